Source: an optimization exercise on an open RTL-to-GDS flow (aim: small area, a short achievable clock period and few clock cycles per item). Production flows keep margins and buffers that such runs may drop. RTL that was checked went through simulation tests only; none was proved equivalent to the original. Order is by start time. A run may have started before the one above it ended, and the first run may already hold edits. Some runs may be left out. An edit can pass the tests and still lose a function that they never use. Only the layout flow was run in runs 2 to 6 and 15 to 17; the RTL was not checked for function there. No activity file was given, so power comes from the tool's default toggle rates.

==> design/flow/config.mk <==
export PLATFORM = sky130hd
export DESIGN_NAME = lc4_core
export DESIGN_NICKNAME = lc4_core
export VERILOG_FILES = /design/flow/design.v
export SDC_FILE = /design/flow/constraint.sdc
export NUM_CORES = 4
export LEC_CHECK = 0
export CAP_MARGIN = 20
export CORE_MARGIN = 2
export CORE_UTILIZATION = 40
export PLACE_DENSITY = 0.6
export SLEW_MARGIN = 20
==> design/flow/design.v <==
`timescale 1ns/1ps
package lc4_pkg;
    parameter int XLEN = 16;
    typedef logic [XLEN-1:0] word_t;
    typedef logic [2:0]      reg_idx_t;
    typedef logic [2:0]      nzp_t;
    typedef word_t           imm_t;
    localparam nzp_t NZP_NEG  = 3'b100;
    localparam nzp_t NZP_ZERO = 3'b010;
    localparam nzp_t NZP_POS  = 3'b001;
    typedef enum logic [3:0] {
        OPC_ARITH   = 4'b0001,
        OPC_LOGIC   = 4'b0101,
        OPC_CONST   = 4'b1001,
        OPC_HICONST = 4'b1101
    } opcode_e;
    typedef enum logic [3:0] {
        ALU_ADD,
        ALU_SUB,
        ALU_MUL,
        ALU_ADDI,
        ALU_AND,
        ALU_OR,
        ALU_XOR,
        ALU_NOT,
        ALU_ANDI,
        ALU_CONST,
        ALU_HICONST,
        ALU_NOP
    } alu_op_e;
endpackage
`timescale 1ns/1ps
module lc4_regfile
(
    input  logic     gwe,
    input  logic     i_arst_n,
    input  lc4_pkg::reg_idx_t i_rs,
    input  lc4_pkg::reg_idx_t i_rt,
    output lc4_pkg::word_t    o_rs_data,
    output lc4_pkg::word_t    o_rt_data,
    input  logic     i_we,
    input  lc4_pkg::reg_idx_t i_wsel,
    input  lc4_pkg::word_t    i_wdata
);
    lc4_pkg::word_t regs [8];
    assign o_rs_data = regs[i_rs];
    assign o_rt_data = regs[i_rt];
    always_ff @(posedge gwe or negedge i_arst_n) begin
        if (!i_arst_n) begin
            for (int i = 0; i < 8; i++) begin
                regs[i] <= '0;
            end
        end else if (i_we) begin
            regs[i_wsel] <= i_wdata;
        end
    end
endmodule
`timescale 1ns/1ps
module lc4_decode
(
    input  logic     gwe,
    input  logic     i_arst_n,
    input  logic     i_insn_valid,
    input  lc4_pkg::word_t    i_insn,
    output logic     o_insn_ready,
    output logic     o_dec_valid,
    input  logic     i_dec_ready,
    output lc4_pkg::word_t    o_dec_insn,
    output lc4_pkg::alu_op_e  o_dec_op,
    output lc4_pkg::reg_idx_t o_dec_rd,
    output lc4_pkg::reg_idx_t o_dec_rs,
    output lc4_pkg::reg_idx_t o_dec_rt,
    output lc4_pkg::imm_t     o_dec_imm,
    output logic     o_dec_we
);
    lc4_pkg::opcode_e    opcode;
    logic [2:0] sub_op;
    lc4_pkg::alu_op_e    op_next;
    lc4_pkg::reg_idx_t   rs_next;
    lc4_pkg::imm_t       imm_next;
    logic       we_next;
    logic       accept;
    assign opcode = lc4_pkg::opcode_e'(i_insn[15:12]);
    assign sub_op = i_insn[5:3];
    always_comb begin
        op_next  = lc4_pkg::ALU_NOP;
        rs_next  = i_insn[8:6];
        imm_next = '0;
        we_next  = 1'b1;
        case (opcode)
            lc4_pkg::OPC_ARITH: begin
                case (sub_op)
                    3'b000:  op_next = lc4_pkg::ALU_ADD;
                    3'b001:  op_next = lc4_pkg::ALU_MUL;
                    3'b010:  op_next = lc4_pkg::ALU_SUB;
                    3'b011:  we_next = 1'b0;
                    default: op_next = lc4_pkg::ALU_ADDI;
                endcase
                imm_next = {{(lc4_pkg::XLEN-5){i_insn[4]}}, i_insn[4:0]};
            end
            lc4_pkg::OPC_LOGIC: begin
                case (sub_op)
                    3'b000:  op_next = lc4_pkg::ALU_AND;
                    3'b001:  op_next = lc4_pkg::ALU_NOT;
                    3'b010:  op_next = lc4_pkg::ALU_OR;
                    3'b011:  op_next = lc4_pkg::ALU_XOR;
                    default: op_next = lc4_pkg::ALU_ANDI;
                endcase
                imm_next = {{(lc4_pkg::XLEN-5){i_insn[4]}}, i_insn[4:0]};
            end
            lc4_pkg::OPC_CONST: begin
                op_next  = lc4_pkg::ALU_CONST;
                imm_next = {{(lc4_pkg::XLEN-9){i_insn[8]}}, i_insn[8:0]};
            end
            lc4_pkg::OPC_HICONST: begin
                op_next  = lc4_pkg::ALU_HICONST;
                rs_next  = i_insn[11:9];
                imm_next = {8'h00, i_insn[7:0]};
            end
            default: we_next = 1'b0;
        endcase
    end
    assign o_insn_ready = ~o_dec_valid | i_dec_ready;
    assign accept       = i_insn_valid & o_insn_ready;
    always_ff @(posedge gwe or negedge i_arst_n) begin
        if (!i_arst_n) begin
            o_dec_valid <= 1'b0;
        end else if (o_insn_ready) begin
            o_dec_valid <= i_insn_valid;
        end
    end
    always_ff @(posedge gwe) begin
        if (accept) begin
            o_dec_insn <= i_insn;
            o_dec_op   <= op_next;
            o_dec_rd   <= i_insn[11:9];
            o_dec_rs   <= rs_next;
            o_dec_rt   <= i_insn[2:0];
            o_dec_imm  <= imm_next;
            o_dec_we   <= we_next;
        end
    end
endmodule
`timescale 1ns/1ps
module insn_queue
#(
    parameter int QUEUE_DEPTH = 4
) (
    input  logic     gwe,
    input  logic     i_arst_n,
    input  logic     i_push_valid,
    output logic     o_push_ready,
    input  lc4_pkg::word_t    i_push_insn,
    input  lc4_pkg::alu_op_e  i_push_op,
    input  lc4_pkg::reg_idx_t i_push_rd,
    input  lc4_pkg::reg_idx_t i_push_rs,
    input  lc4_pkg::reg_idx_t i_push_rt,
    input  lc4_pkg::imm_t     i_push_imm,
    input  logic     i_push_we,
    output logic     o_pop_valid,
    input  logic     i_pop_ready,
    output lc4_pkg::word_t    o_pop_insn,
    output lc4_pkg::alu_op_e  o_pop_op,
    output lc4_pkg::reg_idx_t o_pop_rd,
    output lc4_pkg::reg_idx_t o_pop_rs,
    output lc4_pkg::reg_idx_t o_pop_rt,
    output lc4_pkg::imm_t     o_pop_imm,
    output logic     o_pop_we
);
    localparam int PTR_W   = $clog2(QUEUE_DEPTH);
    localparam int ENTRY_W = lc4_pkg::XLEN + 4 + 3 * 3 + lc4_pkg::XLEN + 1;
    logic [ENTRY_W-1:0] mem [QUEUE_DEPTH];
    logic [PTR_W-1:0]   wr_ptr;
    logic [PTR_W-1:0]   rd_ptr;
    logic [PTR_W:0]     count;
    logic [3:0]         pop_op_bits;
    logic               push;
    logic               pop;
    assign o_push_ready = (count != QUEUE_DEPTH[PTR_W:0]);
    assign o_pop_valid  = (count != '0);
    assign push         = i_push_valid & o_push_ready;
    assign pop          = o_pop_valid & i_pop_ready;
    assign {o_pop_insn, pop_op_bits, o_pop_rd, o_pop_rs, o_pop_rt,
            o_pop_imm, o_pop_we} = mem[rd_ptr];
    assign o_pop_op = lc4_pkg::alu_op_e'(pop_op_bits);
    always_ff @(posedge gwe) begin
        if (push) begin
            mem[wr_ptr] <= {i_push_insn, i_push_op, i_push_rd, i_push_rs, i_push_rt,
                            i_push_imm, i_push_we};
        end
    end
    always_ff @(posedge gwe or negedge i_arst_n) begin
        if (!i_arst_n) begin
            wr_ptr <= '0;
            rd_ptr <= '0;
            count  <= '0;
        end else begin
            if (push) begin
                wr_ptr <= wr_ptr + 1'b1;
            end
            if (pop) begin
                rd_ptr <= rd_ptr + 1'b1;
            end
            if (push && !pop) begin
                count <= count + 1'b1;
            end else if (pop && !push) begin
                count <= count - 1'b1;
            end
        end
    end
endmodule
`timescale 1ns/1ps
module lc4_execute
(
    input  logic     gwe,
    input  logic     i_arst_n,
    input  logic     i_iss_valid,
    output logic     o_iss_ready,
    input  lc4_pkg::word_t    i_iss_insn,
    input  lc4_pkg::alu_op_e  i_iss_op,
    input  lc4_pkg::reg_idx_t i_iss_rd,
    input  lc4_pkg::reg_idx_t i_iss_rs,
    input  lc4_pkg::reg_idx_t i_iss_rt,
    input  lc4_pkg::imm_t     i_iss_imm,
    input  logic     i_iss_we,
    output lc4_pkg::reg_idx_t o_rf_rs,
    output lc4_pkg::reg_idx_t o_rf_rt,
    input  lc4_pkg::word_t    i_rf_rs_data,
    input  lc4_pkg::word_t    i_rf_rt_data,
    output logic     o_rf_we,
    output lc4_pkg::reg_idx_t o_rf_wsel,
    output lc4_pkg::word_t    o_rf_wdata,
    output logic     o_ret_valid,
    input  logic     i_ret_ready,
    output lc4_pkg::word_t    o_ret_insn,
    output logic     o_ret_we,
    output lc4_pkg::reg_idx_t o_ret_wsel,
    output lc4_pkg::word_t    o_ret_data,
    output lc4_pkg::nzp_t     o_ret_nzp
);
    logic     x_valid;
    lc4_pkg::word_t    x_insn;
    lc4_pkg::alu_op_e  x_op;
    lc4_pkg::reg_idx_t x_rd;
    lc4_pkg::reg_idx_t x_rs;
    lc4_pkg::reg_idx_t x_rt;
    lc4_pkg::imm_t     x_imm;
    logic     x_we;
    lc4_pkg::word_t    rs_val;
    lc4_pkg::word_t    rt_val;
    lc4_pkg::word_t    alu_result;
    lc4_pkg::nzp_t     alu_nzp;
    logic     w_advance;
    assign o_rf_rs = x_rs;
    assign o_rf_rt = x_rt;
    assign rs_val = (o_ret_valid && o_ret_we && o_ret_wsel == x_rs) ? o_ret_data : i_rf_rs_data;
    assign rt_val = (o_ret_valid && o_ret_we && o_ret_wsel == x_rt) ? o_ret_data : i_rf_rt_data;
    always_comb begin
        case (x_op)
            lc4_pkg::ALU_ADD:     alu_result = rs_val + rt_val;
            lc4_pkg::ALU_SUB:     alu_result = rs_val - rt_val;
            lc4_pkg::ALU_MUL:     alu_result = rs_val * rt_val;
            lc4_pkg::ALU_ADDI:    alu_result = rs_val + x_imm;
            lc4_pkg::ALU_AND:     alu_result = rs_val & rt_val;
            lc4_pkg::ALU_OR:      alu_result = rs_val | rt_val;
            lc4_pkg::ALU_XOR:     alu_result = rs_val ^ rt_val;
            lc4_pkg::ALU_NOT:     alu_result = ~rs_val;
            lc4_pkg::ALU_ANDI:    alu_result = rs_val & x_imm;
            lc4_pkg::ALU_CONST:   alu_result = x_imm;
            lc4_pkg::ALU_HICONST: alu_result = {x_imm[7:0], rs_val[7:0]};
            default:     alu_result = '0;
        endcase
    end
    always_comb begin
        if (alu_result[lc4_pkg::XLEN-1]) begin
            alu_nzp = lc4_pkg::NZP_NEG;
        end else if (alu_result == '0) begin
            alu_nzp = lc4_pkg::NZP_ZERO;
        end else begin
            alu_nzp = lc4_pkg::NZP_POS;
        end
    end
    assign w_advance   = ~o_ret_valid | i_ret_ready;
    assign o_iss_ready = ~x_valid | w_advance;
    always_ff @(posedge gwe or negedge i_arst_n) begin
        if (!i_arst_n) begin
            x_valid     <= 1'b0;
            o_ret_valid <= 1'b0;
        end else begin
            if (o_iss_ready) begin
                x_valid <= i_iss_valid;
            end
            if (w_advance) begin
                o_ret_valid <= x_valid;
            end
        end
    end
    always_ff @(posedge gwe) begin
        if (o_iss_ready && i_iss_valid) begin
            x_insn <= i_iss_insn;
            x_op   <= i_iss_op;
            x_rd   <= i_iss_rd;
            x_rs   <= i_iss_rs;
            x_rt   <= i_iss_rt;
            x_imm  <= i_iss_imm;
            x_we   <= i_iss_we;
        end
        if (w_advance && x_valid) begin
            o_ret_insn <= x_insn;
            o_ret_we   <= x_we;
            o_ret_wsel <= x_rd;
            o_ret_data <= alu_result;
            o_ret_nzp  <= alu_nzp;
        end
    end
    assign o_rf_we    = o_ret_valid & o_ret_we & i_ret_ready;
    assign o_rf_wsel  = o_ret_wsel;
    assign o_rf_wdata = o_ret_data;
endmodule
`timescale 1ns/1ps
module lc4_core
#(
    parameter int QUEUE_DEPTH = 4
) (
    input  logic     gwe,
    input  logic     i_arst_n,
    input  logic     i_insn_valid,
    input  lc4_pkg::word_t    i_insn,
    output logic     o_insn_ready,
    output logic     o_ret_valid,
    input  logic     i_ret_ready,
    output lc4_pkg::word_t    o_ret_insn,
    output logic     o_ret_we,
    output lc4_pkg::reg_idx_t o_ret_wsel,
    output lc4_pkg::word_t    o_ret_data,
    output lc4_pkg::nzp_t     o_ret_nzp
);
    logic     dec_valid;
    logic     dec_ready;
    lc4_pkg::word_t    dec_insn;
    lc4_pkg::alu_op_e  dec_op;
    lc4_pkg::reg_idx_t dec_rd;
    lc4_pkg::reg_idx_t dec_rs;
    lc4_pkg::reg_idx_t dec_rt;
    lc4_pkg::imm_t     dec_imm;
    logic     dec_we;
    logic     iss_valid;
    logic     iss_ready;
    lc4_pkg::word_t    iss_insn;
    lc4_pkg::alu_op_e  iss_op;
    lc4_pkg::reg_idx_t iss_rd;
    lc4_pkg::reg_idx_t iss_rs;
    lc4_pkg::reg_idx_t iss_rt;
    lc4_pkg::imm_t     iss_imm;
    logic     iss_we;
    lc4_pkg::reg_idx_t rf_rs;
    lc4_pkg::reg_idx_t rf_rt;
    lc4_pkg::word_t    rf_rs_data;
    lc4_pkg::word_t    rf_rt_data;
    logic     rf_we;
    lc4_pkg::reg_idx_t rf_wsel;
    lc4_pkg::word_t    rf_wdata;
    lc4_decode u_decode (
        .gwe          (gwe),
        .i_arst_n     (i_arst_n),
        .i_insn_valid (i_insn_valid),
        .i_insn       (i_insn),
        .o_insn_ready (o_insn_ready),
        .o_dec_valid  (dec_valid),
        .i_dec_ready  (dec_ready),
        .o_dec_insn   (dec_insn),
        .o_dec_op     (dec_op),
        .o_dec_rd     (dec_rd),
        .o_dec_rs     (dec_rs),
        .o_dec_rt     (dec_rt),
        .o_dec_imm    (dec_imm),
        .o_dec_we     (dec_we)
    );
    insn_queue #(
        .QUEUE_DEPTH (QUEUE_DEPTH)
    ) u_queue (
        .gwe          (gwe),
        .i_arst_n     (i_arst_n),
        .i_push_valid (dec_valid),
        .o_push_ready (dec_ready),
        .i_push_insn  (dec_insn),
        .i_push_op    (dec_op),
        .i_push_rd    (dec_rd),
        .i_push_rs    (dec_rs),
        .i_push_rt    (dec_rt),
        .i_push_imm   (dec_imm),
        .i_push_we    (dec_we),
        .o_pop_valid  (iss_valid),
        .i_pop_ready  (iss_ready),
        .o_pop_insn   (iss_insn),
        .o_pop_op     (iss_op),
        .o_pop_rd     (iss_rd),
        .o_pop_rs     (iss_rs),
        .o_pop_rt     (iss_rt),
        .o_pop_imm    (iss_imm),
        .o_pop_we     (iss_we)
    );
    lc4_execute u_execute (
        .gwe          (gwe),
        .i_arst_n     (i_arst_n),
        .i_iss_valid  (iss_valid),
        .o_iss_ready  (iss_ready),
        .i_iss_insn   (iss_insn),
        .i_iss_op     (iss_op),
        .i_iss_rd     (iss_rd),
        .i_iss_rs     (iss_rs),
        .i_iss_rt     (iss_rt),
        .i_iss_imm    (iss_imm),
        .i_iss_we     (iss_we),
        .o_rf_rs      (rf_rs),
        .o_rf_rt      (rf_rt),
        .i_rf_rs_data (rf_rs_data),
        .i_rf_rt_data (rf_rt_data),
        .o_rf_we      (rf_we),
        .o_rf_wsel    (rf_wsel),
        .o_rf_wdata   (rf_wdata),
        .o_ret_valid  (o_ret_valid),
        .i_ret_ready  (i_ret_ready),
        .o_ret_insn   (o_ret_insn),
        .o_ret_we     (o_ret_we),
        .o_ret_wsel   (o_ret_wsel),
        .o_ret_data   (o_ret_data),
        .o_ret_nzp    (o_ret_nzp)
    );
    lc4_regfile u_regfile (
        .gwe       (gwe),
        .i_arst_n  (i_arst_n),
        .i_rs      (rf_rs),
        .i_rt      (rf_rt),
        .o_rs_data (rf_rs_data),
        .o_rt_data (rf_rt_data),
        .i_we      (rf_we),
        .i_wsel    (rf_wsel),
        .i_wdata   (rf_wdata)
    );
endmodule
==> design/flow/constraint.sdc <==
create_clock -name core_clock -period 8.2 [get_ports {gwe}]
set_input_delay 1.6400 -clock core_clock [delete_from_list [all_inputs] [get_ports {gwe}]]
set_output_delay 1.6400 -clock core_clock [all_outputs]
set_load 0.01 [all_outputs]
==> design/flow/run.sh <==
#!/bin/bash
# synth_recipe.tcl (not shown) runs the flow's synth.tcl, then flattens the netlist and writes it again
# the make line also repeats each setting of config.mk as NAME=value (left out here)
make -C /OpenROAD-flow-scripts/flow DESIGN_CONFIG=/design/flow/config.mk WORK_HOME=/design/flow/orfs CLKGATE_MAP_FILE= SYNTH_SCRIPT=/design/flow/synth_recipe.tcl finish
==> results of run 1 <==
==> state kept, by name (all words and copies together), names as in the netlist, 2 cells and up <==
signal                cells
u_decode.o_dec_rd         2
u_execute.o_ret_nzp       3
u_decode.o_dec_rs         3
u_execute.o_ret_data     16
u_execute.x_insn         16
u_decode.o_dec_insn      12
u_execute.x_imm           9
u_decode.o_dec_op         4
u_queue.rd_ptr            2
u_execute.x_op            4
u_execute.o_ret_wsel      2
u_decode.o_dec_imm        9
u_queue.count             3
u_decode.o_dec_rt         2
u_execute.o_ret_insn     14
u_queue.mem             132
u_regfile.regs          128
u_execute.x_rs            3
u_queue.wr_ptr            2
==> synthesized netlist by cell type (all sizes together), types with 6 or more instances <==
cell type / n / area (um^2)
o2bb2ai: 8 / 70.1
and3: 6 / 37.5
nor3: 24 / 120
nand2b: 29 / 181
or3: 7 / 43.8
or2: 7 / 43.8
buf: 34 / 173
mux2: 145 / 1630
dfrtp: 138 / 3450
a22o: 9 / 87.6
nor2: 162 / 608
nand2: 146 / 548
o21a: 6 / 45.0
a22oi: 13 / 103
a211oi: 24 / 180
xnor2: 35 / 307
xor2: 21 / 184
inv: 161 / 604
nand3: 25 / 125
a221o: 10 / 100
mux4: 46 / 1040
and2: 17 / 106
a221oi: 9 / 78.8
a21oi: 65 / 325
o21ai: 75 / 383
clkinv: 6 / 27.5
o221ai: 21 / 184
ha: 94 / 1180
nor2b: 23 / 144
fa: 82 / 1640
clkbuf: 78 / 293
a21o: 16 / 120
edfxtp: 234 / 7030
o22ai: 16 / 100
nand3b: 11 / 82.6
o211ai: 11 / 87.6
mux2i: 48 / 480
==> worst max-delay path, stage by stage, from the launching register on <==
cell and delay (ns):
edfxtp_1 0.43, buf_12 0.17, buf_2 0.16, or3_4 0.36, buf_6 0.16, o221ai_1 0.30
and2_4 0.27, nor2_1 0.08, fa_1 0.58, fa_1 0.44, ha_1 0.21, fa_1 0.49
inv_1 0.06, fa_1 0.48, fa_1 0.49, inv_1 0.04, ha_1 0.28, o21ai_1 0.09
a21o_1 0.12, nand2b_1 0.09, xor2_2 0.23, a221o_1 0.36, or4_1 0.48, or4_1 0.43
nor4_2 0.28, or4b_4 0.50, nor2b_1 0.14
==> layout by cell type, fill, tap and decap left out, types with 23 or more instances in the layout <==
master / count
a211oi_1: 23
a21oi_1: 62
buf_4: 126
clkbuf_16: 41
clkdlybuf4s50_1: 59
dfrtp_1: 137
edfxtp_1: 234
fa_1: 82
ha_1: 93
inv_1: 155
mux2_2: 143
mux2i_1: 47
mux4_2: 46
nand2_1: 145
nand2b_1: 29
nand3_1: 25
nor2_1: 158
o21ai_0: 59
xnor2_1: 30
==> metrics by stage <==
| step | util, % | setup TNS [ns] |
|---|---|---|
| 4_1_cts | 46.3 | 0 |
| 3_3_place_gp | 44.1 | 0 |
| 3_5_place_dp | 44.1 | 0 |
| 5_1_grt | 46.9 | -0.0625 |
| 6_report | 46.9 | 0 |
| 2_1_floorplan | - | 0 |
==> metal layers <==
layer / vias to the layer above / track usage (%)
li1: 7224 / -
met1: 8269 / 33.0
met2: 648 / 38.3
met3: 123 / 4.63
met4: 2 / 6.36
met5: - / 0
==> timing repair <==
action	4_1_cts	5_1_grt
resized for setup	0	50
setup buffers	0	15
endpoints found under the setup margin	0	4
hold buffers	0	0
==> cell type report <==
class | count | area (um^2) | share of cell area, %
clock buffers | 51 | 1060 | 4.04
clock inverters | 22 | 189 | 0.718
inverters | 167 | 636 | 2.42
multi-input cells | 1285 | 11200 | 42.6
flip-flops and latches | 372 | 10500 | 39.9
well taps | 756 | 946 | 3.60
repair buffers | 199 | 1770 | 6.74
==> kinds of logic (layout without fill, tap and decap cells) <==
kind of cell | count (synthesis) | in the layout | share of synthesized area [%]
simple gates | 482 | 482 | 9.88
flops | 372 | 372 | 46.4
xor+xnor | 58 | 58 | 2.37
fa+ha+maj | 176 | 176 | 12.5
mux | 239 | 239 | 13.9
compound gates | 330 | 330 | 10.0
buf+inv | 279 | 439 | 4.86
==> how the worst max path moves through the flow <==
stage / from / end / slack [ns] / depth (start not counted)
after floorplan: u_execute.x_insn[1] / u_execute.o_ret_nzp[0] / 0.04 / 29
after global placement: u_execute.x_rs[0] / u_execute.o_ret_nzp[1] / 0.03 / 26
after detailed placement: u_execute.x_rs[0] / u_execute.o_ret_nzp[1] / 0.11 / 28
after CTS: u_execute.x_rs[0] / u_execute.o_ret_nzp[1] / 0.04 / 26
after global routing: u_execute.x_insn[1] / u_execute.o_ret_nzp[0] / -0.05 / 26
final: u_execute.x_insn[1] / u_execute.o_ret_nzp[0] / 0.24 / 26
==> flow_summary.json, run 1 <==
{
  "slew_violations": 0,
  "met1_length_um": 30700,
  "hold-worst-slack_ns": 0.414,
  "clock_latency_ns": 0.57,
  "placedCellCount": 2763,
  "grt_pass1_vias": 16600,
  "gp_congestion": 0.961,
  "antenna_found_initial": 1,
  "post-route-cell-area_um2": 26300,
  "met2_wirelength_um": 32500,
  "avgRoutedWirePerCell_um": 24.6,
  "ys_warn_count": 5,
  "hold_path.class": "reg -> reg",
  "post_synth.cell_area_avg_um2": 11.7,
  "critical_path_class": "reg -> reg",
  "endpoint_kind": "flop",
  "worstPathRequired_ns": 8.53,
  "path_max_fanout": 13,
  "top_layer_used": "met5",
  "root_buffer": "clkbuf_16",
  "worst_pin_slew_ns": 1.13,
  "maxCapViolations": 0,
  "portBuffers": 60,
  "hold_depth": 0,
  "path_clk_slew_ns": 0.06,
  "period_share_pct": 97.1,
  "synth.cell_area_um2": 22600,
  "status": "timing/DRC/antenna clean",
  "ys_types": 80,
  "seq_area_frac_synth_pct": 46.4,
  "rr_endpoint": "u_execute.o_ret_nzp[0]",
  "antennaDiodeCount": 0,
  "clock.fmax_mhz": 126,
  "core.rowCount": 87,
  "area_delta_synth_final_pct": 16.5,
  "place_ws_ns": 0.113,
  "ys_async_sr_fraction_pct": 37.1,
  "drt_iter0_markers": 1538,
  "post-dp-hpwl_um": 50400,
  "initial_core_util_pct": 40.3,
  "cts_sinks": 372,
  "num-nets-final": 2261,
  "vias": 16300,
  "cts_tree": "done",
  "dr.pass1.iters": 5,
  "ant_nets": 0,
  "period_needed_ns": 7.96,
  "dominantRegCellSynth": "edfxtp_1",
  "grt.overflow.total": 0,
  "grt_max_degree": 77,
  "routed_via_density": 5.70,
  "skew_ns": 0.0148,
  "dieArea_um2": 58400,
  "dieHeight_um": 242,
  "grt_pass1_wl_um": 106000,
  "r2r_slack_ns": 0.24,
  "setup_viol": 0,
  "wl_met3_um": 5130,
  "io_pins": 61,
  "cts_made_buffers": 40,
  "synth-edff-count": 234,
  "hold_viol": 0,
  "postSynthCellCount": 1936,
  "placed_cell_area_um2": 24700,
  "setup_slack_ns": 0.239,
  "fp.dieW_um": 242,
  "slew-limit-headroom_pct": 24.4,
  "htreeDepth": 2,
  "worstPathArrival_ns": 8.29,
  "syn_nets": 2132,
  "r2r_cells": 26,
  "final_cells": 2852,
  "synth_seq_cells": 372,
  "worstSetupStartpointType": "flop",
  "fillers": 5087,
  "drive_gt1_share_pct": 21.8,
  "min_from": "u_execute.x_insn[10]",
  "globalRouteTotalUtil_pct": 23.8,
  "hold_end": "u_execute.o_ret_wsel[1]",
  "cts.path.max_buffers": 3,
  "r2r_start": "u_execute.x_insn[1]",
  "core_um2": 56100,
  "drcViolationCount": 0,
  "postRouteWirelength_um": 70100
}
Testbench counts, summed over its fixed seeds: cycles 16,032, items 16,000.
Power of run 1 is not shown: default switching activity piles up to over one toggle a cycle in this logic, so the estimate is an artifact.
==> run 2: changes to the inputs <==
==> design/flow/design.v (replaced) <==
`timescale 1ns/1ps
package lc4_pkg;
    parameter int XLEN = 16;
    typedef logic [XLEN-1:0] word_t;
    typedef logic [2:0]      reg_idx_t;
    typedef logic [2:0]      nzp_t;
    typedef word_t           imm_t;
    localparam nzp_t NZP_NEG  = 3'b100;
    localparam nzp_t NZP_ZERO = 3'b010;
    localparam nzp_t NZP_POS  = 3'b001;
    typedef enum logic [3:0] {
        OPC_ARITH   = 4'b0001,
        OPC_LOGIC   = 4'b0101,
        OPC_CONST   = 4'b1001,
        OPC_HICONST = 4'b1101
    } opcode_e;
    typedef enum logic [3:0] {
        ALU_ADD,
        ALU_SUB,
        ALU_MUL,
        ALU_ADDI,
        ALU_AND,
        ALU_OR,
        ALU_XOR,
        ALU_NOT,
        ALU_ANDI,
        ALU_CONST,
        ALU_HICONST,
        ALU_NOP
    } alu_op_e;
endpackage
`timescale 1ns/1ps
module lc4_regfile
(
    input  logic        gwe,
    input  logic        i_arst_n,
    input  logic [2:0]  i_rs,
    input  logic [2:0]  i_rt,
    output logic [15:0] o_rs_data,
    output logic [15:0] o_rt_data,
    input  logic        i_we,
    input  logic [2:0]  i_wsel,
    input  logic [15:0] i_wdata
);
    logic [15:0] regs [8];
    logic [15:0] wdata;
    logic [7:0]  wen;
    assign o_rs_data = regs[i_rs];
    assign o_rt_data = regs[i_rt];
    assign wdata = i_wdata & {16{i_arst_n}};
    always_comb begin
        for (int i = 0; i < 8; i++) begin
            wen[i] = ~i_arst_n | (i_we & (i_wsel == 3'(i)));
        end
    end
    always_ff @(posedge gwe) begin
        for (int i = 0; i < 8; i++) begin
            if (wen[i]) begin
                regs[i] <= wdata;
            end
        end
    end
endmodule
`timescale 1ns/1ps
module lc4_decode
(
    input  logic [15:0] i_insn,
    output logic        o_we,
    output logic        o_mul,
    output logic        o_use_a,
    output logic        o_use_b
);
    logic arith;
    logic logic_op;
    assign arith    = (i_insn[15:12] == 4'b0001);
    assign logic_op = (i_insn[15:12] == 4'b0101);
    assign o_we     = (arith & (i_insn[5:3] != 3'b011)) | logic_op |
                      (i_insn[15:12] == 4'b1001) | (i_insn[15:12] == 4'b1101);
    assign o_mul    = arith & (i_insn[5:3] == 3'b001);
    assign o_use_a  = arith | logic_op;
    assign o_use_b  = (arith & ~i_insn[5]) |
                      (logic_op & ~i_insn[5] & (i_insn[4:3] != 2'b01)) |
                      (i_insn[15:12] == 4'b1101);
endmodule
`timescale 1ns/1ps
module insn_queue
(
    input  logic        gwe,
    input  logic        i_arst_n,
    input  logic        i_load,
    input  logic        i_valid,
    input  logic [15:0] i_insn,
    output logic        o_valid,
    output logic [15:0] o_insn,
    output logic [2:0]  o_bsel
);
    always_ff @(posedge gwe or negedge i_arst_n) begin
        if (!i_arst_n) begin
            o_valid <= 1'b0;
        end else if (i_load) begin
            o_valid <= i_valid;
        end
    end
    always_ff @(posedge gwe) begin
        if (i_load) begin
            o_insn <= i_insn;
            o_bsel <= (i_insn[15:12] == 4'b1101) ? i_insn[11:9] : i_insn[2:0];
        end
    end
endmodule
`timescale 1ns/1ps
module lc4_execute
(
    input  logic [15:0] i_insn,
    input  logic        i_mul,
    input  logic [15:0] i_a,
    input  logic [15:0] i_b,
    output logic [15:0] o_s,
    output logic [15:0] o_c
);
    logic [15:0] imm5;
    logic [15:0] addend;
    logic        is_sub;
    logic [15:0] sum;
    logic [15:0] ms;
    logic [15:0] mc;
    logic [15:0] logic_res;
    logic [15:0] alu;
    assign imm5   = {{11{i_insn[4]}}, i_insn[4:0]};
    assign is_sub = ~i_insn[5] & i_insn[4];
    assign addend = i_insn[5] ? imm5 : (is_sub ? ~i_b : i_b);
    assign sum    = i_a + addend + {15'd0, is_sub};
    lc4_mul16 u_mul (.i_a(i_a), .i_b(i_b), .o_s(ms), .o_c(mc));
    always_comb begin
        if (i_insn[5]) begin
            logic_res = i_a & imm5;
        end else begin
            case (i_insn[4:3])
                2'd0:    logic_res = i_a & i_b;
                2'd1:    logic_res = ~i_a;
                2'd2:    logic_res = i_a | i_b;
                default: logic_res = i_a ^ i_b;
            endcase
        end
    end
    always_comb begin
        case (i_insn[15:14])
            2'b00:   alu = sum;
            2'b01:   alu = logic_res;
            2'b10:   alu = {{7{i_insn[8]}}, i_insn[8:0]};
            default: alu = {i_insn[7:0], i_b[7:0]};
        endcase
    end
    assign o_s = i_mul ? ms : alu;
    assign o_c = i_mul ? mc : 16'd0;
endmodule
module lc4_mul16
(
    input  logic [15:0] i_a,
    input  logic [15:0] i_b,
    output logic [15:0] o_s,
    output logic [15:0] o_c
);
    logic one0;
    logic two0;
    logic neg0;
    logic pp1;
    logic pp2;
    logic pp3;
    logic pp4;
    logic pp5;
    logic pp6;
    logic pp7;
    logic pp8;
    logic pp9;
    logic pp10;
    logic pp11;
    logic pp12;
    logic pp13;
    logic pp14;
    logic pp15;
    logic pp16;
    logic one1;
    logic two1;
    logic neg1;
    logic pp17;
    logic pp18;
    logic pp19;
    logic pp20;
    logic pp21;
    logic pp22;
    logic pp23;
    logic pp24;
    logic pp25;
    logic pp26;
    logic pp27;
    logic pp28;
    logic pp29;
    logic pp30;
    logic one2;
    logic two2;
    logic neg2;
    logic pp31;
    logic pp32;
    logic pp33;
    logic pp34;
    logic pp35;
    logic pp36;
    logic pp37;
    logic pp38;
    logic pp39;
    logic pp40;
    logic pp41;
    logic pp42;
    logic one3;
    logic two3;
    logic neg3;
    logic pp43;
    logic pp44;
    logic pp45;
    logic pp46;
    logic pp47;
    logic pp48;
    logic pp49;
    logic pp50;
    logic pp51;
    logic pp52;
    logic one4;
    logic two4;
    logic neg4;
    logic pp53;
    logic pp54;
    logic pp55;
    logic pp56;
    logic pp57;
    logic pp58;
    logic pp59;
    logic pp60;
    logic one5;
    logic two5;
    logic neg5;
    logic pp61;
    logic pp62;
    logic pp63;
    logic pp64;
    logic pp65;
    logic pp66;
    logic one6;
    logic two6;
    logic neg6;
    logic pp67;
    logic pp68;
    logic pp69;
    logic pp70;
    logic one7;
    logic two7;
    logic neg7;
    logic pp71;
    logic pp72;
    logic s73;
    logic c74;
    logic s75;
    logic c76;
    logic s77;
    logic c78;
    logic s79;
    logic c80;
    logic s81;
    logic c82;
    logic s83;
    logic c84;
    logic s85;
    logic c86;
    logic s87;
    logic c88;
    logic s89;
    logic c90;
    logic s91;
    logic s92;
    logic s93;
    logic s94;
    logic c95;
    logic s96;
    logic c97;
    logic s98;
    logic c99;
    logic s100;
    logic c101;
    logic s102;
    logic c103;
    logic s104;
    logic c105;
    logic s106;
    logic c107;
    logic s108;
    logic c109;
    logic s110;
    logic c111;
    logic s112;
    logic c113;
    logic s114;
    logic c115;
    logic s116;
    logic c117;
    logic s118;
    logic c119;
    logic s120;
    logic c121;
    logic s122;
    logic c123;
    logic s124;
    logic c125;
    logic s126;
    logic s127;
    logic s128;
    logic c129;
    logic s130;
    logic c131;
    logic s132;
    logic c133;
    logic s134;
    logic c135;
    logic s136;
    logic c137;
    logic s138;
    logic c139;
    logic s140;
    logic c141;
    logic s142;
    logic c143;
    logic s144;
    logic c145;
    logic s146;
    logic c147;
    logic s148;
    logic c149;
    logic s150;
    logic s151;
    logic c152;
    logic s153;
    logic c154;
    logic s155;
    logic c156;
    logic s157;
    logic c158;
    logic s159;
    logic c160;
    logic s161;
    logic c162;
    logic s163;
    logic c164;
    logic s165;
    logic c166;
    logic s167;
    logic c168;
    logic s169;
    logic c170;
    logic s171;
    logic c172;
    logic s173;
    logic c174;
    logic s175;
    logic c176;
    logic s177;
    assign one0 = i_b[0] ^ 1'b0;
    assign two0 = (i_b[1] & ~i_b[0] & ~1'b0) | (~i_b[1] & i_b[0] & 1'b0);
    assign neg0 = i_b[1];
    assign pp1 = (one0 & i_a[0]) ^ neg0;
    assign pp2 = ((one0 & i_a[1]) | (two0 & i_a[0])) ^ neg0;
    assign pp3 = ((one0 & i_a[2]) | (two0 & i_a[1])) ^ neg0;
    assign pp4 = ((one0 & i_a[3]) | (two0 & i_a[2])) ^ neg0;
    assign pp5 = ((one0 & i_a[4]) | (two0 & i_a[3])) ^ neg0;
    assign pp6 = ((one0 & i_a[5]) | (two0 & i_a[4])) ^ neg0;
    assign pp7 = ((one0 & i_a[6]) | (two0 & i_a[5])) ^ neg0;
    assign pp8 = ((one0 & i_a[7]) | (two0 & i_a[6])) ^ neg0;
    assign pp9 = ((one0 & i_a[8]) | (two0 & i_a[7])) ^ neg0;
    assign pp10 = ((one0 & i_a[9]) | (two0 & i_a[8])) ^ neg0;
    assign pp11 = ((one0 & i_a[10]) | (two0 & i_a[9])) ^ neg0;
    assign pp12 = ((one0 & i_a[11]) | (two0 & i_a[10])) ^ neg0;
    assign pp13 = ((one0 & i_a[12]) | (two0 & i_a[11])) ^ neg0;
    assign pp14 = ((one0 & i_a[13]) | (two0 & i_a[12])) ^ neg0;
    assign pp15 = ((one0 & i_a[14]) | (two0 & i_a[13])) ^ neg0;
    assign pp16 = ((one0 & i_a[15]) | (two0 & i_a[14])) ^ neg0;
    assign one1 = i_b[2] ^ i_b[1];
    assign two1 = (i_b[3] & ~i_b[2] & ~i_b[1]) | (~i_b[3] & i_b[2] & i_b[1]);
    assign neg1 = i_b[3];
    assign pp17 = (one1 & i_a[0]) ^ neg1;
    assign pp18 = ((one1 & i_a[1]) | (two1 & i_a[0])) ^ neg1;
    assign pp19 = ((one1 & i_a[2]) | (two1 & i_a[1])) ^ neg1;
    assign pp20 = ((one1 & i_a[3]) | (two1 & i_a[2])) ^ neg1;
    assign pp21 = ((one1 & i_a[4]) | (two1 & i_a[3])) ^ neg1;
    assign pp22 = ((one1 & i_a[5]) | (two1 & i_a[4])) ^ neg1;
    assign pp23 = ((one1 & i_a[6]) | (two1 & i_a[5])) ^ neg1;
    assign pp24 = ((one1 & i_a[7]) | (two1 & i_a[6])) ^ neg1;
    assign pp25 = ((one1 & i_a[8]) | (two1 & i_a[7])) ^ neg1;
    assign pp26 = ((one1 & i_a[9]) | (two1 & i_a[8])) ^ neg1;
    assign pp27 = ((one1 & i_a[10]) | (two1 & i_a[9])) ^ neg1;
    assign pp28 = ((one1 & i_a[11]) | (two1 & i_a[10])) ^ neg1;
    assign pp29 = ((one1 & i_a[12]) | (two1 & i_a[11])) ^ neg1;
    assign pp30 = ((one1 & i_a[13]) | (two1 & i_a[12])) ^ neg1;
    assign one2 = i_b[4] ^ i_b[3];
    assign two2 = (i_b[5] & ~i_b[4] & ~i_b[3]) | (~i_b[5] & i_b[4] & i_b[3]);
    assign neg2 = i_b[5];
    assign pp31 = (one2 & i_a[0]) ^ neg2;
    assign pp32 = ((one2 & i_a[1]) | (two2 & i_a[0])) ^ neg2;
    assign pp33 = ((one2 & i_a[2]) | (two2 & i_a[1])) ^ neg2;
    assign pp34 = ((one2 & i_a[3]) | (two2 & i_a[2])) ^ neg2;
    assign pp35 = ((one2 & i_a[4]) | (two2 & i_a[3])) ^ neg2;
    assign pp36 = ((one2 & i_a[5]) | (two2 & i_a[4])) ^ neg2;
    assign pp37 = ((one2 & i_a[6]) | (two2 & i_a[5])) ^ neg2;
    assign pp38 = ((one2 & i_a[7]) | (two2 & i_a[6])) ^ neg2;
    assign pp39 = ((one2 & i_a[8]) | (two2 & i_a[7])) ^ neg2;
    assign pp40 = ((one2 & i_a[9]) | (two2 & i_a[8])) ^ neg2;
    assign pp41 = ((one2 & i_a[10]) | (two2 & i_a[9])) ^ neg2;
    assign pp42 = ((one2 & i_a[11]) | (two2 & i_a[10])) ^ neg2;
    assign one3 = i_b[6] ^ i_b[5];
    assign two3 = (i_b[7] & ~i_b[6] & ~i_b[5]) | (~i_b[7] & i_b[6] & i_b[5]);
    assign neg3 = i_b[7];
    assign pp43 = (one3 & i_a[0]) ^ neg3;
    assign pp44 = ((one3 & i_a[1]) | (two3 & i_a[0])) ^ neg3;
    assign pp45 = ((one3 & i_a[2]) | (two3 & i_a[1])) ^ neg3;
    assign pp46 = ((one3 & i_a[3]) | (two3 & i_a[2])) ^ neg3;
    assign pp47 = ((one3 & i_a[4]) | (two3 & i_a[3])) ^ neg3;
    assign pp48 = ((one3 & i_a[5]) | (two3 & i_a[4])) ^ neg3;
    assign pp49 = ((one3 & i_a[6]) | (two3 & i_a[5])) ^ neg3;
    assign pp50 = ((one3 & i_a[7]) | (two3 & i_a[6])) ^ neg3;
    assign pp51 = ((one3 & i_a[8]) | (two3 & i_a[7])) ^ neg3;
    assign pp52 = ((one3 & i_a[9]) | (two3 & i_a[8])) ^ neg3;
    assign one4 = i_b[8] ^ i_b[7];
    assign two4 = (i_b[9] & ~i_b[8] & ~i_b[7]) | (~i_b[9] & i_b[8] & i_b[7]);
    assign neg4 = i_b[9];
    assign pp53 = (one4 & i_a[0]) ^ neg4;
    assign pp54 = ((one4 & i_a[1]) | (two4 & i_a[0])) ^ neg4;
    assign pp55 = ((one4 & i_a[2]) | (two4 & i_a[1])) ^ neg4;
    assign pp56 = ((one4 & i_a[3]) | (two4 & i_a[2])) ^ neg4;
    assign pp57 = ((one4 & i_a[4]) | (two4 & i_a[3])) ^ neg4;
    assign pp58 = ((one4 & i_a[5]) | (two4 & i_a[4])) ^ neg4;
    assign pp59 = ((one4 & i_a[6]) | (two4 & i_a[5])) ^ neg4;
    assign pp60 = ((one4 & i_a[7]) | (two4 & i_a[6])) ^ neg4;
    assign one5 = i_b[10] ^ i_b[9];
    assign two5 = (i_b[11] & ~i_b[10] & ~i_b[9]) | (~i_b[11] & i_b[10] & i_b[9]);
    assign neg5 = i_b[11];
    assign pp61 = (one5 & i_a[0]) ^ neg5;
    assign pp62 = ((one5 & i_a[1]) | (two5 & i_a[0])) ^ neg5;
    assign pp63 = ((one5 & i_a[2]) | (two5 & i_a[1])) ^ neg5;
    assign pp64 = ((one5 & i_a[3]) | (two5 & i_a[2])) ^ neg5;
    assign pp65 = ((one5 & i_a[4]) | (two5 & i_a[3])) ^ neg5;
    assign pp66 = ((one5 & i_a[5]) | (two5 & i_a[4])) ^ neg5;
    assign one6 = i_b[12] ^ i_b[11];
    assign two6 = (i_b[13] & ~i_b[12] & ~i_b[11]) | (~i_b[13] & i_b[12] & i_b[11]);
    assign neg6 = i_b[13];
    assign pp67 = (one6 & i_a[0]) ^ neg6;
    assign pp68 = ((one6 & i_a[1]) | (two6 & i_a[0])) ^ neg6;
    assign pp69 = ((one6 & i_a[2]) | (two6 & i_a[1])) ^ neg6;
    assign pp70 = ((one6 & i_a[3]) | (two6 & i_a[2])) ^ neg6;
    assign one7 = i_b[14] ^ i_b[13];
    assign two7 = (i_b[15] & ~i_b[14] & ~i_b[13]) | (~i_b[15] & i_b[14] & i_b[13]);
    assign neg7 = i_b[15];
    assign pp71 = (one7 & i_a[0]) ^ neg7;
    assign pp72 = ((one7 & i_a[1]) | (two7 & i_a[0])) ^ neg7;
    assign s73 = pp11 ^ pp25;
    assign c74 = pp11 & pp25;
    assign s75 = pp12 ^ pp26;
    assign c76 = pp12 & pp26;
    assign s77 = pp13 ^ pp27 ^ pp39;
    assign c78 = (pp13 & pp27) | (pp13 & pp39) | (pp27 & pp39);
    assign s79 = pp49 ^ pp57;
    assign c80 = pp49 & pp57;
    assign s81 = pp14 ^ pp28 ^ pp40;
    assign c82 = (pp14 & pp28) | (pp14 & pp40) | (pp28 & pp40);
    assign s83 = pp50 ^ pp58;
    assign c84 = pp50 & pp58;
    assign s85 = pp15 ^ pp29 ^ pp41;
    assign c86 = (pp15 & pp29) | (pp15 & pp41) | (pp29 & pp41);
    assign s87 = pp51 ^ pp59 ^ pp65;
    assign c88 = (pp51 & pp59) | (pp51 & pp65) | (pp59 & pp65);
    assign s89 = pp69 ^ pp71;
    assign c90 = pp69 & pp71;
    assign s91 = pp16 ^ pp30 ^ pp42;
    assign s92 = pp52 ^ pp60 ^ pp66;
    assign s93 = pp70 ^ pp72;
    assign s94 = pp7 ^ pp21;
    assign c95 = pp7 & pp21;
    assign s96 = pp8 ^ pp22;
    assign c97 = pp8 & pp22;
    assign s98 = pp9 ^ pp23 ^ pp35;
    assign c99 = (pp9 & pp23) | (pp9 & pp35) | (pp23 & pp35);
    assign s100 = pp45 ^ pp53;
    assign c101 = pp45 & pp53;
    assign s102 = pp10 ^ pp24 ^ pp36;
    assign c103 = (pp10 & pp24) | (pp10 & pp36) | (pp24 & pp36);
    assign s104 = pp46 ^ pp54;
    assign c105 = pp46 & pp54;
    assign s106 = s73 ^ pp37 ^ pp47;
    assign c107 = (s73 & pp37) | (s73 & pp47) | (pp37 & pp47);
    assign s108 = pp55 ^ pp61 ^ neg5;
    assign c109 = (pp55 & pp61) | (pp55 & neg5) | (pp61 & neg5);
    assign s110 = s75 ^ pp38 ^ pp48;
    assign c111 = (s75 & pp38) | (s75 & pp48) | (pp38 & pp48);
    assign s112 = pp56 ^ pp62 ^ c74;
    assign c113 = (pp56 & pp62) | (pp56 & c74) | (pp62 & c74);
    assign s114 = s77 ^ s79 ^ pp63;
    assign c115 = (s77 & s79) | (s77 & pp63) | (s79 & pp63);
    assign s116 = pp67 ^ neg6 ^ c76;
    assign c117 = (pp67 & neg6) | (pp67 & c76) | (neg6 & c76);
    assign s118 = s81 ^ s83 ^ pp64;
    assign c119 = (s81 & s83) | (s81 & pp64) | (s83 & pp64);
    assign s120 = pp68 ^ c78 ^ c80;
    assign c121 = (pp68 & c78) | (pp68 & c80) | (c78 & c80);
    assign s122 = s85 ^ s87 ^ s89;
    assign c123 = (s85 & s87) | (s85 & s89) | (s87 & s89);
    assign s124 = neg7 ^ c82 ^ c84;
    assign c125 = (neg7 & c82) | (neg7 & c84) | (c82 & c84);
    assign s126 = s91 ^ s92 ^ s93;
    assign s127 = c86 ^ c88 ^ c90;
    assign s128 = pp5 ^ pp19;
    assign c129 = pp5 & pp19;
    assign s130 = pp6 ^ pp20;
    assign c131 = pp6 & pp20;
    assign s132 = s94 ^ pp33 ^ pp43;
    assign c133 = (s94 & pp33) | (s94 & pp43) | (pp33 & pp43);
    assign s134 = s96 ^ pp34 ^ pp44;
    assign c135 = (s96 & pp34) | (s96 & pp44) | (pp34 & pp44);
    assign s136 = s98 ^ s100 ^ neg4;
    assign c137 = (s98 & s100) | (s98 & neg4) | (s100 & neg4);
    assign s138 = s102 ^ s104 ^ c99;
    assign c139 = (s102 & s104) | (s102 & c99) | (s104 & c99);
    assign s140 = s106 ^ s108 ^ c103;
    assign c141 = (s106 & s108) | (s106 & c103) | (s108 & c103);
    assign s142 = s110 ^ s112 ^ c107;
    assign c143 = (s110 & s112) | (s110 & c107) | (s112 & c107);
    assign s144 = s114 ^ s116 ^ c111;
    assign c145 = (s114 & s116) | (s114 & c111) | (s116 & c111);
    assign s146 = s118 ^ s120 ^ c115;
    assign c147 = (s118 & s120) | (s118 & c115) | (s120 & c115);
    assign s148 = s122 ^ s124 ^ c119;
    assign c149 = (s122 & s124) | (s122 & c119) | (s124 & c119);
    assign s150 = s126 ^ s127 ^ c123;
    assign s151 = pp3 ^ pp17;
    assign c152 = pp3 & pp17;
    assign s153 = pp4 ^ pp18;
    assign c154 = pp4 & pp18;
    assign s155 = s128 ^ pp31 ^ neg2;
    assign c156 = (s128 & pp31) | (s128 & neg2) | (pp31 & neg2);
    assign s157 = s130 ^ pp32 ^ c129;
    assign c158 = (s130 & pp32) | (s130 & c129) | (pp32 & c129);
    assign s159 = s132 ^ neg3 ^ c131;
    assign c160 = (s132 & neg3) | (s132 & c131) | (neg3 & c131);
    assign s161 = s134 ^ c95 ^ c133;
    assign c162 = (s134 & c95) | (s134 & c133) | (c95 & c133);
    assign s163 = s136 ^ c97 ^ c135;
    assign c164 = (s136 & c97) | (s136 & c135) | (c97 & c135);
    assign s165 = s138 ^ c101 ^ c137;
    assign c166 = (s138 & c101) | (s138 & c137) | (c101 & c137);
    assign s167 = s140 ^ c105 ^ c139;
    assign c168 = (s140 & c105) | (s140 & c139) | (c105 & c139);
    assign s169 = s142 ^ c109 ^ c141;
    assign c170 = (s142 & c109) | (s142 & c141) | (c109 & c141);
    assign s171 = s144 ^ c113 ^ c143;
    assign c172 = (s144 & c113) | (s144 & c143) | (c113 & c143);
    assign s173 = s146 ^ c117 ^ c145;
    assign c174 = (s146 & c117) | (s146 & c145) | (c117 & c145);
    assign s175 = s148 ^ c121 ^ c147;
    assign c176 = (s148 & c121) | (s148 & c147) | (c121 & c147);
    assign s177 = s150 ^ c125 ^ c149;
    assign o_s[0] = pp1;
    assign o_c[0] = neg0;
    assign o_s[1] = pp2;
    assign o_c[1] = 1'b0;
    assign o_s[2] = s151;
    assign o_c[2] = neg1;
    assign o_s[3] = s153;
    assign o_c[3] = c152;
    assign o_s[4] = s155;
    assign o_c[4] = c154;
    assign o_s[5] = s157;
    assign o_c[5] = c156;
    assign o_s[6] = s159;
    assign o_c[6] = c158;
    assign o_s[7] = s161;
    assign o_c[7] = c160;
    assign o_s[8] = s163;
    assign o_c[8] = c162;
    assign o_s[9] = s165;
    assign o_c[9] = c164;
    assign o_s[10] = s167;
    assign o_c[10] = c166;
    assign o_s[11] = s169;
    assign o_c[11] = c168;
    assign o_s[12] = s171;
    assign o_c[12] = c170;
    assign o_s[13] = s173;
    assign o_c[13] = c172;
    assign o_s[14] = s175;
    assign o_c[14] = c174;
    assign o_s[15] = s177;
    assign o_c[15] = c176;
endmodule
`timescale 1ns/1ps
module lc4_core
(
    input  logic        gwe,
    input  logic        i_arst_n,
    input  logic        i_insn_valid,
    input  logic [15:0] i_insn,
    output logic        o_insn_ready,
    output logic        o_ret_valid,
    input  logic        i_ret_ready,
    output logic [15:0] o_ret_insn,
    output logic        o_ret_we,
    output logic [2:0]  o_ret_wsel,
    output logic [15:0] o_ret_data,
    output logic [2:0]  o_ret_nzp
);
    logic        x_valid;
    logic [15:0] x_insn;
    logic [2:0]  x_bsel;
    logic        x_we;
    logic        x_mul;
    logic        x_use_a;
    logic        x_use_b;
    logic [15:0] rf_a;
    logic [15:0] rf_b;
    logic [15:0] a;
    logic [15:0] b;
    logic [15:0] x_s;
    logic [15:0] x_c;
    logic        hit_a;
    logic        hit_b;
    logic        stall;
    logic        y_free;
    logic        x_fire;
    logic        y_valid;
    logic [15:0] y_insn;
    logic [15:0] y_s;
    logic [15:0] y_c;
    logic        y_fwd;    
    logic        y_mw;     
    logic [15:0] y_sum;
    logic        y_zero;
    assign y_free       = ~y_valid | i_ret_ready;
    assign x_fire       = x_valid & y_free & ~stall;
    assign o_insn_ready = ~x_valid | (y_free & ~stall);
    insn_queue u_in (
        .gwe      (gwe),
        .i_arst_n (i_arst_n),
        .i_load   (o_insn_ready),
        .i_valid  (i_insn_valid),
        .i_insn   (i_insn),
        .o_valid  (x_valid),
        .o_insn   (x_insn),
        .o_bsel   (x_bsel)
    );
    lc4_decode u_xdec (
        .i_insn  (x_insn),
        .o_we    (x_we),
        .o_mul   (x_mul),
        .o_use_a (x_use_a),
        .o_use_b (x_use_b)
    );
    lc4_regfile u_rf (
        .gwe       (gwe),
        .i_arst_n  (i_arst_n),
        .i_rs      (x_insn[8:6]),
        .i_rt      (x_bsel),
        .o_rs_data (rf_a),
        .o_rt_data (rf_b),
        .i_we      (y_valid & i_ret_ready & (y_fwd | y_mw)),
        .i_wsel    (y_insn[11:9]),
        .i_wdata   (y_sum)
    );
    assign hit_a = (y_insn[11:9] == x_insn[8:6]);
    assign hit_b = (y_insn[11:9] == x_bsel);
    assign a     = (y_fwd & hit_a) ? y_s : rf_a;
    assign b     = (y_fwd & hit_b) ? y_s : rf_b;
    assign stall = y_valid & y_mw & ((hit_a & x_use_a) | (hit_b & x_use_b));
    lc4_execute u_alu (
        .i_insn (x_insn),
        .i_mul  (x_mul),
        .i_a    (a),
        .i_b    (b),
        .o_s    (x_s),
        .o_c    (x_c)
    );
    always_ff @(posedge gwe or negedge i_arst_n) begin
        if (!i_arst_n) begin
            y_valid <= 1'b0;
            y_fwd   <= 1'b0;
            y_mw    <= 1'b0;
        end else if (y_free) begin
            y_valid <= x_fire;
            y_fwd   <= x_fire & x_we & ~x_mul;
            y_mw    <= x_fire & x_mul;
        end
    end
    always_ff @(posedge gwe) begin
        if (y_free) begin
            y_insn <= x_insn;
            y_s    <= x_s;
            y_c    <= x_c;
        end
    end
    assign y_sum = y_s + y_c;
    assign y_zero = &(~(y_s ^ y_c ^ {y_s[14:0] | y_c[14:0], 1'b0}));
    assign o_ret_valid = y_valid;
    assign o_ret_insn  = y_insn;
    assign o_ret_we    = y_fwd | y_mw;
    assign o_ret_wsel  = y_insn[11:9];
    assign o_ret_data  = y_sum;
    assign o_ret_nzp   = {y_sum[15], y_zero, ~y_sum[15] & ~y_zero};
endmodule
--- a/design/flow/config.mk
+++ b/design/flow/config.mk
@@ -9,4 +9,5 @@
 export CORE_MARGIN = 2
 export CORE_UTILIZATION = 40
 export PLACE_DENSITY = 0.6
+export SETUP_SLACK_MARGIN = 4
 export SLEW_MARGIN = 20
==> flow_summary.json, run 2 <==
{
  "core.rowCount": 73,
  "slew-limit-headroom_pct": 26.3,
  "synth.cell_area_um2": 16100,
  "fp.dieW_um": 204,
  "worstPathArrival_ns": 5.81,
  "cts_made_buffers": 17,
  "htreeDepth": 4,
  "critical_path_class": "reg -> reg",
  "antennaDiodeCount": 0,
  "postCtsHoldBufs": 0,
  "postRouteWirelength_um": 62900,
  "cts_tree": "done",
  "synth-edff-count": 194,
  "num-nets-final": 2034,
  "area_delta_synth_final_pct": 33.9,
  "routed_via_density": 6.31,
  "path_max_fanout": 5,
  "grt_pass1_wl_um": 90300,
  "largest_register_ffs": 128,
  "most-common-layout-cells": "194 x edfxtp_1, 191 x buf_4, 142 x nor2_1",
  "globalRouteTotalUtil_pct": 29.0,
  "avgRoutedWirePerCell_um": 25.9,
  "drcViolationCount": 0,
  "gp_congestion": 0.962,
  "worstPathRequired_ns": 8.38,
  "fillers": 3395,
  "path_clk_slew_ns": 0.07,
  "skew_ns": 0.0107,
  "endpoint_kind": "flop",
  "ant_nets": 0,
  "tns_ns": 0,
  "synth_top_cell_by_area": "edfxtp_1",
  "hold_path.class": "reg -> reg",
  "ys_warn_count": 5,
  "p_total_uw": 8090,
  "cts.path.max_buffers": 2,
  "syn_nets": 1816,
  "post_synth.cell_area_avg_um2": 9.61,
  "regMostFlops": "u_rf.regs",
  "drive_gt1_share_pct": 34.2,
  "r2r_slack_ns": 2.57,
  "maxCapViolations": 0,
  "clock_latency_ns": 0.45,
  "setup_viol": 0,
  "dieHeight_um": 204,
  "slew_violations": 0,
  "multi_input_area_um2": 10500,
  "period_needed_ns": 5.63,
  "powerDensity_nw_per_um2": 376,
  "clock.fmax_mhz": 178,
  "p_leak_uw": 0.00836,
  "initial_core_util_pct": 40.5,
  "synth.top_cells.by_count": "194 x edfxtp_1, 163 x nor2_1, 156 x a21oi_1",
  "ys_types": 85,
  "worst_pin_slew_ns": 1.10,
  "post-dp-hpwl_um": 38900,
  "seq_area_frac_synth_pct": 36.9,
  "yosysTopAreaCellShare_pct": 36.2,
  "ys_async_sr_fraction_pct": 2.02,
  "drt_iter0_markers": 2291,
  "dr.pass1.iters": 6,
  "postSynthCellCount": 1674,
  "setup_slack_ns": 2.57,
  "antenna_found_initial": 1,
  "peakVddDrop_mv": 0.289,
  "grt_pass1_vias": 14300,
  "grt.overflow.total": 0,
  "synth_most_common_cell": "edfxtp_1",
  "cts_sinks": 198,
  "io_pins": 61,
  "root_buffer": "clkbuf_16",
  "worstSetupStartpointType": "flop",
  "dieArea_um2": 41800,
  "hold_viol": 0,
  "rsz0062_at_grt": "yes",
  "final_common_cell": "edfxtp_1",
  "period_share_pct": 68.6,
  "place_ws_ns": 1.32,
  "synth_area_leaders": "edfxtp_1 36%, ha_1 6.9%, a21oi_1 4.9%",
  "dominantRegCellSynth": "edfxtp_1",
  "grt_max_degree": 61,
  "register_area_um2": 5930,
  "core_um2": 39700,
  "synth_seq_cells": 198,
  "vias": 15300,
  "portBuffers": 60,
  "status": "timing/DRC/antenna clean"
}
==> run 2: cell types whose count changed in the layout (fill, tap and decap cells not counted), sizes merged, moves of 43 or more <==
| cell | previous run | this run |
|---|---|---|
| buf | 139 | 277 |
| fa | 82 | 33 |
| a21oi | 65 | 156 |
| inv | 164 | 94 |
| dfrtp | 138 | 4 |
| o21ai | 75 | 138 |
| nand2 | 146 | 103 |
| mux2 | 145 | 29 |
==> run 2: critical path: stages (launching register included) <==
cell and delay (ns):
edfxtp_1 0.51, buf_6 0.17, buf_6 0.10, or3_4 0.45, buf_6 0.16, buf_4 0.15, nor2_2 0.08, nor2_1 0.06
a22o_4 0.25, clkinvlp_4 0.12, buf_4 0.13, a21oi_2 0.04, a221oi_2 0.27, fa_1 0.49, inv_2 0.08, fa_1 0.41
fa_2 0.39, xnor2_2 0.14, xnor2_1 0.20, xnor2_1 0.15, xnor2_1 0.16, xnor2_1 0.16, xnor2_1 0.15, xnor3_1 0.24
xnor2_1 0.21, a21oi_1 0.10
==> run 2: final timing paths <==
check / startpoint / end / cells past startpoint
min in group asynchronous: i_arst_n / u_in.o_valid / 2
min reg2reg: u_in.o_insn[11] / y_insn[11] / 0
max reg2reg: u_in.o_bsel[1] / y_s[15] / 25
min: u_in.o_insn[11] / y_insn[11] / 0
max: u_in.o_bsel[1] / y_s[15] / 25
max in group asynchronous: i_arst_n / y_valid / 2
==> run 2: report_power, final <==
part	switching, uW	internal [uW]
clock network	401	435
registers	146	1390
logic	3080	2640
total	3620	4460
==> run 2: cell type report <==
| cell class | count | share of cell area [%] |
|---|---|---|
| inverters | 108 | 2.49 |
| clock inverters | 14 | 0.657 |
| repair inverters | 1 | 0.0407 |
| flip-flops and latches | 198 | 27.5 |
| clock buffers | 18 | 2.04 |
| repair buffers | 332 | 15.4 |
| multi-input cells | 1234 | 48.8 |
| well taps | 525 | 3.05 |
==> run 2: logic make-up (layout without fill, tap and decap cells) <==
family                     after synthesis  in the layout  synth area share [%]
AOI/OAI and AO/OA                      538            538                  21.8
and+or+nand+nor                        395            398                  11.2
buffers and inverters                  245            473                  6.72
DFF                                    198            198                  36.9
adders and majority gates              126            126                  11.3
xor gates and xnor gates                93             93                  5.27
muxes                                   79             79                  6.88
==> run 2: through the flow <==
stage | instances | instance area, um^2 | util [%] | hold slack (ns)
floorplan | 1674 | 16400 | - | 0.400
global placement | 2165 | 17200 | 43.3 | 0.403
detailed placement | 2165 | 17200 | 43.3 | 0.405
CTS | 2356 | 20400 | 51.3 | 0.423
global route | 2430 | 21500 | 54.2 | 0.430
finish | 2430 | 21500 | 54.2 | 0.426
==> run 2: metal layers <==
metal,part of all wire (%),GRT usage [%],vias up
met5,0,0,-
met4,4.8,12.9,0
met1,40,40.4,7470
li1,-,-,6597
met3,11,6.47,219
met2,44,43.2,1037
==> run 2: what timing repair did <==
action                                  in CTS  in global routing
endpoints found under the setup margin      44                 41
setup buffers                              145                 70
pin swaps                                   85                106
gates resized for setup                    356                126
cloned                                      14                  3
==> run 3: changes to the inputs <==
--- a/design/flow/config.mk
+++ b/design/flow/config.mk
@@ -9,5 +9,4 @@
 export CORE_MARGIN = 2
 export CORE_UTILIZATION = 40
 export PLACE_DENSITY = 0.6
-export SETUP_SLACK_MARGIN = 4
 export SLEW_MARGIN = 20
==> flow_summary.json, run 3 <==
{
  "status": "timing/DRC/antenna clean",
  "synth_top_cell_by_area": "edfxtp_1",
  "hold_depth": 0,
  "globalRouteTotalUtil_pct": 25.7,
  "area_delta_synth_final_pct": 10.5,
  "routed_via_density": 6.13,
  "synth.cell_area_um2": 16100,
  "rr_endpoint": "y_s[15]",
  "ys_warn_count": 5,
  "avgRoutedWirePerCell_um": 24.4,
  "r2r_cells": 22,
  "antennaDiodeCount": 0,
  "dieArea_um2": 41800,
  "initial_core_util_pct": 40.5,
  "drive_gt1_share_pct": 10.3,
  "clock_latency_ns": 0.45,
  "cts_resized": 0,
  "worstPathRequired_ns": 8.39,
  "synth_area_leaders": "edfxtp_1 36%, ha_1 6.9%, a21oi_1 4.9%",
  "clkPwrFrac_pct": 13.0,
  "p_seq_share_pct": 22.8,
  "register_area_um2": 5930,
  "place_ws_ns": 1.63,
  "gp_congestion": 0.972,
  "portBuffers": 60,
  "maxCapViolations": 0,
  "largest_register_ffs": 128,
  "cts_setup_buffers": 0,
  "setup_viol": 0,
  "io_pins": 61,
  "met2_wirelength_um": 23800,
  "period_needed_ns": 6.65,
  "vias": 13500,
  "grt_max_degree": 61,
  "most-common-layout-cells": "194 x edfxtp_1, 163 x nor2_1, 156 x a21oi_1",
  "peakVddDrop_mv": 0.335,
  "skew_ns": 0.0115,
  "num-nets-final": 1812,
  "htreeDepth": 4,
  "slew-limit-headroom_pct": 36.0,
  "cts.path.max_buffers": 2,
  "drt_iter0_markers": 1881,
  "synth_most_common_cell": "edfxtp_1",
  "met1_length_um": 23200,
  "ys_async_sr_fraction_pct": 2.02,
  "grt.overflow.total": 0,
  "internal-power_uw": 3660,
  "postCtsHoldBufs": 0,
  "synth.top_cells.by_count": "194 x edfxtp_1, 163 x nor2_1, 156 x a21oi_1",
  "grt_pass1_wl_um": 80100,
  "clock.fmax_mhz": 150,
  "p_total_uw": 6720,
  "root_buffer": "clkbuf_16",
  "slew_violations": 0,
  "worstSetupStartpointType": "flop",
  "p_sw_share_pct": 45.5,
  "top_layer_used": "met5",
  "r2r_slack_ns": 1.55,
  "path_clk_slew_ns": 0.08,
  "antenna_found_initial": 2,
  "min_from": "u_in.o_insn[11]",
  "cts_sinks": 198,
  "hold_path.class": "reg -> reg",
  "dieHeight_um": 204,
  "core.rowCount": 73,
  "cts_made_buffers": 17,
  "grt_pass1_vias": 12600,
  "path_max_fanout": 37,
  "postRouteWirelength_um": 53900,
  "period_share_pct": 81.1,
  "post_synth.cell_area_avg_um2": 9.61,
  "dr.pass1.iters": 8,
  "p_comb_share_pct": 64.2,
  "synth-edff-count": 194,
  "synth_seq_cells": 198,
  "core_um2": 39700,
  "rsz0062_at_grt": "no",
  "p_leak_uw": 0.00667,
  "worstPathArrival_ns": 6.84,
  "wl_met3_um": 5220,
  "endpoint_kind": "flop",
  "r2r_start": "y_insn[11]",
  "fp.dieW_um": 204,
  "yosysTopAreaCellShare_pct": 36.2,
  "worst_pin_slew_ns": 0.960,
  "ant_nets": 0,
  "dominantRegCellSynth": "edfxtp_1",
  "final_common_cell": "edfxtp_1",
  "multi_input_area_um2": 9130,
  "tns_ns": 0,
  "drcViolationCount": 0,
  "seq_area_frac_synth_pct": 36.9,
  "powerDensity_nw_per_um2": 378,
  "hold_viol": 0,
  "cts_tree": "done",
  "ys_types": 85,
  "hold_end": "y_insn[11]",
  "power_switching_uw": 3060,
  "fillers": 3777,
  "postSynthCellCount": 1674,
  "syn_nets": 1816,
  "regMostFlops": "u_rf.regs",
  "setup_slack_ns": 1.55,
  "post-dp-hpwl_um": 38800,
  "critical_path_class": "reg -> reg"
}
-- run 3: cell counts after synthesis --
Identical to the previous run, type by type.
-- run 3: worst max path at each step --
stage,from,endpoint,slack (ns),cells after the start
floorplan,u_in.o_insn[6],y_s[15],2.50,26
global placement,u_in.o_insn[6],y_s[15],1.66,24
global route,y_insn[10],y_s[15],1.06,22
finish,y_insn[11],y_s[15],1.55,22
CTS,u_in.o_bsel[0],y_s[15],1.56,24
detailed placement,y_insn[10],y_s[15],1.63,22
-- run 3: per-stage QoR --
step                hold WS, ns  instance area, um^2  std cells  util (%)
floorplan                 0.400                16100       1674         -
CTS                       0.424                17800       2207      44.7
finish                    0.424                17800       2208      44.7
global placement          0.405                17100       2173      43.1
detailed placement        0.405                17100       2175      43.1
global route              0.443                17800       2208      44.7
-- run 3: layer usage --
layer	up-vias	GRT usage, %
met5	-	0
met4	4	8.05
met3	100	5.71
met2	738	38.7
met1	6571	36.8
li1	6127	-
-- run 3: final cells by class --
| cell class | count | share of cell area [%] |
|---|---|---|
| flip-flops and latches | 198 | 33.3 |
| well taps | 525 | 3.70 |
| clock inverters | 15 | 1.06 |
| multi-input cells | 1231 | 51.4 |
| repair buffers | 114 | 5.72 |
| inverters | 108 | 2.37 |
| clock buffers | 17 | 2.39 |
-- run 3: power groups by stage --
stage | logic, uW | clock network (uW) | registers, uW
floorplan | 2990 | 0 | 1480
global placement | 4210 | 0 | 1540
detailed placement | 4230 | 0 | 1540
CTS | 4260 | 886 | 1530
global route | 4710 | 926 | 1550
finish | 4320 | 876 | 1530
-- run 3: worst max-delay path, cell delays in order, from the launching register on --
cell,delay [ns]
edfxtp_1,0.56
xnor2_1,0.25
and4_1,0.42
buf_4,0.38
nand2_1,0.15
o31ai_4,0.08
buf_4,0.39
clkinv_1,0.56
a221oi_1,0.40
nor2_1,0.07
a21oi_1,0.18
fa_1,0.48
fa_1,0.52
fa_1,0.44
xnor2_1,0.18
xnor2_1,0.16
xnor2_1,0.17
xnor2_1,0.16
xnor2_1,0.15
xnor2_1,0.15
xnor3_1,0.25
xnor2_1,0.18
a21oi_1,0.08
-- run 3: kinds of logic after synthesis --
group,synth area share (%)
buf+inv,6.72
flops,36.9
fa+ha+maj,11.3
xor+xnor,5.27
simple gates,11.2
compound gates,21.8
mux,6.88
==> run 4: changes to the inputs <==
--- a/design/flow/design.v
+++ b/design/flow/design.v
@@ -34,8 +34,8 @@
 (
     input  logic        gwe,
     input  logic        i_arst_n,
-    input  logic [2:0]  i_rs,
-    input  logic [2:0]  i_rt,
+    input  logic [7:0]  i_rs_hot,
+    input  logic [7:0]  i_rt_hot,
     output logic [15:0] o_rs_data,
     output logic [15:0] o_rt_data,
     input  logic        i_we,
@@ -45,8 +45,14 @@
     logic [15:0] regs [8];
     logic [15:0] wdata;
     logic [7:0]  wen;
-    assign o_rs_data = regs[i_rs];
-    assign o_rt_data = regs[i_rt];
+    always_comb begin
+        o_rs_data = '0;
+        o_rt_data = '0;
+        for (int i = 0; i < 8; i++) begin
+            o_rs_data = o_rs_data | (regs[i] & {16{i_rs_hot[i]}});
+            o_rt_data = o_rt_data | (regs[i] & {16{i_rt_hot[i]}});
+        end
+    end
     assign wdata = i_wdata & {16{i_arst_n}};
     always_comb begin
         for (int i = 0; i < 8; i++) begin
@@ -92,8 +98,16 @@
     input  logic [15:0] i_insn,
     output logic        o_valid,
     output logic [15:0] o_insn,
-    output logic [2:0]  o_bsel
+    output logic [7:0]  o_rs_hot,
+    output logic [7:0]  o_rt_hot,
+    output logic [15:0] o_nx_insn,
+    output logic [7:0]  o_nx_rs_hot,
+    output logic [7:0]  o_nx_rt_hot
 );
+    logic [2:0] bsel;
+    logic [7:0] rs_hot;
+    logic [7:0] rt_hot;
+    assign bsel = (i_insn[15:12] == 4'b1101) ? i_insn[11:9] : i_insn[2:0];
     always_ff @(posedge gwe or negedge i_arst_n) begin
         if (!i_arst_n) begin
             o_valid <= 1'b0;
@@ -101,12 +115,20 @@
             o_valid <= i_valid;
         end
     end
-    always_ff @(posedge gwe) begin
-        if (i_load) begin
-            o_insn <= i_insn;
-            o_bsel <= (i_insn[15:12] == 4'b1101) ? i_insn[11:9] : i_insn[2:0];
+    always_comb begin
+        for (int i = 0; i < 8; i++) begin
+            rs_hot[i] = (i_insn[8:6] == 3'(i));
+            rt_hot[i] = (bsel == 3'(i));
         end
     end
+    assign o_nx_insn   = i_load ? i_insn : o_insn;
+    assign o_nx_rs_hot = i_load ? rs_hot : o_rs_hot;
+    assign o_nx_rt_hot = i_load ? rt_hot : o_rt_hot;
+    always_ff @(posedge gwe) begin
+        o_insn   <= o_nx_insn;
+        o_rs_hot <= o_nx_rs_hot;
+        o_rt_hot <= o_nx_rt_hot;
+    end
 endmodule
 `timescale 1ns/1ps
 module lc4_execute
@@ -129,7 +151,7 @@
     assign imm5   = {{11{i_insn[4]}}, i_insn[4:0]};
     assign is_sub = ~i_insn[5] & i_insn[4];
     assign addend = i_insn[5] ? imm5 : (is_sub ? ~i_b : i_b);
-    assign sum    = i_a + addend + {15'd0, is_sub};
+    lc4_add16 u_add (.i_a(i_a), .i_b(addend), .i_cin(is_sub), .o_sum(sum));
     lc4_mul16 u_mul (.i_a(i_a), .i_b(i_b), .o_s(ms), .o_c(mc));
     always_comb begin
         if (i_insn[5]) begin
@@ -154,6 +176,38 @@
     assign o_s = i_mul ? ms : alu;
     assign o_c = i_mul ? mc : 16'd0;
 endmodule
+module lc4_add16
+(
+    input  logic [15:0] i_a,
+    input  logic [15:0] i_b,
+    input  logic        i_cin,
+    output logic [15:0] o_sum
+);
+    logic [15:0] p;
+    logic [15:0] g;
+    logic [15:0] gg;
+    logic [15:0] pp;
+    always_comb begin
+        p  = i_a ^ i_b;
+        g  = i_a & i_b;
+        g[0] = g[0] | (p[0] & i_cin);
+        gg = g;
+        pp = p;
+        for (int l = 0; l < 4; l++) begin
+            for (int i = (2 << l) - 1; i < 16; i += (2 << l)) begin
+                gg[i] = gg[i] | (pp[i] & gg[i - (1 << l)]);
+                pp[i] = pp[i] & pp[i - (1 << l)];
+            end
+        end
+        for (int l = 2; l >= 0; l--) begin
+            for (int i = (3 << l) - 1; i < 16; i += (2 << l)) begin
+                gg[i] = gg[i] | (pp[i] & gg[i - (1 << l)]);
+                pp[i] = pp[i] & pp[i - (1 << l)];
+            end
+        end
+        o_sum = p ^ {gg[14:0], i_cin};
+    end
+endmodule
 module lc4_mul16
 (
     input  logic [15:0] i_a,
@@ -614,7 +668,20 @@
 );
     logic        x_valid;
     logic [15:0] x_insn;
-    logic [2:0]  x_bsel;
+    logic [7:0]  x_rs_hot;
+    logic [7:0]  x_rt_hot;
+    logic [7:0]  y_rd_hot;
+    logic [7:0]  x_rd_hot;
+    logic [7:0]  xn_rs_hot;
+    logic [7:0]  xn_rt_hot;
+    logic [15:0] xn_insn;
+    logic        xn_use_a;
+    logic        xn_use_b;
+    logic [7:0]  yn_rd_hot;
+    logic        yn_fwd;
+    logic        yn_mw;
+    logic        byp_a;
+    logic        byp_b;
     logic        x_we;
     logic        x_mul;
     logic        x_use_a;
@@ -649,7 +716,18 @@
         .i_insn   (i_insn),
         .o_valid  (x_valid),
         .o_insn   (x_insn),
-        .o_bsel   (x_bsel)
+        .o_rs_hot (x_rs_hot),
+        .o_rt_hot (x_rt_hot),
+        .o_nx_insn   (xn_insn),
+        .o_nx_rs_hot (xn_rs_hot),
+        .o_nx_rt_hot (xn_rt_hot)
+    );
+    lc4_decode u_ndec (
+        .i_insn  (xn_insn),
+        .o_we    (),
+        .o_mul   (),
+        .o_use_a (xn_use_a),
+        .o_use_b (xn_use_b)
     );
     lc4_decode u_xdec (
         .i_insn  (x_insn),
@@ -661,19 +739,38 @@
     lc4_regfile u_rf (
         .gwe       (gwe),
         .i_arst_n  (i_arst_n),
-        .i_rs      (x_insn[8:6]),
-        .i_rt      (x_bsel),
+        .i_rs_hot  (x_rs_hot),
+        .i_rt_hot  (x_rt_hot),
         .o_rs_data (rf_a),
         .o_rt_data (rf_b),
         .i_we      (y_valid & i_ret_ready & (y_fwd | y_mw)),
         .i_wsel    (y_insn[11:9]),
         .i_wdata   (y_sum)
     );
-    assign hit_a = (y_insn[11:9] == x_insn[8:6]);
-    assign hit_b = (y_insn[11:9] == x_bsel);
-    assign a     = (y_fwd & hit_a) ? y_s : rf_a;
-    assign b     = (y_fwd & hit_b) ? y_s : rf_b;
-    assign stall = y_valid & y_mw & ((hit_a & x_use_a) | (hit_b & x_use_b));
+    always_comb begin
+        for (int i = 0; i < 8; i++) begin
+            y_rd_hot[i] = (y_insn[11:9] == 3'(i));
+            x_rd_hot[i] = (x_insn[11:9] == 3'(i));
+        end
+    end
+    assign yn_fwd    = y_free ? (x_fire & x_we & ~x_mul) : y_fwd;
+    assign yn_mw     = y_free ? (x_fire & x_mul) : y_mw;
+    assign yn_rd_hot = y_free ? x_rd_hot : y_rd_hot;
+    assign hit_a     = |(yn_rd_hot & xn_rs_hot);
+    assign hit_b     = |(yn_rd_hot & xn_rt_hot);
+    always_ff @(posedge gwe) begin
+        byp_a <= yn_fwd & hit_a;
+        byp_b <= yn_fwd & hit_b;
+    end
+    always_ff @(posedge gwe or negedge i_arst_n) begin
+        if (!i_arst_n) begin
+            stall <= 1'b0;
+        end else begin
+            stall <= yn_mw & ((hit_a & xn_use_a) | (hit_b & xn_use_b));
+        end
+    end
+    assign a = byp_a ? y_s : rf_a;
+    assign b = byp_b ? y_s : rf_b;
     lc4_execute u_alu (
         .i_insn (x_insn),
         .i_mul  (x_mul),
@@ -700,7 +797,7 @@
             y_c    <= x_c;
         end
     end
-    assign y_sum = y_s + y_c;
+    lc4_add16 u_cpa (.i_a(y_s), .i_b(y_c), .i_cin(1'b0), .o_sum(y_sum));
     assign y_zero = &(~(y_s ^ y_c ^ {y_s[14:0] | y_c[14:0], 1'b0}));
     assign o_ret_valid = y_valid;
     assign o_ret_insn  = y_insn;
==> flow_summary.json, run 4 <==
{
  "ys_warn_count": 6,
  "maxCapViolations": 0,
  "dominantRegCellSynth": "edfxtp_1",
  "clock.fmax_mhz": 159,
  "postCtsHoldBufs": 0,
  "synth_most_common_cell": "edfxtp_1",
  "setup_slack_ns": 1.91,
  "portBuffers": 60,
  "synthXorXnorAreaFrac_pct": 4.50,
  "period_share_pct": 76.7,
  "fillers": 3623,
  "most-common-layout-cells": "184 x edfxtp_1, 143 x a22oi_1, 118 x inv_1",
  "yosysTopAreaCellShare_pct": 35.3,
  "synth.cell_area_um2": 15700,
  "synth_comb_area_leader": "compound AO/OA/AOI/OAI gates",
  "io_pins": 61,
  "path_max_fanout": 4,
  "worstSetupStartpointType": "flop",
  "dieArea_um2": 40700,
  "postSynthCellCount": 1528,
  "endpoint_kind": "output pin",
  "multi_input_area_um2": 8380,
  "p_leak_uw": 0.00651,
  "critical_path_class": "reg -> out",
  "gp_congestion": 0.949,
  "cts_made_buffers": 24,
  "num-nets-final": 1689,
  "root_buffer": "clkbuf_16",
  "drt_iter0_markers": 1756,
  "place_ws_ns": 2.13,
  "drcViolationCount": 0,
  "hold-worst-slack_ns": 0.469,
  "rsz0062_at_grt": "no",
  "worstPathArrival_ns": 4.65,
  "avgRoutedWirePerCell_um": 24.9,
  "met1_length_um": 21100,
  "postRouteWirelength_um": 51500,
  "antennaDiodeCount": 0,
  "hold_viol": 0,
  "clock_latency_ns": 0.51,
  "met2_wirelength_um": 24100,
  "core.rowCount": 72,
  "drive_gt1_share_pct": 10.1,
  "routed_via_density": 6.15,
  "seq_area_frac_synth_pct": 39.3,
  "setup_viol": 0,
  "largest_register_ffs": 128,
  "synthAdderAreaFrac_pct": 13.1,
  "wl_met3_um": 4790,
  "powerDensity_nw_per_um2": 388,
  "peakVddDrop_mv": 0.381,
  "globalRouteTotalUtil_pct": 24.8,
  "cts_setup_buffers": 0,
  "synth_area_leaders": "edfxtp_1 35%, a22oi_1 6.9%, ha_1 6.8%",
  "fp.dieW_um": 202,
  "utilization_pct": 45.0,
  "r2r_slack_ns": 2.01,
  "synth.top_cells.by_count": "184 x edfxtp_1, 143 x a22oi_1, 118 x inv_1",
  "post_synth.cell_area_avg_um2": 10.2,
  "cts_sinks": 214,
  "synth_top_cell_by_area": "edfxtp_1",
  "placed_cell_area_um2": 16600,
  "worstPathRequired_ns": 6.56,
  "register_area_um2": 6150,
  "yosys.area_share.simple_pct": 9.40,
  "final_common_cell": "edfxtp_1",
  "core_um2": 38600,
  "cts_tree": "done",
  "hold_path.class": "reg -> reg",
  "post-dp-hpwl_um": 36900,
  "syn_nets": 1682,
  "synth-edff-count": 184,
  "worst_pin_slew_ns": 0.992,
  "regMostFlops": "u_rf.regs",
  "dieHeight_um": 202,
  "htreeDepth": 1,
  "slew_violations": 0,
  "skew_ns": 0.0210,
  "grt_pass1_wl_um": 77600,
  "area_delta_synth_final_pct": 11.0,
  "cts.path.max_buffers": 3,
  "status": "timing/DRC/antenna clean",
  "slew-limit-headroom_pct": 33.9,
  "antenna_found_initial": 0,
  "post-route-cell-area_um2": 17400,
  "tns_ns": 0,
  "grt_pass1_vias": 12200,
  "cts_resized": 0,
  "grt_max_degree": 44,
  "ys_async_sr_fraction_pct": 2.34,
  "ys_types": 77,
  "synth_compound_area_share_pct": 21.3,
  "top_layer_used": "met4",
  "vias": 12700,
  "path_clk_slew_ns": 0.06,
  "dr.pass1.iters": 6,
  "period_needed_ns": 6.29,
  "synth_seq_cells": 214,
  "initial_core_util_pct": 40.5,
  "ant_nets": 0,
  "grt.overflow.total": 0,
  "muxShareOfSynthArea_pct": 5.03
}
[run 4: cell types whose count changed after synthesis, sizes merged, moves of 21 or more]
cell,change
clkbuf,-21
nor2,-78
a22oi,+138
a21oi,-48
nand4,+35
dfxtp,+25
o21ai,-45
a221oi,-25
inv,+25
[run 4: cells by family (layout without fill, tap and decap cells)]
logic type	after synthesis	in the layout
flops	214	214
mux	48	48
fa+ha+maj	135	135
xor+xnor	78	78
simple gates	304	304
buf+inv	252	275
compound gates	497	497
[run 4: final timing paths]
| kind | start | to | cells after the start |
|---|---|---|---|
| max | y_s[0] | o_ret_data[15] | 15 |
| min | u_in.o_insn[13] | y_insn[13] | 0 |
| max reg2reg | u_in.o_rt_hot[5] | y_s[15] | 26 |
| min reg2reg | u_in.o_insn[13] | y_insn[13] | 0 |
| max in group asynchronous | i_arst_n | y_fwd | 2 |
| min in group asynchronous | i_arst_n | stall | 2 |
[run 4: power by group]
part	switching [uW]	internal [uW]
sequential	180	1470
combinational	2400	1670
clock	410	604
total	2990	3750
[run 4: critical path, stage by stage, from the launching register on]
cell and delay [ns]:
edfxtp_1 0.46, ha_1 0.22, ha_1 0.23, a21o_1 0.18, a21oi_1 0.34, o21bai_1 0.11
a21oi_1 0.32, nor2b_1 0.09, o21a_1 0.19, o21a_1 0.16, o21ai_0 0.23, a211o_1 0.25
o21a_1 0.22, fa_1 0.21, xnor2_1 0.29, clkdlybuf4s50_1 0.65
[run 4: metal layers]
layer | vias to the layer above | global-route usage (%)
li1 | 5693 | -
met3 | 115 | 3.42
met1 | 6201 | 34.2
met4 | 0 | 6.67
met5 | - | 0
met2 | 721 | 41.0
[run 4: metrics by stage]
| stage | std cells | power (uW) |
|---|---|---|
| floorplan | 1528 | 4420 |
| global placement | 2026 | 5620 |
| detailed placement | 2027 | 5690 |
| CTS | 2069 | 6720 |
| global route | 2069 | 7230 |
| finish | 2069 | 6740 |
[run 4: final cells by class]
cell class	count	share of cell area [%]
Tap cell	518	3.73
Timing Repair Buffer	106	5.52
Clock buffer	33	3.89
Inverter	127	2.80
Multi-Input combinational cell	1062	48.2
Clock inverter	9	0.418
Sequential cell	214	35.4
==> run 5: changes to the inputs <==
--- a/design/flow/config.mk
+++ b/design/flow/config.mk
@@ -7,6 +7,6 @@
 export LEC_CHECK = 0
 export CAP_MARGIN = 20
 export CORE_MARGIN = 2
-export CORE_UTILIZATION = 40
-export PLACE_DENSITY = 0.6
+export CORE_UTILIZATION = 65
+export PLACE_DENSITY = 0.8
 export SLEW_MARGIN = 20
==> flow_summary.json, run 5 <==
{
  "rsz0062_at_grt": "no",
  "postCtsHoldBufs": 0,
  "powerDensity_nw_per_um2": 394,
  "postSynthCellCount": 1528,
  "slew_violations": 0,
  "core.rowCount": 56,
  "antennaDiodeCount": 0,
  "period_needed_ns": 6.40,
  "grt_pass1_vias": 12300,
  "gp_congestion": 0.969,
  "globalRouteTotalUtil_pct": 37.3,
  "worstSetupStartpointType": "input pin",
  "cts_made_buffers": 23,
  "slew-limit-headroom_pct": 20.3,
  "cts_sinks": 214,
  "grt_max_degree": 46,
  "initial_core_util_pct": 66.5,
  "clock.fmax_mhz": 156,
  "portBuffers": 60,
  "postRouteWirelength_um": 48500,
  "critPathMaxStageDelay_ns": 0.77,
  "dr.pass1.iters": 7,
  "root_buffer": "clkbuf_16",
  "ys_warn_count": 6,
  "ys_async_sr_fraction_pct": 2.34,
  "setup_slack_ns": 1.80,
  "io_pins": 61,
  "path_common_cell": "clkdlybuf4s50_1",
  "seq_area_frac_synth_pct": 39.3,
  "cts_setup_buffers": 0,
  "setup_viol": 0,
  "placedCellCount": 1815,
  "dieArea_um2": 25300,
  "synth_top_cell_by_area": "edfxtp_1",
  "peakVddDrop_mv": 0.276,
  "routed_via_density": 7.12,
  "drt_iter0_markers": 2087,
  "p_leak_uw": 0.00645,
  "num-nets-final": 1675,
  "dominantRegCellSynth": "edfxtp_1",
  "hold_path.class": "reg -> reg",
  "worst_pin_slew_ns": 1.19,
  "period_share_pct": 78.1,
  "fp.dieW_um": 159,
  "cts_tree": "done",
  "endpoint_kind": "output pin",
  "final_cells": 1857,
  "htreeDepth": 1,
  "grt.overflow.total": 0,
  "worstPathRequired_ns": 6.56,
  "synth.top_cells.by_count": "184 x edfxtp_1, 143 x a22oi_1, 118 x inv_1",
  "path_max_fanout": 28,
  "syn_nets": 1682,
  "path_clk_slew_ns": 0.06,
  "cts.path.max_buffers": 3,
  "post_synth.cell_area_avg_um2": 10.2,
  "most-common-layout-cells": "184 x edfxtp_1, 143 x a22oi_1, 118 x inv_1",
  "critPathSlowestCell": "o21a_1",
  "synth-edff-count": 184,
  "largest_register_ffs": 128,
  "dieHeight_um": 159,
  "hold_viol": 0,
  "ant_nets": 0,
  "area_delta_synth_final_pct": 8.82,
  "synth.cell_area_um2": 15700,
  "drive_gt1_share_pct": 9.88,
  "post-dp-hpwl_um": 33800,
  "clock_latency_ns": 0.51,
  "path_cells": "clkdlybuf4s50_1 -> nor2b_1 -> o21a_1 -> inv_1 -> clkdlybuf4s50_1",
  "vias": 13200,
  "yosysTopAreaCellShare_pct": 35.3,
  "drcViolationCount": 0,
  "synth_most_common_cell": "edfxtp_1",
  "synth_seq_cells": 214,
  "antenna_found_initial": 0,
  "core_um2": 23500,
  "critical_path_class": "in -> out",
  "final_common_cell": "edfxtp_1",
  "ys_types": 77,
  "maxCapViolations": 0,
  "status": "timing/DRC/antenna clean",
  "worstPathArrival_ns": 4.76,
  "grt_pass1_wl_um": 73000,
  "avgRoutedWirePerCell_um": 26.1,
  "tns_ns": 0,
  "synth_area_leaders": "edfxtp_1 35%, a22oi_1 6.9%, ha_1 6.8%",
  "regMostFlops": "u_rf.regs",
  "cts_resized": 0,
  "skew_ns": 0.0178,
  "place_ws_ns": 1.87
}
==> run 5: cell types whose count changed in the layout (fill, tap and decap cells not counted) <==
cell / delta
buf_12: -1
buf_4: -12
clkbuf_1: -5
clkbuf_16: -2
clkinv_1: -3
clkinv_2: +3
clkinvlp_4: +1
inv_4: +1
inv_6: +5
o21ai_2: -4
o21ai_4: +4
==> run 5: layer usage <==
metal  vias up  part of all wire [%]  track usage, %
li1       5671                     -               -
met2      1117                    43            54.7
met4         2                   3.5            10.8
met3       145                    15            8.80
met5         -                 0.093            1.52
met1      6279                    39            55.6
==> run 5: area by class of cell <==
cell class	instances	area (um^2)
Tap cell	319	399
Fill cell	1738	6500
Sequential cell	214	6150
Inverter	127	487
Clock inverter	16	134
Timing Repair Buffer	93	848
Multi-Input combinational cell	1062	8410
Clock buffer	26	607
==> run 5: power breakdown <==
group,internal [uW],leakage [uW],switching (uW)
registers,1470,0.00215,186
logic,1650,0.00393,2390
clock network,574,0.000368,438
total,3700,0.00645,3020
==> run 5: kinds of logic (layout without fill, tap and decap cells) <==
logic type | count (synthesis) | in the layout | share of synthesized area [%]
buf+inv | 252 | 262 | 7.41
xor+xnor | 78 | 78 | 4.50
mux | 48 | 48 | 5.03
simple gates | 304 | 304 | 9.40
compound gates | 497 | 497 | 21.3
flops | 214 | 214 | 39.3
fa+ha+maj | 135 | 135 | 13.1
==> run 5: worst max-delay path, delay by kind of cell <==
kind / cells / cell delay, ns
compound gates: 1 / 0.77
buf+inv: 3 / 1.69
simple gates: 1 / 0.65
==> run 5: through the flow <==
step / power (uW) / area, um^2 / utilization (%) / hold slack, ns
after floorplan: 4420 / 15700 / - / 0.406
after detailed placement: 5620 / 16300 / 69.1 / 0.457
after global routing: 7170 / 17000 / 72.4 / 0.509
after CTS: 6640 / 17000 / 72.3 / 0.487
after global placement: 5520 / 16300 / 69.1 / 0.445
final: 6720 / 17000 / 72.4 / 0.491
==> run 5: worst paths after layout <==
kind | startpoint | endpoint | slack (ns) | cells past startpoint
worst max-delay path | i_ret_ready | o_insn_ready | 1.80 | 5
worst min register to register | u_in.o_insn[13] | y_insn[13] | 0.49 | 0
worst max register to register | u_in.o_rt_hot[2] | y_s[15] | 1.99 | 26
min in group asynchronous | i_arst_n | y_fwd | 1.58 | 2
worst min-delay path | u_in.o_insn[13] | y_insn[13] | 0.49 | 0
max in group asynchronous | i_arst_n | y_valid | 6.31 | 2
==> run 6: changes to the inputs <==
--- a/design/flow/design.v
+++ b/design/flow/design.v
@@ -144,14 +144,16 @@
     logic [15:0] addend;
     logic        is_sub;
     logic [15:0] sum;
+    logic [15:0] sum_raw;
     logic [15:0] ms;
     logic [15:0] mc;
     logic [15:0] logic_res;
     logic [15:0] alu;
     assign imm5   = {{11{i_insn[4]}}, i_insn[4:0]};
     assign is_sub = ~i_insn[5] & i_insn[4];
-    assign addend = i_insn[5] ? imm5 : (is_sub ? ~i_b : i_b);
-    lc4_add16 u_add (.i_a(i_a), .i_b(addend), .i_cin(is_sub), .o_sum(sum));
+    assign addend = i_insn[5] ? imm5 : i_b;
+    lc4_add16 u_add (.i_a(i_a ^ {16{is_sub}}), .i_b(addend), .o_sum(sum_raw));
+    assign sum    = sum_raw ^ {16{is_sub}};
     lc4_mul16 u_mul (.i_a(i_a), .i_b(i_b), .o_s(ms), .o_c(mc));
     always_comb begin
         if (i_insn[5]) begin
@@ -180,7 +182,6 @@
 (
     input  logic [15:0] i_a,
     input  logic [15:0] i_b,
-    input  logic        i_cin,
     output logic [15:0] o_sum
 );
     logic [15:0] p;
@@ -190,7 +191,6 @@
     always_comb begin
         p  = i_a ^ i_b;
         g  = i_a & i_b;
-        g[0] = g[0] | (p[0] & i_cin);
         gg = g;
         pp = p;
         for (int l = 0; l < 4; l++) begin
@@ -205,7 +205,7 @@
                 pp[i] = pp[i] & pp[i - (1 << l)];
             end
         end
-        o_sum = p ^ {gg[14:0], i_cin};
+        o_sum = p ^ {gg[14:0], 1'b0};
     end
 endmodule
 module lc4_mul16
@@ -797,7 +797,7 @@
             y_c    <= x_c;
         end
     end
-    lc4_add16 u_cpa (.i_a(y_s), .i_b(y_c), .i_cin(1'b0), .o_sum(y_sum));
+    lc4_add16 u_cpa (.i_a(y_s), .i_b(y_c), .o_sum(y_sum));
     assign y_zero = &(~(y_s ^ y_c ^ {y_s[14:0] | y_c[14:0], 1'b0}));
     assign o_ret_valid = y_valid;
     assign o_ret_insn  = y_insn;
==> design/flow/config.mk (replaced) <==
export PLATFORM = sky130hd
export DESIGN_NAME = lc4_core
export DESIGN_NICKNAME = lc4_core
export VERILOG_FILES = /design/flow/design.v
export SDC_FILE = /design/flow/constraint.sdc
export NUM_CORES = 4
export LEC_CHECK = 0
export ABC_AREA = 1
export CAP_MARGIN = 20
export CORE_MARGIN = 2
export CORE_UTILIZATION = 40
export PLACE_DENSITY = 0.6
export SLEW_MARGIN = 20
==> flow_summary.json, run 6 <==
{
  "status": "timing/DRC/antenna clean",
  "drcViolationCount": 0,
  "path_max_fanout": 5,
  "dr.pass1.iters": 6,
  "tns_ns": 0,
  "slew_violations": 0,
  "cts_sinks": 214,
  "globalRouteTotalUtil_pct": 25.4,
  "most-common-layout-cells": "488 x nand2_1, 201 x inv_1, 184 x edfxtp_1",
  "endpoint_kind": "output pin",
  "grt_max_degree": 61,
  "ys_async_sr_fraction_pct": 2.34,
  "worstPathBufferInverterCount": 4,
  "maxCapViolations": 0,
  "antenna_found_initial": 0,
  "skew_ns": 0.0318,
  "regMostFlops": "u_rf.regs",
  "initial_core_util_pct": 40.6,
  "yosysTopAreaCellShare_pct": 35.2,
  "clkPwrFrac_pct": 15.6,
  "p_sw_share_pct": 46.6,
  "fp.dieW_um": 202,
  "setup_viol": 0,
  "root_buffer": "clkbuf_16",
  "post_synth.cell_area_avg_um2": 8.40,
  "grt.overflow.total": 0,
  "place_ws_ns": 2.32,
  "setup_slack_ns": 2.17,
  "grt_pass1_wl_um": 79200,
  "antennaDiodeCount": 0,
  "cts.path.max_buffers": 3,
  "syn_nets": 2025,
  "hold_path.class": "reg -> reg",
  "cts_made_buffers": 24,
  "final_common_cell": "nand2_1",
  "worstPathArrival_ns": 4.39,
  "drive_gt1_share_pct": 6.07,
  "crit_family": "compound AO/OA/AOI/OAI gates",
  "placedCellCount": 2386,
  "worst_pin_slew_ns": 1.04,
  "postSynthCellCount": 1871,
  "ant_nets": 0,
  "dieArea_um2": 40900,
  "critPathSlowestCell": "clkdlybuf4s50_1",
  "num-nets-final": 2048,
  "final_cells": 2429,
  "synth_area_leaders": "edfxtp_1 35%, nand2_1 12%, ha_1 6.8%",
  "avgRoutedWirePerCell_um": 21.6,
  "cts_setup_buffers": 0,
  "drt_iter0_markers": 1543,
  "gp_congestion": 0.947,
  "routed_via_density": 5.64,
  "synth.top_cells.by_count": "488 x nand2_1, 202 x inv_1, 184 x edfxtp_1",
  "p_comb_share_pct": 60.9,
  "postCtsHoldBufs": 0,
  "slew-limit-headroom_pct": 30.3,
  "path_clk_slew_ns": 0.07,
  "critical_path_class": "reg -> out",
  "rsz0062_at_grt": "no",
  "peakVddDrop_mv": 0.344,
  "ys_types": 50,
  "grt_pass1_vias": 13100,
  "period_share_pct": 73.6,
  "p_seq_share_pct": 23.5,
  "synth.cell_area_um2": 15700,
  "vias": 13700,
  "area_delta_synth_final_pct": 10.8,
  "power_switching_uw": 3250,
  "synth_top_cell_by_area": "edfxtp_1",
  "post-dp-hpwl_um": 37700,
  "largest_register_ffs": 128,
  "p_leak_uw": 0.00779,
  "period_needed_ns": 6.03,
  "synth-edff-count": 184,
  "dominantRegCellSynth": "edfxtp_1",
  "synth_seq_cells": 214,
  "portBuffers": 60,
  "htreeDepth": 1,
  "cts_resized": 0,
  "critPathMaxStageDelay_ns": 0.54,
  "powerDensity_nw_per_um2": 401,
  "worstPathRequired_ns": 6.56,
  "path_cells": "inv_1 -> ha_1 -> nand2_1 -> nand2_1 -> a31oi_1 -> inv_1 -> a221o_1 -> a31oi_1 -> o21ai_0 -> a31oi_1 -> fa_1 -> xnor2_1 -> inv_1 -> nor2_1 -> clkdlybuf4s50_1",
  "core.rowCount": 72,
  "clock_latency_ns": 0.55,
  "dieHeight_um": 202,
  "hold_viol": 0,
  "clock.fmax_mhz": 166,
  "cts_tree": "done",
  "internal-power_uw": 3720,
  "ys_warn_count": 6,
  "io_pins": 61,
  "hold-worst-slack_ns": 0.470,
  "postRouteWirelength_um": 52500,
  "core_um2": 38700,
  "seq_area_frac_synth_pct": 39.1,
  "worstSetupStartpointType": "flop",
  "synth_most_common_cell": "nand2_1"
}
==> run 6: cell types whose count changed after synthesis, moves of 32 or more <==
cell and delta:
a22oi_1 -141, clkbuf_1 -36, inv_1 +84, nand2_1 +394
nand3_1 +131, o221ai_1 -32, o22ai_1 +43, xnor2_1 -37
xor2_1 +68
==> run 6: logic make-up after synthesis <==
logic type / synth area share, %
AND/OR/NAND/NOR: 21.1
AO/OA/AOI/OAI: 12.0
XOR/XNOR: 5.96
adder cells (fa/ha/maj): 13.0
buffers and inverters: 8.81
flip-flops: 39.1
==> run 6: power by group through the flow <==
stage	clock [uW]	combinational (uW)	sequential [uW]
floorplan	0	2960	1570
global placement	0	4110	1650
finish	1090	4250	1640
global route	1140	4750	1660
CTS	1100	4230	1630
detailed placement	0	4190	1650
==> run 6: final cells by class <==
| cell class | count | area (um^2) |
|---|---|---|
| clock buffers | 31 | 627 |
| flip-flops and latches | 214 | 6150 |
| multi-input cells | 1351 | 8210 |
| fillers | 3845 | 21300 |
| well taps | 518 | 648 |
| clock inverters | 12 | 155 |
| repair buffers | 89 | 818 |
| inverters | 214 | 806 |
==> run 6: metrics by stage <==
step / area, um^2 / util (%) / power (uW)
3_5_place_dp: 16600 / 42.9 / 5840
4_1_cts: 17400 / 44.9 / 6960
3_3_place_gp: 16600 / 42.9 / 5760
6_report: 17400 / 45.0 / 6980
2_1_floorplan: 15700 / - / 4530
5_1_grt: 17400 / 45.0 / 7560
==> run 6: final timing paths <==
path	start	end	slack (ns)	cells past startpoint
worst max register to register	u_in.o_rt_hot[1]	y_s[15]	2.20	27
worst min-delay path	u_in.o_insn[12]	y_insn[12]	0.47	0
max in group asynchronous	i_arst_n	u_in.o_valid	6.54	2
worst min register to register	u_in.o_insn[12]	y_insn[12]	0.47	0
worst max-delay path	y_s[3]	o_ret_nzp[0]	2.17	15
min in group asynchronous	i_arst_n	y_valid	1.45	2
==> run 6: metal layers <==
metal	part of all wire, %	track usage, %	vias to the layer above
met5	0	0	-
met3	10	4.80	106
met2	44	39.4	766
li1	-	-	6287
met1	42	35.4	6534
met4	3.6	9.10	0
==> run 7: changes to the inputs <==
--- a/design/flow/design.v
+++ b/design/flow/design.v
@@ -134,55 +134,57 @@
 module lc4_execute
 (
     input  logic [15:0] i_insn,
-    input  logic        i_mul,
     input  logic [15:0] i_a,
     input  logic [15:0] i_b,
     output logic [15:0] o_s,
     output logic [15:0] o_c
 );
-    logic [15:0] imm5;
-    logic [15:0] addend;
+    logic        arith;
+    logic        logic_op;
+    logic        is_const;
+    logic        is_hiconst;
     logic        is_sub;
+    logic        is_not;
+    logic        op_sum;
+    logic        op_mul;
+    logic        op_p;
+    logic        op_g;
+    logic [15:0] imm5;
+    logic [15:0] immv;
+    logic [15:0] y;
+    logic [15:0] p;
+    logic [15:0] g;
     logic [15:0] sum;
-    logic [15:0] sum_raw;
     logic [15:0] ms;
     logic [15:0] mc;
-    logic [15:0] logic_res;
-    logic [15:0] alu;
-    assign imm5   = {{11{i_insn[4]}}, i_insn[4:0]};
-    assign is_sub = ~i_insn[5] & i_insn[4];
-    assign addend = i_insn[5] ? imm5 : i_b;
-    lc4_add16 u_add (.i_a(i_a ^ {16{is_sub}}), .i_b(addend), .o_sum(sum_raw));
-    assign sum    = sum_raw ^ {16{is_sub}};
+    assign arith      = (i_insn[15:14] == 2'b00);
+    assign logic_op   = (i_insn[15:14] == 2'b01);
+    assign is_const   = (i_insn[15:14] == 2'b10);
+    assign is_hiconst = (i_insn[15:14] == 2'b11);
+    assign is_sub     = arith & (i_insn[5:3] == 3'b010);
+    assign is_not     = logic_op & (i_insn[5:3] == 3'b001);
+    assign op_mul     = arith & (i_insn[5:3] == 3'b001);
+    assign op_sum     = arith & ~op_mul;
+    assign op_p       = logic_op & ~i_insn[5] & (i_insn[4:3] != 2'b00);
+    assign op_g       = logic_op & (i_insn[5] | ~i_insn[3]);
+    assign imm5 = {{11{i_insn[4]}}, i_insn[4:0]};
+    assign immv = is_const ? {{7{i_insn[8]}}, i_insn[8:0]} : {i_insn[7:0], 8'h00};
+    assign y = ((i_insn[5] ? imm5 : i_b) ^ {16{is_sub}}) | {16{is_not}};
+    lc4_add16 u_add (.i_a(i_a), .i_b(y), .i_cin(is_sub), .o_sum(sum), .o_p(p), .o_g(g));
     lc4_mul16 u_mul (.i_a(i_a), .i_b(i_b), .o_s(ms), .o_c(mc));
-    always_comb begin
-        if (i_insn[5]) begin
-            logic_res = i_a & imm5;
-        end else begin
-            case (i_insn[4:3])
-                2'd0:    logic_res = i_a & i_b;
-                2'd1:    logic_res = ~i_a;
-                2'd2:    logic_res = i_a | i_b;
-                default: logic_res = i_a ^ i_b;
-            endcase
-        end
-    end
-    always_comb begin
-        case (i_insn[15:14])
-            2'b00:   alu = sum;
-            2'b01:   alu = logic_res;
-            2'b10:   alu = {{7{i_insn[8]}}, i_insn[8:0]};
-            default: alu = {i_insn[7:0], i_b[7:0]};
-        endcase
-    end
-    assign o_s = i_mul ? ms : alu;
-    assign o_c = i_mul ? mc : 16'd0;
+    assign o_s = (sum & {16{op_sum}}) | (p & {16{op_p}}) | (g & {16{op_g}}) |
+                 (ms & {16{op_mul}}) | (immv & {16{is_const | is_hiconst}}) |
+                 ({8'h00, i_b[7:0]} & {16{is_hiconst}});
+    assign o_c = mc & {16{op_mul}};
 endmodule
 module lc4_add16
 (
     input  logic [15:0] i_a,
     input  logic [15:0] i_b,
-    output logic [15:0] o_sum
+    input  logic        i_cin,
+    output logic [15:0] o_sum,
+    output logic [15:0] o_p,
+    output logic [15:0] o_g
 );
     logic [15:0] p;
     logic [15:0] g;
@@ -193,6 +195,7 @@
         g  = i_a & i_b;
         gg = g;
         pp = p;
+        gg[0] = g[0] | (p[0] & i_cin);
         for (int l = 0; l < 4; l++) begin
             for (int i = (2 << l) - 1; i < 16; i += (2 << l)) begin
                 gg[i] = gg[i] | (pp[i] & gg[i - (1 << l)]);
@@ -205,7 +208,9 @@
                 pp[i] = pp[i] & pp[i - (1 << l)];
             end
         end
-        o_sum = p ^ {gg[14:0], 1'b0};
+        o_sum = p ^ {gg[14:0], i_cin};
+        o_p   = p;
+        o_g   = g;
     end
 endmodule
 module lc4_mul16
@@ -773,7 +778,6 @@
     assign b = byp_b ? y_s : rf_b;
     lc4_execute u_alu (
         .i_insn (x_insn),
-        .i_mul  (x_mul),
         .i_a    (a),
         .i_b    (b),
         .o_s    (x_s),
@@ -797,7 +801,7 @@
             y_c    <= x_c;
         end
     end
-    lc4_add16 u_cpa (.i_a(y_s), .i_b(y_c), .o_sum(y_sum));
+    lc4_add16 u_cpa (.i_a(y_s), .i_b(y_c), .i_cin(1'b0), .o_sum(y_sum), .o_p(), .o_g());
     assign y_zero = &(~(y_s ^ y_c ^ {y_s[14:0] | y_c[14:0], 1'b0}));
     assign o_ret_valid = y_valid;
     assign o_ret_insn  = y_insn;
--- a/design/flow/config.mk
+++ b/design/flow/config.mk
@@ -5,7 +5,6 @@
 export SDC_FILE = /design/flow/constraint.sdc
 export NUM_CORES = 4
 export LEC_CHECK = 0
-export ABC_AREA = 1
 export CAP_MARGIN = 20
 export CORE_MARGIN = 2
 export CORE_UTILIZATION = 40
==> flow_summary.json, run 7 <==
{
  "status": "timing/DRC/antenna clean",
  "clock.fmax_mhz": 159,
  "initial_core_util_pct": 40.4,
  "period_share_pct": 76.9,
  "cts_made_buffers": 24,
  "ys_warn_count": 5,
  "seq_area_frac_synth_pct": 40.6,
  "portBuffers": 60,
  "met3_usage_pct": 4.09,
  "synth_area_leaders": "edfxtp_1 37%, a22oi_1 6.8%, fa_1 6.5%",
  "place_ws_ns": 2.06,
  "grt_max_degree": 47,
  "antenna_found_initial": 1,
  "synth.top_cells.by_count": "184 x edfxtp_1, 137 x a22oi_1, 117 x nor2_1",
  "dominantRegCellSynth": "edfxtp_1",
  "root_buffer": "clkbuf_16",
  "fp.dieW_um": 199,
  "drcViolationCount": 0,
  "setup_viol": 0,
  "slew-limit-headroom_pct": 24.3,
  "worstPathRequired_ns": 8.44,
  "globalRouteTotalUtil_pct": 26.0,
  "maxCapViolations": 0,
  "drive_gt1_share_pct": 8.70,
  "num-nets-final": 1648,
  "postCtsHoldBufs": 0,
  "io_pins": 61,
  "final_common_cell": "edfxtp_1",
  "peakVddDrop_mv": 0.310,
  "rsz0062_at_grt": "no",
  "drt_iter0_markers": 1986,
  "yosysTopAreaCellShare_pct": 36.5,
  "skew_ns": 0.0243,
  "vias": 12900,
  "antennaDiodeCount": 0,
  "p_leak_uw": 0.00617,
  "regMostFlops": "u_rf.regs",
  "hold_viol": 0,
  "setup_slack_ns": 1.89,
  "clock_latency_ns": 0.53,
  "routed_via_density": 6.28,
  "core_um2": 37500,
  "period_needed_ns": 6.31,
  "cts.path.max_buffers": 3,
  "placed_cell_area_um2": 16100,
  "postRouteWirelength_um": 51300,
  "syn_nets": 1648,
  "ys_types": 77,
  "use_met1_pct": 38.1,
  "core.rowCount": 71,
  "largest_register_ffs": 128,
  "hold_path.class": "reg -> reg",
  "busiest_layer": "met2",
  "worstSetupStartpointType": "flop",
  "critical_path_class": "reg -> reg",
  "cts_setup_buffers": 0,
  "dieHeight_um": 199,
  "synth-edff-count": 184,
  "synth_most_common_cell": "edfxtp_1",
  "postSynthCellCount": 1522,
  "synth_top_cell_by_area": "edfxtp_1",
  "slew_violations": 0,
  "hold-worst-slack_ns": 0.467,
  "dieArea_um2": 39400,
  "grt.overflow.total": 0,
  "ys_async_sr_fraction_pct": 2.34,
  "gr-usage-met2_pct": 39.0,
  "avgRoutedWirePerCell_um": 25.0,
  "path_clk_slew_ns": 0.06,
  "tns_ns": 0,
  "htreeDepth": 1,
  "dr.pass1.iters": 6,
  "most-common-layout-cells": "184 x edfxtp_1, 137 x a22oi_1, 115 x nor2_1",
  "post_synth.cell_area_avg_um2": 9.94,
  "post-route-cell-area_um2": 16900,
  "area_delta_synth_final_pct": 11.5,
  "grt_pass1_vias": 12100,
  "cts_tree": "done",
  "r2r_slack_ns": 1.89,
  "gp_congestion": 0.960,
  "ant_nets": 0,
  "post-dp-hpwl_um": 36200,
  "worst_pin_slew_ns": 1.11,
  "endpoint_kind": "flop",
  "cts_resized": 0,
  "synth.cell_area_um2": 15100,
  "path_max_fanout": 17,
  "grt_pass1_wl_um": 77300,
  "synth_seq_cells": 214,
  "powerDensity_nw_per_um2": 444,
  "cts_sinks": 214,
  "worstPathArrival_ns": 6.54
}
==> run 7: changes by cell type after synthesis, sizes merged, moves of 22 or more <==
cell and change:
a22oi +144, clkbuf +41, ha -29, inv -110
mux2i +24, nand2 -407, nand3 -138, nand4 +22
o22ai -37, xnor2 +37, xor2 -77
==> run 7: layer usage <==
layer / vias to the layer above / share of wire (%)
met4: 0 / 4.2
met1: 6178 / 43
met2: 890 / 43
li1: 5689 / -
met5: - / 0
met3: 130 / 10
==> run 7: per-stage QoR <==
stage               total power, uW  instances  util, %
global route                   7960       2051     45.0
floorplan                      4680       1522        -
CTS                            7460       2051     45.0
global placement               6390       2007     43.0
finish                         7490       2051     45.0
detailed placement             6380       2007     43.0
==> run 7: cell type report <==
class                   count  area [um^2]
repair buffers            102          916
well taps                 511          639
flip-flops and latches    214         6150
fillers                  3589        20600
clock inverters            13          104
clock buffers              31          647
multi-input cells        1077         8030
inverters                 103          387
==> run 7: cells by family (layout without fill, tap and decap cells) <==
family	count (synthesis)	count (layout)	synth area share, %
fa+ha+maj	113	113	11.7
buf+inv	231	249	6.84
xor+xnor	69	69	4.23
flops	214	214	40.6
compound gates	517	517	23.2
simple gates	346	346	11.0
mux	32	32	2.39
==> run 7: worst max-delay path: stages, from the launching register on <==
cell and delay, ns:
dfxtp_1 0.93, a22oi_1 0.22, nand4_1 0.15, nor2_1 0.05, a21oi_1 0.14, buf_4 0.25
clkinv_1 0.55, a21oi_1 0.31, o22ai_1 0.10, a21oi_1 0.21, fa_1 0.48, fa_1 0.51
fa_1 0.44, xnor2_1 0.17, xnor2_1 0.15, xnor2_1 0.15, xnor2_1 0.16, xnor2_1 0.15
xnor2_1 0.14, xnor3_1 0.42, xnor2_1 0.21, o211ai_2 0.09
==> run 7: where the power goes <==
group / switching [uW] / internal, uW
clock network: 439 / 589
logic: 2760 / 1970
registers: 217 / 1510
total: 3410 / 4070
==> run 7: final timing paths <==
path | start | endpoint | cells past startpoint
min | u_in.o_insn[12] | y_insn[12] | 0
max reg2reg | u_in.o_rs_hot[0] | y_s[15] | 21
min in group asynchronous | i_arst_n | y_fwd | 2
max in group asynchronous | i_arst_n | y_mw | 2
max | u_in.o_rs_hot[0] | y_s[15] | 21
min reg2reg | u_in.o_insn[12] | y_insn[12] | 0
Testbench counts for the RTL of run 7, summed over its fixed seeds: cycles 16,336, items 16,000.
==> run 8: changes to the inputs <==
--- a/design/flow/config.mk
+++ b/design/flow/config.mk
@@ -9,4 +9,6 @@
 export CORE_MARGIN = 2
 export CORE_UTILIZATION = 40
 export PLACE_DENSITY = 0.6
+export SETUP_SLACK_MARGIN = 2.9
 export SLEW_MARGIN = 20
+export TNS_END_PERCENT = 0
==> flow_summary.json, run 8 <==
{
  "vias": 13400,
  "synth_top_cell_by_area": "edfxtp_1",
  "status": "timing/DRC/antenna clean",
  "avgRoutedWirePerCell_um": 25.5,
  "synth.cell_area_um2": 15100,
  "dieArea_um2": 39400,
  "postCtsHoldBufs": 0,
  "ant_nets": 0,
  "most-common-layout-cells": "184 x edfxtp_1, 134 x a22oi_1, 114 x nor2_1",
  "synth_seq_cells": 214,
  "syn_nets": 1648,
  "r2r_start": "u_in.o_rt_hot[5]",
  "worst_pin_slew_ns": 1.15,
  "globalRouteTotalUtil_pct": 26.7,
  "yosysTopAreaCellShare_pct": 36.5,
  "fillers": 3540,
  "core_um2": 37500,
  "drcViolationCount": 0,
  "io_pins": 61,
  "dominantRegCellSynth": "edfxtp_1",
  "met3_usage_pct": 4.76,
  "multi_input_area_um2": 8270,
  "clock.fmax_mhz": 180,
  "drive_gt1_share_pct": 15.2,
  "final_common_cell": "edfxtp_1",
  "worstPathRequired_ns": 6.56,
  "critPathMaxStageDelay_ns": 0.95,
  "seq_area_frac_synth_pct": 40.6,
  "clock_latency_ns": 0.54,
  "antennaDiodeCount": 0,
  "fp.dieW_um": 199,
  "regMostFlops": "u_rf.regs",
  "min_from": "u_in.o_insn[12]",
  "path_cells": "inv_1 -> ha_1 -> xor2_1 -> nand4_1 -> or4_1 -> nor3_1 -> clkdlybuf4s50_1",
  "grt_pass1_wl_um": 78400,
  "htreeDepth": 1,
  "grt_pass1_vias": 12200,
  "critPathSlowestCell": "nor3_1",
  "dr.pass1.iters": 7,
  "endpoint_kind": "output pin",
  "cts_sinks": 214,
  "tns_ns": 0,
  "cts.path.max_buffers": 3,
  "synth_area_leaders": "edfxtp_1 37%, a22oi_1 6.8%, fa_1 6.5%",
  "largest_register_ffs": 128,
  "critical_path_class": "reg -> out",
  "ys_warn_count": 5,
  "initial_core_util_pct": 40.4,
  "synth-edff-count": 184,
  "num-nets-final": 1703,
  "worstPathArrival_ns": 3.93,
  "gp_congestion": 0.941,
  "grt.overflow.total": 0,
  "cp-startpoint": "y_s[8]",
  "post-dp-hpwl_um": 36300,
  "final_cells": 2105,
  "maxCapViolations": 0,
  "skew_ns": 0.0297,
  "use_met1_pct": 38.0,
  "setup_viol": 0,
  "dieHeight_um": 199,
  "rsz0062_at_grt": "yes",
  "core.rowCount": 71,
  "slew_violations": 0,
  "area_delta_synth_final_pct": 16.8,
  "synth.top_cells.by_count": "184 x edfxtp_1, 137 x a22oi_1, 117 x nor2_1",
  "portBuffers": 60,
  "postRouteWirelength_um": 53600,
  "antenna_found_initial": 0,
  "period_needed_ns": 5.57,
  "ys_async_sr_fraction_pct": 2.34,
  "register_area_um2": 6190,
  "synth_most_common_cell": "edfxtp_1",
  "placedCellCount": 2015,
  "slew-limit-headroom_pct": 22.7,
  "cts_tree": "done",
  "busiest_layer": "met2",
  "path_max_fanout": 3,
  "postSynthCellCount": 1522,
  "path_clk_slew_ns": 0.06,
  "routed_via_density": 6.36,
  "grt_max_degree": 47,
  "hold_viol": 0,
  "gr-usage-met2_pct": 40.3,
  "hold_path.class": "reg -> reg",
  "period_share_pct": 67.9,
  "post_synth.cell_area_avg_um2": 9.94,
  "ys_types": 77,
  "drt_iter0_markers": 2188,
  "root_buffer": "clkbuf_16",
  "cts_made_buffers": 23,
  "worstSetupStartpointType": "flop"
}
-- run 8: cell counts after synthesis --
Identical to the previous run, type by type.
-- run 8: cell type report --
cell class | instances | share of cell area, %
well taps | 511 | 3.62
clock buffers | 31 | 3.60
clock inverters | 11 | 0.736
flip-flops and latches | 214 | 35.0
inverters | 103 | 2.35
repair buffers | 154 | 7.91
multi-input cells | 1081 | 46.8
-- run 8: logic make-up after synthesis --
group	Yosys count	share of synthesized area (%)
AND/OR/NAND/NOR	346	11.0
AO/OA/AOI/OAI	517	23.2
flip-flops	214	40.6
buffers and inverters	231	6.84
multiplexers	32	2.39
adder cells (fa/ha/maj)	113	11.7
XOR/XNOR	69	4.23
-- run 8: worst max-delay path, delay by kind of cell, from the launching register on --
family | cells | cell delay (ns)
simple gates | 3 | 1.52
buf+inv | 2 | 0.87
flops | 1 | 0.48
fa+ha+maj | 1 | 0.28
xor+xnor | 1 | 0.26
-- run 8: per-stage QoR --
| stage | area, um^2 | util [%] | worst slack (ns) | hold slack [ns] |
|---|---|---|---|---|
| 6_report | 17700 | 47.2 | 2.63 | 0.473 |
| 5_1_grt | 17700 | 47.2 | 2.52 | 0.481 |
| 4_1_cts | 17500 | 46.6 | 2.68 | 0.468 |
| 3_3_place_gp | 16200 | 43.2 | 1.94 | 0.457 |
| 3_5_place_dp | 16200 | 43.2 | 1.85 | 0.453 |
| 2_1_floorplan | 15100 | - | 2.93 | 0.406 |
-- run 8: path summary, 6_finish.rpt --
| check | endpoint | slack, ns | cells past startpoint |
|---|---|---|---|
| min | y_insn[12] | 0.47 | 0 |
| max reg2reg | y_s[12] | 2.67 | 18 |
| max in group asynchronous | y_fwd | 6.37 | 2 |
| min reg2reg | y_insn[12] | 0.47 | 0 |
| max | o_ret_nzp[1] | 2.63 | 7 |
| min in group asynchronous | u_in.o_valid | 1.53 | 2 |
-- run 8: what timing repair did --
action | 4_1_cts | 5_1_grt
endpoints found under the setup margin | 19 | 16
cloned | 5 | 1
pin swaps | 15 | 11
setup buffers | 29 | 13
endpoints found under the hold margin | 0 | 0
resized for setup | 74 | 25
-- run 8: metal layers --
metal,part of all wire (%),up-vias
met2,43,963
met4,4.7,0
li1,-,5795
met5,0,-
met1,41,6461
met3,11,179
Power of run 8 is not shown: the default activity estimate is doubtful for this run.
==> run 9: changes to the inputs <==
==> design/flow/config.mk (replaced) <==
export PLATFORM = sky130hd
export DESIGN_NAME = lc4_core
export DESIGN_NICKNAME = lc4_core
export VERILOG_FILES = /design/flow/design.v
export SDC_FILE = /design/flow/constraint.sdc
export NUM_CORES = 4
export LEC_CHECK = 0
export ABC_AREA = 1
export CAP_MARGIN = 20
export CORE_MARGIN = 2
export CORE_UTILIZATION = 40
export PLACE_DENSITY = 0.6
export SLEW_MARGIN = 20
==> flow_summary.json, run 9 <==
{
  "status": "timing/DRC/antenna clean",
  "dr.pass1.iters": 7,
  "power_switching_uw": 3350,
  "clock.fmax_mhz": 166,
  "rsz0062_at_grt": "no",
  "peakVddDrop_mv": 0.455,
  "routed_via_density": 5.60,
  "p_seq_share_pct": 23.4,
  "globalRouteTotalUtil_pct": 25.2,
  "drt_iter0_markers": 1473,
  "area_delta_synth_final_pct": 11.5,
  "path_max_fanout": 4,
  "drive_gt1_share_pct": 8.31,
  "worstPathArrival_ns": 4.37,
  "seq_area_frac_synth_pct": 41.2,
  "setup_viol": 0,
  "p_leak_uw": 0.00735,
  "root_buffer": "clkbuf_16",
  "fp.dieW_um": 197,
  "grt_pass1_wl_um": 74000,
  "postCtsHoldBufs": 0,
  "worstSetupStartpointType": "flop",
  "path_clk_slew_ns": 0.06,
  "vias": 12700,
  "grt_max_degree": 61,
  "io_pins": 61,
  "critPathSlowestCell": "clkdlybuf4s50_1",
  "placed_cell_area_um2": 15800,
  "dominantRegCellSynth": "edfxtp_1",
  "cts_setup_buffers": 0,
  "antenna_found_initial": 0,
  "clock_latency_ns": 0.55,
  "cts_resized": 0,
  "dieHeight_um": 197,
  "utilization_pct": 45.4,
  "yosysTopAreaCellShare_pct": 37.0,
  "drcViolationCount": 0,
  "period_needed_ns": 6.01,
  "most-common-layout-cells": "479 x nand2_1, 201 x inv_1, 184 x edfxtp_1",
  "worst_pin_slew_ns": 0.963,
  "synth_most_common_cell": "nand2_1",
  "p_comb_share_pct": 61.1,
  "postRouteWirelength_um": 49100,
  "critPathMaxStageDelay_ns": 0.53,
  "initial_core_util_pct": 40.7,
  "r2r_slack_ns": 2.65,
  "clkPwrFrac_pct": 15.5,
  "synth-edff-count": 184,
  "tns_ns": 0,
  "core_um2": 36700,
  "p_sw_share_pct": 46.8,
  "post-dp-hpwl_um": 36100,
  "gp_congestion": 0.986,
  "worstPathRequired_ns": 6.56,
  "cts_sinks": 214,
  "maxCapViolations": 0,
  "grt_pass1_vias": 12300,
  "post_synth.cell_area_avg_um2": 8.59,
  "post-route-cell-area_um2": 16600,
  "avgRoutedWirePerCell_um": 21.7,
  "core.rowCount": 70,
  "critical_path_class": "reg -> out",
  "endpoint_kind": "output pin",
  "hold_path.class": "reg -> reg",
  "skew_ns": 0.0258,
  "regMostFlops": "u_rf.regs",
  "hold_viol": 0,
  "synth.top_cells.by_count": "480 x nand2_1, 201 x inv_1, 184 x edfxtp_1",
  "register_area_um2": 6150,
  "portBuffers": 60,
  "slew-limit-headroom_pct": 35.7,
  "fillers": 3532,
  "slew_violations": 0,
  "largest_register_ffs": 128,
  "multi_input_area_um2": 7450,
  "ys_async_sr_fraction_pct": 2.34,
  "cts_made_buffers": 26,
  "powerDensity_nw_per_um2": 431,
  "postSynthCellCount": 1737,
  "path_cells": "inv_1 -> ha_1 -> nand2_1 -> nand2_1 -> a31oi_1 -> inv_1 -> a221o_1 -> a31oi_1 -> o21ai_0 -> a31oi_1 -> fa_1 -> xnor2_1 -> inv_1 -> nor2_1 -> clkdlybuf4s50_1",
  "synth_seq_cells": 214,
  "synth_area_leaders": "edfxtp_1 37%, nand2_1 12%, fa_1 6.6%",
  "period_share_pct": 73.3,
  "grt.overflow.total": 0,
  "internal-power_uw": 3820,
  "num-nets-final": 1900,
  "final_common_cell": "nand2_1",
  "synth.cell_area_um2": 14900,
  "dieArea_um2": 38900,
  "ys_types": 60,
  "syn_nets": 1863,
  "ant_nets": 0,
  "cts.path.max_buffers": 3,
  "cts_tree": "done",
  "ys_warn_count": 5,
  "htreeDepth": 1,
  "antennaDiodeCount": 0,
  "synth_top_cell_by_area": "edfxtp_1"
}
==> run 9: cell count changes after synthesis, moves of 19 or more <==
cell / delta
xor2_1: +51
nand2_1: +385
o22ai_1: +26
buf_1: -19
xnor2_1: -37
inv_1: +105
a21oi_1: -54
a22oi_1: -126
nand3_1: +100
nand4_1: -22
o21ai_0: -46
clkbuf_1: -45
==> run 9: metrics by stage <==
step	hold WS [ns]	instances	setup slack (ns)	power, uW
3_3_place_gp	0.437	2213	2.71	5970
4_1_cts	0.445	2262	2.17	7150
5_1_grt	0.458	2262	1.88	7650
3_5_place_dp	0.422	2214	2.68	5990
6_report	0.453	2262	2.19	7170
2_1_floorplan	0.408	1737	3.79	4480
==> run 9: critical path: cells and delay by family, from the launching register on <==
family | cells | cell delay [ns]
buf+inv | 4 | 0.88
xor+xnor | 1 | 0.27
compound gates | 5 | 1.43
fa+ha+maj | 2 | 0.57
flops | 1 | 0.43
simple gates | 3 | 0.24
==> run 9: per-layer routing <==
| layer | wire [um] | share of wire, % | vias to the layer above | GRT usage (%) |
|---|---|---|---|---|
| met1 | 20500 | 42 | 5961 | 34.6 |
| met5 | 0 | 0 | - | 0 |
| met4 | 2350 | 4.8 | 0 | 11.1 |
| met3 | 4630 | 9.4 | 140 | 4.17 |
| li1 | - | - | 5866 | - |
| met2 | 21600 | 44 | 698 | 39.4 |
==> run 9: final timing paths <==
kind / start / to / cells past startpoint
setup / recovery: y_s[3] / o_ret_nzp[0] / 15
setup reg to reg: u_in.o_rt_hot[0] / y_s[12] / 18
max in group asynchronous: i_arst_n / u_in.o_valid / 1
hold / removal: u_in.o_insn[12] / y_insn[12] / 0
min in group asynchronous: i_arst_n / y_mw / 1
hold reg to reg: u_in.o_insn[12] / y_insn[12] / 0
==> run 9: final cells by class <==
type | count | share of cell area (%)
sequential | 214 | 37.0
inverter | 220 | 5.02
timing repair buffer | 85 | 4.74
multi-input combinational | 1227 | 44.8
tap | 468 | 3.52
clock buffer | 30 | 4.06
clock inverter | 18 | 0.947
==> run 9: kinds of logic (layout without fill, tap and decap cells) <==
kind of cell / count (synthesis) / after routing / share of synthesized area (%)
AND/OR/NAND/NOR: 788 / 788 / 22.5
buffers and inverters: 296 / 353 / 9.16
AO/OA/AOI/OAI: 251 / 251 / 10.9
flip-flops: 214 / 214 / 41.2
adder cells (fa/ha/maj): 106 / 106 / 11.3
XOR/XNOR: 82 / 82 / 4.91
==> run 9: power by group through the flow <==
stage          clock network, uW  logic (uW)  registers [uW]
6_report                    1110        4380            1680
5_1_grt                     1160        4780            1700
4_1_cts                     1130        4350            1670
3_5_place_dp                   0        4290            1690
3_3_place_gp                   0        4280            1690
2_1_floorplan                  0        2870            1610
==> run 10: changes to the inputs <==
--- a/design/flow/design.v
+++ b/design/flow/design.v
@@ -102,7 +102,9 @@
     output logic [7:0]  o_rt_hot,
     output logic [15:0] o_nx_insn,
     output logic [7:0]  o_nx_rs_hot,
-    output logic [7:0]  o_nx_rt_hot
+    output logic [7:0]  o_nx_rt_hot,
+    output logic [7:0]  o_in_rs_hot,
+    output logic [7:0]  o_in_rt_hot
 );
     logic [2:0] bsel;
     logic [7:0] rs_hot;
@@ -121,6 +123,8 @@
             rt_hot[i] = (bsel == 3'(i));
         end
     end
+    assign o_in_rs_hot = rs_hot;
+    assign o_in_rt_hot = rt_hot;
     assign o_nx_insn   = i_load ? i_insn : o_insn;
     assign o_nx_rs_hot = i_load ? rs_hot : o_rs_hot;
     assign o_nx_rt_hot = i_load ? rt_hot : o_rt_hot;
@@ -680,11 +684,23 @@
     logic [7:0]  xn_rs_hot;
     logic [7:0]  xn_rt_hot;
     logic [15:0] xn_insn;
-    logic        xn_use_a;
-    logic        xn_use_b;
-    logic [7:0]  yn_rd_hot;
-    logic        yn_fwd;
-    logic        yn_mw;
+    logic [7:0]  in_rs_hot;
+    logic [7:0]  in_rt_hot;
+    logic        in_use_a;
+    logic        in_use_b;
+    logic        h_xi_a;
+    logic        h_xi_b;
+    logic        h_yi_a;
+    logic        h_yi_b;
+    logic        h_yx_a;
+    logic        h_yx_b;
+    logic        x_go;
+    logic        byp_a_f;
+    logic        byp_b_f;
+    logic        stall_f;
+    logic        byp_a_h;
+    logic        byp_b_h;
+    logic        stall_h;
     logic        byp_a;
     logic        byp_b;
     logic        x_we;
@@ -697,8 +713,6 @@
     logic [15:0] b;
     logic [15:0] x_s;
     logic [15:0] x_c;
-    logic        hit_a;
-    logic        hit_b;
     logic        stall;
     logic        y_free;
     logic        x_fire;
@@ -725,14 +739,16 @@
         .o_rt_hot (x_rt_hot),
         .o_nx_insn   (xn_insn),
         .o_nx_rs_hot (xn_rs_hot),
-        .o_nx_rt_hot (xn_rt_hot)
+        .o_nx_rt_hot (xn_rt_hot),
+        .o_in_rs_hot (in_rs_hot),
+        .o_in_rt_hot (in_rt_hot)
     );
-    lc4_decode u_ndec (
-        .i_insn  (xn_insn),
+    lc4_decode u_idec (
+        .i_insn  (i_insn),
         .o_we    (),
         .o_mul   (),
-        .o_use_a (xn_use_a),
-        .o_use_b (xn_use_b)
+        .o_use_a (in_use_a),
+        .o_use_b (in_use_b)
     );
     lc4_decode u_xdec (
         .i_insn  (x_insn),
@@ -758,20 +774,29 @@
             x_rd_hot[i] = (x_insn[11:9] == 3'(i));
         end
     end
-    assign yn_fwd    = y_free ? (x_fire & x_we & ~x_mul) : y_fwd;
-    assign yn_mw     = y_free ? (x_fire & x_mul) : y_mw;
-    assign yn_rd_hot = y_free ? x_rd_hot : y_rd_hot;
-    assign hit_a     = |(yn_rd_hot & xn_rs_hot);
-    assign hit_b     = |(yn_rd_hot & xn_rt_hot);
+    assign h_xi_a = |(x_rd_hot & in_rs_hot);
+    assign h_xi_b = |(x_rd_hot & in_rt_hot);
+    assign h_yi_a = |(y_rd_hot & in_rs_hot);
+    assign h_yi_b = |(y_rd_hot & in_rt_hot);
+    assign h_yx_a = |(y_rd_hot & x_rs_hot);
+    assign h_yx_b = |(y_rd_hot & x_rt_hot);
+    assign x_go    = x_valid & ~stall;
+    assign byp_a_f = x_go & x_we & ~x_mul & h_xi_a;
+    assign byp_b_f = x_go & x_we & ~x_mul & h_xi_b;
+    assign stall_f = x_go & x_mul & ((h_xi_a & in_use_a) | (h_xi_b & in_use_b));
+    assign byp_a_h = y_fwd & (x_valid ? h_yx_a : h_yi_a);
+    assign byp_b_h = y_fwd & (x_valid ? h_yx_b : h_yi_b);
+    assign stall_h = y_mw & (x_valid ? ((h_yx_a & x_use_a) | (h_yx_b & x_use_b))
+                                     : ((h_yi_a & in_use_a) | (h_yi_b & in_use_b)));
     always_ff @(posedge gwe) begin
-        byp_a <= yn_fwd & hit_a;
-        byp_b <= yn_fwd & hit_b;
+        byp_a <= y_free ? byp_a_f : byp_a_h;
+        byp_b <= y_free ? byp_b_f : byp_b_h;
     end
     always_ff @(posedge gwe or negedge i_arst_n) begin
         if (!i_arst_n) begin
             stall <= 1'b0;
         end else begin
-            stall <= yn_mw & ((hit_a & xn_use_a) | (hit_b & xn_use_b));
+            stall <= y_free ? stall_f : stall_h;
         end
     end
     assign a = byp_a ? y_s : rf_a;
==> flow_summary.json, run 10 <==
{
  "status": "timing/DRC/antenna clean",
  "routed_via_density": 5.66,
  "hold_path.class": "reg -> reg",
  "path_common_cell": "inv_1",
  "dieArea_um2": 39000,
  "num-nets-final": 1894,
  "r2r_slack_ns": 2.05,
  "clock_latency_ns": 0.56,
  "antenna_found_initial": 0,
  "root_buffer": "clkbuf_16",
  "worstSetupStartpointType": "flop",
  "setup_viol": 0,
  "grt_pass1_vias": 12300,
  "synth_top_cell_by_area": "edfxtp_1",
  "htreeDepth": 1,
  "cp-startpoint": "y_s[3]",
  "worstPathArrival_ns": 4.64,
  "ys_async_sr_fraction_pct": 2.34,
  "drive_gt1_share_pct": 6.04,
  "synth_most_common_cell": "nand2_1",
  "cts.path.max_buffers": 3,
  "grt_pass1_wl_um": 74400,
  "crit_cells": 16,
  "postRouteWirelength_um": 49100,
  "rr_endpoint": "y_s[12]",
  "cts_tree": "done",
  "maxCapViolations": 0,
  "synth-edff-count": 207,
  "synth_seq_cells": 214,
  "drcViolationCount": 0,
  "antennaDiodeCount": 0,
  "path_clk_slew_ns": 0.06,
  "largest_register_ffs": 128,
  "regMostFlops": "u_rf.regs",
  "skew_ns": 0.0238,
  "ys_warn_count": 5,
  "critPathMaxStageDelay_ns": 0.55,
  "drt_iter0_markers": 1353,
  "grt_max_degree": 49,
  "endpoint_kind": "output pin",
  "synth.top_cells.by_count": "503 x nand2_1, 208 x inv_1, 207 x edfxtp_1",
  "postCtsHoldBufs": 0,
  "core_um2": 36700,
  "cts_resized": 0,
  "post_synth.cell_area_avg_um2": 8.64,
  "gp_congestion": 0.975,
  "path_cells": "inv_1 -> ha_1 -> nand2_1 -> nand2_1 -> a31oi_1 -> inv_1 -> a221oi_1 -> nor2_1 -> a211oi_1 -> o21ai_0 -> a31oi_1 -> fa_1 -> xnor2_1 -> inv_1 -> nor2_1 -> clkdlybuf4s50_1",
  "seq_area_frac_synth_pct": 42.6,
  "worstPathRequired_ns": 6.56,
  "ant_nets": 0,
  "vias": 12800,
  "globalRouteTotalUtil_pct": 25.4,
  "slew-limit-headroom_pct": 22.7,
  "cts_setup_buffers": 0,
  "cts_made_buffers": 26,
  "cts_sinks": 214,
  "postSynthCellCount": 1732,
  "synth_area_leaders": "edfxtp_1 42%, nand2_1 13%, fa_1 6.6%",
  "critPathCapture": "o_ret_nzp[0]",
  "r2r_start": "byp_b",
  "ys_types": 53,
  "dr.pass1.iters": 6,
  "period_needed_ns": 6.28,
  "path_max_fanout": 4,
  "syn_nets": 1858,
  "worst_pin_slew_ns": 1.16,
  "portBuffers": 60,
  "grt.overflow.total": 0,
  "r2r_cells": 19,
  "tns_ns": 0,
  "hold_viol": 0,
  "most-common-layout-cells": "503 x nand2_1, 207 x inv_1, 207 x edfxtp_1",
  "final_common_cell": "nand2_1",
  "period_share_pct": 76.6,
  "area_delta_synth_final_pct": 13.0,
  "io_pins": 61,
  "core.rowCount": 70,
  "worstPathBufferInverterCount": 4,
  "yosysTopAreaCellShare_pct": 41.5,
  "critical_path_class": "reg -> out",
  "synth.cell_area_um2": 15000,
  "crit_family": "compound AO/OA/AOI/OAI gates",
  "critPathSlowestCell": "a211oi_1",
  "rsz0062_at_grt": "no",
  "clock.fmax_mhz": 159,
  "dieHeight_um": 197,
  "post-dp-hpwl_um": 35800,
  "fp.dieW_um": 197,
  "slew_violations": 0,
  "avgRoutedWirePerCell_um": 21.8,
  "initial_core_util_pct": 40.8,
  "dominantRegCellSynth": "edfxtp_1"
}
run 10: cell types whose count changed in the layout (fill, tap and decap cells not counted), sizes merged, moves of 7 or more:
cell	previous run	this run
dfxtp	25	2
edfxtp	184	207
o21ai	58	46
nor2	133	126
o22ai	69	56
nand3	115	97
nor3	10	39
run 10: final cells by class:
type	count	area, um^2
multi-input combinational	1231	7380
timing repair buffer	80	751
sequential	214	6380
clock buffer	27	654
inverter	215	808
tap	468	586
clock inverter	21	347
fill	3451	19800
run 10: per-stage QoR:
step	setup WS, ns	hold slack, ns	instances	instance area [um^2]	utilization [%]
3_3_place_gp	2.24	0.429	2208	15900	43.3
6_report	1.92	0.452	2256	16900	46.1
3_5_place_dp	2.10	0.441	2208	15900	43.3
5_1_grt	1.55	0.460	2256	16900	46.1
4_1_cts	1.93	0.452	2256	16900	46.1
2_1_floorplan	3.64	0.426	1732	15000	-
run 10: layer usage:
| metal | global-route usage (%) | wire [um] |
|---|---|---|
| met1 | 35.7 | 20700 |
| met3 | 3.30 | 4630 |
| met2 | 40.7 | 22100 |
| met5 | 0 | 0 |
| met4 | 8.58 | 1720 |
run 10: cells by family after synthesis:
group,count (synthesis),share of synthesized area (%)
xor gates and xnor gates,83,4.86
adders and majority gates,106,11.3
DFF,214,42.6
AOI/OAI and AO/OA,243,10.8
and+or+nand+nor,799,22.2
buffers and inverters,287,8.17
run 10: worst min-delay path by stage:
stage / endpoint / from / slack, ns / cells past startpoint
CTS: y_insn[12] / u_in.o_insn[12] / 0.45 / 0
finish: y_insn[12] / u_in.o_insn[12] / 0.45 / 0
floorplan: y_insn[0] / u_in.o_insn[0] / 0.43 / 0
global route: y_insn[12] / u_in.o_insn[12] / 0.46 / 0
global placement: y_insn[12] / u_in.o_insn[12] / 0.43 / 0
detailed placement: y_insn[7] / u_in.o_insn[7] / 0.44 / 0
Testbench counts for the RTL of run 10, summed over its fixed seeds: cycles 16,336, items 16,000.
Power of run 10 is not shown: the default activity estimate is doubtful for this run.
==> run 11: changes to the inputs <==
--- a/design/flow/config.mk
+++ b/design/flow/config.mk
@@ -10,4 +10,6 @@
 export CORE_MARGIN = 2
 export CORE_UTILIZATION = 40
 export PLACE_DENSITY = 0.6
+export SETUP_SLACK_MARGIN = 3.5
 export SLEW_MARGIN = 20
+export TNS_END_PERCENT = 0
==> flow_summary.json, run 11 <==
{
  "cts_tree": "done",
  "postRouteWirelength_um": 51100,
  "critical_path_class": "reg -> out",
  "critPathSlowestCell": "edfxtp_1",
  "post_synth.cell_area_avg_um2": 8.64,
  "r2r_cells": 16,
  "grt_max_degree": 49,
  "fillers": 3362,
  "cts_sinks": 214,
  "seq_area_frac_synth_pct": 42.6,
  "synth_area_leaders": "edfxtp_1 42%, nand2_1 13%, fa_1 6.6%",
  "area_delta_synth_final_pct": 21.7,
  "clock.fmax_mhz": 203,
  "avgRoutedWirePerCell_um": 21.6,
  "dr.pass1.iters": 6,
  "slew-limit-headroom_pct": 23.1,
  "largest_register_ffs": 128,
  "ys_warn_count": 5,
  "worst_pin_slew_ns": 1.15,
  "period_share_pct": 60.0,
  "num-nets-final": 2002,
  "endpoint_kind": "output pin",
  "crit_family": "adder cells",
  "yosysTopAreaCellShare_pct": 41.5,
  "tns_ns": 0,
  "portBuffers": 60,
  "post-dp-hpwl_um": 35800,
  "synth_seq_cells": 214,
  "initial_core_util_pct": 40.8,
  "dieArea_um2": 39000,
  "drive_gt1_share_pct": 16.6,
  "globalRouteTotalUtil_pct": 25.9,
  "slew_violations": 0,
  "routed_via_density": 5.67,
  "postSynthCellCount": 1732,
  "worstSetupStartpointType": "flop",
  "status": "timing/DRC/antenna clean",
  "grt_pass1_wl_um": 75900,
  "rr_endpoint": "y_s[14]",
  "hold_path.class": "reg -> reg",
  "path_cells": "inv_1 -> ha_1 -> nand2_1 -> nor2_2 -> a221oi_4 -> nor2_1 -> a211oi_2 -> buf_4 -> buf_4 -> fa_1 -> or2_2 -> nand2_1 -> dlygate4sd2_1",
  "htreeDepth": 1,
  "setup_viol": 0,
  "crit_cells": 13,
  "io_pins": 61,
  "critPathMaxStageDelay_ns": 0.42,
  "register_area_um2": 6390,
  "worstPathRequired_ns": 6.56,
  "worstPathBufferInverterCount": 4,
  "hold_viol": 0,
  "dominantRegCellSynth": "edfxtp_1",
  "multi_input_area_um2": 7800,
  "r2r_slack_ns": 3.29,
  "vias": 13400,
  "rsz0062_at_grt": "yes",
  "root_buffer": "clkbuf_16",
  "ys_types": 53,
  "regMostFlops": "u_rf.regs",
  "syn_nets": 1858,
  "ys_async_sr_fraction_pct": 2.34,
  "drcViolationCount": 0,
  "utilization_pct": 49.6,
  "ant_nets": 0,
  "synth_most_common_cell": "nand2_1",
  "worstPathArrival_ns": 3.28,
  "final_common_cell": "nand2_1",
  "cp-startpoint": "y_s[4]",
  "critPathCapture": "o_ret_data[11]",
  "most-common-layout-cells": "484 x nand2_1, 207 x edfxtp_1, 189 x inv_1",
  "core_um2": 36700,
  "fp.dieW_um": 197,
  "skew_ns": 0.0203,
  "dieHeight_um": 197,
  "synth.top_cells.by_count": "503 x nand2_1, 208 x inv_1, 207 x edfxtp_1",
  "cts_made_buffers": 26,
  "path_max_fanout": 4,
  "r2r_start": "u_in.o_rs_hot[3]",
  "gp_congestion": 0.975,
  "antenna_found_initial": 0,
  "synth_top_cell_by_area": "edfxtp_1",
  "antennaDiodeCount": 0,
  "core.rowCount": 70,
  "synth.cell_area_um2": 15000,
  "path_clk_slew_ns": 0.06,
  "drt_iter0_markers": 1366,
  "clock_latency_ns": 0.56,
  "maxCapViolations": 0,
  "grt_pass1_vias": 12500,
  "cts.path.max_buffers": 3,
  "synth-edff-count": 207,
  "period_needed_ns": 4.92,
  "grt.overflow.total": 0
}
run 11: final cells by class:
class                           instances  share of cell area (%)
Clock inverter                         21                    1.90
Multi-Input combinational cell       1231                    42.8
Tap cell                              468                    3.22
Inverter                              215                    4.64
Sequential cell                       214                    35.1
Timing Repair inverter                  1                  0.0412
Timing Repair Buffer                  187                    8.69
Clock buffer                           27                    3.59
run 11: timing repair:
item,4_1_cts,5_1_grt
resized for setup,65,92
pin swaps,13,44
setup buffers,53,53
cloned,0,2
endpoints found under the hold margin,0,0
endpoints found under the setup margin,34,29
hold buffers,0,0
run 11: per-stage QoR:
stage	cells	hold WS [ns]	cell area, um^2	setup WS, ns
3_3_place_gp	2208	0.429	15900	2.24
3_5_place_dp	2208	0.441	15900	2.10
2_1_floorplan	1732	0.426	15000	3.64
6_report	2364	0.455	18200	3.28
5_1_grt	2364	0.460	18200	3.17
4_1_cts	2309	0.452	17500	3.16
run 11: how the worst min path moves through the flow:
| stage | cells past startpoint | start | slack, ns | end |
|---|---|---|---|---|
| 2_1_floorplan | 0 | u_in.o_insn[0] | 0.43 | y_insn[0] |
| 3_3_place_gp | 0 | u_in.o_insn[12] | 0.43 | y_insn[12] |
| 3_5_place_dp | 0 | u_in.o_insn[7] | 0.44 | y_insn[7] |
| 4_1_cts | 0 | u_in.o_insn[12] | 0.45 | y_insn[12] |
| 5_1_grt | 0 | u_in.o_insn[12] | 0.46 | y_insn[12] |
| 6_report | 0 | u_in.o_insn[12] | 0.46 | y_insn[12] |
run 11: cells by family (layout without fill, tap and decap cells):
family,count (synthesis),after routing,synth area share [%]
adders and majority gates,106,106,11.3
buffers and inverters,287,451,8.17
DFF,214,214,42.6
xor gates and xnor gates,83,83,4.86
and+or+nand+nor,799,799,22.2
AOI/OAI and AO/OA,243,243,10.8
run 11: routing by layer:
layer	part of all wire, %	track usage [%]	up-vias
met2	45	41.4	742
met1	41	36.3	6414
li1	-	-	6110
met5	0	0	-
met3	9.9	3.65	137
met4	4.2	8.77	0
Power of run 11 is not shown: the default activity estimate is doubtful for this run.
==> run 12: changes to the inputs <==
--- a/design/flow/config.mk
+++ b/design/flow/config.mk
@@ -10,6 +10,6 @@
 export CORE_MARGIN = 2
 export CORE_UTILIZATION = 40
 export PLACE_DENSITY = 0.6
-export SETUP_SLACK_MARGIN = 3.5
+export SETUP_SLACK_MARGIN = 3.0
 export SLEW_MARGIN = 20
 export TNS_END_PERCENT = 0
==> flow_summary.json, run 12 <==
{
  "synth_area_leaders": "edfxtp_1 42%, nand2_1 13%, fa_1 6.6%",
  "final_common_cell": "nand2_1",
  "ys_warn_count": 5,
  "largest_register_ffs": 128,
  "core_um2": 36700,
  "gp_congestion": 0.975,
  "synth_most_common_cell": "nand2_1",
  "skew_ns": 0.0229,
  "vias": 13100,
  "maxCapViolations": 0,
  "grt_pass1_vias": 12500,
  "worstSetupStartpointType": "flop",
  "grt.overflow.total": 0,
  "clock_latency_ns": 0.56,
  "grt_max_degree": 49,
  "synth_seq_cells": 214,
  "regMostFlops": "u_rf.regs",
  "status": "timing/DRC/antenna clean",
  "hold_path.class": "reg -> reg",
  "drt_iter0_markers": 1371,
  "tns_ns": 0,
  "area_delta_synth_final_pct": 16.5,
  "dominantRegCellSynth": "edfxtp_1",
  "synth_top_cell_by_area": "edfxtp_1",
  "cts_tree": "done",
  "cts.path.max_buffers": 3,
  "period_share_pct": 64.4,
  "initial_core_util_pct": 40.8,
  "core.rowCount": 70,
  "grt_pass1_wl_um": 75500,
  "root_buffer": "clkbuf_16",
  "syn_nets": 1858,
  "slew_violations": 0,
  "placedCellCount": 2208,
  "avgRoutedWirePerCell_um": 21.7,
  "placed_cell_area_um2": 15900,
  "routed_via_density": 5.69,
  "setup_viol": 0,
  "path_max_fanout": 18,
  "ant_nets": 0,
  "ys_types": 53,
  "rsz0062_at_grt": "yes",
  "cts_sinks": 214,
  "critical_path_class": "reg -> reg",
  "htreeDepth": 1,
  "ys_async_sr_fraction_pct": 2.34,
  "post-dp-hpwl_um": 35800,
  "globalRouteTotalUtil_pct": 25.8,
  "postRouteWirelength_um": 50100,
  "dieHeight_um": 197,
  "cts_made_buffers": 26,
  "post-route-cell-area_um2": 17400,
  "path_clk_slew_ns": 0.06,
  "seq_area_frac_synth_pct": 42.6,
  "endpoint_kind": "flop",
  "worst_pin_slew_ns": 1.16,
  "drive_gt1_share_pct": 9.96,
  "hold_viol": 0,
  "portBuffers": 60,
  "drcViolationCount": 0,
  "antennaDiodeCount": 0,
  "most-common-layout-cells": "498 x nand2_1, 207 x edfxtp_1, 205 x inv_1",
  "io_pins": 61,
  "dieArea_um2": 39000,
  "slew-limit-headroom_pct": 22.5,
  "final_cells": 2305,
  "synth.cell_area_um2": 15000,
  "worstPathArrival_ns": 5.57,
  "synth.top_cells.by_count": "503 x nand2_1, 208 x inv_1, 207 x edfxtp_1",
  "postCtsHoldBufs": 0,
  "clock.fmax_mhz": 189,
  "postSynthCellCount": 1732,
  "dr.pass1.iters": 6,
  "post_synth.cell_area_avg_um2": 8.64,
  "fp.dieW_um": 197,
  "yosysTopAreaCellShare_pct": 41.5,
  "antenna_found_initial": 0,
  "worstPathRequired_ns": 8.49,
  "period_needed_ns": 5.28,
  "num-nets-final": 1943,
  "synth-edff-count": 207
}
## run 12: cell count changes in the layout (fill, tap and decap cells not counted), sizes merged, moves of 2 or more
cell | before | now
clkinvlp | 9 | 4
buf | 130 | 69
clkbuf | 29 | 27
inv | 209 | 213
clkdlybuf4s50 | 51 | 54
dlygate4sd2 | 2 | 5
## run 12: worst paths after layout
| kind | start | end | slack [ns] | cells after the start |
|---|---|---|---|---|
| max | u_in.o_rt_hot[4] | y_s[12] | 2.92 | 18 |
| min | u_in.o_insn[12] | y_insn[12] | 0.45 | 0 |
| max reg2reg | u_in.o_rt_hot[4] | y_s[12] | 2.92 | 18 |
| min reg2reg | u_in.o_insn[12] | y_insn[12] | 0.45 | 0 |
| max in group asynchronous | i_arst_n | y_fwd | 6.18 | 1 |
| min in group asynchronous | i_arst_n | u_in.o_valid | 1.54 | 1 |
## run 12: through the flow
stage	utilization (%)	hold WS [ns]	setup WS (ns)
after floorplan	-	0.426	3.64
after global placement	43.3	0.429	2.24
after global routing	47.5	0.460	2.74
after CTS	47.2	0.452	2.85
final	47.5	0.451	2.92
after detailed placement	43.3	0.441	2.10
## run 12: kinds of logic after synthesis
kind of cell | Yosys count | synth area share [%]
compound gates | 243 | 10.8
xor+xnor | 83 | 4.86
fa+ha+maj | 106 | 11.3
buf+inv | 287 | 8.17
flops | 214 | 42.6
simple gates | 799 | 22.2
## run 12: what timing repair did
action,CTS,global route
endpoints found under the hold margin,0,0
pin swaps,5,3
setup buffers,43,6
setup endpoints to repair,26,16
gates resized for setup,22,19
## run 12: layout make-up
class	instances	area, um^2
sequential	214	6380
clock buffer	27	654
tap	468	586
timing repair buffer	129	1130
inverter	215	815
fill	3426	19300
multi-input combinational	1231	7520
clock inverter	21	347
## run 12: worst max-delay path: stages, from the launching register on
cell	delay [ns]
edfxtp_1	0.45
nand2_1	0.08
nand2_1	0.07
a21oi_1	0.04
nand3_1	0.15
nand2_2	0.17
inv_2	0.42
nand2_1	0.46
o22ai_1	0.32
xor2_1	0.17
inv_1	0.08
fa_1	0.56
inv_1	0.06
fa_1	0.53
inv_1	0.06
fa_1	0.50
fa_1	0.55
o21ai_0	0.08
a211o_1	0.26
## run 12: per-layer routing
metal / wire length [um] / vias to the layer above / global-route usage [%]
met2: 22600 / 709 / 41.3
met5: 0 / - / 0
met1: 21100 / 6291 / 36.3
li1: - / 5992 / -
met4: 1820 / 0 / 8.69
met3: 4670 / 118 / 3.36
Power of run 12 is not shown: the default activity estimate is doubtful for this run.
==> run 13: changes to the inputs <==
--- a/design/flow/config.mk
+++ b/design/flow/config.mk
@@ -10,6 +10,6 @@
 export CORE_MARGIN = 2
 export CORE_UTILIZATION = 40
 export PLACE_DENSITY = 0.6
-export SETUP_SLACK_MARGIN = 3.0
+export SETUP_SLACK_MARGIN = 4.5
 export SLEW_MARGIN = 20
 export TNS_END_PERCENT = 0
==> flow_summary.json, run 13 <==
{
  "dieHeight_um": 197,
  "cts_made_buffers": 24,
  "drt_iter0_markers": 1611,
  "setup_viol": 0,
  "postCtsHoldBufs": 0,
  "maxCapViolations": 0,
  "core.rowCount": 70,
  "io_pins": 61,
  "synth_top_cell_by_area": "edfxtp_1",
  "worstPathRequired_ns": 6.56,
  "grt.overflow.total": 0,
  "ys_types": 53,
  "tns_ns": 0,
  "gp_congestion": 1.02,
  "synthAdderAreaFrac_pct": 11.3,
  "initial_core_util_pct": 40.8,
  "worstPathArrival_ns": 3.32,
  "skew_ns": 0.0249,
  "endpoint_kind": "output pin",
  "worst_pin_slew_ns": 0.968,
  "path_max_fanout": 17,
  "cts.path.max_buffers": 3,
  "synth.top_cells.by_count": "503 x nand2_1, 208 x inv_1, 207 x edfxtp_1",
  "period_share_pct": 60.5,
  "clock_latency_ns": 0.54,
  "yosys.area_share.simple_pct": 22.2,
  "ys_warn_count": 5,
  "synth_comb_area_leader": "simple AND/OR/NAND/NOR gates",
  "syn_nets": 1858,
  "grt_max_degree": 49,
  "dr.pass1.iters": 7,
  "post_synth.cell_area_avg_um2": 8.64,
  "path_clk_slew_ns": 0.06,
  "slew-limit-headroom_pct": 35.0,
  "dominantRegCellSynth": "edfxtp_1",
  "post-dp-hpwl_um": 37000,
  "largest_register_ffs": 128,
  "cts_tree": "done",
  "drive_gt1_share_pct": 12.6,
  "grt_pass1_wl_um": 75500,
  "num-nets-final": 1967,
  "postSynthCellCount": 1732,
  "hold_path.class": "reg -> reg",
  "drcViolationCount": 0,
  "grt_pass1_vias": 12700,
  "ys_async_sr_fraction_pct": 2.34,
  "most-common-layout-cells": "491 x nand2_1, 207 x edfxtp_1, 194 x inv_1",
  "synth_most_common_cell": "nand2_1",
  "yosysTopAreaCellShare_pct": 41.5,
  "hold_viol": 0,
  "postRouteWirelength_um": 50900,
  "routed_via_density": 5.65,
  "synthXorXnorAreaFrac_pct": 4.86,
  "synth_seq_cells": 214,
  "dieArea_um2": 39000,
  "synth_compound_area_share_pct": 10.8,
  "muxShareOfSynthArea_pct": 0,
  "synth_area_leaders": "edfxtp_1 42%, nand2_1 13%, fa_1 6.6%",
  "seq_area_frac_synth_pct": 42.6,
  "final_common_cell": "nand2_1",
  "fp.dieW_um": 197,
  "vias": 13200,
  "critical_path_class": "in -> out",
  "antennaDiodeCount": 0,
  "globalRouteTotalUtil_pct": 26.0,
  "rsz0062_at_grt": "yes",
  "core_um2": 36700,
  "status": "timing/DRC/antenna clean",
  "period_needed_ns": 4.96,
  "portBuffers": 60,
  "area_delta_synth_final_pct": 17.7,
  "antenna_found_initial": 2,
  "ant_nets": 0,
  "synth.cell_area_um2": 15000,
  "cts_sinks": 214,
  "root_buffer": "clkbuf_16",
  "worstSetupStartpointType": "input pin",
  "htreeDepth": 1,
  "clock.fmax_mhz": 202,
  "synth-edff-count": 207,
  "slew_violations": 0,
  "regMostFlops": "u_rf.regs",
  "avgRoutedWirePerCell_um": 21.9
}
## run 13: cells by family (layout without fill, tap and decap cells)
kind of cell / after synthesis / in the layout
adders and majority gates: 106 / 106
and+or+nand+nor: 799 / 799
DFF: 214 / 214
xor gates and xnor gates: 83 / 83
AOI/OAI and AO/OA: 243 / 243
buffers and inverters: 287 / 414
## run 13: final timing paths
| kind | from | end | slack [ns] | depth (start not counted) |
|---|---|---|---|---|
| setup reg to reg | u_in.o_rs_hot[3] | y_s[14] | 3.26 | 17 |
| max in group asynchronous | i_arst_n | y_mw | 6.00 | 1 |
| min in group asynchronous | i_arst_n | y_fwd | 1.64 | 1 |
| setup / recovery | i_ret_ready | o_insn_ready | 3.24 | 7 |
| hold / removal | u_in.o_insn[13] | y_insn[13] | 0.46 | 0 |
| hold reg to reg | u_in.o_insn[13] | y_insn[13] | 0.46 | 0 |
## run 13: repair_timing
item                       in CTS  in global routing
setup buffers                  57                 16
pin swaps                      11                  3
gates cloned                    1                  0
hold endpoints to repair        0                  0
resized for setup              76                 17
setup endpoints to repair      60                150
## run 13: area by class of cell
type                       count  area, um^2
inverter                     215         845
clock inverter                11         149
multi-input combinational   1231        7650
clock buffer                  33         634
timing repair buffer         155        1370
fill                        3405       19100
sequential                   214        6380
tap                          468         586
## run 13: metal layers
layer / global-route usage [%] / vias to the layer above / share of wire [%]
met1: 35.1 / 6225 / 40
met5: 0 / - / 0.16
met3: 4.99 / 145 / 10
li1: - / 6032 / -
met4: 11.0 / 6 / 4.9
met2: 40.8 / 750 / 44
## run 13: metrics by stage
step                setup WS [ns]  util (%)  instances  hold slack [ns]  cell area (um^2)
floorplan                    3.93         -       1732            0.426             15100
global placement             2.41      43.5       2209            0.433             16000
detailed placement           2.43      43.5       2209            0.447             16000
CTS                          3.24      47.4       2311            0.453             17400
global route                 3.08      48.0       2327            0.464             17600
finish                       3.24      48.0       2327            0.456             17600
## run 13: worst max-delay path, cell delays in order
cell	delay (ns)
clkdlybuf4s50_1	0.44
nor2_1	0.30
nor2_1	0.12
inv_1	0.08
nand2_2	0.08
buf_12	0.18
clkdlybuf4s50_1	0.48
Power of run 13 is not shown: the default activity estimate is doubtful for this run.
==> run 14: changes to the inputs <==
--- a/design/flow/config.mk
+++ b/design/flow/config.mk
@@ -10,6 +10,6 @@
 export CORE_MARGIN = 2
 export CORE_UTILIZATION = 40
 export PLACE_DENSITY = 0.6
-export SETUP_SLACK_MARGIN = 4.5
+export SETUP_SLACK_MARGIN = 4.0
 export SLEW_MARGIN = 20
 export TNS_END_PERCENT = 0
==> flow_summary.json, run 14 <==
{
  "synth_area_leaders": "edfxtp_1 42%, nand2_1 13%, fa_1 6.6%",
  "synth_top_cell_by_area": "edfxtp_1",
  "slew-limit-headroom_pct": 35.0,
  "cts.path.max_buffers": 3,
  "path_clk_slew_ns": 0.06,
  "dieArea_um2": 39000,
  "cts_made_buffers": 24,
  "yosysTopAreaCellShare_pct": 41.5,
  "post-dp-hpwl_um": 37000,
  "routed_via_density": 5.65,
  "drt_iter0_markers": 1611,
  "r2r_start": "u_in.o_rs_hot[3]",
  "core.rowCount": 70,
  "tns_ns": 0,
  "cts_sinks": 214,
  "status": "timing/DRC/antenna clean",
  "multi_input_area_um2": 7650,
  "regMostFlops": "u_rf.regs",
  "fillers": 3405,
  "seq_area_frac_synth_pct": 42.6,
  "antennaDiodeCount": 0,
  "grt_max_degree": 49,
  "postSynthCellCount": 1732,
  "ant_nets": 0,
  "drive_gt1_share_pct": 12.6,
  "path_max_fanout": 17,
  "rr_endpoint": "y_s[14]",
  "clock.fmax_mhz": 202,
  "globalRouteTotalUtil_pct": 26.0,
  "largest_register_ffs": 128,
  "endpoint_kind": "output pin",
  "post_synth.cell_area_avg_um2": 8.64,
  "ys_warn_count": 5,
  "setup_viol": 0,
  "synth.top_cells.by_count": "503 x nand2_1, 208 x inv_1, 207 x edfxtp_1",
  "drcViolationCount": 0,
  "worst_pin_slew_ns": 0.968,
  "cts_tree": "done",
  "ys_types": 53,
  "r2r_slack_ns": 3.26,
  "synth_most_common_cell": "nand2_1",
  "area_delta_synth_final_pct": 17.7,
  "dieHeight_um": 197,
  "vias": 13200,
  "core_um2": 36700,
  "register_area_um2": 6380,
  "io_pins": 61,
  "dr.pass1.iters": 7,
  "critical_path_class": "in -> out",
  "syn_nets": 1858,
  "grt.overflow.total": 0,
  "grt_pass1_vias": 12700,
  "final_common_cell": "nand2_1",
  "post-route-cell-area_um2": 17600,
  "htreeDepth": 1,
  "grt_pass1_wl_um": 75500,
  "portBuffers": 60,
  "r2r_cells": 17,
  "setup_slack_ns": 3.24,
  "hold-worst-slack_ns": 0.456,
  "placed_cell_area_um2": 16000,
  "gp_congestion": 1.02,
  "clock_latency_ns": 0.54,
  "cp-startpoint": "i_ret_ready",
  "postRouteWirelength_um": 50900,
  "fp.dieW_um": 197,
  "hold_path.class": "reg -> reg",
  "avgRoutedWirePerCell_um": 21.9,
  "antenna_found_initial": 2,
  "synth_seq_cells": 214,
  "worstSetupStartpointType": "input pin",
  "synth-edff-count": 207,
  "num-nets-final": 1967,
  "worstPathArrival_ns": 3.32,
  "ys_async_sr_fraction_pct": 2.34,
  "worstPathRequired_ns": 6.56,
  "hold_viol": 0,
  "place_ws_ns": 2.43,
  "root_buffer": "clkbuf_16",
  "period_share_pct": 60.5,
  "postCtsHoldBufs": 0,
  "maxCapViolations": 0,
  "period_needed_ns": 4.96,
  "most-common-layout-cells": "491 x nand2_1, 207 x edfxtp_1, 194 x inv_1",
  "skew_ns": 0.0249,
  "rsz0062_at_grt": "yes",
  "critPathCapture": "o_insn_ready",
  "dominantRegCellSynth": "edfxtp_1",
  "initial_core_util_pct": 40.8,
  "slew_violations": 0,
  "synth.cell_area_um2": 15000
}
run 14: cell families after synthesis:
logic type | after synthesis | synth area share [%]
buffers and inverters | 287 | 8.17
DFF | 214 | 42.6
xor gates and xnor gates | 83 | 4.86
and+or+nand+nor | 799 | 22.2
AOI/OAI and AO/OA | 243 | 10.8
adders and majority gates | 106 | 11.3
run 14: timing repair:
item	CTS	global route
setup endpoints to repair	38	39
pin swaps	11	3
gates resized for setup	76	17
cloned	1	0
setup buffers	57	16
run 14: worst min-delay path by stage:
stage | start | to | slack, ns | depth (start not counted)
6_report | u_in.o_insn[13] | y_insn[13] | 0.46 | 0
4_1_cts | u_in.o_insn[13] | y_insn[13] | 0.45 | 0
2_1_floorplan | u_in.o_insn[0] | y_insn[0] | 0.43 | 0
5_1_grt | u_in.o_insn[13] | y_insn[13] | 0.46 | 0
3_3_place_gp | u_in.o_insn[12] | y_insn[12] | 0.43 | 0
3_5_place_dp | u_in.o_insn[13] | y_insn[13] | 0.45 | 0
run 14: cell type report:
class / instances / share of cell area [%]
Clock buffer: 33 / 3.60
Clock inverter: 11 / 0.845
Sequential cell: 214 / 36.3
Inverter: 215 / 4.80
Multi-Input combinational cell: 1231 / 43.4
Tap cell: 468 / 3.32
Timing Repair Buffer: 155 / 7.75
run 14: through the flow:
step                      utilization (%)  std cells
after floorplan                         -       1732
after global placement               43.5       2209
after detailed placement             43.5       2209
after CTS                            47.4       2311
after global routing                 48.0       2327
final                                48.0       2327
run 14: layer usage:
metal / wire length (um) / vias to the layer above / track usage (%)
met3: 5320 / 145 / 4.99
li1: - / 6032 / -
met1: 20400 / 6225 / 35.1
met4: 2500 / 6 / 11.0
met2: 22500 / 750 / 40.8
met5: 83 / - / 0
run 14: worst max-delay path: stages:
cell             delay, ns
clkdlybuf4s50_1       0.44
nor2_1                0.30
nor2_1                0.12
inv_1                 0.08
nand2_2               0.08
buf_12                0.18
clkdlybuf4s50_1       0.48
Power of run 14 is not shown: the default activity estimate is doubtful for this run.
==> run 15: changes to the inputs <==
--- a/design/flow/design.v
+++ b/design/flow/design.v
@@ -93,51 +93,73 @@
 (
     input  logic        gwe,
     input  logic        i_arst_n,
-    input  logic        i_load,
+    input  logic        i_xload,       
     input  logic        i_valid,
     input  logic [15:0] i_insn,
+    output logic        o_ready,
     output logic        o_valid,
     output logic [15:0] o_insn,
     output logic [7:0]  o_rs_hot,
     output logic [7:0]  o_rt_hot,
-    output logic [15:0] o_nx_insn,
-    output logic [7:0]  o_nx_rs_hot,
-    output logic [7:0]  o_nx_rt_hot,
-    output logic [7:0]  o_in_rs_hot,
-    output logic [7:0]  o_in_rt_hot
+    output logic        o_cimm,        
+    output logic        o_csub,        
+    output logic        o_cnot,        
+    output logic [15:0] o_src_insn,    
+    output logic [7:0]  o_src_rs_hot,
+    output logic [7:0]  o_src_rt_hot
 );
-    logic [2:0] bsel;
-    logic [7:0] rs_hot;
-    logic [7:0] rt_hot;
-    assign bsel = (i_insn[15:12] == 4'b1101) ? i_insn[11:9] : i_insn[2:0];
+    logic        s_valid;
+    logic [15:0] s_insn;
+    logic        src_valid;
+    logic [2:0]  bsel;
+    logic [7:0]  rs_hot;
+    logic [7:0]  rt_hot;
+    assign o_ready    = ~s_valid;
+    assign src_valid  = s_valid | i_valid;
+    assign o_src_insn = s_valid ? s_insn : i_insn;
     always_ff @(posedge gwe or negedge i_arst_n) begin
         if (!i_arst_n) begin
+            s_valid <= 1'b0;
             o_valid <= 1'b0;
-        end else if (i_load) begin
-            o_valid <= i_valid;
+        end else begin
+            s_valid <= ~i_xload & src_valid;
+            if (i_xload) begin
+                o_valid <= src_valid;
+            end
+        end
+    end
+    always_ff @(posedge gwe) begin
+        if (!s_valid) begin
+            s_insn <= i_insn;
         end
     end
+    assign bsel = (o_src_insn[15:12] == 4'b1101) ? o_src_insn[11:9] : o_src_insn[2:0];
     always_comb begin
         for (int i = 0; i < 8; i++) begin
-            rs_hot[i] = (i_insn[8:6] == 3'(i));
+            rs_hot[i] = (o_src_insn[8:6] == 3'(i));
             rt_hot[i] = (bsel == 3'(i));
         end
     end
-    assign o_in_rs_hot = rs_hot;
-    assign o_in_rt_hot = rt_hot;
-    assign o_nx_insn   = i_load ? i_insn : o_insn;
-    assign o_nx_rs_hot = i_load ? rs_hot : o_rs_hot;
-    assign o_nx_rt_hot = i_load ? rt_hot : o_rt_hot;
+    assign o_src_rs_hot = rs_hot;
+    assign o_src_rt_hot = rt_hot;
     always_ff @(posedge gwe) begin
-        o_insn   <= o_nx_insn;
-        o_rs_hot <= o_nx_rs_hot;
-        o_rt_hot <= o_nx_rt_hot;
+        if (i_xload) begin
+            o_cimm   <= o_src_insn[5] & ~o_src_insn[15];
+            o_csub   <= (o_src_insn[15:12] == 4'b0001) & (o_src_insn[5:3] == 3'b010);
+            o_cnot   <= (o_src_insn[15:12] == 4'b0101) & (o_src_insn[5:3] == 3'b001);
+            o_insn   <= o_src_insn;
+            o_rs_hot <= rs_hot;
+            o_rt_hot <= rt_hot;
+        end
     end
 endmodule
 `timescale 1ns/1ps
 module lc4_execute
 (
     input  logic [15:0] i_insn,
+    input  logic        i_cimm,
+    input  logic        i_csub,
+    input  logic        i_cnot,
     input  logic [15:0] i_a,
     input  logic [15:0] i_b,
     output logic [15:0] o_s,
@@ -147,8 +169,6 @@
     logic        logic_op;
     logic        is_const;
     logic        is_hiconst;
-    logic        is_sub;
-    logic        is_not;
     logic        op_sum;
     logic        op_mul;
     logic        op_p;
@@ -165,16 +185,14 @@
     assign logic_op   = (i_insn[15:14] == 2'b01);
     assign is_const   = (i_insn[15:14] == 2'b10);
     assign is_hiconst = (i_insn[15:14] == 2'b11);
-    assign is_sub     = arith & (i_insn[5:3] == 3'b010);
-    assign is_not     = logic_op & (i_insn[5:3] == 3'b001);
     assign op_mul     = arith & (i_insn[5:3] == 3'b001);
     assign op_sum     = arith & ~op_mul;
     assign op_p       = logic_op & ~i_insn[5] & (i_insn[4:3] != 2'b00);
     assign op_g       = logic_op & (i_insn[5] | ~i_insn[3]);
     assign imm5 = {{11{i_insn[4]}}, i_insn[4:0]};
     assign immv = is_const ? {{7{i_insn[8]}}, i_insn[8:0]} : {i_insn[7:0], 8'h00};
-    assign y = ((i_insn[5] ? imm5 : i_b) ^ {16{is_sub}}) | {16{is_not}};
-    lc4_add16 u_add (.i_a(i_a), .i_b(y), .i_cin(is_sub), .o_sum(sum), .o_p(p), .o_g(g));
+    assign y = i_cimm ? imm5 : ((i_b ^ {16{i_csub}}) | {16{i_cnot}});
+    lc4_add16 u_add (.i_a(i_a), .i_b(y), .i_cin(i_csub), .o_sum(sum), .o_p(p), .o_g(g));
     lc4_mul16 u_mul (.i_a(i_a), .i_b(i_b), .o_s(ms), .o_c(mc));
     assign o_s = (sum & {16{op_sum}}) | (p & {16{op_p}}) | (g & {16{op_g}}) |
                  (ms & {16{op_mul}}) | (immv & {16{is_const | is_hiconst}}) |
@@ -681,9 +699,6 @@
     logic [7:0]  x_rt_hot;
     logic [7:0]  y_rd_hot;
     logic [7:0]  x_rd_hot;
-    logic [7:0]  xn_rs_hot;
-    logic [7:0]  xn_rt_hot;
-    logic [15:0] xn_insn;
     logic [7:0]  in_rs_hot;
     logic [7:0]  in_rt_hot;
     logic        in_use_a;
@@ -716,6 +731,11 @@
     logic        stall;
     logic        y_free;
     logic        x_fire;
+    logic        x_load;
+    logic        x_cimm;
+    logic        x_csub;
+    logic        x_cnot;
+    logic [15:0] src_insn;
     logic        y_valid;
     logic [15:0] y_insn;
     logic [15:0] y_s;
@@ -726,25 +746,27 @@
     logic        y_zero;
     assign y_free       = ~y_valid | i_ret_ready;
     assign x_fire       = x_valid & y_free & ~stall;
-    assign o_insn_ready = ~x_valid | (y_free & ~stall);
+    assign x_load       = ~x_valid | (y_free & ~stall);
     insn_queue u_in (
         .gwe      (gwe),
         .i_arst_n (i_arst_n),
-        .i_load   (o_insn_ready),
+        .i_xload  (x_load),
         .i_valid  (i_insn_valid),
         .i_insn   (i_insn),
+        .o_ready  (o_insn_ready),
         .o_valid  (x_valid),
         .o_insn   (x_insn),
         .o_rs_hot (x_rs_hot),
         .o_rt_hot (x_rt_hot),
-        .o_nx_insn   (xn_insn),
-        .o_nx_rs_hot (xn_rs_hot),
-        .o_nx_rt_hot (xn_rt_hot),
-        .o_in_rs_hot (in_rs_hot),
-        .o_in_rt_hot (in_rt_hot)
+        .o_cimm   (x_cimm),
+        .o_csub   (x_csub),
+        .o_cnot   (x_cnot),
+        .o_src_insn   (src_insn),
+        .o_src_rs_hot (in_rs_hot),
+        .o_src_rt_hot (in_rt_hot)
     );
     lc4_decode u_idec (
-        .i_insn  (i_insn),
+        .i_insn  (src_insn),
         .o_we    (),
         .o_mul   (),
         .o_use_a (in_use_a),
@@ -803,6 +825,9 @@
     assign b = byp_b ? y_s : rf_b;
     lc4_execute u_alu (
         .i_insn (x_insn),
+        .i_cimm (x_cimm),
+        .i_csub (x_csub),
+        .i_cnot (x_cnot),
         .i_a    (a),
         .i_b    (b),
         .o_s    (x_s),
==> flow_summary.json, run 15 <==
{
  "postSynthCellCount": 1809,
  "num-nets-final": 2035,
  "cts_sinks": 234,
  "post-route-cell-area_um2": 18400,
  "synth-edff-count": 210,
  "root_buffer": "clkbuf_16",
  "hold_end": "y_insn[12]",
  "routed_via_density": 5.59,
  "path_cells": "inv_2 -> ha_4 -> nand2_2 -> nand2_2 -> a31oi_4 -> inv_2 -> a221oi_4 -> nor2_2 -> a211oi_4 -> o21ai_2 -> a31oi_2 -> fa_2 -> xnor2_4 -> inv_2 -> nor2_2 -> buf_2",
  "postRouteWirelength_um": 54200,
  "r2r_start": "u_in.o_rt_hot[1]",
  "yosys.area_share.simple_pct": 22.0,
  "rsz0062_at_grt": "yes",
  "io_pins": 61,
  "largest_register_ffs": 128,
  "min_from": "u_in.o_insn[12]",
  "synthXorXnorAreaFrac_pct": 4.63,
  "status": "timing/DRC/antenna clean",
  "final_common_cell": "nand2_1",
  "ant_nets": 0,
  "dominantRegCellSynth": "edfxtp_1",
  "synth_top_cell_by_area": "edfxtp_1",
  "rr_endpoint": "y_s[13]",
  "dieArea_um2": 40900,
  "final_cells": 2445,
  "period_needed_ns": 5.01,
  "antennaDiodeCount": 0,
  "syn_nets": 1935,
  "hold_viol": 0,
  "yosysTopAreaCellShare_pct": 40.1,
  "portBuffers": 60,
  "fp.dieW_um": 202,
  "path_common_cell": "inv_2",
  "synth_area_leaders": "edfxtp_1 40%, nand2_1 12%, fa_1 6.2%",
  "ys_types": 57,
  "slew-limit-headroom_pct": 28.0,
  "area_delta_synth_final_pct": 16.8,
  "grt_max_degree": 50,
  "worstPathArrival_ns": 3.37,
  "htreeDepth": 1,
  "core_um2": 38700,
  "hold_path.class": "reg -> reg",
  "gp_congestion": 0.967,
  "maxCapViolations": 0,
  "clock_latency_ns": 0.56,
  "ys_warn_count": 5,
  "r2r_cells": 21,
  "period_share_pct": 61.1,
  "worstSetupStartpointType": "flop",
  "drive_gt1_share_pct": 13.4,
  "ys_async_sr_fraction_pct": 2.56,
  "placed_cell_area_um2": 16800,
  "critPathMaxStageDelay_ns": 0.43,
  "antenna_found_initial": 0,
  "critical_path_class": "reg -> out",
  "drt_iter0_markers": 1591,
  "muxShareOfSynthArea_pct": 0.0637,
  "avgRoutedWirePerCell_um": 22.2,
  "grt.overflow.total": 0,
  "postCtsHoldBufs": 0,
  "seq_area_frac_synth_pct": 43.4,
  "most-common-layout-cells": "513 x nand2_1, 210 x edfxtp_1, 201 x inv_1",
  "r2r_slack_ns": 3.20,
  "critPathSlowestCell": "edfxtp_1",
  "setup_viol": 0,
  "regMostFlops": "u_rf.regs",
  "core.rowCount": 72,
  "synth_comb_area_leader": "simple AND/OR/NAND/NOR gates",
  "initial_core_util_pct": 40.6,
  "cts_tree": "done",
  "post_synth.cell_area_avg_um2": 8.69,
  "endpoint_kind": "output pin",
  "synthAdderAreaFrac_pct": 10.8,
  "synth_most_common_cell": "nand2_1",
  "skew_ns": 0.0150,
  "post-dp-hpwl_um": 37900,
  "cts.path.max_buffers": 3,
  "path_clk_slew_ns": 0.06,
  "globalRouteTotalUtil_pct": 26.4,
  "tns_ns": 0,
  "slew_violations": 0,
  "worst_pin_slew_ns": 1.08,
  "synth.cell_area_um2": 15700,
  "dr.pass1.iters": 6,
  "grt_pass1_vias": 13300,
  "synth_compound_area_share_pct": 10.8,
  "drcViolationCount": 0,
  "synth.top_cells.by_count": "522 x nand2_1, 210 x edfxtp_1, 209 x inv_1",
  "grt_pass1_wl_um": 81200,
  "worstPathRequired_ns": 6.56,
  "synth_seq_cells": 234,
  "vias": 13700,
  "hold_depth": 0,
  "cts_made_buffers": 26,
  "placedCellCount": 2333,
  "path_max_fanout": 4,
  "clock.fmax_mhz": 200,
  "dieHeight_um": 202
}
## run 15: cell types whose count changed after synthesis, sizes merged, moves of 8 or more
cell    delta
nor2      +16
a21oi     +12
nand2     +31
a31oi      +9
o22ai     -12
dfxtp     +16
nor3      -19
o21ai     +17
o311ai     -8
## run 15: repair_timing
item,4_1_cts,5_1_grt
setup buffers,49,17
endpoints found under the setup margin,38,35
gates resized for setup,59,21
pin swaps,12,12
## run 15: logic make-up after synthesis
logic type | count (synthesis)
buffers and inverters | 295
xor gates and xnor gates | 81
muxes | 1
and+or+nand+nor | 830
adders and majority gates | 106
DFF | 234
AOI/OAI and AO/OA | 262
## run 15: how the worst max path moves through the flow
stage	slack (ns)	to	start	cells past startpoint
after floorplan	3.91	y_s[15]	u_in.o_rt_hot[2]	26
after detailed placement	2.32	y_s[15]	u_in.o_rt_hot[1]	24
after global placement	2.21	y_s[15]	u_in.o_rt_hot[1]	24
final	3.19	o_ret_nzp[0]	y_s[3]	16
after CTS	3.23	o_ret_nzp[0]	y_s[3]	16
after global routing	2.99	y_s[15]	u_in.o_rt_hot[1]	29
## run 15: final cells by class
cell class,count,area (um^2)
fillers,3742,20400
flip-flops and latches,234,6820
inverters,225,867
well taps,518,648
multi-input cells,1280,7960
repair buffers,142,1220
clock buffers,37,732
clock inverters,9,106
## run 15: through the flow
step / setup WS (ns) / utilization [%] / hold slack, ns
finish: 3.19 / 47.4 / 0.451
global placement: 2.21 / 43.2 / 0.434
floorplan: 3.91 / - / 0.426
global route: 2.99 / 47.4 / 0.466
detailed placement: 2.32 / 43.3 / 0.448
CTS: 3.23 / 46.8 / 0.455
## run 15: worst max-delay path: cells and delay by family, from the launching register on
| family | cells | cell delay [ns] |
|---|---|---|
| AOI/OAI and AO/OA | 5 | 1.10 |
| xor gates and xnor gates | 1 | 0.13 |
| adders and majority gates | 2 | 0.49 |
| buffers and inverters | 4 | 0.37 |
| DFF | 1 | 0.43 |
| and+or+nand+nor | 4 | 0.27 |
## run 15: metal layers
| metal | wire length [um] | vias up | track usage [%] |
|---|---|---|---|
| met1 | 22200 | 6556 | 35.5 |
| met2 | 24300 | 753 | 41.9 |
| met4 | 2620 | 0 | 11.3 |
| met3 | 5130 | 154 | 4.72 |
| met5 | 0 | - | 0 |
| li1 | - | 6207 | - |
Power of run 15 is not shown: default switching activity piles up to over one toggle a cycle in this logic, so the estimate is an artifact.
==> run 16: changes to the inputs <==
--- a/design/flow/design.v
+++ b/design/flow/design.v
@@ -163,7 +163,9 @@
     input  logic [15:0] i_a,
     input  logic [15:0] i_b,
     output logic [15:0] o_s,
-    output logic [15:0] o_c
+    output logic [15:0] o_c,
+    output logic [15:0] o_d,
+    output logic        o_k
 );
     logic        arith;
     logic        logic_op;
@@ -181,6 +183,8 @@
     logic [15:0] sum;
     logic [15:0] ms;
     logic [15:0] mc;
+    logic [15:0] md;
+    logic        mk;
     assign arith      = (i_insn[15:14] == 2'b00);
     assign logic_op   = (i_insn[15:14] == 2'b01);
     assign is_const   = (i_insn[15:14] == 2'b10);
@@ -192,12 +196,16 @@
     assign imm5 = {{11{i_insn[4]}}, i_insn[4:0]};
     assign immv = is_const ? {{7{i_insn[8]}}, i_insn[8:0]} : {i_insn[7:0], 8'h00};
     assign y = i_cimm ? imm5 : ((i_b ^ {16{i_csub}}) | {16{i_cnot}});
-    lc4_add16 u_add (.i_a(i_a), .i_b(y), .i_cin(i_csub), .o_sum(sum), .o_p(p), .o_g(g));
-    lc4_mul16 u_mul (.i_a(i_a), .i_b(i_b), .o_s(ms), .o_c(mc));
+    assign sum = i_a + y + {15'd0, i_csub};
+    assign p   = i_a ^ y;
+    assign g   = i_a & y;
+    lc4_mul16 u_mul (.i_a(i_a), .i_b(i_b), .o_s(ms), .o_c(mc), .o_r2(md), .o_k(mk));
     assign o_s = (sum & {16{op_sum}}) | (p & {16{op_p}}) | (g & {16{op_g}}) |
                  (ms & {16{op_mul}}) | (immv & {16{is_const | is_hiconst}}) |
                  ({8'h00, i_b[7:0]} & {16{is_hiconst}});
     assign o_c = mc & {16{op_mul}};
+    assign o_d = md & {16{op_mul}};
+    assign o_k = mk & op_mul;
 endmodule
 module lc4_add16
 (
@@ -240,7 +248,9 @@
     input  logic [15:0] i_a,
     input  logic [15:0] i_b,
     output logic [15:0] o_s,
-    output logic [15:0] o_c
+    output logic [15:0] o_c,
+    output logic [15:0] o_r2,
+    output logic        o_k
 );
     logic one0;
     logic two0;
@@ -357,24 +367,24 @@
     logic s89;
     logic c90;
     logic s91;
-    logic s92;
+    logic c92;
     logic s93;
-    logic s94;
-    logic c95;
-    logic s96;
-    logic c97;
-    logic s98;
-    logic c99;
-    logic s100;
-    logic c101;
-    logic s102;
-    logic c103;
-    logic s104;
-    logic c105;
-    logic s106;
-    logic c107;
+    logic c94;
+    logic s95;
+    logic c96;
+    logic s97;
+    logic c98;
+    logic s99;
+    logic c100;
+    logic s101;
+    logic c102;
+    logic s103;
+    logic c104;
+    logic s105;
+    logic c106;
+    logic s107;
     logic s108;
-    logic c109;
+    logic s109;
     logic s110;
     logic c111;
     logic s112;
@@ -392,7 +402,7 @@
     logic s124;
     logic c125;
     logic s126;
-    logic s127;
+    logic c127;
     logic s128;
     logic c129;
     logic s130;
@@ -412,37 +422,24 @@
     logic s144;
     logic c145;
     logic s146;
-    logic c147;
+    logic s147;
     logic s148;
     logic c149;
     logic s150;
-    logic s151;
-    logic c152;
-    logic s153;
-    logic c154;
-    logic s155;
-    logic c156;
-    logic s157;
-    logic c158;
-    logic s159;
-    logic c160;
-    logic s161;
-    logic c162;
-    logic s163;
-    logic c164;
-    logic s165;
-    logic c166;
-    logic s167;
-    logic c168;
-    logic s169;
-    logic c170;
-    logic s171;
-    logic c172;
-    logic s173;
-    logic c174;
-    logic s175;
-    logic c176;
-    logic s177;
+    logic c151;
+    logic s152;
+    logic c153;
+    logic s154;
+    logic c155;
+    logic s156;
+    logic c157;
+    logic s158;
+    logic c159;
+    logic s160;
+    logic c161;
+    logic s162;
+    logic c163;
+    logic s164;
     assign one0 = i_b[0] ^ 1'b0;
     assign two0 = (i_b[1] & ~i_b[0] & ~1'b0) | (~i_b[1] & i_b[0] & 1'b0);
     assign neg0 = i_b[1];
@@ -539,143 +536,157 @@
     assign neg7 = i_b[15];
     assign pp71 = (one7 & i_a[0]) ^ neg7;
     assign pp72 = ((one7 & i_a[1]) | (two7 & i_a[0])) ^ neg7;
-    assign s73 = pp11 ^ pp25;
-    assign c74 = pp11 & pp25;
-    assign s75 = pp12 ^ pp26;
-    assign c76 = pp12 & pp26;
-    assign s77 = pp13 ^ pp27 ^ pp39;
-    assign c78 = (pp13 & pp27) | (pp13 & pp39) | (pp27 & pp39);
-    assign s79 = pp49 ^ pp57;
-    assign c80 = pp49 & pp57;
-    assign s81 = pp14 ^ pp28 ^ pp40;
-    assign c82 = (pp14 & pp28) | (pp14 & pp40) | (pp28 & pp40);
-    assign s83 = pp50 ^ pp58;
-    assign c84 = pp50 & pp58;
-    assign s85 = pp15 ^ pp29 ^ pp41;
-    assign c86 = (pp15 & pp29) | (pp15 & pp41) | (pp29 & pp41);
-    assign s87 = pp51 ^ pp59 ^ pp65;
-    assign c88 = (pp51 & pp59) | (pp51 & pp65) | (pp59 & pp65);
-    assign s89 = pp69 ^ pp71;
-    assign c90 = pp69 & pp71;
-    assign s91 = pp16 ^ pp30 ^ pp42;
-    assign s92 = pp52 ^ pp60 ^ pp66;
-    assign s93 = pp70 ^ pp72;
-    assign s94 = pp7 ^ pp21;
-    assign c95 = pp7 & pp21;
-    assign s96 = pp8 ^ pp22;
-    assign c97 = pp8 & pp22;
-    assign s98 = pp9 ^ pp23 ^ pp35;
-    assign c99 = (pp9 & pp23) | (pp9 & pp35) | (pp23 & pp35);
-    assign s100 = pp45 ^ pp53;
-    assign c101 = pp45 & pp53;
-    assign s102 = pp10 ^ pp24 ^ pp36;
-    assign c103 = (pp10 & pp24) | (pp10 & pp36) | (pp24 & pp36);
-    assign s104 = pp46 ^ pp54;
-    assign c105 = pp46 & pp54;
-    assign s106 = s73 ^ pp37 ^ pp47;
-    assign c107 = (s73 & pp37) | (s73 & pp47) | (pp37 & pp47);
-    assign s108 = pp55 ^ pp61 ^ neg5;
-    assign c109 = (pp55 & pp61) | (pp55 & neg5) | (pp61 & neg5);
-    assign s110 = s75 ^ pp38 ^ pp48;
-    assign c111 = (s75 & pp38) | (s75 & pp48) | (pp38 & pp48);
-    assign s112 = pp56 ^ pp62 ^ c74;
-    assign c113 = (pp56 & pp62) | (pp56 & c74) | (pp62 & c74);
-    assign s114 = s77 ^ s79 ^ pp63;
-    assign c115 = (s77 & s79) | (s77 & pp63) | (s79 & pp63);
-    assign s116 = pp67 ^ neg6 ^ c76;
-    assign c117 = (pp67 & neg6) | (pp67 & c76) | (neg6 & c76);
-    assign s118 = s81 ^ s83 ^ pp64;
-    assign c119 = (s81 & s83) | (s81 & pp64) | (s83 & pp64);
-    assign s120 = pp68 ^ c78 ^ c80;
-    assign c121 = (pp68 & c78) | (pp68 & c80) | (c78 & c80);
-    assign s122 = s85 ^ s87 ^ s89;
-    assign c123 = (s85 & s87) | (s85 & s89) | (s87 & s89);
-    assign s124 = neg7 ^ c82 ^ c84;
-    assign c125 = (neg7 & c82) | (neg7 & c84) | (c82 & c84);
-    assign s126 = s91 ^ s92 ^ s93;
-    assign s127 = c86 ^ c88 ^ c90;
-    assign s128 = pp5 ^ pp19;
-    assign c129 = pp5 & pp19;
-    assign s130 = pp6 ^ pp20;
-    assign c131 = pp6 & pp20;
-    assign s132 = s94 ^ pp33 ^ pp43;
-    assign c133 = (s94 & pp33) | (s94 & pp43) | (pp33 & pp43);
-    assign s134 = s96 ^ pp34 ^ pp44;
-    assign c135 = (s96 & pp34) | (s96 & pp44) | (pp34 & pp44);
-    assign s136 = s98 ^ s100 ^ neg4;
-    assign c137 = (s98 & s100) | (s98 & neg4) | (s100 & neg4);
-    assign s138 = s102 ^ s104 ^ c99;
-    assign c139 = (s102 & s104) | (s102 & c99) | (s104 & c99);
-    assign s140 = s106 ^ s108 ^ c103;
-    assign c141 = (s106 & s108) | (s106 & c103) | (s108 & c103);
-    assign s142 = s110 ^ s112 ^ c107;
-    assign c143 = (s110 & s112) | (s110 & c107) | (s112 & c107);
-    assign s144 = s114 ^ s116 ^ c111;
-    assign c145 = (s114 & s116) | (s114 & c111) | (s116 & c111);
-    assign s146 = s118 ^ s120 ^ c115;
-    assign c147 = (s118 & s120) | (s118 & c115) | (s120 & c115);
-    assign s148 = s122 ^ s124 ^ c119;
-    assign c149 = (s122 & s124) | (s122 & c119) | (s124 & c119);
-    assign s150 = s126 ^ s127 ^ c123;
-    assign s151 = pp3 ^ pp17;
-    assign c152 = pp3 & pp17;
-    assign s153 = pp4 ^ pp18;
-    assign c154 = pp4 & pp18;
-    assign s155 = s128 ^ pp31 ^ neg2;
-    assign c156 = (s128 & pp31) | (s128 & neg2) | (pp31 & neg2);
-    assign s157 = s130 ^ pp32 ^ c129;
-    assign c158 = (s130 & pp32) | (s130 & c129) | (pp32 & c129);
-    assign s159 = s132 ^ neg3 ^ c131;
-    assign c160 = (s132 & neg3) | (s132 & c131) | (neg3 & c131);
-    assign s161 = s134 ^ c95 ^ c133;
-    assign c162 = (s134 & c95) | (s134 & c133) | (c95 & c133);
-    assign s163 = s136 ^ c97 ^ c135;
-    assign c164 = (s136 & c97) | (s136 & c135) | (c97 & c135);
-    assign s165 = s138 ^ c101 ^ c137;
-    assign c166 = (s138 & c101) | (s138 & c137) | (c101 & c137);
-    assign s167 = s140 ^ c105 ^ c139;
-    assign c168 = (s140 & c105) | (s140 & c139) | (c105 & c139);
-    assign s169 = s142 ^ c109 ^ c141;
-    assign c170 = (s142 & c109) | (s142 & c141) | (c109 & c141);
-    assign s171 = s144 ^ c113 ^ c143;
-    assign c172 = (s144 & c113) | (s144 & c143) | (c113 & c143);
-    assign s173 = s146 ^ c117 ^ c145;
-    assign c174 = (s146 & c117) | (s146 & c145) | (c117 & c145);
-    assign s175 = s148 ^ c121 ^ c147;
-    assign c176 = (s148 & c121) | (s148 & c147) | (c121 & c147);
-    assign s177 = s150 ^ c125 ^ c149;
-    assign o_s[0] = pp1;
-    assign o_c[0] = neg0;
-    assign o_s[1] = pp2;
+    assign s73 = pp3 ^ pp17 ^ neg1;
+    assign c74 = (pp3 & pp17) | (pp3 & neg1) | (pp17 & neg1);
+    assign s75 = pp4 ^ pp18;
+    assign c76 = pp4 & pp18;
+    assign s77 = pp5 ^ pp19 ^ pp31;
+    assign c78 = (pp5 & pp19) | (pp5 & pp31) | (pp19 & pp31);
+    assign s79 = pp6 ^ pp20 ^ pp32;
+    assign c80 = (pp6 & pp20) | (pp6 & pp32) | (pp20 & pp32);
+    assign s81 = pp7 ^ pp21 ^ pp33;
+    assign c82 = (pp7 & pp21) | (pp7 & pp33) | (pp21 & pp33);
+    assign s83 = pp43 ^ neg3;
+    assign c84 = pp43 & neg3;
+    assign s85 = pp8 ^ pp22 ^ pp34;
+    assign c86 = (pp8 & pp22) | (pp8 & pp34) | (pp22 & pp34);
+    assign s87 = pp9 ^ pp23;
+    assign c88 = pp9 & pp23;
+    assign s89 = pp11 ^ pp25;
+    assign c90 = pp11 & pp25;
+    assign s91 = pp12 ^ pp26;
+    assign c92 = pp12 & pp26;
+    assign s93 = pp13 ^ pp27 ^ pp39;
+    assign c94 = (pp13 & pp27) | (pp13 & pp39) | (pp27 & pp39);
+    assign s95 = pp49 ^ pp57;
+    assign c96 = pp49 & pp57;
+    assign s97 = pp14 ^ pp28 ^ pp40;
+    assign c98 = (pp14 & pp28) | (pp14 & pp40) | (pp28 & pp40);
+    assign s99 = pp50 ^ pp58;
+    assign c100 = pp50 & pp58;
+    assign s101 = pp15 ^ pp29 ^ pp41;
+    assign c102 = (pp15 & pp29) | (pp15 & pp41) | (pp29 & pp41);
+    assign s103 = pp51 ^ pp59 ^ pp65;
+    assign c104 = (pp51 & pp59) | (pp51 & pp65) | (pp59 & pp65);
+    assign s105 = pp69 ^ pp71;
+    assign c106 = pp69 & pp71;
+    assign s107 = pp16 ^ pp30 ^ pp42;
+    assign s108 = pp52 ^ pp60 ^ pp66;
+    assign s109 = pp70 ^ pp72;
+    assign s110 = s77 ^ neg2 ^ c76;
+    assign c111 = (s77 & neg2) | (s77 & c76) | (neg2 & c76);
+    assign s112 = s79 ^ c78;
+    assign c113 = s79 & c78;
+    assign s114 = s81 ^ s83 ^ c80;
+    assign c115 = (s81 & s83) | (s81 & c80) | (s83 & c80);
+    assign s116 = s85 ^ pp44 ^ c82;
+    assign c117 = (s85 & pp44) | (s85 & c82) | (pp44 & c82);
+    assign s118 = s87 ^ pp35 ^ pp45;
+    assign c119 = (s87 & pp35) | (s87 & pp45) | (pp35 & pp45);
+    assign s120 = pp53 ^ neg4;
+    assign c121 = pp53 & neg4;
+    assign s122 = pp10 ^ pp24 ^ pp36;
+    assign c123 = (pp10 & pp24) | (pp10 & pp36) | (pp24 & pp36);
+    assign s124 = pp46 ^ pp54 ^ c88;
+    assign c125 = (pp46 & pp54) | (pp46 & c88) | (pp54 & c88);
+    assign s126 = s89 ^ pp37 ^ pp47;
+    assign c127 = (s89 & pp37) | (s89 & pp47) | (pp37 & pp47);
+    assign s128 = pp55 ^ pp61 ^ neg5;
+    assign c129 = (pp55 & pp61) | (pp55 & neg5) | (pp61 & neg5);
+    assign s130 = s91 ^ pp38 ^ pp48;
+    assign c131 = (s91 & pp38) | (s91 & pp48) | (pp38 & pp48);
+    assign s132 = pp56 ^ pp62 ^ c90;
+    assign c133 = (pp56 & pp62) | (pp56 & c90) | (pp62 & c90);
+    assign s134 = s93 ^ s95 ^ pp63;
+    assign c135 = (s93 & s95) | (s93 & pp63) | (s95 & pp63);
+    assign s136 = pp67 ^ neg6 ^ c92;
+    assign c137 = (pp67 & neg6) | (pp67 & c92) | (neg6 & c92);
+    assign s138 = s97 ^ s99 ^ pp64;
+    assign c139 = (s97 & s99) | (s97 & pp64) | (s99 & pp64);
+    assign s140 = pp68 ^ c94 ^ c96;
+    assign c141 = (pp68 & c94) | (pp68 & c96) | (c94 & c96);
+    assign s142 = s101 ^ s103 ^ s105;
+    assign c143 = (s101 & s103) | (s101 & s105) | (s103 & s105);
+    assign s144 = neg7 ^ c98 ^ c100;
+    assign c145 = (neg7 & c98) | (neg7 & c100) | (c98 & c100);
+    assign s146 = s107 ^ s108 ^ s109;
+    assign s147 = c102 ^ c104 ^ c106;
+    assign s148 = s116 ^ c84 ^ c115;
+    assign c149 = (s116 & c84) | (s116 & c115) | (c84 & c115);
+    assign s150 = s118 ^ s120 ^ c86;
+    assign c151 = (s118 & s120) | (s118 & c86) | (s120 & c86);
+    assign s152 = s122 ^ s124 ^ c119;
+    assign c153 = (s122 & s124) | (s122 & c119) | (s124 & c119);
+    assign s154 = s126 ^ s128 ^ c123;
+    assign c155 = (s126 & s128) | (s126 & c123) | (s128 & c123);
+    assign s156 = s130 ^ s132 ^ c127;
+    assign c157 = (s130 & s132) | (s130 & c127) | (s132 & c127);
+    assign s158 = s134 ^ s136 ^ c131;
+    assign c159 = (s134 & s136) | (s134 & c131) | (s136 & c131);
+    assign s160 = s138 ^ s140 ^ c135;
+    assign c161 = (s138 & s140) | (s138 & c135) | (s140 & c135);
+    assign s162 = s142 ^ s144 ^ c139;
+    assign c163 = (s142 & s144) | (s142 & c139) | (s144 & c139);
+    assign s164 = s146 ^ s147 ^ c143;
+    logic [7:0] lo_s;
+    logic [7:0] lo_c;
+    assign lo_s[0] = pp1;
+    assign lo_c[0] = neg0;
+    assign o_c[0] = 1'b0;
+    assign o_r2[0] = 1'b0;
+    assign lo_s[1] = pp2;
+    assign lo_c[1] = 1'b0;
     assign o_c[1] = 1'b0;
-    assign o_s[2] = s151;
-    assign o_c[2] = neg1;
-    assign o_s[3] = s153;
-    assign o_c[3] = c152;
-    assign o_s[4] = s155;
-    assign o_c[4] = c154;
-    assign o_s[5] = s157;
-    assign o_c[5] = c156;
-    assign o_s[6] = s159;
-    assign o_c[6] = c158;
-    assign o_s[7] = s161;
-    assign o_c[7] = c160;
-    assign o_s[8] = s163;
-    assign o_c[8] = c162;
-    assign o_s[9] = s165;
-    assign o_c[9] = c164;
-    assign o_s[10] = s167;
-    assign o_c[10] = c166;
-    assign o_s[11] = s169;
-    assign o_c[11] = c168;
-    assign o_s[12] = s171;
-    assign o_c[12] = c170;
-    assign o_s[13] = s173;
-    assign o_c[13] = c172;
-    assign o_s[14] = s175;
-    assign o_c[14] = c174;
-    assign o_s[15] = s177;
-    assign o_c[15] = c176;
+    assign o_r2[1] = 1'b0;
+    assign lo_s[2] = s73;
+    assign lo_c[2] = 1'b0;
+    assign o_c[2] = 1'b0;
+    assign o_r2[2] = 1'b0;
+    assign lo_s[3] = s75;
+    assign lo_c[3] = c74;
+    assign o_c[3] = 1'b0;
+    assign o_r2[3] = 1'b0;
+    assign lo_s[4] = s110;
+    assign lo_c[4] = 1'b0;
+    assign o_c[4] = 1'b0;
+    assign o_r2[4] = 1'b0;
+    assign lo_s[5] = s112;
+    assign lo_c[5] = c111;
+    assign o_c[5] = 1'b0;
+    assign o_r2[5] = 1'b0;
+    assign lo_s[6] = s114;
+    assign lo_c[6] = c113;
+    assign o_c[6] = 1'b0;
+    assign o_r2[6] = 1'b0;
+    assign lo_s[7] = s148;
+    assign lo_c[7] = 1'b0;
+    assign o_c[7] = 1'b0;
+    assign o_r2[7] = 1'b0;
+    assign o_s[8] = s150;
+    assign o_c[8] = c117;
+    assign o_r2[8] = c149;
+    assign o_s[9] = s152;
+    assign o_c[9] = c121;
+    assign o_r2[9] = c151;
+    assign o_s[10] = s154;
+    assign o_c[10] = c125;
+    assign o_r2[10] = c153;
+    assign o_s[11] = s156;
+    assign o_c[11] = c129;
+    assign o_r2[11] = c155;
+    assign o_s[12] = s158;
+    assign o_c[12] = c133;
+    assign o_r2[12] = c157;
+    assign o_s[13] = s160;
+    assign o_c[13] = c137;
+    assign o_r2[13] = c159;
+    assign o_s[14] = s162;
+    assign o_c[14] = c141;
+    assign o_r2[14] = c161;
+    assign o_s[15] = s164;
+    assign o_c[15] = c145;
+    assign o_r2[15] = c163;
+    assign {o_k, o_s[7:0]} = {1'b0, lo_s} + {1'b0, lo_c};
 endmodule
 `timescale 1ns/1ps
 module lc4_core
@@ -728,6 +739,8 @@
     logic [15:0] b;
     logic [15:0] x_s;
     logic [15:0] x_c;
+    logic [15:0] x_d;
+    logic        x_k;
     logic        stall;
     logic        y_free;
     logic        x_fire;
@@ -739,7 +752,12 @@
     logic        y_valid;
     logic [15:0] y_insn;
     logic [15:0] y_s;
-    logic [15:0] y_c;
+    logic [15:8] y_c;
+    logic [15:8] y_d;
+    logic        y_k;
+    logic [15:8] y_t;
+    logic [15:8] y_u;
+    logic [15:8] y_hi;
     logic        y_fwd;    
     logic        y_mw;     
     logic [15:0] y_sum;
@@ -831,7 +849,9 @@
         .i_a    (a),
         .i_b    (b),
         .o_s    (x_s),
-        .o_c    (x_c)
+        .o_c    (x_c),
+        .o_d    (x_d),
+        .o_k    (x_k)
     );
     always_ff @(posedge gwe or negedge i_arst_n) begin
         if (!i_arst_n) begin
@@ -848,11 +868,18 @@
         if (y_free) begin
             y_insn <= x_insn;
             y_s    <= x_s;
-            y_c    <= x_c;
+            y_c    <= x_c[15:8];
+            y_d    <= x_d[15:8];
+            y_k    <= x_k;
         end
     end
-    lc4_add16 u_cpa (.i_a(y_s), .i_b(y_c), .i_cin(1'b0), .o_sum(y_sum), .o_p(), .o_g());
-    assign y_zero = &(~(y_s ^ y_c ^ {y_s[14:0] | y_c[14:0], 1'b0}));
+    assign y_t   = y_s[15:8] ^ y_c ^ y_d;
+    assign y_u   = {(y_s[14:8] & y_c[14:8]) | (y_s[14:8] & y_d[14:8]) |
+                    (y_c[14:8] & y_d[14:8]), 1'b0};
+    assign y_hi  = y_t + y_u + {7'd0, y_k};
+    assign y_sum = {y_hi, y_s[7:0]};
+    assign y_zero = ~|y_s[7:0] &
+                    &(~(y_t ^ y_u ^ {y_t[14:8] | y_u[14:8], y_k}));
     assign o_ret_valid = y_valid;
     assign o_ret_insn  = y_insn;
     assign o_ret_we    = y_fwd | y_mw;
==> flow_summary.json, run 16 <==
{
  "clock_latency_ns": 0.56,
  "skew_ns": 0.0156,
  "dominantRegCellSynth": "edfxtp_1",
  "slew_violations": 0,
  "yosysTopAreaCellShare_pct": 40.1,
  "status": "timing/DRC/antenna clean",
  "worstSetupStartpointType": "flop",
  "drt_iter0_markers": 1481,
  "cp-startpoint": "y_s[13]",
  "r2r_start": "u_in.o_rt_hot[7]",
  "synth_top_cell_by_area": "edfxtp_1",
  "largest_register_ffs": 128,
  "core.rowCount": 72,
  "num-nets-final": 2097,
  "dieHeight_um": 203,
  "clock.fmax_mhz": 214,
  "postCtsHoldBufs": 0,
  "regMostFlops": "u_rf.regs",
  "drive_gt1_share_pct": 13.9,
  "synth_seq_cells": 236,
  "dr.pass1.iters": 8,
  "antenna_found_initial": 0,
  "period_needed_ns": 4.67,
  "postRouteWirelength_um": 50800,
  "rsz0062_at_grt": "yes",
  "worstPathArrival_ns": 3.03,
  "gp_congestion": 0.920,
  "final_common_cell": "nand2_1",
  "core_um2": 38900,
  "fillers": 3723,
  "grt_max_degree": 51,
  "worst_pin_slew_ns": 1.13,
  "root_buffer": "clkbuf_16",
  "setup_slack_ns": 3.53,
  "htreeDepth": 1,
  "path_max_fanout": 2,
  "tns_ns": 0,
  "worstPathRequired_ns": 6.56,
  "most-common-layout-cells": "557 x nand2_1, 212 x edfxtp_1, 203 x inv_1",
  "post_synth.cell_area_avg_um2": 8.45,
  "period_share_pct": 57.0,
  "place_ws_ns": 3.16,
  "antennaDiodeCount": 0,
  "syn_nets": 1982,
  "cts_sinks": 236,
  "rr_endpoint": "y_s[14]",
  "path_clk_slew_ns": 0.06,
  "globalRouteTotalUtil_pct": 24.5,
  "grt_pass1_vias": 13200,
  "io_pins": 61,
  "synth.top_cells.by_count": "560 x nand2_1, 212 x edfxtp_1, 206 x inv_1",
  "vias": 13800,
  "r2r_slack_ns": 3.66,
  "avgRoutedWirePerCell_um": 20.1,
  "hold_viol": 0,
  "cts.path.max_buffers": 3,
  "r2r_cells": 17,
  "hold_path.class": "reg -> reg",
  "critical_path_class": "reg -> out",
  "post-dp-hpwl_um": 37000,
  "synth-edff-count": 212,
  "cts_tree": "done",
  "dieArea_um2": 41300,
  "initial_core_util_pct": 40.8,
  "postSynthCellCount": 1879,
  "synth.cell_area_um2": 15900,
  "routed_via_density": 5.45,
  "grt.overflow.total": 0,
  "synth_area_leaders": "edfxtp_1 40%, nand2_1 13%, fa_1 4.9%",
  "ys_types": 65,
  "ys_async_sr_fraction_pct": 2.54,
  "critPathCapture": "o_ret_nzp[0]",
  "grt_pass1_wl_um": 77700,
  "maxCapViolations": 0,
  "cts_made_buffers": 27,
  "ys_warn_count": 4,
  "slew-limit-headroom_pct": 24.2,
  "endpoint_kind": "output pin",
  "drcViolationCount": 0,
  "setup_viol": 0,
  "portBuffers": 60,
  "synth_most_common_cell": "nand2_1",
  "fp.dieW_um": 203,
  "ant_nets": 0,
  "seq_area_frac_synth_pct": 43.3,
  "area_delta_synth_final_pct": 16.4
}
## run 16: through the flow
stage	cells	area, um^2	hold slack (ns)	util [%]
after floorplan	1879	15900	0.426	-
after global placement	2387	16600	0.443	42.8
after detailed placement	2387	16600	0.452	42.8
after CTS	2513	18300	0.455	47.0
after global routing	2533	18500	0.474	47.5
final	2533	18500	0.459	47.5
## run 16: worst min path at each step
stage | cells after the start | endpoint | slack [ns] | startpoint
3_5_place_dp | 0 | y_insn[12] | 0.45 | u_in.o_insn[12]
5_1_grt | 0 | y_insn[12] | 0.47 | u_in.o_insn[12]
3_3_place_gp | 0 | y_insn[2] | 0.44 | u_in.o_insn[2]
6_report | 0 | y_insn[12] | 0.46 | u_in.o_insn[12]
4_1_cts | 0 | y_insn[12] | 0.45 | u_in.o_insn[12]
2_1_floorplan | 0 | y_insn[12] | 0.43 | u_in.o_insn[12]
## run 16: cell type report
type                            count  area [um^2]  area share (%)
Clock buffer                       34          722            3.90
Clock inverter                     16          115           0.623
Sequential cell                   236         6880            37.2
Timing Repair Buffer              168         1470            7.92
Multi-Input combinational cell   1330         7770            42.0
Inverter                          231          886            4.79
Tap cell                          518          648            3.51
## run 16: layer usage
layer,up-vias,part of all wire [%],global-route usage [%],wire (um)
met5,-,0,0,0
met4,0,2.7,7.30,1380
met3,96,8.4,3.79,4280
met2,609,46,40.0,23500
met1,6633,43,33.8,21700
li1,6460,-,-,-
## run 16: logic make-up after synthesis
group           after synthesis  synth area share (%)
compound gates              264                  10.5
xor+xnor                     73                  4.12
buf+inv                     313                  9.19
simple gates                909                  24.4
mux                           1                0.0630
flops                       236                  43.3
fa+ha+maj                    83                  8.38
## run 16: timing repair
action	in CTS	in global routing
pin swaps	22	6
setup buffers	76	20
hold endpoints to repair	0	0
setup endpoints to repair	29	27
resized for setup	58	17
## run 16: critical path, cell delays in order, from the launching register on
cell and delay [ns]:
edfxtp_1 0.43, fa_1 0.58, inv_1 0.05, ha_1 0.22, a221oi_2 0.30, o2111ai_1 0.16
or4_4 0.44, o21ai_1 0.14, inv_1 0.04, buf_2 0.13
Power of run 16 is not shown: the default activity estimate is doubtful for this run.
==> run 17: changes to the inputs <==
--- a/design/flow/config.mk
+++ b/design/flow/config.mk
@@ -5,7 +5,7 @@
 export SDC_FILE = /design/flow/constraint.sdc
 export NUM_CORES = 4
 export LEC_CHECK = 0
-export ABC_AREA = 1
+export ABC_AREA = 0
 export CAP_MARGIN = 20
 export CORE_MARGIN = 2
 export CORE_UTILIZATION = 40
==> flow_summary.json, run 17 <==
{
  "hold_path.class": "reg -> reg",
  "grt.overflow.total": 0,
  "ys_async_sr_fraction_pct": 2.54,
  "rsz0062_at_grt": "yes",
  "place_ws_ns": 2.52,
  "most-common-layout-cells": "212 x edfxtp_1, 134 x a22oi_1, 112 x buf_4",
  "postRouteWirelength_um": 53200,
  "period_share_pct": 59.1,
  "dieArea_um2": 40500,
  "dr.pass1.iters": 7,
  "synth_most_common_cell": "edfxtp_1",
  "syn_nets": 1602,
  "antenna_found_initial": 1,
  "dominantRegCellSynth": "edfxtp_1",
  "slew-limit-headroom_pct": 33.4,
  "seq_area_frac_synth_pct": 44.2,
  "clock_latency_ns": 0.54,
  "post_synth.cell_area_avg_um2": 10.4,
  "globalRouteTotalUtil_pct": 25.5,
  "hold_end": "y_insn[12]",
  "regMostFlops": "u_rf.regs",
  "worstPathRequired_ns": 8.44,
  "final_common_cell": "edfxtp_1",
  "path_cells": "buf_6 -> buf_6 -> a22oi_2 -> nand4_1 -> mux2i_4 -> buf_6 -> buf_6 -> buf_6 -> or2_4 -> o211ai_1 -> a21oi_2 -> fa_1 -> fa_2 -> xnor2_2 -> xnor2_1 -> xnor2_1 -> xnor2_1 -> xnor2_1 -> xnor2_1 -> xnor3_1 -> xnor2_2 -> o21ai_1",
  "cp-startpoint": "u_in.o_rt_hot[3]",
  "initial_core_util_pct": 40.4,
  "endpoint_kind": "flop",
  "portBuffers": 60,
  "drive_gt1_share_pct": 19.0,
  "area_delta_synth_final_pct": 19.9,
  "worst_pin_slew_ns": 0.996,
  "grt_max_degree": 44,
  "status": "timing/DRC/antenna clean",
  "path_clk_slew_ns": 0.06,
  "htreeDepth": 1,
  "synth.top_cells.by_count": "212 x edfxtp_1, 139 x a22oi_1, 111 x nor2_1",
  "drcViolationCount": 0,
  "path_max_fanout": 6,
  "cts_made_buffers": 25,
  "post-dp-hpwl_um": 35100,
  "ant_nets": 0,
  "cts.path.max_buffers": 3,
  "synth_area_leaders": "edfxtp_1 41%, a22oi_1 6.7%, fa_1 5.0%",
  "rr_endpoint": "y_s[15]",
  "gp_congestion": 0.908,
  "hold_depth": 0,
  "core_um2": 38600,
  "tns_ns": 0,
  "fillers": 3562,
  "min_from": "u_in.o_insn[12]",
  "num-nets-final": 1709,
  "yosysTopAreaCellShare_pct": 40.9,
  "critical_path_class": "reg -> reg",
  "ys_types": 72,
  "cts_tree": "done",
  "synth-edff-count": 212,
  "multi_input_area_um2": 8320,
  "synth_top_cell_by_area": "edfxtp_1",
  "grt_pass1_wl_um": 79600,
  "setup_slack_ns": 3.35,
  "register_area_um2": 6880,
  "synth_seq_cells": 236,
  "period_needed_ns": 4.85,
  "r2r_slack_ns": 3.35,
  "worstSetupStartpointType": "flop",
  "grt_pass1_vias": 12800,
  "critPathSlowestCell": "fa_1",
  "antennaDiodeCount": 0,
  "io_pins": 61,
  "drt_iter0_markers": 1750,
  "r2r_cells": 22,
  "core.rowCount": 72,
  "setup_viol": 0,
  "routed_via_density": 6.29,
  "slew_violations": 0,
  "postSynthCellCount": 1499,
  "synth.cell_area_um2": 15600,
  "fp.dieW_um": 201,
  "worstPathArrival_ns": 5.09,
  "clock.fmax_mhz": 206,
  "avgRoutedWirePerCell_um": 24.8,
  "maxCapViolations": 0,
  "largest_register_ffs": 128,
  "hold_viol": 0,
  "dieHeight_um": 201,
  "ys_warn_count": 4,
  "root_buffer": "clkbuf_16",
  "skew_ns": 0.0124,
  "cts_sinks": 236,
  "critPathMaxStageDelay_ns": 0.45,
  "r2r_start": "u_in.o_rt_hot[3]",
  "vias": 13500
}
-- run 17: cell type report --
type | instances | area share [%]
clock buffer | 31 | 3.58
clock inverter | 15 | 0.811
inverter | 71 | 1.49
multi-input combinational | 1077 | 44.6
sequential | 236 | 36.9
tap | 518 | 3.47
timing repair buffer | 195 | 9.18
-- run 17: how the worst max path moves through the flow --
stage / end / slack [ns] / cells after the start
CTS: o_ret_data[15] / 3.44 / 12
floorplan: y_s[15] / 3.44 / 20
detailed placement: y_s[15] / 2.52 / 18
global route: y_s[15] / 3.19 / 22
global placement: y_s[15] / 2.65 / 18
finish: y_s[15] / 3.35 / 22
-- run 17: per-layer routing --
metal  up-vias  global-route usage, %  routed length (um)
li1       5916                      -                   -
met3       167                   3.98                5520
met1      6457                   35.4               21400
met5         -                      0                   0
met2       932                   40.8               23900
met4         0                   9.01                2380
-- run 17: cells by family (layout without fill, tap and decap cells) --
logic type	Yosys count	count (layout)	synth area share, %
buffers and inverters	190	312	5.45
flip-flops	236	236	44.2
XOR/XNOR	84	84	4.81
AND/OR/NAND/NOR	335	336	10.2
adder cells (fa/ha/maj)	91	91	9.07
AO/OA/AOI/OAI	499	499	21.4
multiplexers	64	67	4.86
-- run 17: timing repair --
action	4_1_cts	5_1_grt
pin swaps	30	28
setup endpoints to repair	34	29
resized for setup	95	33
gates cloned	6	1
setup buffers	73	22
hold buffers	0	0
-- run 17: critical path, delay by kind of cell (launching register included) --
family,cells,cell delay [ns]
xor+xnor,8,1.38
fa+ha+maj,2,0.82
compound gates,4,0.57
mux,1,0.33
flops,1,0.44
simple gates,2,0.40
buf+inv,5,0.60
-- run 17: stage by stage --
step,util (%),cells,hold slack [ns],cell area [um^2]
after global placement,42.9,1994,0.437,16500
after global routing,48.4,2143,0.474,18700
after floorplan,-,1499,0.418,15600
after CTS,47.5,2119,0.449,18300
after detailed placement,42.9,1994,0.440,16500
final,48.4,2143,0.453,18700
Power of run 17 is not shown: the default activity estimate is doubtful for this run.
==> run 18: changes to the inputs <==
--- a/design/flow/design.v
+++ b/design/flow/design.v
@@ -207,42 +207,6 @@
     assign o_d = md & {16{op_mul}};
     assign o_k = mk & op_mul;
 endmodule
-module lc4_add16
-(
-    input  logic [15:0] i_a,
-    input  logic [15:0] i_b,
-    input  logic        i_cin,
-    output logic [15:0] o_sum,
-    output logic [15:0] o_p,
-    output logic [15:0] o_g
-);
-    logic [15:0] p;
-    logic [15:0] g;
-    logic [15:0] gg;
-    logic [15:0] pp;
-    always_comb begin
-        p  = i_a ^ i_b;
-        g  = i_a & i_b;
-        gg = g;
-        pp = p;
-        gg[0] = g[0] | (p[0] & i_cin);
-        for (int l = 0; l < 4; l++) begin
-            for (int i = (2 << l) - 1; i < 16; i += (2 << l)) begin
-                gg[i] = gg[i] | (pp[i] & gg[i - (1 << l)]);
-                pp[i] = pp[i] & pp[i - (1 << l)];
-            end
-        end
-        for (int l = 2; l >= 0; l--) begin
-            for (int i = (3 << l) - 1; i < 16; i += (2 << l)) begin
-                gg[i] = gg[i] | (pp[i] & gg[i - (1 << l)]);
-                pp[i] = pp[i] & pp[i - (1 << l)];
-            end
-        end
-        o_sum = p ^ {gg[14:0], i_cin};
-        o_p   = p;
-        o_g   = g;
-    end
-endmodule
 module lc4_mul16
 (
     input  logic [15:0] i_a,
--- a/design/flow/config.mk
+++ b/design/flow/config.mk
@@ -5,7 +5,7 @@
 export SDC_FILE = /design/flow/constraint.sdc
 export NUM_CORES = 4
 export LEC_CHECK = 0
-export ABC_AREA = 0
+export ABC_AREA = 1
 export CAP_MARGIN = 20
 export CORE_MARGIN = 2
 export CORE_UTILIZATION = 40
==> flow_summary.json, run 18 <==
{
  "grt_pass1_wl_um": 77700,
  "globalRouteTotalUtil_pct": 24.5,
  "synth_top_cell_by_area": "edfxtp_1",
  "final_cells": 2533,
  "io_pins": 61,
  "placed_cell_area_um2": 16600,
  "htreeDepth": 1,
  "slew-limit-headroom_pct": 24.2,
  "skew_ns": 0.0156,
  "post_synth.cell_area_avg_um2": 8.45,
  "synthAdderAreaFrac_pct": 8.38,
  "portBuffers": 60,
  "synthXorXnorAreaFrac_pct": 4.12,
  "status": "timing/DRC/antenna clean",
  "dieHeight_um": 203,
  "cts.path.max_buffers": 3,
  "syn_nets": 1982,
  "tns_ns": 0,
  "synth.cell_area_um2": 15900,
  "final_common_cell": "nand2_1",
  "most-common-layout-cells": "557 x nand2_1, 212 x edfxtp_1, 203 x inv_1",
  "worst_pin_slew_ns": 1.13,
  "period_needed_ns": 4.67,
  "critical_path_class": "reg -> out",
  "fillers": 3723,
  "synth_seq_cells": 236,
  "ant_nets": 0,
  "synth_comb_area_leader": "simple AND/OR/NAND/NOR gates",
  "worstPathArrival_ns": 3.03,
  "dr.pass1.iters": 8,
  "dieArea_um2": 41300,
  "ys_types": 65,
  "cts_tree": "done",
  "vias": 13800,
  "path_clk_slew_ns": 0.06,
  "synth_compound_area_share_pct": 10.5,
  "rsz0062_at_grt": "yes",
  "avgRoutedWirePerCell_um": 20.1,
  "clock_latency_ns": 0.56,
  "min_from": "u_in.o_insn[12]",
  "period_share_pct": 57.0,
  "r2r_start": "u_in.o_rt_hot[7]",
  "worstSetupStartpointType": "flop",
  "seq_area_frac_synth_pct": 43.3,
  "drive_gt1_share_pct": 13.9,
  "hold-worst-slack_ns": 0.459,
  "yosysTopAreaCellShare_pct": 40.1,
  "ys_warn_count": 4,
  "drcViolationCount": 0,
  "muxShareOfSynthArea_pct": 0.0630,
  "cts_sinks": 236,
  "area_delta_synth_final_pct": 16.4,
  "synth_most_common_cell": "nand2_1",
  "core_um2": 38900,
  "cts_made_buffers": 27,
  "post-dp-hpwl_um": 37000,
  "worstPathRequired_ns": 6.56,
  "ys_async_sr_fraction_pct": 2.54,
  "fp.dieW_um": 203,
  "antenna_found_initial": 0,
  "root_buffer": "clkbuf_16",
  "post-route-cell-area_um2": 18500,
  "largest_register_ffs": 128,
  "synth_area_leaders": "edfxtp_1 40%, nand2_1 13%, fa_1 4.9%",
  "routed_via_density": 5.45,
  "postRouteWirelength_um": 50800,
  "num-nets-final": 2097,
  "clock.fmax_mhz": 214,
  "slew_violations": 0,
  "antennaDiodeCount": 0,
  "path_max_fanout": 2,
  "dominantRegCellSynth": "edfxtp_1",
  "grt_max_degree": 51,
  "maxCapViolations": 0,
  "postSynthCellCount": 1879,
  "synth.top_cells.by_count": "560 x nand2_1, 212 x edfxtp_1, 206 x inv_1",
  "grt_pass1_vias": 13200,
  "yosys.area_share.simple_pct": 24.4,
  "setup_viol": 0,
  "regMostFlops": "u_rf.regs",
  "hold_viol": 0,
  "placedCellCount": 2387,
  "synth-edff-count": 212,
  "drt_iter0_markers": 1481,
  "grt.overflow.total": 0,
  "endpoint_kind": "output pin",
  "core.rowCount": 72,
  "hold_path.class": "reg -> reg",
  "initial_core_util_pct": 40.8,
  "cp-startpoint": "y_s[13]",
  "gp_congestion": 0.920
}
## run 18: cell count changes after synthesis, moves of 24 or more
cell	before	now
mux2i_1	31	1
mux2_2	24	0
nand4_1	38	11
xor2_1	15	64
a22oi_1	139	13
xnor2_1	68	7
a21oi_1	107	72
nand2_1	82	560
clkbuf_1	74	18
inv_1	62	206
nand3_1	12	113
o21ai_0	83	45
## run 18: logic make-up (layout without fill, tap and decap cells)
kind of cell | Yosys count | count (layout)
XOR/XNOR | 73 | 73
AND/OR/NAND/NOR | 909 | 909
buffers and inverters | 313 | 449
flip-flops | 236 | 236
AO/OA/AOI/OAI | 264 | 264
multiplexers | 1 | 1
adder cells (fa/ha/maj) | 83 | 83
## run 18: critical path: stages, from the launching register on
cell       delay, ns
edfxtp_1        0.43
fa_1            0.58
inv_1           0.05
ha_1            0.22
a221oi_2        0.30
o2111ai_1       0.16
or4_4           0.44
o21ai_1         0.14
inv_1           0.04
buf_2           0.13
## run 18: cell type report
class                   count  area (um^2)  area share [%]
clock buffers              34          722            3.90
clock inverters            16          115           0.623
inverters                 231          886            4.79
multi-input cells        1330         7770            42.0
flip-flops and latches    236         6880            37.2
well taps                 518          648            3.51
repair buffers            168         1470            7.92
## run 18: layer usage
layer / part of all wire, % / global-route usage (%)
met3: 8.4 / 3.79
met4: 2.7 / 7.30
met5: 0 / 0
met2: 46 / 40.0
met1: 43 / 33.8
## run 18: stage by stage
step	setup slack (ns)	utilization, %
2_1_floorplan	4.14	-
3_5_place_dp	3.16	42.8
3_3_place_gp	3.24	42.8
4_1_cts	3.51	47.0
5_1_grt	3.40	47.5
6_report	3.53	47.5
## run 18: final timing paths
path | end | slack [ns] | depth (start not counted)
setup / recovery | o_ret_nzp[0] | 3.53 | 9
hold / removal | y_insn[12] | 0.46 | 0
setup reg to reg | y_s[14] | 3.66 | 17
hold reg to reg | y_insn[12] | 0.46 | 0
max in group asynchronous | y_fwd | 6.50 | 2
min in group asynchronous | y_mw | 1.45 | 2
## run 18: what timing repair did
item | 4_1_cts | 5_1_grt
gates resized for setup | 58 | 17
cloned | 0 | 0
hold buffers | 0 | 0
setup buffers | 76 | 20
endpoints found under the setup margin | 29 | 27
pin swaps | 22 | 6
Testbench counts for the RTL of run 18, summed over its fixed seeds: cycles 16,336, items 16,000.
Power of run 18 is not shown: the default activity estimate is doubtful for this run.
==> run 19: changes to the inputs <==
--- a/design/flow/config.mk
+++ b/design/flow/config.mk
@@ -10,6 +10,6 @@
 export CORE_MARGIN = 2
 export CORE_UTILIZATION = 40
 export PLACE_DENSITY = 0.6
-export SETUP_SLACK_MARGIN = 4.0
+export SETUP_SLACK_MARGIN = 3.5
 export SLEW_MARGIN = 20
 export TNS_END_PERCENT = 0
==> flow_summary.json, run 19 <==
{
  "status": "timing/DRC/antenna clean",
  "post-dp-hpwl_um": 37000,
  "gp_congestion": 0.920,
  "r2r_slack_ns": 3.52,
  "drcViolationCount": 0,
  "cts_sinks": 236,
  "grt_pass1_wl_um": 76900,
  "postCtsHoldBufs": 0,
  "dr.pass1.iters": 5,
  "final_common_cell": "nand2_1",
  "area_delta_synth_final_pct": 16.1,
  "grt.overflow.total": 0,
  "routed_via_density": 5.48,
  "seq_area_frac_synth_pct": 43.3,
  "endpoint_kind": "output pin",
  "drt_iter0_markers": 1384,
  "period_needed_ns": 4.72,
  "fp.dieW_um": 203,
  "post_synth.cell_area_avg_um2": 8.45,
  "hold_viol": 0,
  "critPathMaxStageDelay_ns": 0.52,
  "synth_seq_cells": 236,
  "regMostFlops": "u_rf.regs",
  "dominantRegCellSynth": "edfxtp_1",
  "vias": 13900,
  "worstPathRequired_ns": 6.56,
  "setup_viol": 0,
  "path_clk_slew_ns": 0.06,
  "ys_warn_count": 4,
  "syn_nets": 1982,
  "critical_path_class": "reg -> out",
  "cts_made_buffers": 27,
  "worst_pin_slew_ns": 1.21,
  "htreeDepth": 1,
  "antenna_found_initial": 0,
  "ant_nets": 0,
  "avgRoutedWirePerCell_um": 20.0,
  "synth-edff-count": 212,
  "ys_types": 65,
  "core.rowCount": 72,
  "synth_top_cell_by_area": "edfxtp_1",
  "critPathSlowestCell": "fa_2",
  "worstPathArrival_ns": 3.08,
  "grt_pass1_vias": 13100,
  "clock_latency_ns": 0.56,
  "slew_violations": 0,
  "clock.fmax_mhz": 212,
  "antennaDiodeCount": 0,
  "most-common-layout-cells": "558 x nand2_1, 212 x edfxtp_1, 205 x inv_1",
  "hold_path.class": "reg -> reg",
  "core_um2": 38900,
  "dieHeight_um": 203,
  "cts_tree": "done",
  "postSynthCellCount": 1879,
  "path_common_cell": "fa_2",
  "grt_max_degree": 51,
  "skew_ns": 0.0159,
  "path_max_fanout": 3,
  "postRouteWirelength_um": 50700,
  "maxCapViolations": 0,
  "synth.cell_area_um2": 15900,
  "synth.top_cells.by_count": "560 x nand2_1, 212 x edfxtp_1, 206 x inv_1",
  "fillers": 3723,
  "portBuffers": 60,
  "tns_ns": 0,
  "dieArea_um2": 41300,
  "period_share_pct": 57.5,
  "io_pins": 61,
  "num-nets-final": 2096,
  "yosysTopAreaCellShare_pct": 40.1,
  "synth_most_common_cell": "nand2_1",
  "ys_async_sr_fraction_pct": 2.54,
  "initial_core_util_pct": 40.8,
  "worstSetupStartpointType": "flop",
  "synth_area_leaders": "edfxtp_1 40%, nand2_1 13%, fa_1 4.9%",
  "cts.path.max_buffers": 3,
  "slew-limit-headroom_pct": 18.7,
  "rsz0062_at_grt": "yes",
  "root_buffer": "clkbuf_16",
  "largest_register_ffs": 128,
  "globalRouteTotalUtil_pct": 24.3,
  "drive_gt1_share_pct": 13.6,
  "path_cells": "fa_2 -> ha_4 -> fa_2 -> nand3_1 -> and2_4 -> nor2_1 -> o21ai_1 -> nand2_1 -> xnor2_2 -> inv_1 -> dlygate4sd2_1"
}
==> run 19: cell counts after synthesis <==
Identical to the previous run, type by type.
==> run 19: cell type report <==
| type | count | area (um^2) | area share (%) |
|---|---|---|---|
| repair buffers | 167 | 1420 | 7.69 |
| flip-flops and latches | 236 | 6880 | 37.3 |
| well taps | 518 | 648 | 3.51 |
| multi-input cells | 1330 | 7770 | 42.1 |
| inverters | 231 | 888 | 4.82 |
| clock inverters | 16 | 115 | 0.624 |
| clock buffers | 34 | 722 | 3.91 |
==> run 19: logic make-up (layout without fill, tap and decap cells) <==
| family | after synthesis | count (layout) | synth area share [%] |
|---|---|---|---|
| simple gates | 909 | 909 | 24.4 |
| buf+inv | 313 | 448 | 9.19 |
| compound gates | 264 | 264 | 10.5 |
| flops | 236 | 236 | 43.3 |
| fa+ha+maj | 83 | 83 | 8.38 |
| xor+xnor | 73 | 73 | 4.12 |
| mux | 1 | 1 | 0.0630 |
==> run 19: path summary, 6_finish.rpt <==
kind                                   from              to  cells after the start
max                                  y_s[8]  o_ret_data[14]                     11
min                         u_in.o_insn[12]      y_insn[12]                      0
max reg2reg                u_in.o_rt_hot[3]         y_s[14]                     16
min reg2reg                 u_in.o_insn[12]      y_insn[12]                      0
max in group asynchronous          i_arst_n           y_fwd                      2
min in group asynchronous          i_arst_n         y_valid                      2
==> run 19: layer usage <==
layer	global-route usage, %	share of wire [%]	vias to the layer above
li1	-	-	6463
met1	33.4	43	6692
met2	39.5	46	619
met3	3.87	8.2	90
met4	7.27	2.7	0
met5	0	0	-
==> run 19: worst max-delay path: cells and delay by family (launching register included) <==
family	cells	cell delay (ns)
adder cells (fa/ha/maj)	3	1.12
flip-flops	1	0.42
AND/OR/NAND/NOR	4	0.39
buffers and inverters	2	0.34
XOR/XNOR	1	0.17
AO/OA/AOI/OAI	1	0.11
==> run 19: what timing repair did <==
action,in CTS,in global routing
endpoints found under the setup margin,14,16
setup buffers,53,42
gates resized for setup,40,26
pin swaps,19,10
==> run 19: through the flow <==
stage,cells,instance area (um^2),hold slack [ns],util [%],worst slack [ns]
CTS,2490,18000,0.455,46.4,3.43
detailed placement,2387,16600,0.452,42.8,3.16
finish,2532,18400,0.459,47.4,3.48
floorplan,1879,15900,0.426,-,4.14
global placement,2387,16600,0.443,42.8,3.24
global route,2532,18400,0.474,47.4,3.34
Power of run 19 is not shown: the default activity estimate is doubtful for this run.
==> run 20: changes to the inputs <==
--- a/design/flow/config.mk
+++ b/design/flow/config.mk
@@ -8,8 +8,8 @@
 export ABC_AREA = 1
 export CAP_MARGIN = 20
 export CORE_MARGIN = 2
-export CORE_UTILIZATION = 40
-export PLACE_DENSITY = 0.6
-export SETUP_SLACK_MARGIN = 3.5
+export CORE_UTILIZATION = 60
+export PLACE_DENSITY = 0.75
+export SETUP_SLACK_MARGIN = 4.0
 export SLEW_MARGIN = 20
 export TNS_END_PERCENT = 0
==> flow_summary.json, run 20 <==
{
  "status": "timing/DRC/antenna clean",
  "antennaDiodeCount": 0,
  "synth-edff-count": 212,
  "critical_path_class": "reg -> out",
  "hold_path.class": "reg -> reg",
  "synth_area_leaders": "edfxtp_1 40%, nand2_1 13%, fa_1 4.9%",
  "top_layer_used": "met4",
  "cts_tree": "done",
  "wl_met3_um": 5240,
  "met2_wirelength_um": 23000,
  "path_max_fanout": 3,
  "ant_nets": 0,
  "synth_top_cell_by_area": "edfxtp_1",
  "gp_congestion": 0.984,
  "cts.path.max_buffers": 3,
  "critPathCapture": "o_ret_data[14]",
  "grt_pass1_wl_um": 75100,
  "crit_cells": 11,
  "setup_viol": 0,
  "core_um2": 26100,
  "globalRouteTotalUtil_pct": 35.1,
  "skew_ns": 0.0255,
  "fp.dieW_um": 167,
  "cp-startpoint": "y_c[8]",
  "ys_types": 65,
  "post-dp-hpwl_um": 35100,
  "portBuffers": 60,
  "cts_made_buffers": 26,
  "area_delta_synth_final_pct": 14.2,
  "antenna_found_initial": 0,
  "path_cells": "fa_2 -> ha_4 -> fa_2 -> nand3_1 -> and2_4 -> nor2_1 -> o21ai_1 -> nand2_1 -> xnor2_2 -> inv_1 -> dlygate4sd2_1",
  "vias": 14200,
  "maxCapViolations": 0,
  "ys_async_sr_fraction_pct": 2.54,
  "regMostFlops": "u_rf.regs",
  "post_synth.cell_area_avg_um2": 8.45,
  "period_share_pct": 58.9,
  "critPathMaxStageDelay_ns": 0.52,
  "slew_violations": 0,
  "final_common_cell": "nand2_1",
  "htreeDepth": 1,
  "worstSetupStartpointType": "flop",
  "postSynthCellCount": 1879,
  "drcViolationCount": 0,
  "r2r_start": "u_in.o_rt_hot[2]",
  "hold_viol": 0,
  "worstPathRequired_ns": 6.56,
  "io_pins": 61,
  "dr.pass1.iters": 7,
  "synth_seq_cells": 236,
  "syn_nets": 1982,
  "yosysTopAreaCellShare_pct": 40.1,
  "worstPathBufferInverterCount": 2,
  "path_clk_slew_ns": 0.06,
  "drt_iter0_markers": 1859,
  "synth.top_cells.by_count": "560 x nand2_1, 212 x edfxtp_1, 206 x inv_1",
  "dieArea_um2": 27800,
  "clock_latency_ns": 0.56,
  "seq_area_frac_synth_pct": 43.3,
  "root_buffer": "clkbuf_16",
  "most-common-layout-cells": "557 x nand2_1, 212 x edfxtp_1, 203 x inv_1",
  "synth.cell_area_um2": 15900,
  "core.rowCount": 59,
  "cts_sinks": 236,
  "tns_ns": 0,
  "num-nets-final": 2086,
  "r2r_slack_ns": 3.58,
  "worstPathArrival_ns": 3.19,
  "slew-limit-headroom_pct": 24.4,
  "dominantRegCellSynth": "edfxtp_1",
  "synth_most_common_cell": "nand2_1",
  "ys_warn_count": 4,
  "critPathSlowestCell": "fa_2",
  "postRouteWirelength_um": 50000,
  "largest_register_ffs": 128,
  "endpoint_kind": "output pin",
  "initial_core_util_pct": 60.9,
  "path_common_cell": "fa_2",
  "r2r_cells": 19,
  "routed_via_density": 6.08,
  "grt_max_degree": 51,
  "clock.fmax_mhz": 207,
  "avgRoutedWirePerCell_um": 21.4,
  "dieHeight_um": 167,
  "rsz0062_at_grt": "yes",
  "grt.overflow.total": 0,
  "drive_gt1_share_pct": 13.4,
  "grt_pass1_vias": 13600,
  "met1_length_um": 19100,
  "period_needed_ns": 4.83,
  "min_from": "u_in.o_insn[12]",
  "crit_family": "adder cells",
  "worst_pin_slew_ns": 1.13,
  "rr_endpoint": "y_s[14]"
}
[run 20: cell count changes in the layout (fill, tap and decap cells not counted), moves of 3 or more]
cell | previous run | this run
clkinvlp_4 | 2 | 6
buf_4 | 104 | 97
buf_12 | 3 | 0
inv_6 | 4 | 1
[run 20: worst register-to-register path, delay by kind of cell (launching register included)]
kind	cells	cell delay (ns)
buffers and inverters	3	0.51
adders and majority gates	3	1.51
DFF	1	0.48
AOI/OAI and AO/OA	3	0.64
xor gates and xnor gates	1	0.24
and+or+nand+nor	9	0.97
[run 20: stage by stage]
step	setup WS [ns]	hold WS (ns)	util, %	instance area (um^2)	cells
6_report	3.37	0.463	69.6	18100	2338
5_1_grt	3.26	0.473	69.6	18100	2338
4_1_cts	3.35	0.461	67.9	17700	2298
3_5_place_dp	3.23	0.439	63.0	16400	2207
3_3_place_gp	3.35	0.435	63.0	16400	2207
2_1_floorplan	4.14	0.426	-	15900	1879
[run 20: routing by layer]
layer / GRT usage, % / vias up
li1: - / 6455
met1: 46.2 / 6650
met2: 56.4 / 915
met3: 6.23 / 186
met4: 16.8 / 0
met5: 1.57 / -
[run 20: area by class of cell]
class | instances | area (um^2)
fill | 2022 | 7920
multi-input combinational | 1330 | 7750
sequential | 236 | 6880
timing repair buffer | 158 | 1320
inverter | 231 | 887
clock buffer | 30 | 676
tap | 335 | 419
clock inverter | 18 | 200
[run 20: worst min path at each step]
stage                       to  slack, ns  cells after the start
floorplan           y_insn[12]       0.43                      0
global placement     y_insn[2]       0.44                      0
detailed placement   y_insn[2]       0.44                      0
CTS                  y_insn[8]       0.46                      0
global route        y_insn[12]       0.47                      0
finish              y_insn[12]       0.46                      0
[run 20: logic make-up after synthesis]
group	share of synthesized area [%]
mux	0.0630
flops	43.3
fa+ha+maj	8.38
xor+xnor	4.12
buf+inv	9.19
simple gates	24.4
compound gates	10.5
[run 20: what timing repair did]
| action | CTS | global route |
|---|---|---|
| pin swaps | 13 | 24 |
| setup endpoints to repair | 30 | 30 |
| hold buffers | 0 | 0 |
| resized for setup | 24 | 44 |
| setup buffers | 43 | 40 |
Power of run 20 is not shown: the default activity estimate is doubtful for this run.
==> run 21: changes to the inputs <==
==> design/flow/config.mk (replaced) <==
export PLATFORM = sky130hd
export DESIGN_NAME = lc4_core
export DESIGN_NICKNAME = lc4_core
export VERILOG_FILES = /design/flow/design.v
export SDC_FILE = /design/flow/constraint.sdc
export NUM_CORES = 4
export LEC_CHECK = 0
export ABC_AREA = 1
export CAP_MARGIN = 10
export CORE_MARGIN = 2
export CORE_UTILIZATION = 40
export PLACE_DENSITY = 0.6
export SETUP_SLACK_MARGIN = 4.0
export SLEW_MARGIN = 10
export TNS_END_PERCENT = 0
==> flow_summary.json, run 21 <==
{
  "post-dp-hpwl_um": 37000,
  "path_common_cell": "inv_1",
  "drive_gt1_share_pct": 13.9,
  "postSynthCellCount": 1879,
  "grt.overflow.total": 0,
  "grt_max_degree": 51,
  "drcViolationCount": 0,
  "tns_ns": 0,
  "dieHeight_um": 203,
  "postRouteWirelength_um": 50800,
  "htreeDepth": 1,
  "grt_pass1_wl_um": 77700,
  "antenna_found_initial": 0,
  "path_cells": "fa_1 -> inv_1 -> ha_1 -> a221oi_2 -> o2111ai_1 -> or4_4 -> o21ai_1 -> inv_1 -> buf_2",
  "worstPathRequired_ns": 6.56,
  "ant_nets": 0,
  "path_max_fanout": 2,
  "synth-edff-count": 212,
  "io_pins": 61,
  "yosysTopAreaCellShare_pct": 40.1,
  "status": "timing/DRC/antenna clean",
  "synth_most_common_cell": "nand2_1",
  "num-nets-final": 2098,
  "largest_register_ffs": 128,
  "post_synth.cell_area_avg_um2": 8.45,
  "worstPathArrival_ns": 3.04,
  "slew-limit-headroom_pct": 20.5,
  "worstPathBufferInverterCount": 3,
  "area_delta_synth_final_pct": 16.5,
  "regMostFlops": "u_rf.regs",
  "most-common-layout-cells": "557 x nand2_1, 212 x edfxtp_1, 203 x inv_1",
  "postCtsHoldBufs": 0,
  "hold_path.class": "reg -> reg",
  "utilization_pct": 47.5,
  "globalRouteTotalUtil_pct": 24.5,
  "slew_violations": 0,
  "final_common_cell": "nand2_1",
  "root_buffer": "clkbuf_16",
  "grt_pass1_vias": 13200,
  "cts_tree": "done",
  "cts.path.max_buffers": 3,
  "cts_sinks": 236,
  "period_share_pct": 57.0,
  "gp_congestion": 0.920,
  "period_needed_ns": 4.68,
  "fillers": 3723,
  "syn_nets": 1982,
  "rsz0062_at_grt": "yes",
  "dieArea_um2": 41300,
  "cts_made_buffers": 27,
  "routed_via_density": 5.47,
  "clock.fmax_mhz": 214,
  "ys_types": 65,
  "core_um2": 38900,
  "dominantRegCellSynth": "edfxtp_1",
  "dr.pass1.iters": 5,
  "endpoint_kind": "output pin",
  "r2r_slack_ns": 3.66,
  "hold_viol": 0,
  "antennaDiodeCount": 0,
  "synth.cell_area_um2": 15900,
  "critical_path_class": "reg -> out",
  "crit_family": "adder cells",
  "initial_core_util_pct": 40.8,
  "fp.dieW_um": 203,
  "seq_area_frac_synth_pct": 43.3,
  "synth.top_cells.by_count": "560 x nand2_1, 212 x edfxtp_1, 206 x inv_1",
  "core.rowCount": 72,
  "worst_pin_slew_ns": 1.16,
  "ys_async_sr_fraction_pct": 2.54,
  "ys_warn_count": 4,
  "avgRoutedWirePerCell_um": 20.0,
  "path_clk_slew_ns": 0.06,
  "setup_viol": 0,
  "worstSetupStartpointType": "flop",
  "synth_top_cell_by_area": "edfxtp_1",
  "critPathMaxStageDelay_ns": 0.58,
  "drt_iter0_markers": 1325,
  "critPathSlowestCell": "fa_1",
  "portBuffers": 60,
  "clock_latency_ns": 0.56,
  "skew_ns": 0.0168,
  "synth_seq_cells": 236,
  "maxCapViolations": 0,
  "synth_area_leaders": "edfxtp_1 40%, nand2_1 13%, fa_1 4.9%",
  "vias": 13900
}
run 21: logic make-up after synthesis:
kind of cell | count (synthesis) | share of synthesized area, %
mux | 1 | 0.0630
compound gates | 264 | 10.5
flops | 236 | 43.3
buf+inv | 313 | 9.19
xor+xnor | 73 | 4.12
fa+ha+maj | 83 | 8.38
simple gates | 909 | 24.4
run 21: path summary, 6_finish.rpt:
check	end	startpoint	cells past startpoint
setup / recovery	o_ret_nzp[0]	y_s[13]	9
hold / removal	y_insn[12]	u_in.o_insn[12]	0
setup reg to reg	y_s[14]	u_in.o_rt_hot[7]	17
hold reg to reg	y_insn[12]	u_in.o_insn[12]	0
max in group asynchronous	y_fwd	i_arst_n	2
min in group asynchronous	y_valid	i_arst_n	2
run 21: final cells by class:
type / count / area, um^2 / area share (%)
clock buffers: 34 / 722 / 3.90
clock inverters: 16 / 115 / 0.622
inverters: 231 / 885 / 4.78
multi-input cells: 1330 / 7770 / 42.0
flip-flops and latches: 236 / 6880 / 37.2
well taps: 518 / 648 / 3.50
repair buffers: 169 / 1470 / 7.96
run 21: worst register-to-register path: stages, from the launching register on:
cell and delay, ns:
edfxtp_1 0.46, buf_4 0.16, buf_4 0.17, nand2_1 0.08
inv_1 0.05, nor2_1 0.04, nand3_1 0.17, nand2_2 0.15
o21ai_0 0.35, nand2_2 0.21, o22ai_1 0.25, xor2_1 0.23
fa_1 0.44, fa_1 0.50, fa_1 0.55, nor2_1 0.06
a2111oi_2 0.25, o21ai_0 0.13
run 21: routing by layer:
| metal | up-vias | global-route usage, % | routed length (um) |
|---|---|---|---|
| li1 | 6455 | - | - |
| met1 | 6688 | 33.8 | 21900 |
| met2 | 626 | 40.0 | 23400 |
| met3 | 91 | 3.79 | 4090 |
| met4 | 0 | 7.30 | 1390 |
| met5 | - | 0 | 0 |
run 21: repair_timing:
item                                    in CTS  in global routing
pin swaps                                   22                  6
setup buffers                               76                 21
endpoints found under the setup margin      29                 27
gates cloned                                 0                  0
gates resized for setup                     58                 17
run 21: stage by stage:
step | instances | worst slack, ns | area (um^2) | hold slack, ns
floorplan | 1879 | 4.14 | 15900 | 0.426
global placement | 2387 | 3.24 | 16600 | 0.443
detailed placement | 2387 | 3.16 | 16600 | 0.452
CTS | 2513 | 3.51 | 18300 | 0.455
global route | 2534 | 3.40 | 18500 | 0.474
finish | 2534 | 3.52 | 18500 | 0.465
Power of run 21 is not shown: the default activity estimate is doubtful for this run.
==> run 22: changes to the inputs <==
--- a/design/flow/config.mk
+++ b/design/flow/config.mk
@@ -6,10 +6,11 @@
 export NUM_CORES = 4
 export LEC_CHECK = 0
 export ABC_AREA = 1
-export CAP_MARGIN = 10
+export CAP_MARGIN = 20
 export CORE_MARGIN = 2
 export CORE_UTILIZATION = 40
+export GPL_ROUTABILITY_DRIVEN = 0
 export PLACE_DENSITY = 0.6
 export SETUP_SLACK_MARGIN = 4.0
-export SLEW_MARGIN = 10
+export SLEW_MARGIN = 20
 export TNS_END_PERCENT = 0
==> flow_summary.json, run 22 <==
{
  "status": "timing/DRC/antenna clean",
  "wl_met3_um": 4090,
  "syn_nets": 1982,
  "ys_warn_count": 4,
  "core.rowCount": 72,
  "critPathMaxStageDelay_ns": 0.50,
  "maxCapViolations": 0,
  "postSynthCellCount": 1879,
  "htreeDepth": 1,
  "grt_max_degree": 51,
  "slew_violations": 0,
  "num-nets-final": 2074,
  "tns_ns": 0,
  "initial_core_util_pct": 40.8,
  "cts_sinks": 236,
  "regMostFlops": "u_rf.regs",
  "cts_made_buffers": 27,
  "final_common_cell": "nand2_1",
  "fillers": 3695,
  "period_share_pct": 57.3,
  "drcViolationCount": 0,
  "portBuffers": 60,
  "path_clk_slew_ns": 0.06,
  "ant_nets": 0,
  "postCtsHoldBufs": 0,
  "clock_latency_ns": 0.55,
  "top_layer_used": "met5",
  "period_needed_ns": 4.70,
  "seq_area_frac_synth_pct": 43.3,
  "postRouteWirelength_um": 50200,
  "root_buffer": "clkbuf_16",
  "area_delta_synth_final_pct": 15.1,
  "placedCellCount": 2388,
  "hold_depth": 2,
  "most-common-layout-cells": "558 x nand2_1, 212 x edfxtp_1, 205 x inv_1",
  "met2_wirelength_um": 23100,
  "critical_path_class": "reg -> out",
  "cts.path.max_buffers": 3,
  "synth_top_cell_by_area": "edfxtp_1",
  "endpoint_kind": "output pin",
  "ys_async_sr_fraction_pct": 2.54,
  "synth_area_leaders": "edfxtp_1 40%, nand2_1 13%, fa_1 4.9%",
  "fp.dieW_um": 203,
  "dieArea_um2": 41300,
  "worst_pin_slew_ns": 1.12,
  "r2r_cells": 15,
  "dr.pass1.iters": 5,
  "synth_most_common_cell": "nand2_1",
  "slew-limit-headroom_pct": 23.2,
  "multi_input_area_um2": 7740,
  "drt_iter0_markers": 1402,
  "synth-edff-count": 212,
  "synth.cell_area_um2": 15900,
  "place_ws_ns": 3.22,
  "path_max_fanout": 3,
  "critPathSlowestCell": "fa_1",
  "largest_register_ffs": 128,
  "worstPathRequired_ns": 6.56,
  "clock.fmax_mhz": 213,
  "avgRoutedWirePerCell_um": 20.0,
  "skew_ns": 0.0138,
  "globalRouteTotalUtil_pct": 24.1,
  "antennaDiodeCount": 0,
  "hold-worst-slack_ns": 0.477,
  "path_common_cell": "inv_1",
  "vias": 13800,
  "routed_via_density": 5.49,
  "path_cells": "fa_1 -> ha_1 -> inv_1 -> nand2_1 -> o21ai_1 -> a221oi_2 -> o2111ai_1 -> or4_4 -> o21ai_2 -> inv_1 -> buf_2",
  "core_um2": 38900,
  "final_cells": 2509,
  "io_pins": 61,
  "dieHeight_um": 203,
  "drive_gt1_share_pct": 12.7,
  "synth.top_cells.by_count": "560 x nand2_1, 212 x edfxtp_1, 206 x inv_1",
  "hold_path.class": "reg -> reg",
  "cts_tree": "done",
  "post_synth.cell_area_avg_um2": 8.45,
  "ys_types": 65,
  "setup_slack_ns": 3.50,
  "register_area_um2": 6880,
  "setup_viol": 0,
  "met1_length_um": 20900,
  "yosysTopAreaCellShare_pct": 40.1,
  "grt_pass1_wl_um": 76800,
  "synth_seq_cells": 236,
  "post-dp-hpwl_um": 36500,
  "hold_viol": 0,
  "grt.overflow.total": 0,
  "antenna_found_initial": 1,
  "grt_pass1_vias": 13300,
  "rsz0062_at_grt": "yes",
  "worstSetupStartpointType": "flop",
  "dominantRegCellSynth": "edfxtp_1",
  "worstPathArrival_ns": 3.06
}
## run 22: cell counts after synthesis
No cell type changed its count.
## run 22: layout make-up
cell class                      instances  share of cell area, %
Clock buffer                           32                   3.85
Clock inverter                         17                  0.815
Inverter                              231                   4.83
Multi-Input combinational cell       1330                   42.3
Sequential cell                       236                   37.6
Tap cell                              518                   3.55
Timing Repair Buffer                  145                   6.98
## run 22: metrics by stage
stage / util [%] / area [um^2]
after floorplan: - / 15900
after global placement: 42.8 / 16600
after detailed placement: 42.8 / 16700
after CTS: 46.7 / 18200
after global routing: 47.0 / 18300
final: 47.0 / 18300
## run 22: final timing paths
| kind | from | endpoint | slack, ns |
|---|---|---|---|
| min reg2reg | u_in.s_insn[0] | u_in.s_insn[0] | 0.48 |
| max in group asynchronous | i_arst_n | y_fwd | 6.48 |
| min in group asynchronous | i_arst_n | y_valid | 1.46 |
| max | y_s[9] | o_ret_nzp[0] | 3.50 |
| max reg2reg | byp_a | y_s[7] | 3.52 |
| min | u_in.s_insn[0] | u_in.s_insn[0] | 0.48 |
## run 22: cell families (layout without fill, tap and decap cells)
group	Yosys count	in the layout	share of synthesized area, %
buffers and inverters	313	425	9.19
muxes	1	1	0.0630
adders and majority gates	83	83	8.38
and+or+nand+nor	909	909	24.4
DFF	236	236	43.3
xor gates and xnor gates	73	73	4.12
AOI/OAI and AO/OA	264	264	10.5
## run 22: critical path: cells and delay by family, from the launching register on
kind	cells	cell delay, ns
simple gates	2	0.50
flops	1	0.46
fa+ha+maj	2	0.82
buf+inv	3	0.22
compound gates	4	0.52
## run 22: per-layer routing
layer / up-vias / global-route usage, %
met4: 2 / 8.03
li1: 6415 / -
met1: 6516 / 32.6
met3: 145 / 3.34
met2: 686 / 40.1
met5: - / 0
## run 22: what timing repair did
item,in CTS,in global routing
pin swaps,19,8
cloned,0,0
setup buffers,67,5
setup endpoints to repair,30,27
gates resized for setup,52,16
Power of run 22 is not shown: the default activity estimate is doubtful for this run.
==> run 23: changes to the inputs <==
--- a/design/flow/config.mk
+++ b/design/flow/config.mk
@@ -8,9 +8,8 @@
 export ABC_AREA = 1
 export CAP_MARGIN = 20
 export CORE_MARGIN = 2
-export CORE_UTILIZATION = 40
-export GPL_ROUTABILITY_DRIVEN = 0
-export PLACE_DENSITY = 0.6
+export CORE_UTILIZATION = 30
+export PLACE_DENSITY = 0.45
 export SETUP_SLACK_MARGIN = 4.0
 export SLEW_MARGIN = 20
 export TNS_END_PERCENT = 0
==> flow_summary.json, run 23 <==
{
  "min_from": "u_in.o_insn[8]",
  "hold_path.class": "reg -> reg",
  "htreeDepth": 1,
  "critPathSlowestCell": "fa_2",
  "core.rowCount": 84,
  "cts_made_buffers": 29,
  "antennaDiodeCount": 0,
  "synth_seq_cells": 236,
  "dominantRegCellSynth": "edfxtp_1",
  "ys_async_sr_fraction_pct": 2.54,
  "slew-limit-headroom_pct": 20.8,
  "cts_tree": "done",
  "rsz0062_at_grt": "yes",
  "grt.overflow.total": 0,
  "gp_congestion": 0.909,
  "hold_depth": 0,
  "worstSetupStartpointType": "flop",
  "critPathMaxStageDelay_ns": 0.64,
  "avgRoutedWirePerCell_um": 20.4,
  "globalRouteTotalUtil_pct": 20.2,
  "final_common_cell": "nand2_1",
  "critical_path_class": "reg -> out",
  "path_max_fanout": 2,
  "hold_end": "y_insn[8]",
  "final_cells": 2689,
  "slew_violations": 0,
  "io_pins": 61,
  "area_delta_synth_final_pct": 17.4,
  "dieArea_um2": 54800,
  "ys_warn_count": 4,
  "antenna_found_initial": 1,
  "routed_via_density": 5.05,
  "rr_endpoint": "y_s[14]",
  "ys_types": 65,
  "tns_ns": 0,
  "worstPathBufferInverterCount": 3,
  "synth-edff-count": 212,
  "clock.fmax_mhz": 213,
  "cts_sinks": 236,
  "period_share_pct": 57.1,
  "num-nets-final": 2083,
  "postRouteWirelength_um": 54900,
  "post_synth.cell_area_avg_um2": 8.45,
  "synth.cell_area_um2": 15900,
  "placedCellCount": 2558,
  "synth.top_cells.by_count": "560 x nand2_1, 212 x edfxtp_1, 206 x inv_1",
  "grt_pass1_vias": 13200,
  "synth_area_leaders": "edfxtp_1 40%, nand2_1 13%, fa_1 4.9%",
  "drcViolationCount": 0,
  "status": "timing/DRC/antenna clean",
  "skew_ns": 0.0143,
  "grt_max_degree": 33,
  "post-dp-hpwl_um": 40700,
  "largest_register_ffs": 128,
  "worstPathRequired_ns": 6.56,
  "fp.dieW_um": 234,
  "vias": 13600,
  "synth_most_common_cell": "nand2_1",
  "core_um2": 52400,
  "regMostFlops": "u_rf.regs",
  "dr.pass1.iters": 5,
  "endpoint_kind": "output pin",
  "hold_viol": 0,
  "worstPathArrival_ns": 3.04,
  "synth_top_cell_by_area": "edfxtp_1",
  "root_buffer": "clkbuf_16",
  "setup_viol": 0,
  "clock_latency_ns": 0.57,
  "portBuffers": 60,
  "dieHeight_um": 234,
  "seq_area_frac_synth_pct": 43.3,
  "drive_gt1_share_pct": 13.6,
  "path_clk_slew_ns": 0.06,
  "grt_pass1_wl_um": 82400,
  "maxCapViolations": 0,
  "path_cells": "fa_2 -> inv_1 -> ha_1 -> xor2_1 -> nand3_1 -> or4_4 -> o21ai_1 -> inv_1 -> buf_2",
  "ant_nets": 0,
  "cts.path.max_buffers": 3,
  "r2r_cells": 19,
  "r2r_start": "u_in.o_rt_hot[6]",
  "path_common_cell": "inv_1",
  "most-common-layout-cells": "557 x nand2_1, 212 x edfxtp_1, 202 x inv_1",
  "period_needed_ns": 4.68,
  "r2r_slack_ns": 3.62,
  "worst_pin_slew_ns": 1.18,
  "crit_family": "adder cells",
  "yosysTopAreaCellShare_pct": 40.1,
  "syn_nets": 1982,
  "postSynthCellCount": 1879,
  "initial_core_util_pct": 30.3,
  "postCtsHoldBufs": 0,
  "drt_iter0_markers": 1068
}
[run 23: cell families after synthesis]
logic type | Yosys count | share of synthesized area [%]
AOI/OAI and AO/OA | 264 | 10.5
DFF | 236 | 43.3
muxes | 1 | 0.0630
adders and majority gates | 83 | 8.38
and+or+nand+nor | 909 | 24.4
buffers and inverters | 313 | 9.19
xor gates and xnor gates | 73 | 4.12
[run 23: timing repair]
| item | in CTS | in global routing |
|---|---|---|
| setup buffers | 41 | 37 |
| gates resized for setup | 44 | 28 |
| gates cloned | 0 | 0 |
| pin swaps | 19 | 22 |
| setup endpoints to repair | 32 | 33 |
[run 23: through the flow]
step	hold WS, ns	cell area (um^2)	util [%]	worst slack (ns)
floorplan	0.426	15900	-	4.14
global placement	0.445	16900	32.2	3.16
detailed placement	0.454	16900	32.2	3.07
CTS	0.475	18200	34.7	3.35
global route	0.493	18600	35.5	3.39
finish	0.470	18600	35.5	3.52
[run 23: worst reg2reg max path: stages (launching register included)]
cell       delay (ns)
edfxtp_1         0.48
buf_4            0.21
buf_4            0.17
nand2_1          0.06
nand2_1          0.04
nor2_1           0.08
nand3_1          0.11
nand2_2          0.16
nand2_1          0.14
nand2_2          0.26
inv_2            0.07
a32o_1           0.22
xor2_1           0.17
fa_1             0.51
inv_1            0.06
fa_1             0.50
fa_1             0.57
nor2_1           0.05
a2111oi_0        0.29
o21ai_0          0.13
[run 23: layout make-up]
cell class,count,area (um^2)
timing repair buffer,152,1320
multi-input combinational,1330,7780
fill,5306,33800
inverter,231,888
clock inverter,15,140
clock buffer,37,776
tap,688,861
sequential,236,6880
[run 23: per-layer routing]
layer	GRT usage (%)	wire length, um	up-vias
li1	-	-	6430
met1	27.7	24700	6557
met2	33.0	25200	495
met3	2.99	3560	83
met4	5.36	1430	2
met5	0	16	-
[run 23: how the worst max path moves through the flow]
stage | to | slack (ns) | cells past startpoint | from
after floorplan | o_ret_nzp[2] | 4.14 | 12 | y_s[10]
after global placement | y_s[14] | 3.16 | 18 | u_in.o_rt_hot[6]
after detailed placement | y_s[12] | 3.07 | 18 | byp_b
after CTS | o_ret_nzp[0] | 3.35 | 11 | y_s[9]
after global routing | o_ret_data[15] | 3.39 | 13 | y_c[10]
final | o_ret_nzp[0] | 3.52 | 9 | y_c[10]
Power of run 23 is not shown: the default activity estimate is doubtful for this run.
==> run 24: changes to the inputs <==
--- a/design/flow/config.mk
+++ b/design/flow/config.mk
@@ -8,8 +8,8 @@
 export ABC_AREA = 1
 export CAP_MARGIN = 20
 export CORE_MARGIN = 2
-export CORE_UTILIZATION = 30
-export PLACE_DENSITY = 0.45
+export CORE_UTILIZATION = 40
+export PLACE_DENSITY = 0.6
 export SETUP_SLACK_MARGIN = 4.0
 export SLEW_MARGIN = 20
-export TNS_END_PERCENT = 0
+export TNS_END_PERCENT = 20
==> flow_summary.json, run 24 <==
{
  "slew-limit-headroom_pct": 27.0,
  "min_from": "u_in.o_insn[12]",
  "num-nets-final": 2180,
  "period_share_pct": 57.0,
  "regMostFlops": "u_rf.regs",
  "grt_max_degree": 51,
  "utilization_pct": 50.5,
  "vias": 14400,
  "maxCapViolations": 0,
  "grt_pass1_vias": 13300,
  "worstPathArrival_ns": 3.04,
  "ys_warn_count": 4,
  "largest_register_ffs": 128,
  "ys_types": 65,
  "cts_sinks": 236,
  "synth.cell_area_um2": 15900,
  "fp.dieW_um": 203,
  "htreeDepth": 1,
  "postCtsHoldBufs": 0,
  "worst_pin_slew_ns": 1.09,
  "synth_seq_cells": 236,
  "io_pins": 61,
  "rsz0062_at_grt": "yes",
  "antennaDiodeCount": 0,
  "post-dp-hpwl_um": 37000,
  "dieArea_um2": 41300,
  "r2r_start": "u_in.o_rs_hot[0]",
  "gp_congestion": 0.920,
  "synth_most_common_cell": "nand2_1",
  "initial_core_util_pct": 40.8,
  "skew_ns": 0.0147,
  "period_needed_ns": 4.68,
  "synth.top_cells.by_count": "560 x nand2_1, 212 x edfxtp_1, 206 x inv_1",
  "dieHeight_um": 203,
  "clock.fmax_mhz": 214,
  "cp-startpoint": "y_s[13]",
  "ant_nets": 0,
  "tns_ns": 0,
  "placed_cell_area_um2": 16600,
  "hold_path.class": "reg -> reg",
  "grt.overflow.total": 0,
  "final_cells": 2616,
  "final_common_cell": "nand2_1",
  "post-route-cell-area_um2": 19700,
  "portBuffers": 60,
  "post_synth.cell_area_avg_um2": 8.45,
  "setup_viol": 0,
  "seq_area_frac_synth_pct": 43.3,
  "routed_via_density": 5.52,
  "syn_nets": 1982,
  "yosysTopAreaCellShare_pct": 40.1,
  "synth-edff-count": 212,
  "drt_iter0_markers": 1473,
  "slew_violations": 0,
  "status": "timing/DRC/antenna clean",
  "cts.path.max_buffers": 3,
  "synth_top_cell_by_area": "edfxtp_1",
  "root_buffer": "clkbuf_16",
  "worstSetupStartpointType": "flop",
  "most-common-layout-cells": "531 x nand2_1, 212 x edfxtp_1, 192 x inv_1",
  "antenna_found_initial": 0,
  "core.rowCount": 72,
  "drcViolationCount": 0,
  "fillers": 3581,
  "hold_viol": 0,
  "avgRoutedWirePerCell_um": 20.2,
  "r2r_slack_ns": 3.77,
  "area_delta_synth_final_pct": 23.9,
  "cts_tree": "done",
  "grt_pass1_wl_um": 77700,
  "drive_gt1_share_pct": 21.6,
  "synth_area_leaders": "edfxtp_1 40%, nand2_1 13%, fa_1 4.9%",
  "dr.pass1.iters": 5,
  "path_clk_slew_ns": 0.06,
  "critical_path_class": "reg -> out",
  "core_um2": 38900,
  "path_max_fanout": 2,
  "placedCellCount": 2387,
  "endpoint_kind": "output pin",
  "clock_latency_ns": 0.56,
  "dominantRegCellSynth": "edfxtp_1",
  "postSynthCellCount": 1879,
  "cts_made_buffers": 27,
  "ys_async_sr_fraction_pct": 2.54,
  "postRouteWirelength_um": 52900,
  "worstPathRequired_ns": 6.56,
  "globalRouteTotalUtil_pct": 24.5
}
==> run 24: cell counts after synthesis <==
No cell type changed its count.
==> run 24: area by class of cell <==
| class | instances | area [um^2] | share of cell area, % |
|---|---|---|---|
| clock buffer | 34 | 722 | 3.67 |
| clock inverter | 16 | 115 | 0.585 |
| inverter | 231 | 925 | 4.70 |
| multi-input combinational | 1332 | 8260 | 42.0 |
| sequential | 236 | 6880 | 35.0 |
| tap | 518 | 648 | 3.29 |
| timing repair buffer | 247 | 2100 | 10.7 |
| timing repair inverter | 2 | 17.5 | 0.0890 |
==> run 24: timing repair <==
item	in CTS	in global routing
resized for setup	62	156
setup buffers	76	99
gates cloned	0	4
setup endpoints to repair	29	27
pin swaps	23	62
==> run 24: final timing paths <==
check | endpoint | cells past startpoint
worst max register to register | y_s[12] | 17
max in group asynchronous | y_fwd | 2
worst min-delay path | y_insn[12] | 0
min in group asynchronous | y_valid | 2
worst max-delay path | o_ret_nzp[0] | 9
worst min register to register | y_insn[12] | 0
==> run 24: logic make-up (layout without fill, tap and decap cells) <==
logic type	Yosys count	in the layout	share of synthesized area [%]
AO/OA/AOI/OAI	264	264	10.5
adder cells (fa/ha/maj)	83	83	8.38
buffers and inverters	313	530	9.19
AND/OR/NAND/NOR	909	911	24.4
XOR/XNOR	73	73	4.12
multiplexers	1	1	0.0630
flip-flops	236	236	43.3
==> run 24: worst max-delay path: stages (launching register included) <==
cell,delay [ns]
edfxtp_1,0.43
fa_1,0.58
inv_1,0.05
ha_1,0.22
a221oi_2,0.30
o2111ai_1,0.16
or4_4,0.44
o21ai_1,0.14
inv_1,0.04
buf_2,0.13
==> run 24: per-stage QoR <==
step,setup slack (ns),hold WS [ns]
after floorplan,4.14,0.426
after global placement,3.24,0.443
after detailed placement,3.16,0.452
after CTS,3.52,0.455
after global routing,3.41,0.474
final,3.52,0.464
==> run 24: layer usage <==
layer	track usage (%)	wire (um)
met3	3.82	4720
met2	39.9	24500
met1	33.8	21900
met4	7.33	1840
met5	0	0
Power of run 24 is not shown: the default activity estimate is doubtful for this run.

==> separate check: timing with driven ports <==
The results above use ideal ports. As a check the final layouts listed here were re-extracted and re-timed, cells and wires unchanged.
Step 1 assumes that a clkbuf_16 drives the clock port and a buf_2 every other input.
Step 2 also shifts input and output timing later by t, the mid clock arrival at the registers, as if the neighbouring blocks saw the same clock.
Three values: ideal, step 1, step 2; two values: the first two.
| run | t (ns) | setup slack, ns | worst register clock-pin slew, ns |
|---|---|---|---|
| run 1 | 0.619 | 0.239 / 0.239 / 0.239 | 0.07 / 0.07 |
| run 2 | 0.486 | 2.572 / 2.572 / 2.572 | 0.08 / 0.08 |
| run 3 | 0.490 | 1.546 / 1.546 / 1.546 | 0.08 / 0.08 |
| run 4 | 0.550 | 1.910 / 1.862 / 2.008 | 0.06 / 0.06 |
| run 5 | 0.547 | 1.799 / 1.778 / 1.778 | 0.07 / 0.07 |
| run 6 | 0.576 | 2.167 / 2.122 / 2.202 | 0.07 / 0.07 |
| run 7 | 0.569 | 1.894 / 1.894 / 1.894 | 0.06 / 0.06 |
| run 8 | 0.574 | 2.630 / 2.582 / 2.667 | 0.06 / 0.06 |
| run 9 | 0.583 | 2.189 / 2.139 / 2.652 | 0.06 / 0.06 |
| run 10 | 0.600 | 1.922 / 1.869 / 2.054 | 0.06 / 0.06 |
| run 11 | 0.597 | 3.278 / 3.226 / 3.291 | 0.06 / 0.06 |
| run 12 | 0.597 | 2.920 / 2.920 / 2.920 | 0.06 / 0.06 |
| run 13 | 0.573 | 3.239 / 3.192 / 3.216 | 0.07 / 0.07 |
| run 14 | 0.573 | 3.239 / 3.192 / 3.216 | 0.07 / 0.07 |
| run 15 | 0.601 | 3.190 / 3.142 / 3.202 | 0.06 / 0.06 |
| run 16 | 0.602 | 3.527 / 3.476 / 3.661 | 0.07 / 0.07 |
| run 17 | 0.578 | 3.354 / 3.354 / 3.354 | 0.07 / 0.07 |
| run 18 | 0.602 | 3.527 / 3.476 / 3.661 | 0.07 / 0.07 |
| run 19 | 0.601 | 3.484 / 3.435 / 3.521 | 0.07 / 0.07 |
| run 20 | 0.599 | 3.368 / 3.317 / 3.581 | 0.07 / 0.07 |
| run 21 | 0.605 | 3.523 / 3.471 / 3.661 | 0.07 / 0.07 |
| run 22 | 0.588 | 3.501 / 3.452 / 3.523 | 0.06 / 0.06 |
| run 23 | 0.615 | 3.515 / 3.464 / 3.623 | 0.07 / 0.07 |
| run 24 | 0.605 | 3.523 / 3.472 / 3.772 | 0.07 / 0.07 |
After both steps every run listed still meets setup and hold.
